Context: an optimization exercise on an open-source flow, tuned for small area. The choices shown serve that exercise and are no tape-out recipe. Where RTL was checked, it was by simulation tests only, not by an equivalence proof against the original. The runs stand in the order in which they began. Some may have run side by side, so a run need not build on the results above it, and the first need not be the original design. Not every run is shown, and edits may drop behaviour that the tests do not exercise. The RTL of runs 2 and 8 was laid out without a check of its function. The flow treats the clock pin as an ideal source, which a real chip does not have. No activity file was given, so power comes from the tool's default toggle rates.

[flow/config.mk]
export PLATFORM = sky130hd
export DESIGN_NAME = programmable_pulse_generator
export DESIGN_NICKNAME = programmable_pulse_generator
export VERILOG_FILES = /design/flow/design.v
export SDC_FILE = /design/flow/constraint.sdc
export NUM_CORES = 4
export LEC_CHECK = 0
export CAP_MARGIN = 20
export CORE_MARGIN = 2
export CORE_UTILIZATION = 40
export SLEW_MARGIN = 20
[flow/constraint.sdc]
create_clock -name core_clock -period 5.5 [get_ports {clk}]
set_input_delay 1.1000 -clock core_clock [delete_from_list [all_inputs] [get_ports {clk}]]
set_output_delay 1.1000 -clock core_clock [all_outputs]
set_load 0.01 [all_outputs]
[flow/design.v]
package pulse_gen_pkg;
    localparam int DEFAULT_CNT_W = 16;
    typedef enum logic [1:0] {
        MODE_ONESHOT = 2'b00,
        MODE_BURST   = 2'b01,
        MODE_CONT    = 2'b10,
        MODE_GATED   = 2'b11
    } mode_e;
    typedef enum logic [1:0] {
        ST_IDLE  = 2'b00,
        ST_DELAY = 2'b01,
        ST_HIGH  = 2'b10,
        ST_LOW   = 2'b11
    } state_e;
endpackage
module pulse_gen_channel #(
    parameter int CNT_W = pulse_gen_pkg::DEFAULT_CNT_W
) (
    input  logic             clk,
    input  logic             rst,
    input  logic             start,
    input  logic             stop,
    input  logic [1:0]       mode,
    input  logic [CNT_W-1:0] delay_cfg,
    input  logic [CNT_W-1:0] width_cfg,
    input  logic [CNT_W-1:0] period_cfg,
    input  logic [CNT_W-1:0] count_cfg,
    output logic             pulse,
    output logic             busy,
    output logic             done
);
    localparam logic [CNT_W-1:0] ONE = CNT_W'(1);
    function automatic logic [CNT_W-1:0] at_least_one(input logic [CNT_W-1:0] v);
        at_least_one = (v == '0) ? ONE : v;
    endfunction
    pulse_gen_pkg::state_e           state, state_n;
    pulse_gen_pkg::mode_e            mode_q, mode_n, mode_in;
    logic [CNT_W-1:0] delay_q, delay_n, high_q, high_n, low_q, low_n;
    logic [CNT_W-1:0] cnt, cnt_n, pulses_left, pulses_left_n, gate_cnt, gate_cnt_n;
    logic [CNT_W-1:0] width_clamped, low_len, gate_left;
    logic             launch_q, launch_n, start_low_q, capture, done_n, rise;
    assign mode_in       = pulse_gen_pkg::mode_e'(mode);
    assign width_clamped = at_least_one(width_cfg);
    assign low_len       = (period_cfg > width_clamped) ? (period_cfg - width_clamped) : ONE;
    assign gate_left     = (gate_cnt == '0) ? at_least_one(period_cfg) : gate_cnt;
    assign rise          = start & start_low_q;
    always_comb begin
        state_n       = state;
        cnt_n         = cnt;
        pulses_left_n = pulses_left;
        gate_cnt_n    = gate_cnt;
        launch_n      = 1'b0;
        capture       = 1'b0;
        done_n        = 1'b0;
        if (stop) begin
            state_n       = pulse_gen_pkg::ST_IDLE;
            cnt_n         = '0;
            pulses_left_n = '0;
            gate_cnt_n    = '0;
        end else begin
            unique case (state)
                pulse_gen_pkg::ST_IDLE: begin
                    if (launch_q) begin
                        gate_cnt_n = '0;
                        if (delay_q == '0) begin
                            state_n = pulse_gen_pkg::ST_HIGH;
                            cnt_n   = high_q - ONE;
                        end else begin
                            state_n = pulse_gen_pkg::ST_DELAY;
                            cnt_n   = delay_q - ONE;
                        end
                    end else if (mode_in == pulse_gen_pkg::MODE_GATED) begin
                        if (!start) begin
                            gate_cnt_n = '0;
                        end else if (gate_left == ONE) begin
                            capture       = 1'b1;
                            state_n       = pulse_gen_pkg::ST_HIGH;
                            cnt_n         = width_clamped - ONE;
                            pulses_left_n = '0;
                            gate_cnt_n    = '0;
                        end else begin
                            gate_cnt_n = gate_left - ONE;
                        end
                    end else begin
                        gate_cnt_n = '0;
                        if (rise) begin
                            capture       = 1'b1;
                            launch_n      = 1'b1;
                            pulses_left_n = (mode_in == pulse_gen_pkg::MODE_BURST) ? at_least_one(count_cfg) - ONE : '0;
                        end
                    end
                end
                pulse_gen_pkg::ST_DELAY, pulse_gen_pkg::ST_LOW: begin
                    if (cnt != '0) begin
                        cnt_n = cnt - ONE;
                    end else begin
                        state_n = pulse_gen_pkg::ST_HIGH;
                        cnt_n   = high_q - ONE;
                    end
                end
                pulse_gen_pkg::ST_HIGH: begin
                    if (cnt != '0) begin
                        cnt_n = cnt - ONE;
                    end else if (mode_q != pulse_gen_pkg::MODE_CONT && pulses_left == '0) begin
                        state_n = pulse_gen_pkg::ST_IDLE;
                        done_n  = 1'b1;
                    end else begin
                        state_n = pulse_gen_pkg::ST_LOW;
                        cnt_n   = low_q - ONE;
                        if (mode_q != pulse_gen_pkg::MODE_CONT) pulses_left_n = pulses_left - ONE;
                    end
                end
                default: state_n = pulse_gen_pkg::ST_IDLE;
            endcase
        end
        mode_n  = capture ? mode_in       : mode_q;
        delay_n = capture ? delay_cfg     : delay_q;
        high_n  = capture ? width_clamped : high_q;
        low_n   = capture ? low_len       : low_q;
    end
    always_ff @(posedge clk) begin
        if (rst) begin
            state       <= pulse_gen_pkg::ST_IDLE;
            mode_q      <= pulse_gen_pkg::MODE_ONESHOT;
            delay_q     <= '0;
            high_q      <= '0;
            low_q       <= '0;
            cnt         <= '0;
            pulses_left <= '0;
            gate_cnt    <= '0;
            launch_q    <= 1'b0;
            start_low_q <= 1'b0;
            pulse       <= 1'b0;
            busy        <= 1'b0;
            done        <= 1'b0;
        end else begin
            state       <= state_n;
            mode_q      <= mode_n;
            delay_q     <= delay_n;
            high_q      <= high_n;
            low_q       <= low_n;
            cnt         <= cnt_n;
            pulses_left <= pulses_left_n;
            gate_cnt    <= gate_cnt_n;
            launch_q    <= launch_n;
            start_low_q <= ~start;
            pulse       <= (state_n == pulse_gen_pkg::ST_HIGH);
            busy        <= (state_n != pulse_gen_pkg::ST_IDLE);
            done        <= done_n;
        end
    end
endmodule
module programmable_pulse_generator #(
    parameter int NUM_CH = 4,
    parameter int CNT_W  = pulse_gen_pkg::DEFAULT_CNT_W
) (
    input  logic              clk,
    input  logic              rst,
    input  logic [NUM_CH-1:0] start,
    input  logic [NUM_CH-1:0] stop,
    input  logic [1:0]        mode,
    input  logic [CNT_W-1:0]  delay_cfg,
    input  logic [CNT_W-1:0]  width_cfg,
    input  logic [CNT_W-1:0]  period_cfg,
    input  logic [CNT_W-1:0]  count_cfg,
    output logic [NUM_CH-1:0] pulse,
    output logic [NUM_CH-1:0] busy,
    output logic [NUM_CH-1:0] done
);
    for (genvar i = 0; i < NUM_CH; i++) begin : g_ch
        pulse_gen_channel #(
            .CNT_W(CNT_W)
        ) u_ch (
            .clk        (clk),
            .rst        (rst),
            .start      (start[i]),
            .stop       (stop[i]),
            .mode       (mode),
            .delay_cfg  (delay_cfg),
            .width_cfg  (width_cfg),
            .period_cfg (period_cfg),
            .count_cfg  (count_cfg),
            .pulse      (pulse[i]),
            .busy       (busy[i]),
            .done       (done[i])
        );
    end
endmodule
[flow/run.sh]
#!/bin/bash
# synth_recipe.tcl (not shown) runs the flow's synth.tcl, then flattens the netlist and writes it again
# the make line also repeats each setting of config.mk as NAME=value (left out here)
make -C /OpenROAD-flow-scripts/flow DESIGN_CONFIG=/design/flow/config.mk WORK_HOME=/design/flow/orfs CLKGATE_MAP_FILE= SYNTH_SCRIPT=/design/flow/synth_recipe.tcl finish
==> impl_metrics.env, run 1 <==
export IMPL_status="timing/DRC/antenna clean"
export IMPL_async_reset_ff_share_pct=0
export IMPL_initial_utilization_pct=40.34
export IMPL_syn_to_final_growth_pct=13.54
export IMPL_clock_skew_final_ns=0.03393
export IMPL_layout_nets=3956
export IMPL_synthCells=3826
export IMPL_ir_worst_vdd_uv=316.5
export IMPL_power_frac_seq_pct=36.1
export IMPL_post_cts_buffers=0
export IMPL_cts_tree="built"
export IMPL_maxCapViolCount=0
export IMPL_power_internal_mw=5.923
export IMPL_die_w_um=269.5
export IMPL_ys_warn_count=1
export IMPL_synthTopCellsByArea="dfxtp_1 30%, a21oi_1 5.9%, nor2_1 5.9%, nand2_1 5.3%, xnor2_1 4.1%"
export IMPL_worst_slew_pin_slew_ns=1.086
export IMPL_ioPinCount=88
export IMPL_crit_top_cell="inv_1"
export IMPL_grt_pass1_wl_mm=164.9
export IMPL_crit_fanout=11
export IMPL_synth_edff_count=0
export IMPL_clkLatencyLatePin_ns=0.64
export IMPL_finalMaxSlewViolations=0
export IMPL_p_leak_nw=11.97
export IMPL_cts_root_buf="clkbuf_16"
export IMPL_postSynthAreaPerCell_um2=7.370
export IMPL_rows=97
export IMPL_clkPwrFrac_pct=40.0
export IMPL_slew_headroom_pct=27.44
export IMPL_htreeDepth=2
export IMPL_place_area_um2=30250
export IMPL_timing_final_crit_share_pct=84.19
export IMPL_grt_pass1_vias=26574
export IMPL_syn_area_um2=28200
export IMPL_num_vias=29620
export IMPL_final_antenna_net_count=0
export IMPL_cts_buffer_depth=3
export IMPL_clock_sinks=420
export IMPL_hold_buffers=0
export IMPL_critical_path_top_delay_family="compound AO/OA/AOI/OAI gates"
export IMPL_synth_seq_cells=420
export IMPL_viasPerCell=6.152
export IMPL_hold_path_class="flip-flop to flip-flop"
export IMPL_switching_share_pct=33.66
export IMPL_synth_most_common_cell="nor2_1"
export IMPL_wl_per_cell_um=22.83
export IMPL_dieArea_um2=72640
export IMPL_fin_tns_setup_ns=0
export IMPL_netSwitchingPower_mw=3.005
export IMPL_synth_cell_types=87
export IMPL_dp_hpwl_mm=81.12
export IMPL_cts_resized_gates=0
export IMPL_final_cells=4815
export IMPL_period_needed_ns=4.631
export IMPL_synth_flop_cell="dfxtp_1"
export IMPL_setup_violations=0
export IMPL_power_density_nw_per_um2=278.9
export IMPL_drt_iter0_drc=3199
export IMPL_wl_mm=109.9
export IMPL_fill_cells=7190
export IMPL_critPathBufInv=3
export IMPL_finalHoldViolCount=0
export IMPL_grt_max_degree=88
export IMPL_yosys_top_cells_count="441 x nor2_1, 420 x dfxtp_1, 401 x nand2_1, 333 x a21oi_1, 210 x clkbuf_1"
export IMPL_crit_arrival_ns=5.19
export IMPL_crit_path_max_incr_delay_ns=0.57
export IMPL_die_y_um=269.5
export IMPL_power_mw=8.928
export IMPL_grtUsageTotal_pct=28.84
export IMPL_placed_cells=4720
export IMPL_cp_end_kind="flip-flop"
export IMPL_port_buffer_count=87
export IMPL_syn_nets=3949
export IMPL_fmax_mhz=215.9
export IMPL_design_core_area_um2=69910
export IMPL_drive_above_1_share_pct=7.148
export IMPL_cp_required_ns=6.06
export IMPL_rsz0062_at_grt="no"
export IMPL_drc=0
export IMPL_gp_congestion=0.9995
export IMPL_r2r_cells=7
export IMPL_cp_start_kind="primary input"
export IMPL_synth_largest_area_cell="dfxtp_1"
export IMPL_pwr_share_comb_pct=23.9
export IMPL_final_util_pct=45.80
export IMPL_drt_pass1_iter_count=6
export IMPL_cts_buffers=50
export IMPL_synth_top_area_share_pct=29.82
export IMPL_worstPathCellList="clkdlybuf4s50_1, or4_1, nor2b_1, a21oi_1, inv_1, ha_1, inv_1, fa_1, a21o_1, a2111oi_0, o21a_1, o31a_1, nor2_1, and2_1, a211oi_1"
export IMPL_min_path_cells=2
export IMPL_clk_pin_slew_ns=0.06
export IMPL_crit_cells=15
export IMPL_grt_antenna_before_repair=2
export IMPL_num_antenna_cells=0
export IMPL_yosysSeqAreaShare_pct=29.82
export IMPL_stdcell_area_um2=32020
export IMPL_path_class="primary input to flip-flop"
export IMPL_cp_slowest_cell="or4_1"
export IMPL_overflow=0
layout make-up:
cell class	count	area [µm²]	area share, %
clock buffer	59	1335	4.170
inverter	101	379.1	1.184
timing repair buffer	203	1803	5.632
tap	940	1176	3.674
clock inverter	35	412.9	1.290
sequential	420	8408	26.26
multi-input combinational	3057	18500	57.79
worst min-delay path: cells and delay by family (launching register included):
family	cells	cell delay, ns
simple gates	1	0.05
flops	1	0.31
compound gates	1	0.05
power groups by stage:
| stage | Combinational [mW] | Sequential [mW] | Clock (mW) |
|---|---|---|---|
| 3_5_place_dp | 2.07 | 3.28 | 0 |
| 4_1_cts | 2.08 | 3.22 | 3.62 |
| 5_1_grt | 2.29 | 3.23 | 3.75 |
| 6_report | 2.14 | 3.22 | 3.57 |
| 3_3_place_gp | 2.07 | 3.28 | 0 |
| 2_1_floorplan | 1.42 | 3.24 | 0 |
cell families after synthesis:
group / synth area share (%)
AND/OR/NAND/NOR: 27.33
AO/OA/AOI/OAI: 24.61
adder cells (fa/ha/maj): 2.112
flip-flops: 29.82
buffers and inverters: 4.930
multiplexers: 4.118
XOR/XNOR: 7.082
routing by layer:
metal  global-route usage, %  vias to the layer above  share of wire [%]
met5                       0                        -              0.011
met4                   9.035                        2                3.3
met3                   4.105                      199                8.3
met2                   45.54                     1268                 44
met1                   40.47                    14101                 44
li1                        -                    14050                  -
sequential cells by signal, indices dropped and copies added (netlist names):
name,cells
g_ch.u_ch.mode_q,8
g_ch.u_ch.pulses_left,64
g_ch.u_ch.low_q,64
g_ch.u_ch.delay_q,64
g_ch.u_ch.high_q,64
g_ch.u_ch.busy,4
g_ch.u_ch.start_low_q,4
g_ch.u_ch.done,4
g_ch.u_ch.launch_q,4
g_ch.u_ch.state,8
g_ch.u_ch.cnt,64
g_ch.u_ch.gate_cnt,64
g_ch.u_ch.pulse,4
cells in the final DEF, fill, tap and decap left out, types with 43 or more instances in the layout:
cell,n
inv_1,99
or3_1,46
a21oi_1,333
buf_4,110
nand2_1,400
ha_1,46
mux2i_1,107
clkbuf_16,50
a31oi_1,44
nor4_1,90
clkdlybuf4s50_1,86
o31ai_1,44
xor2_1,97
nand3_1,120
a211oi_1,73
dfxtp_1,420
o21ai_0,200
and3_1,43
nor3_1,167
nor2_1,438
o211ai_1,58
xnor2_1,130
final timing paths:
path	start	end	slack, ns
worst min-delay path	g_ch[0].u_ch.mode_q[0]	g_ch[0].u_ch.mode_q[0]	0.46
worst max register to register	g_ch[0].u_ch.gate_cnt[7]	g_ch[0].u_ch.pulses_left[11]	1.90
worst max-delay path	width_cfg[3]	g_ch[2].u_ch.low_q[0]	0.87
worst min register to register	g_ch[0].u_ch.mode_q[0]	g_ch[0].u_ch.mode_q[0]	0.46
per-stage QoR:
stage	worst slack (ns)	hold slack [ns]
floorplan	0.6449	0.4318
global placement	0.3235	0.4391
detailed placement	0.2613	0.4547
CTS	0.9157	0.4672
global route	0.6290	0.4921
finish	0.8693	0.4644
==> run 2, diff against run 1 <==
==> flow/design.v (replaced) <==
package pulse_gen_pkg;
    localparam int DEFAULT_CNT_W = 16;
    localparam logic [1:0] MODE_ONESHOT = 2'b00;
    localparam logic [1:0] MODE_BURST   = 2'b01;
    localparam logic [1:0] MODE_CONT    = 2'b10;
    localparam logic [1:0] MODE_GATED   = 2'b11;
    function automatic logic [DEFAULT_CNT_W-1:0] dec(input logic [DEFAULT_CNT_W-1:0] v);
        logic b;
        b = 1'b1;
        for (int i = 0; i < DEFAULT_CNT_W; i++) begin
            dec[i] = v[i] ^ b;
            b      = b & ~v[i];
        end
    endfunction
endpackage
module pulse_gen_channel #(
    parameter int CNT_W = pulse_gen_pkg::DEFAULT_CNT_W
) (
    input  logic             clk,
    input  logic             rst,
    input  logic             start,
    input  logic             stop,
    input  logic             gated,
    input  logic             cont,
    input  logic             per_le1,
    input  logic [CNT_W-1:0] load_cnt,
    input  logic [CNT_W-1:0] load_pl,
    input  logic [CNT_W-1:0] wcl,
    input  logic [CNT_W-1:0] lm1,
    output logic             pulse,
    output logic             busy,
    output logic             done
);
    logic             b, h, lch, gact, sl, cq;
    logic [CNT_W-1:0] cnt, hq, lq, pl;
    logic             idle, cnt_hi0, pl_hi0, phase_end, fin, fire, gfire, rise, kill;
    logic             b_n, h_n, lch_n, gact_n;
    assign idle      = ~b & ~lch;
    assign cnt_hi0   = (cnt[CNT_W-1:1] == '0);
    assign pl_hi0    = (pl[CNT_W-1:2] == '0);
    assign phase_end = cnt_hi0 & (cnt[0] == h);
    assign fin       = ~cq & pl_hi0 & ~pl[1];
    assign rise      = start & sl;
    assign fire      = gact ? (pl_hi0 & ~pl[0]) : per_le1;
    assign gfire     = idle & gated & start & fire;
    assign kill      = rst | stop;
    always_comb begin
        if (b) begin
            b_n = ~(h & phase_end & fin);
            h_n = h ? (~phase_end | fin) : phase_end;
        end else if (lch) begin
            b_n = 1'b1;
            h_n = phase_end;
        end else begin
            b_n = gfire;
            h_n = gfire;
        end
    end
    assign lch_n  = idle & ~gated & rise;
    assign gact_n = idle & gated & start & ~fire;
    always_ff @(posedge clk) begin
        if (kill) begin
            b    <= 1'b0;
            h    <= 1'b0;
            lch  <= 1'b0;
            gact <= 1'b0;
        end else begin
            b    <= b_n;
            h    <= h_n;
            lch  <= lch_n;
            gact <= gact_n;
        end
        sl <= ~start & ~rst;
        if (idle) begin
            cnt <= load_cnt;
            hq  <= wcl;
            lq  <= lm1;
            cq  <= cont;
            pl  <= (gated & gact) ? pulse_gen_pkg::dec(pl) : load_pl;
        end else begin
            if (phase_end) cnt <= h ? lq : hq;
            else           cnt <= pulse_gen_pkg::dec(cnt);
            if (h & phase_end) pl <= pulse_gen_pkg::dec(pl);
        end
    end
    assign pulse = b & h;
    assign busy  = b;
    assign done  = ~b & h;
endmodule
module programmable_pulse_generator #(
    parameter int NUM_CH = 4,
    parameter int CNT_W  = pulse_gen_pkg::DEFAULT_CNT_W
) (
    input  logic              clk,
    input  logic              rst,
    input  logic [NUM_CH-1:0] start,
    input  logic [NUM_CH-1:0] stop,
    input  logic [1:0]        mode,
    input  logic [CNT_W-1:0]  delay_cfg,
    input  logic [CNT_W-1:0]  width_cfg,
    input  logic [CNT_W-1:0]  period_cfg,
    input  logic [CNT_W-1:0]  count_cfg,
    output logic [NUM_CH-1:0] pulse,
    output logic [NUM_CH-1:0] busy,
    output logic [NUM_CH-1:0] done
);
    logic             gated, cont, per_le1;
    logic [CNT_W-1:0] wcl, lsum, lm1, load_cnt, load_pl;
    logic [CNT_W:0]   lc;
    assign gated   = (mode == pulse_gen_pkg::MODE_GATED);
    assign cont    = (mode == pulse_gen_pkg::MODE_CONT);
    assign per_le1 = (period_cfg[CNT_W-1:1] == '0);
    assign wcl = {width_cfg[CNT_W-1:1], width_cfg[0] | (width_cfg == '0)};
    assign lc[0] = 1'b0;
    for (genvar k = 0; k < CNT_W; k++) begin : g_l
        assign lsum[k] = period_cfg[k] ^ ~wcl[k] ^ lc[k];
        assign lc[k+1] = (period_cfg[k] & ~wcl[k]) | (lc[k] & (period_cfg[k] | ~wcl[k]));
    end
    assign lm1 = lc[CNT_W] ? lsum : '0;
    assign load_cnt = gated ? wcl : delay_cfg;
    assign load_pl  = gated ? period_cfg
                    : ((mode == pulse_gen_pkg::MODE_BURST) ? count_cfg : '0);
    for (genvar i = 0; i < NUM_CH; i++) begin : g_ch
        pulse_gen_channel #(
            .CNT_W(CNT_W)
        ) u_ch (
            .clk      (clk),
            .rst      (rst),
            .start    (start[i]),
            .stop     (stop[i]),
            .gated    (gated),
            .cont     (cont),
            .per_le1  (per_le1),
            .load_cnt (load_cnt),
            .load_pl  (load_pl),
            .wcl      (wcl),
            .lm1      (lm1),
            .pulse    (pulse[i]),
            .busy     (busy[i]),
            .done     (done[i])
        );
    end
endmodule
==> run 2 against run 1 <==
Now fails the layout checks on setup timing. Non-clock buffer count fell by 71. Combinational power fell by 72%. Sequential power down about 20%. Largest cell class is now registers.
==> impl_metrics.env, run 2 <==
export IMPL_cts_root_buf="clkbuf_16"
export IMPL_place_area_um2=15830
export IMPL_clk_pin_slew_ns=0.06
export IMPL_power_density_nw_per_um2=306.6
export IMPL_clkLatencyLatePin_ns=0.56
export IMPL_synth_seq_cells=280
export IMPL_final_antenna_net_count=0
export IMPL_synth_largest_area_cell="edfxtp_1"
export IMPL_cp_start_kind="primary input"
export IMPL_crit_path_max_incr_delay_ns=0.41
export IMPL_postSynthAreaPerCell_um2=11.63
export IMPL_r2r_cells=17
export IMPL_crit_arrival_ns=7.64
export IMPL_slew_headroom_pct=23.80
export IMPL_gp_congestion=0.8375
export IMPL_power_mw=5.144
export IMPL_viasPerCell=5.203
export IMPL_placed_cells=1747
export IMPL_hold_buffers=0
export IMPL_grt_max_degree=68
export IMPL_timing_final_crit_share_pct=133.4
export IMPL_yosysSeqAreaShare_pct=53.11
export IMPL_ir_worst_vdd_uv=228.6
export IMPL_num_antenna_cells=0
export IMPL_synth_flop_cell="edfxtp_1"
export IMPL_final_cells=1800
export IMPL_cp_end_kind="flip-flop"
export IMPL_dieArea_um2=37140
export IMPL_cp_required_ns=5.80
export IMPL_drt_iter0_drc=758
export IMPL_grt_pass1_vias=9210
export IMPL_setup_ws_ns=-1.838
export IMPL_setup_violations=64
export IMPL_num_vias=9366
export IMPL_crit_fanout=8
export IMPL_min_path_cells=2
export IMPL_r2r_start="g_ch[0].u_ch.cnt[0]"
export IMPL_rows=69
export IMPL_cts_buffers=28
export IMPL_syn_area_um2=14250
export IMPL_htreeDepth=1
export IMPL_startpoint="width_cfg[7]"
export IMPL_finalMaxSlewViolations=0
export IMPL_p_leak_nw=6.910
export IMPL_ys_warn_count=1
export IMPL_drt_pass1_iter_count=5
export IMPL_finalHoldViolCount=0
export IMPL_grt_antenna_before_repair=1
export IMPL_syn_nets=1429
export IMPL_period_needed_ns=7.338
export IMPL_die_w_um=192.7
export IMPL_layout_nets=1521
export IMPL_overflow=0
export IMPL_cp_slowest_cell="fa_2"
export IMPL_layout_common_cells="196 x edfxtp_1, 140 x inv_1, 127 x o21ai_0"
export IMPL_maxCapViolCount=0
export IMPL_wl_per_cell_um=20.62
export IMPL_worst_slew_pin_slew_ns=1.131
export IMPL_initial_utilization_pct=40.35
export IMPL_design_core_area_um2=35310
export IMPL_dp_hpwl_mm=26.58
export IMPL_hold_path_class="flip-flop to flip-flop"
export IMPL_wl_mm=37.11
export IMPL_clock_sinks=280
export IMPL_rsz0062_at_grt="yes"
export IMPL_fmax_mhz=136.3
export IMPL_synth_top_area_share_pct=41.31
export IMPL_critPathBufInv=4
export IMPL_path_class="primary input to flip-flop"
export IMPL_async_reset_ff_share_pct=0
export IMPL_drive_above_1_share_pct=18.45
export IMPL_cts_tree="built"
export IMPL_syn_to_final_growth_pct=17.77
export IMPL_clock_skew_final_ns=0.02341
export IMPL_status="failed layout checks"
export IMPL_stdcell_area_um2=16780
export IMPL_min_from="g_ch[0].u_ch.sl"
export IMPL_critical_path_top_delay_family="adder cells"
export IMPL_synth_most_common_cell="edfxtp_1"
export IMPL_die_y_um=192.7
export IMPL_synth_cell_types=49
export IMPL_cts_buffer_depth=3
export IMPL_synth_edff_count=196
export IMPL_grt_pass1_wl_mm=55.97
export IMPL_ioPinCount=88
export IMPL_worstPathCellList="buf_2, nor4_4, a41oi_4, ha_2, fa_2, fa_2, fa_2, fa_2, fa_2, fa_2, fa_2, fa_2, fa_2, fa_2, fa_2, fa_2, fa_2, inv_2, fa_2, inv_2, fa_2, buf_8, and2_1"
export IMPL_grtUsageTotal_pct=20.30
export IMPL_synthTopCellsByArea="edfxtp_1 41%, dfxtp_1 12%, ha_1 9.9%, mux2_2 6.2%, mux2i_1 5.1%"
export IMPL_synthCells=1225
export IMPL_crit_top_cell="fa_2"
export IMPL_yosys_top_cells_count="196 x edfxtp_1, 142 x inv_1, 127 x o21ai_0, 113 x ha_1, 91 x nand2_1"
export IMPL_crit_cells=23
export IMPL_final_common_cell="edfxtp_1"
export IMPL_drc=0
export IMPL_port_buffer_count=87
export IMPL_so_faults="setup timing"
[run 2: report_power, final]
part	switching, mW	internal, mW
Sequential	0.0918	2.48
Clock	0.821	1.14
Combinational	0.334	0.275
[run 2: metrics by stage]
| stage | utilization, % | setup slack, ns | hold WS (ns) | TNS [ns] |
|---|---|---|---|---|
| detailed placement | 44.84 | -2.946 | 0.4093 | -186.90 |
| global route | 47.52 | -1.956 | 0.4312 | -123.16 |
| finish | 47.52 | -1.838 | 0.4171 | -116.32 |
| floorplan | - | -1.844 | 0.3997 | -114.61 |
| global placement | 44.84 | -2.934 | 0.4075 | -185.88 |
| CTS | 47.58 | -1.879 | 0.4182 | -118.65 |
[run 2: timing repair]
item                                    CTS  global route
endpoints found under the hold margin     0             0
setup buffers                             3             0
endpoints found under the setup margin   64            64
resized for setup                        66            21
pin swaps                                 7             1
[run 2: worst register-to-register path, cell delays in order (launching register included)]
cell     delay, ns
dfxtp_1       0.34
inv_1         0.07
ha_1          0.24
ha_1          0.21
ha_1          0.20
ha_1          0.20
ha_1          0.20
ha_1          0.21
ha_1          0.20
ha_1          0.20
ha_1          0.20
ha_1          0.20
ha_1          0.20
ha_1          0.21
ha_1          0.20
ha_1          0.28
mux2_2        0.25
o21ai_0       0.13
[run 2: worst paths after layout]
| check | slack, ns | to |
|---|---|---|
| setup / recovery | -1.84 | g_ch[0].u_ch.lq[5] |
| hold / removal | 0.42 | g_ch[0].u_ch.lch |
| hold reg to reg | 0.42 | g_ch[0].u_ch.lch |
| setup reg to reg | 1.68 | g_ch[0].u_ch.cnt[14] |
[run 2: layout make-up]
cell class,instances,area [µm²]
Clock buffer,35,777.0
Clock inverter,17,167.7
Fill cell,3132,18530
Inverter,142,533.0
Multi-Input combinational cell,733,5974
Sequential cell,280,7567
Tap cell,461,576.8
Timing Repair Buffer,132,1182
[run 2: layer usage]
layer	share of wire, %	track usage (%)
met5	0	0
met4	1.2	3.582
met3	5.7	2.437
met2	45	31.61
met1	48	30.57
[run 2: cells by family after synthesis]
family | count (synthesis) | share of synthesized area, %
XOR/XNOR | 12 | 0.7377
buffers and inverters | 212 | 6.455
multiplexers | 151 | 11.30
flip-flops | 280 | 53.11
AND/OR/NAND/NOR | 268 | 9.405
AO/OA/AOI/OAI | 174 | 6.955
adder cells (fa/ha/maj) | 128 | 12.03
==> run 3, diff against run 2 <==
--- a/flow/design.v
+++ b/flow/design.v
@@ -4,12 +4,12 @@
     localparam logic [1:0] MODE_BURST   = 2'b01;
     localparam logic [1:0] MODE_CONT    = 2'b10;
     localparam logic [1:0] MODE_GATED   = 2'b11;
-    function automatic logic [DEFAULT_CNT_W-1:0] dec(input logic [DEFAULT_CNT_W-1:0] v);
-        logic b;
-        b = 1'b1;
+    function automatic logic [DEFAULT_CNT_W-1:0] inc(input logic [DEFAULT_CNT_W-1:0] v);
+        logic c;
+        c = 1'b1;
         for (int i = 0; i < DEFAULT_CNT_W; i++) begin
-            dec[i] = v[i] ^ b;
-            b      = b & ~v[i];
+            inc[i] = v[i] ^ c;
+            c      = c & v[i];
         end
     endfunction
 endpackage
@@ -23,27 +23,37 @@
     input  logic             gated,
     input  logic             cont,
     input  logic             per_le1,
-    input  logic [CNT_W-1:0] load_cnt,
-    input  logic [CNT_W-1:0] load_pl,
-    input  logic [CNT_W-1:0] wcl,
-    input  logic [CNT_W-1:0] lm1,
+    input  logic [CNT_W-1:0] nload_cnt,
+    input  logic [CNT_W-1:0] nload_pl,
+    input  logic [CNT_W-1:0] nwcl,
+    input  logic [CNT_W-1:0] nlm1,
     output logic             pulse,
     output logic             busy,
     output logic             done
 );
     logic             b, h, lch, gact, sl, cq;
-    logic [CNT_W-1:0] cnt, hq, lq, pl;
+    logic [CNT_W-1:0] ncnt, nhq, nlq, npl;
     logic             idle, cnt_hi0, pl_hi0, phase_end, fin, fire, gfire, rise, kill;
     logic             b_n, h_n, lch_n, gact_n;
     assign idle      = ~b & ~lch;
-    assign cnt_hi0   = (cnt[CNT_W-1:1] == '0);
-    assign pl_hi0    = (pl[CNT_W-1:2] == '0);
-    assign phase_end = cnt_hi0 & (cnt[0] == h);
-    assign fin       = ~cq & pl_hi0 & ~pl[1];
+    assign cnt_hi0   = &ncnt[CNT_W-1:1];
+    assign pl_hi0    = &npl[CNT_W-1:2];
+    assign phase_end = cnt_hi0 & (ncnt[0] ^ h);
+    assign fin       = ~cq & pl_hi0 & npl[1];
     assign rise      = start & sl;
-    assign fire      = gact ? (pl_hi0 & ~pl[0]) : per_le1;
+    assign fire      = gact ? (pl_hi0 & npl[0]) : per_le1;
     assign gfire     = idle & gated & start & fire;
     assign kill      = rst | stop;
+    logic             s_load, s_inc, s_lq, s_hq, pl_en, pl_step;
+    logic [CNT_W-1:0] cnt_inc, pl_inc;
+    assign s_load  = idle;
+    assign s_inc   = ~idle & ~phase_end;
+    assign s_lq    = ~idle & phase_end & h;
+    assign s_hq    = ~idle & phase_end & ~h;
+    assign pl_en   = idle | (b & h & phase_end);
+    assign pl_step = ~idle | (gated & gact);
+    assign cnt_inc = pulse_gen_pkg::inc(ncnt);
+    assign pl_inc  = pulse_gen_pkg::inc(npl);
     always_comb begin
         if (b) begin
             b_n = ~(h & phase_end & fin);
@@ -71,17 +81,14 @@
             gact <= gact_n;
         end
         sl <= ~start & ~rst;
+        ncnt <= ({CNT_W{s_load}} & nload_cnt) | ({CNT_W{s_inc}} & cnt_inc)
+              | ({CNT_W{s_lq}} & nlq) | ({CNT_W{s_hq}} & nhq);
         if (idle) begin
-            cnt <= load_cnt;
-            hq  <= wcl;
-            lq  <= lm1;
+            nhq <= nwcl;
+            nlq <= nlm1;
             cq  <= cont;
-            pl  <= (gated & gact) ? pulse_gen_pkg::dec(pl) : load_pl;
-        end else begin
-            if (phase_end) cnt <= h ? lq : hq;
-            else           cnt <= pulse_gen_pkg::dec(cnt);
-            if (h & phase_end) pl <= pulse_gen_pkg::dec(pl);
         end
+        if (pl_en) npl <= pl_step ? pl_inc : nload_pl;
     end
     assign pulse = b & h;
     assign busy  = b;
@@ -105,18 +112,14 @@
     output logic [NUM_CH-1:0] done
 );
     logic             gated, cont, per_le1;
-    logic [CNT_W-1:0] wcl, lsum, lm1, load_cnt, load_pl;
+    logic [CNT_W-1:0] wcl, lm1, load_cnt, load_pl;
     logic [CNT_W:0]   lc;
     assign gated   = (mode == pulse_gen_pkg::MODE_GATED);
     assign cont    = (mode == pulse_gen_pkg::MODE_CONT);
     assign per_le1 = (period_cfg[CNT_W-1:1] == '0);
     assign wcl = {width_cfg[CNT_W-1:1], width_cfg[0] | (width_cfg == '0)};
-    assign lc[0] = 1'b0;
-    for (genvar k = 0; k < CNT_W; k++) begin : g_l
-        assign lsum[k] = period_cfg[k] ^ ~wcl[k] ^ lc[k];
-        assign lc[k+1] = (period_cfg[k] & ~wcl[k]) | (lc[k] & (period_cfg[k] | ~wcl[k]));
-    end
-    assign lm1 = lc[CNT_W] ? lsum : '0;
+    assign lc = {1'b0, period_cfg} + {1'b0, ~wcl};
+    assign lm1 = lc[CNT_W] ? lc[CNT_W-1:0] : '0;
     assign load_cnt = gated ? wcl : delay_cfg;
     assign load_pl  = gated ? period_cfg
                     : ((mode == pulse_gen_pkg::MODE_BURST) ? count_cfg : '0);
@@ -131,10 +134,10 @@
             .gated    (gated),
             .cont     (cont),
             .per_le1  (per_le1),
-            .load_cnt (load_cnt),
-            .load_pl  (load_pl),
-            .wcl      (wcl),
-            .lm1      (lm1),
+            .nload_cnt(~load_cnt),
+            .nload_pl (~load_pl),
+            .nwcl     (~wcl),
+            .nlm1     (~lm1),
             .pulse    (pulse[i]),
             .busy     (busy[i]),
             .done     (done[i])
==> run 3 against run 2 <==
The run now finishes clean. Total power down 0.87%. Register-to-register slack improved by 0.20 ns. Count of clock-buffer cells in the layout up 2. Setup slack improved by 3.0 ns. Routed wire length is 3.9% lower. Worst hold slack got worse by 0.0054 ns. Critical endpoint is now g_ch[1].u_ch.nlq[4]. Largest cell class unchanged.
==> impl_metrics.env, run 3 <==
export IMPL_wl_mm=35.67
export IMPL_synth_largest_area_cell="edfxtp_1"
export IMPL_status="timing/DRC/antenna clean"
export IMPL_grt_max_degree=56
export IMPL_synthCells=1237
export IMPL_ioPinCount=88
export IMPL_cts_buffers=29
export IMPL_cts_tree="built"
export IMPL_dp_hpwl_mm=26.99
export IMPL_synth_most_common_cell="edfxtp_1"
export IMPL_die_w_um=189.3
export IMPL_drt_iter0_drc=835
export IMPL_crit_fanout=15
export IMPL_layout_common_cells="196 x edfxtp_1, 151 x a21oi_1, 128 x ha_1"
export IMPL_num_antenna_cells=0
export IMPL_fmax_mhz=232.2
export IMPL_crit_arrival_ns=4.64
export IMPL_place_area_um2=15020
export IMPL_synth_flop_cell="edfxtp_1"
export IMPL_fill_cells=3146
export IMPL_final_antenna_net_count=0
export IMPL_layout_nets=1512
export IMPL_synth_seq_cells=280
export IMPL_crit_top_cell="buf_4"
export IMPL_cp_required_ns=5.83
export IMPL_cp_slowest_cell="nor4_1"
export IMPL_fin_tns_setup_ns=0
export IMPL_clock_skew_final_ns=0.01122
export IMPL_num_vias=9585
export IMPL_gp_congestion=0.8528
export IMPL_dieArea_um2=35840
export IMPL_setup_violations=0
export IMPL_finalHoldViolCount=0
export IMPL_hold_path_class="flip-flop to flip-flop"
export IMPL_synth_cell_types=65
export IMPL_clkLatencyLatePin_ns=0.55
export IMPL_worst_slew_pin_slew_ns=0.9683
export IMPL_htreeDepth=1
export IMPL_timing_final_crit_share_pct=78.32
export IMPL_clk_pin_slew_ns=0.06
export IMPL_drive_above_1_share_pct=7.223
export IMPL_rows=67
export IMPL_setup_ws_ns=1.193
export IMPL_grtUsageTotal_pct=19.86
export IMPL_async_reset_ff_share_pct=0
export IMPL_wl_per_cell_um=20.07
export IMPL_power_internal_mw=3.869
export IMPL_cp_end_kind="flip-flop"
export IMPL_synth_top_area_share_pct=42.85
export IMPL_cts_resized_gates=0
export IMPL_drc=0
export IMPL_die_y_um=189.3
export IMPL_design_core_area_um2=33700
export IMPL_cp_start_kind="primary input"
export IMPL_syn_area_um2=13740
export IMPL_power_density_nw_per_um2=319.1
export IMPL_clkPwrFrac_pct=38.9
export IMPL_min_path_cells=2
export IMPL_rsz0062_at_grt="no"
export IMPL_worstPathCellList="clkdlybuf4s50_1, nor4_1, a41oi_1, buf_4, ha_1, fa_1, a211oi_1, o21bai_1, o2bb2ai_1, buf_4, o21ai_0, a21o_1, o211ai_1"
export IMPL_yosys_top_cells_count="196 x edfxtp_1, 156 x a21oi_1, 128 x ha_1, 126 x nor2_1, 90 x nand2_1"
export IMPL_cts_root_buf="clkbuf_16"
export IMPL_place_ws_ns=0.5708
export IMPL_path_class="primary input to flip-flop"
export IMPL_postSynthAreaPerCell_um2=11.11
export IMPL_grt_pass1_wl_mm=54.99
export IMPL_final_common_cell="edfxtp_1"
export IMPL_ir_worst_vdd_uv=259.1
export IMPL_r2r_cells=17
export IMPL_pwr_share_comb_pct=10.1
export IMPL_crit_path_max_incr_delay_ns=0.60
export IMPL_synth_edff_count=196
export IMPL_post_cts_buffers=0
export IMPL_viasPerCell=5.394
export IMPL_placed_cells=1724
export IMPL_maxCapViolCount=0
export IMPL_period_needed_ns=4.307
export IMPL_finalMaxSlewViolations=0
export IMPL_port_buffer_count=87
export IMPL_slew_headroom_pct=34.77
export IMPL_power_frac_seq_pct=51.1
export IMPL_p_leak_nw=6.275
export IMPL_drt_pass1_iter_count=5
export IMPL_ys_warn_count=1
export IMPL_synthTopCellsByArea="edfxtp_1 43%, dfxtp_1 12%, ha_1 12%, a21oi_1 5.7%, nor2_1 3.4%"
export IMPL_hold_buffers=0
export IMPL_netSwitchingPower_mw=1.230
export IMPL_stdcell_area_um2=15980
export IMPL_final_cells=1777
export IMPL_syn_nets=1442
export IMPL_clock_sinks=280
export IMPL_grt_antenna_before_repair=1
export IMPL_syn_to_final_growth_pct=16.33
export IMPL_yosysSeqAreaShare_pct=55.09
export IMPL_switching_share_pct=24.12
export IMPL_initial_utilization_pct=40.76
export IMPL_grt_pass1_vias=9261
export IMPL_cts_buffer_depth=3
export IMPL_overflow=0
run 3: worst paths after layout:
path                            start              endpoint  slack (ns)
setup reg to reg  g_ch[2].u_ch.npl[0]  g_ch[2].u_ch.npl[15]        1.88
hold reg to reg       g_ch[3].u_ch.sl      g_ch[3].u_ch.lch        0.41
setup / recovery        width_cfg[11]   g_ch[1].u_ch.nlq[4]        1.19
hold / removal        g_ch[3].u_ch.sl      g_ch[3].u_ch.lch        0.41
run 3: cells by family after synthesis:
kind of cell / count (synthesis) / share of synthesized area [%]
adders and majority gates: 129 / 11.80
muxes: 23 / 1.676
and+or+nand+nor: 378 / 13.33
buffers and inverters: 91 / 3.106
xor gates and xnor gates: 21 / 1.339
DFF: 280 / 55.09
AOI/OAI and AO/OA: 315 / 13.66
run 3: cell type report:
type	count	area, µm²	area share (%)
Sequential cell	280	7567	47.35
Inverter	22	82.58	0.5168
Multi-Input combinational cell	866	5782	36.18
Clock buffer	37	797.0	4.987
Clock inverter	16	162.7	1.018
Tap cell	448	560.5	3.508
Timing Repair Buffer	108	1028	6.436
run 3: per-layer routing:
layer  vias up  part of all wire, %  track usage [%]
li1       4749                    -                -
met5         -                    0                0
met3        32                  6.3            3.021
met1      4555                   49            29.95
met2       249                   44            30.74
met4         0                  1.1            3.011
run 3: power groups by stage:
stage	clock network [mW]	logic, mW	registers [mW]
after floorplan	0	0.330	2.58
after global placement	0	0.506	2.64
after detailed placement	0	0.516	2.64
after global routing	2.09	0.591	2.62
final	1.98	0.514	2.60
after CTS	2.01	0.517	2.60
run 3: worst max-delay path: cells and delay by family:
family	cells	cell delay, ns
compound gates	7	1.47
fa+ha+maj	2	0.66
buf+inv	3	0.79
simple gates	1	0.60
run 3: through the flow:
stage	hold WS (ns)	power, mW	utilization [%]
after CTS	0.4120	5.125	47.41
after global placement	0.4039	3.149	44.56
after global routing	0.4412	5.299	47.42
final	0.4117	5.099	47.42
after detailed placement	0.4041	3.161	44.56
after floorplan	0.3952	2.908	-
==> run 4, diff against run 3 <==
--- a/flow/config.mk
+++ b/flow/config.mk
@@ -8,4 +8,6 @@
 export CAP_MARGIN = 20
 export CORE_MARGIN = 2
 export CORE_UTILIZATION = 40
+export CTS_BUF_LIST = sky130_fd_sc_hd__clkbuf_8
+export CTS_CLUSTER_SIZE = 20
 export SLEW_MARGIN = 20
==> run 4 against run 3 <==
Routed wire length fell by 0.17%. Synthesized cell count stayed put. Setup slack improved by 0.0059 ns. Sequential share of layout area is essentially flat. Cell area is essentially flat. Highest routed layer unchanged.
==> impl_metrics.env, run 4 <==
export IMPL_status="timing/DRC/antenna clean"
export IMPL_synth_most_common_cell="edfxtp_1"
export IMPL_clkLatencyLatePin_ns=0.57
export IMPL_finalMaxSlewViolations=0
export IMPL_finalHoldViolCount=0
export IMPL_drive_above_1_share_pct=8.419
export IMPL_layout_nets=1531
export IMPL_viasPerCell=5.358
export IMPL_worstHoldEndpoint="g_ch[1].u_ch.lch"
export IMPL_ioPinCount=88
export IMPL_ir_worst_vdd_uv=146.2
export IMPL_yosysSeqAreaShare_pct=55.09
export IMPL_holdWs_ns=0.4154
export IMPL_initial_utilization_pct=40.76
export IMPL_synth_top_area_share_pct=42.85
export IMPL_num_vias=9724
export IMPL_synthTopCellsByArea="edfxtp_1 43%, dfxtp_1 12%, ha_1 12%, a21oi_1 5.7%, nor2_1 3.4%"
export IMPL_design_core_area_um2=33700
export IMPL_reg2reg_slack_ns=1.87
export IMPL_cts_tree="built"
export IMPL_async_reset_ff_share_pct=0
export IMPL_stdcell_area_um2=15980
export IMPL_final_common_cell="edfxtp_1"
export IMPL_rsz0062_at_grt="no"
export IMPL_grt_pass1_vias=9418
export IMPL_synth_compound_area_share_pct=13.66
export IMPL_place_ws_ns=0.5708
export IMPL_place_area_um2=15020
export IMPL_cp_slowest_cell="nor4_1"
export IMPL_critPathBufInv=3
export IMPL_cp_end_kind="flip-flop"
export IMPL_slew_headroom_pct=33.52
export IMPL_ys_warn_count=1
export IMPL_drt_pass1_iter_count=5
export IMPL_crit_fanout=15
export IMPL_port_buffer_count=87
export IMPL_rows=67
export IMPL_cts_buffer_depth=3
export IMPL_worstPathCellList="clkdlybuf4s50_1, nor4_1, a41oi_1, buf_4, ha_1, fa_1, a211oi_1, o21bai_1, o2bb2ai_1, buf_4, o21ai_0, a21o_1, o211ai_1"
export IMPL_min_from="g_ch[1].u_ch.sl"
export IMPL_synthCells=1237
export IMPL_clock_sinks=280
export IMPL_r2r_cells=17
export IMPL_cts_resized_gates=0
export IMPL_synth_seq_cells=280
export IMPL_die_w_um=189.3
export IMPL_period_needed_ns=4.302
export IMPL_post_cts_buffers=0
export IMPL_cts_buffers=48
export IMPL_postSynthAreaPerCell_um2=11.11
export IMPL_grt_pass1_wl_mm=54.95
export IMPL_synth_mux_area_share_pct=1.676
export IMPL_synth_edff_count=196
export IMPL_crit_top_cell="buf_4"
export IMPL_fin_tns_setup_ns=0
export IMPL_p_leak_nw=6.361
export IMPL_syn_area_um2=13740
export IMPL_clk_pin_slew_ns=0.06
export IMPL_cts_root_buf="clkbuf_8"
export IMPL_r2r_start="g_ch[2].u_ch.npl[0]"
export IMPL_gp_congestion=0.8528
export IMPL_hold_path_class="flip-flop to flip-flop"
export IMPL_fmax_mhz=232.5
export IMPL_layout_common_cells="196 x edfxtp_1, 151 x a21oi_1, 128 x ha_1"
export IMPL_worst_slew_pin_slew_ns=0.9867
export IMPL_path_class="primary input to flip-flop"
export IMPL_hold_buffers=0
export IMPL_power_mw=4.968
export IMPL_overflow=0
export IMPL_critical_path_top_delay_family="compound AO/OA/AOI/OAI gates"
export IMPL_synth_cell_types=65
export IMPL_synth_xor_area_share_pct=1.339
export IMPL_crit_arrival_ns=4.65
export IMPL_clock_skew_final_ns=0.01693
export IMPL_synth_fa_ha_area_share_pct=11.80
export IMPL_power_density_nw_per_um2=310.9
export IMPL_dp_hpwl_mm=26.99
export IMPL_wl_per_cell_um=19.62
export IMPL_die_y_um=189.3
export IMPL_grtUsageTotal_pct=20.01
export IMPL_synth_largest_area_cell="edfxtp_1"
export IMPL_wl_mm=35.60
export IMPL_crit_path_max_incr_delay_ns=0.61
export IMPL_yosys_top_cells_count="196 x edfxtp_1, 156 x a21oi_1, 128 x ha_1, 126 x nor2_1, 90 x nand2_1"
export IMPL_final_cells=1815
export IMPL_grt_max_degree=56
export IMPL_syn_nets=1442
export IMPL_setup_ws_ns=1.198
export IMPL_maxCapViolCount=0
export IMPL_cp_start_kind="primary input"
export IMPL_setup_violations=0
export IMPL_min_path_cells=2
export IMPL_final_antenna_net_count=0
export IMPL_synth_flop_cell="edfxtp_1"
export IMPL_drt_iter0_drc=801
export IMPL_final_util_pct=47.41
export IMPL_htreeDepth=2
export IMPL_syn_to_final_growth_pct=16.31
export IMPL_timing_rr_end="g_ch[2].u_ch.npl[15]"
export IMPL_placed_cells=1724
export IMPL_yosys_area_share_simple_pct=13.33
export IMPL_drc=0
export IMPL_timing_final_crit_share_pct=78.21
export IMPL_cp_required_ns=5.85
export IMPL_dieArea_um2=35840
export IMPL_synth_comb_area_leader="compound AO/OA/AOI/OAI gates"
export IMPL_grt_antenna_before_repair=1
run 4: cell counts after synthesis:
Identical to the previous run, type by type.
run 4: worst register-to-register path, stage by stage, from the launching register on:
cell and delay, ns:
edfxtp_1 0.42, ha_1 0.25, ha_1 0.19, ha_1 0.19, ha_1 0.18, ha_1 0.19
ha_1 0.19, ha_1 0.18, ha_1 0.18, ha_1 0.19, ha_1 0.18, ha_1 0.18
ha_1 0.17, ha_1 0.18, ha_1 0.19, xor2_1 0.14, nor2_1 0.11, a21oi_1 0.05
run 4: per-layer routing:
metal  up-vias  part of all wire [%]  track usage [%]
li1       4796                     -                -
met1      4622                    49            29.92
met2       273                    44            30.36
met3        33                   6.4            3.466
met4         0                   1.3            4.293
met5         -                     0                0
run 4: cells by family after synthesis:
logic type,Yosys count
muxes,23
xor gates and xnor gates,21
DFF,280
and+or+nand+nor,378
buffers and inverters,91
adders and majority gates,129
AOI/OAI and AO/OA,315
run 4: cell type report:
cell class / count / area [µm²]
Fill cell: 3168 / 17720
Sequential cell: 280 / 7567
Multi-Input combinational cell: 866 / 5782
Timing Repair Buffer: 108 / 1028
Clock buffer: 52 / 715.7
Tap cell: 448 / 560.5
Clock inverter: 38 / 239.0
Inverter: 22 / 82.58
Antenna cell: 1 / 2.502
run 4: worst max-delay path by stage:
stage	end	slack, ns	start	cells after the start
after floorplan	g_ch[0].u_ch.nlq[10]	1.81	width_cfg[7]	11
after global placement	g_ch[0].u_ch.nlq[4]	0.67	width_cfg[11]	13
after detailed placement	g_ch[1].u_ch.nlq[4]	0.57	width_cfg[11]	13
after CTS	g_ch[1].u_ch.nlq[4]	1.14	width_cfg[11]	13
after global routing	g_ch[1].u_ch.nlq[4]	0.89	width_cfg[11]	13
final	g_ch[1].u_ch.nlq[4]	1.20	width_cfg[11]	13
run 4: report_power, final:
part           internal, mW  total [mW]  switching [mW]
combinational         0.223       0.513           0.290
clock                  1.01        1.85           0.837
sequential             2.48        2.61           0.121
total                  3.72        4.97            1.25
==> run 5, diff against run 4 <==
--- a/flow/config.mk
+++ b/flow/config.mk
@@ -8,6 +8,7 @@
 export CAP_MARGIN = 20
 export CORE_MARGIN = 2
 export CORE_UTILIZATION = 40
-export CTS_BUF_LIST = sky130_fd_sc_hd__clkbuf_8
-export CTS_CLUSTER_SIZE = 20
+export CTS_BUF_LIST = sky130_fd_sc_hd__clkbuf_16
+export CTS_CLUSTER_DIAMETER = 80
+export CTS_CLUSTER_SIZE = 30
 export SLEW_MARGIN = 20
==> run 5 against run 4 <==
Non-clock buffer count unchanged. Register-to-register slack got worse by 0.02 ns. Sequential share of layout area increased by 1.4 points. Combinational power about the same. First-iteration DRC count decreased by 0.50%. Die area unchanged. Critical path type unchanged. Critical endpoint unchanged. Highest routed layer unchanged.
==> impl_metrics.env, run 5 <==
export IMPL_maxCapViolCount=0
export IMPL_clock_skew_final_ns=0.02940
export IMPL_cts_tree="built"
export IMPL_synth_largest_area_cell="edfxtp_1"
export IMPL_final_util_pct=46.01
export IMPL_min_from="g_ch[3].u_ch.sl"
export IMPL_async_reset_ff_share_pct=0
export IMPL_path_class="primary input to flip-flop"
export IMPL_final_common_cell="edfxtp_1"
export IMPL_crit_fanout=15
export IMPL_fill_cells=3203
export IMPL_yosysSeqAreaShare_pct=55.09
export IMPL_hold_buffers=0
export IMPL_cp_end_kind="flip-flop"
export IMPL_drc=0
export IMPL_num_vias=9476
export IMPL_worst_slew_pin_slew_ns=0.9535
export IMPL_overflow=0
export IMPL_holdWs_ns=0.4209
export IMPL_fin_tns_setup_ns=0
export IMPL_rows=67
export IMPL_dieArea_um2=35840
export IMPL_layout_common_cells="196 x edfxtp_1, 151 x a21oi_1, 128 x ha_1"
export IMPL_slew_headroom_pct=35.76
export IMPL_setup_violations=0
export IMPL_postSynthAreaPerCell_um2=11.11
export IMPL_r2r_cells=17
export IMPL_clock_sinks=280
export IMPL_wl_mm=35.21
export IMPL_syn_area_um2=13740
export IMPL_design_core_area_um2=33700
export IMPL_clk_pin_slew_ns=0.12
export IMPL_rsz0062_at_grt="no"
export IMPL_grt_pass1_wl_mm=54.40
export IMPL_placed_cells=1724
export IMPL_drt_pass1_iter_count=4
export IMPL_synth_top_area_share_pct=42.85
export IMPL_worstHoldEndpoint="g_ch[3].u_ch.lch"
export IMPL_syn_to_final_growth_pct=12.87
export IMPL_regArea_um2=7567
export IMPL_grt_pass1_vias=9145
export IMPL_drive_above_1_share_pct=5.765
export IMPL_yosys_top_cells_count="196 x edfxtp_1, 156 x a21oi_1, 128 x ha_1, 126 x nor2_1, 90 x nand2_1"
export IMPL_final_cells=1749
export IMPL_cts_resized_gates=0
export IMPL_cp_start_kind="primary input"
export IMPL_synth_most_common_cell="edfxtp_1"
export IMPL_drt_iter0_drc=797
export IMPL_cts_root_buf="clkbuf_16"
export IMPL_ir_worst_vdd_uv=188.2
export IMPL_grt_antenna_before_repair=1
export IMPL_grt_max_degree=56
export IMPL_status="timing/DRC/antenna clean"
export IMPL_die_w_um=189.3
export IMPL_reg2reg_slack_ns=1.85
export IMPL_initial_utilization_pct=40.76
export IMPL_synth_cell_types=65
export IMPL_grtUsageTotal_pct=19.70
export IMPL_r2r_start="g_ch[3].u_ch.npl[0]"
export IMPL_ys_warn_count=1
export IMPL_dp_hpwl_mm=26.99
export IMPL_hold_path_class="flip-flop to flip-flop"
export IMPL_synth_flop_cell="edfxtp_1"
export IMPL_final_antenna_net_count=0
export IMPL_viasPerCell=5.418
export IMPL_fmax_mhz=229.2
export IMPL_cts_buffer_depth=3
export IMPL_htreeDepth=1
export IMPL_crit_arrival_ns=4.65
export IMPL_synth_seq_cells=280
export IMPL_synthCells=1237
export IMPL_cts_buffers=15
export IMPL_period_needed_ns=4.363
export IMPL_num_antenna_cells=0
export IMPL_gp_congestion=0.8528
export IMPL_layout_nets=1498
export IMPL_syn_nets=1442
export IMPL_cp_required_ns=5.79
export IMPL_synthTopCellsByArea="edfxtp_1 43%, dfxtp_1 12%, ha_1 12%, a21oi_1 5.7%, nor2_1 3.4%"
export IMPL_ioPinCount=88
export IMPL_wl_per_cell_um=20.13
export IMPL_port_buffer_count=87
export IMPL_clkLatencyLatePin_ns=0.51
export IMPL_finalHoldViolCount=0
export IMPL_synth_edff_count=196
export IMPL_p_leak_nw=6.051
export IMPL_timing_rr_end="g_ch[3].u_ch.npl[15]"
export IMPL_die_y_um=189.3
export IMPL_min_path_cells=2
export IMPL_power_density_nw_per_um2=283.1
export IMPL_multiInputGateArea_um2=5782
export IMPL_finalMaxSlewViolations=0
export IMPL_timing_final_crit_share_pct=79.32
export IMPL_post_cts_buffers=0
## run 5: worst max-delay path by stage
| stage | from | endpoint | cells after the start | slack, ns |
|---|---|---|---|---|
| floorplan | width_cfg[7] | g_ch[0].u_ch.nlq[10] | 11 | 1.81 |
| global placement | width_cfg[11] | g_ch[0].u_ch.nlq[4] | 13 | 0.67 |
| detailed placement | width_cfg[11] | g_ch[1].u_ch.nlq[4] | 13 | 0.57 |
| CTS | width_cfg[11] | g_ch[1].u_ch.nlq[4] | 13 | 1.07 |
| global route | width_cfg[11] | g_ch[3].u_ch.nlq[4] | 13 | 0.82 |
| finish | width_cfg[11] | g_ch[1].u_ch.nlq[4] | 13 | 1.14 |
## run 5: metal layers
layer  GRT usage [%]  part of all wire [%]
met2           30.29                    44
met4           2.743                  0.89
met3           3.003                   5.7
met5               0                     0
met1           29.98                    50
## run 5: cell type report
cell class / instances / area share [%]
Sequential cell: 280 / 48.81
Timing Repair Buffer: 108 / 6.633
Multi-Input combinational cell: 866 / 37.29
Inverter: 22 / 0.5326
Clock inverter: 10 / 0.7021
Clock buffer: 15 / 2.421
Tap cell: 448 / 3.615
## run 5: cells by family after synthesis
family | Yosys count | share of synthesized area (%)
muxes | 23 | 1.676
AOI/OAI and AO/OA | 315 | 13.66
DFF | 280 | 55.09
adders and majority gates | 129 | 11.80
and+or+nand+nor | 378 | 13.33
xor gates and xnor gates | 21 | 1.339
buffers and inverters | 91 | 3.106
## run 5: metrics by stage
step	instance area (µm²)	power, mW	setup slack, ns
floorplan	13740	2.908	1.808
global placement	15020	3.149	0.6739
detailed placement	15020	3.161	0.5708
CTS	15500	4.410	1.073
global route	15500	4.584	0.8230
finish	15500	4.389	1.137
## run 5: critical path, cell delays in order
cell and delay (ns):
clkdlybuf4s50_1 0.42, nor4_1 0.60, a41oi_1 0.23, buf_4 0.22
ha_1 0.23, fa_1 0.43, a211oi_1 0.28, o21bai_1 0.15
o2bb2ai_1 0.14, buf_4 0.15, o21ai_0 0.07, a21o_1 0.35
o211ai_1 0.25
## run 5: where the power goes
part / internal (mW) / leakage, nW / switching, mW
combinational: 0.223 / 3.19 / 0.291
sequential: 2.48 / 2.61 / 0.122
clock: 0.538 / 0.244 / 0.737
total: 3.24 / 6.05 / 1.15
==> run 6, diff against run 5 <==
--- a/flow/config.mk
+++ b/flow/config.mk
@@ -10,5 +10,5 @@
 export CORE_UTILIZATION = 40
 export CTS_BUF_LIST = sky130_fd_sc_hd__clkbuf_16
 export CTS_CLUSTER_DIAMETER = 80
-export CTS_CLUSTER_SIZE = 30
+export CTS_CLUSTER_SIZE = 25
 export SLEW_MARGIN = 20
==> run 6 against run 5 <==
Via count up 0.61%. Cell area up 0.12%. Largest power group unchanged. Utilization up 0.056 points. Sequential share of layout area down 0.059 points. Routed wire length up 0.26%. Final cell count up 0.17%. Sequential cell count unchanged. Total power up 0.72%. Critical path depth unchanged. Critical endpoint unchanged. Clock power about the same. Global-route usage about the same. Clock skew down 0.0096 ns. Still clean.
==> impl_metrics.env, run 6 <==
export IMPL_status="timing/DRC/antenna clean"
export IMPL_async_reset_ff_share_pct=0
export IMPL_power_mw=4.421
export IMPL_maxCapViolCount=0
export IMPL_grt_max_degree=56
export IMPL_num_antenna_cells=0
export IMPL_syn_to_final_growth_pct=13.01
export IMPL_dieArea_um2=35840
export IMPL_path_class="primary input to flip-flop"
export IMPL_finalMaxSlewViolations=0
export IMPL_synthTopCellsByArea="edfxtp_1 43%, dfxtp_1 12%, ha_1 12%, a21oi_1 5.7%, nor2_1 3.4%"
export IMPL_crit_arrival_ns=4.69
export IMPL_grtUsageTotal_pct=19.70
export IMPL_port_buffer_count=87
export IMPL_clock_sinks=280
export IMPL_cts_buffer_depth=3
export IMPL_cp_end_kind="flip-flop"
export IMPL_pwr_share_comb_pct=11.6
export IMPL_regArea_um2=7567
export IMPL_num_vias=9534
export IMPL_crit_path_max_incr_delay_ns=0.63
export IMPL_fill_cells=3195
export IMPL_switching_share_pct=25.69
export IMPL_synth_flop_cell="edfxtp_1"
export IMPL_multiInputGateArea_um2=5782
export IMPL_hold_path_class="flip-flop to flip-flop"
export IMPL_crit_top_cell="buf_4"
export IMPL_synth_most_common_cell="edfxtp_1"
export IMPL_synth_top_area_share_pct=42.85
export IMPL_cp_slowest_cell="nor4_1"
export IMPL_power_density_nw_per_um2=284.8
export IMPL_postSynthAreaPerCell_um2=11.11
export IMPL_cp_start_kind="primary input"
export IMPL_layout_nets=1499
export IMPL_grt_antenna_before_repair=1
export IMPL_die_w_um=189.3
export IMPL_ys_warn_count=1
export IMPL_synth_cell_types=65
export IMPL_cts_resized_gates=0
export IMPL_die_y_um=189.3
export IMPL_slew_headroom_pct=34.36
export IMPL_r2r_start="g_ch[3].u_ch.npl[0]"
export IMPL_synth_mux_area_share_pct=1.676
export IMPL_final_common_cell="edfxtp_1"
export IMPL_dp_hpwl_mm=26.99
export IMPL_syn_area_um2=13740
export IMPL_wl_per_cell_um=20.15
export IMPL_hold_buffers=0
export IMPL_clkLatencyLatePin_ns=0.51
export IMPL_synth_xor_area_share_pct=1.339
export IMPL_drt_pass1_iter_count=5
export IMPL_cts_root_buf="clkbuf_16"
export IMPL_worst_slew_pin_slew_ns=0.9743
export IMPL_synth_comb_area_leader="compound AO/OA/AOI/OAI gates"
export IMPL_worstHoldEndpoint="g_ch[3].u_ch.lch"
export IMPL_synthCells=1237
export IMPL_timing_final_crit_share_pct=80.03
export IMPL_synth_compound_area_share_pct=13.66
export IMPL_clk_pin_slew_ns=0.10
export IMPL_crit_fanout=15
export IMPL_timing_rr_end="g_ch[3].u_ch.npl[15]"
export IMPL_cts_tree="built"
export IMPL_fmax_mhz=227.2
export IMPL_setup_violations=0
export IMPL_initial_utilization_pct=40.76
export IMPL_cts_buffers=16
export IMPL_overflow=0
export IMPL_rsz0062_at_grt="no"
export IMPL_r2r_cells=17
export IMPL_synth_largest_area_cell="edfxtp_1"
export IMPL_grt_pass1_vias=9126
export IMPL_min_from="g_ch[3].u_ch.sl"
export IMPL_yosys_top_cells_count="196 x edfxtp_1, 156 x a21oi_1, 128 x ha_1, 126 x nor2_1, 90 x nand2_1"
export IMPL_power_internal_mw=3.285
export IMPL_power_frac_seq_pct=58.8
export IMPL_synth_fa_ha_area_share_pct=11.80
export IMPL_ioPinCount=88
export IMPL_post_cts_buffers=0
export IMPL_syn_nets=1442
export IMPL_final_antenna_net_count=0
export IMPL_synth_edff_count=196
export IMPL_htreeDepth=1
export IMPL_drive_above_1_share_pct=5.752
export IMPL_critPathBufInv=3
export IMPL_cp_required_ns=5.79
export IMPL_wl_mm=35.30
export IMPL_period_needed_ns=4.401
export IMPL_design_core_area_um2=33700
export IMPL_ir_worst_vdd_uv=179.1
export IMPL_min_path_cells=2
export IMPL_viasPerCell=5.442
export IMPL_layout_common_cells="196 x edfxtp_1, 151 x a21oi_1, 128 x ha_1"
export IMPL_worstPathCellList="clkdlybuf4s50_1, nor4_1, a41oi_1, buf_4, ha_1, fa_1, a211oi_1, o21bai_1, o2bb2ai_1, buf_4, o21ai_0, a21o_1, o211ai_1"
export IMPL_yosysSeqAreaShare_pct=55.09
export IMPL_clock_skew_final_ns=0.01982
export IMPL_critical_path_top_delay_family="compound AO/OA/AOI/OAI gates"
export IMPL_drt_iter0_drc=753
export IMPL_p_leak_nw=6.075
export IMPL_gp_congestion=0.8528
export IMPL_yosys_area_share_simple_pct=13.33
export IMPL_finalHoldViolCount=0
export IMPL_clkPwrFrac_pct=29.6
export IMPL_rows=67
export IMPL_drc=0
export IMPL_synth_seq_cells=280
export IMPL_grt_pass1_wl_mm=54.53
export IMPL_reg2reg_slack_ns=1.86
export IMPL_fin_tns_setup_ns=0
export IMPL_netSwitchingPower_mw=1.136
run 6: cell counts after synthesis:
No cell type changed its count.
run 6: layout make-up:
cell class / instances / share of cell area [%]
Inverter: 22 / 0.5320
Sequential cell: 280 / 48.75
Timing Repair Buffer: 108 / 6.625
Clock buffer: 17 / 2.740
Tap cell: 448 / 3.611
Clock inverter: 11 / 0.4997
Multi-Input combinational cell: 866 / 37.25
run 6: per-stage QoR:
stage                     instance area [µm²]  hold slack, ns  instances  util, %  worst slack [ns]
final                                   15520          0.4167       1752    46.06             1.099
after global routing                    15520          0.4445       1752    46.06            0.8193
after detailed placement                15020          0.4041       1724    44.56            0.5708
after global placement                  15020          0.4039       1724    44.56            0.6739
after floorplan                         13740          0.3952       1237        -             1.808
after CTS                               15520          0.4176       1752    46.05             1.079
run 6: tightest hold or removal path, stage by stage, from the launching register on:
cell,delay [ns]
dfxtp_1,0.31
nand2_1,0.04
nor2_1,0.03
run 6: cell families after synthesis:
| logic type | count (synthesis) |
|---|---|
| AND/OR/NAND/NOR | 378 |
| AO/OA/AOI/OAI | 315 |
| flip-flops | 280 |
| adder cells (fa/ha/maj) | 129 |
| buffers and inverters | 91 |
| multiplexers | 23 |
| XOR/XNOR | 21 |
run 6: worst max-delay path by stage:
| stage | slack, ns | cells after the start | from | end |
|---|---|---|---|---|
| 3_5_place_dp | 0.57 | 13 | width_cfg[11] | g_ch[1].u_ch.nlq[4] |
| 3_3_place_gp | 0.67 | 13 | width_cfg[11] | g_ch[0].u_ch.nlq[4] |
| 2_1_floorplan | 1.81 | 11 | width_cfg[7] | g_ch[0].u_ch.nlq[10] |
| 6_report | 1.10 | 13 | width_cfg[11] | g_ch[1].u_ch.nlq[4] |
| 4_1_cts | 1.08 | 13 | width_cfg[11] | g_ch[1].u_ch.nlq[4] |
| 5_1_grt | 0.82 | 13 | width_cfg[11] | g_ch[0].u_ch.nlq[7] |
run 6: power by group through the flow:
stage          Sequential, mW  Combinational [mW]  Clock [mW]
2_1_floorplan            2.58               0.330           0
3_3_place_gp             2.64               0.506           0
3_5_place_dp             2.64               0.516           0
4_1_cts                  2.60               0.517        1.33
5_1_grt                  2.62               0.591        1.40
6_report                 2.60               0.513        1.31
run 6: routing by layer:
layer | GRT usage, % | share of wire (%) | vias up
li1 | - | - | 4705
met1 | 30.04 | 50 | 4583
met2 | 30.29 | 44 | 224
met3 | 2.799 | 5.5 | 22
met4 | 2.892 | 0.94 | 0
met5 | 0 | 0 | -
==> run 7, diff against run 6 <==
==> flow/flow/run.sh (new file) <==
#!/bin/bash
# Standard layout, with the smallest buffer on every input and output port.
set -euo pipefail
export BUFFER_PORTS_ARGS="-buffer_cell sky130_fd_sc_hd__buf_1"
bash standard.sh > standard_flow.log 2>&1
==> flow/standard.sh (new file) <==
#!/bin/bash
# synth_recipe.tcl (not shown) runs the flow's synth.tcl, then flattens the netlist and writes it again
# the make line also repeats each setting of config.mk as NAME=value (left out here)
make -C /OpenROAD-flow-scripts/flow DESIGN_CONFIG=/design/flow/config.mk WORK_HOME=/design/flow/orfs CLKGATE_MAP_FILE= SYNTH_SCRIPT=/design/flow/synth_recipe.tcl "${@:-finish}"
removed: flow/run.sh
==> run 7 against run 6 <==
Via count barely moved. Synthesized cell count did not move. Count of clock-buffer cells in the layout rose by 1. Critical path depth fell by 2. Register-to-register slack got worse by 0.05 ns. Combinational power fell by 7.0%. Fmax fell by 1.9%. Critical path type unchanged. Utilization fell by 1.6 points. Setup slack got worse by 0.084 ns. Final cell count fell by 0.11%. Critical endpoint unchanged. Sequential power barely moved.
==> impl_metrics.env, run 7 <==
export IMPL_htreeDepth=1
export IMPL_worst_slew_pin_slew_ns=1.100
export IMPL_fin_tns_setup_ns=0
export IMPL_drt_pass1_iter_count=5
export IMPL_period_needed_ns=4.485
export IMPL_fmax_mhz=222.9
export IMPL_cts_buffers=16
export IMPL_finalMaxSlewViolations=0
export IMPL_ir_worst_vdd_uv=208.7
export IMPL_synth_seq_cells=280
export IMPL_cts_root_buf="clkbuf_16"
export IMPL_port_buffer_count=87
export IMPL_synth_flop_cell="edfxtp_1"
export IMPL_clk_pin_slew_ns=0.10
export IMPL_synth_most_common_cell="edfxtp_1"
export IMPL_dp_hpwl_mm=26.76
export IMPL_power_density_nw_per_um2=293.9
export IMPL_setup_violations=0
export IMPL_async_reset_ff_share_pct=0
export IMPL_crit_fanout=15
export IMPL_p_leak_nw=5.843
export IMPL_timing_final_crit_share_pct=81.55
export IMPL_cp_required_ns=5.80
export IMPL_syn_to_final_growth_pct=9.072
export IMPL_ys_warn_count=1
export IMPL_synth_top_area_share_pct=42.85
export IMPL_path_class="primary input to flip-flop"
export IMPL_holdWs_ns=0.4183
export IMPL_synth_largest_area_cell="edfxtp_1"
export IMPL_rows=67
export IMPL_die_y_um=189.3
export IMPL_wl_per_cell_um=20.01
export IMPL_wl_mm=35.01
export IMPL_synthCells=1237
export IMPL_gp_congestion=0.8448
export IMPL_postSynthAreaPerCell_um2=11.11
export IMPL_r2r_start="g_ch[3].u_ch.npl[0]"
export IMPL_viasPerCell=5.446
export IMPL_status="timing/DRC/antenna clean"
export IMPL_rsz0062_at_grt="no"
export IMPL_grt_pass1_vias=9171
export IMPL_yosysSeqAreaShare_pct=55.09
export IMPL_syn_area_um2=13740
export IMPL_cts_tree="built"
export IMPL_die_w_um=189.3
export IMPL_drt_iter0_drc=820
export IMPL_maxCapViolCount=0
export IMPL_final_util_pct=44.46
export IMPL_grt_antenna_before_repair=0
export IMPL_cp_start_kind="primary input"
export IMPL_cts_resized_gates=0
export IMPL_clock_skew_final_ns=0.02065
export IMPL_crit_arrival_ns=4.78
export IMPL_syn_nets=1442
export IMPL_cp_slowest_cell="nor4_1"
export IMPL_hold_path_class="flip-flop to flip-flop"
export IMPL_drive_above_1_share_pct=5.453
export IMPL_synth_cell_types=65
export IMPL_final_common_cell="edfxtp_1"
export IMPL_grt_pass1_wl_mm=54.23
export IMPL_fill_cells=3219
export IMPL_cp_end_kind="flip-flop"
export IMPL_yosys_top_cells_count="196 x edfxtp_1, 156 x a21oi_1, 128 x ha_1, 126 x nor2_1, 90 x nand2_1"
export IMPL_dieArea_um2=35840
export IMPL_hold_buffers=0
export IMPL_synth_edff_count=196
export IMPL_ioPinCount=88
export IMPL_overflow=0
export IMPL_num_vias=9531
export IMPL_slew_headroom_pct=26.65
export IMPL_design_core_area_um2=33700
export IMPL_critPathCapture="g_ch[1].u_ch.nlq[4]"
export IMPL_grtUsageTotal_pct=19.56
export IMPL_reg2reg_slack_ns=1.81
export IMPL_grt_max_degree=52
export IMPL_r2r_cells=17
export IMPL_worstPathCellList="buf_1, nor4_1, a41oi_1, ha_1, fa_1, a211oi_1, o21bai_1, o2bb2ai_1, o21ai_0, a21o_1, o211ai_1"
export IMPL_timing_rr_end="g_ch[3].u_ch.npl[15]"
export IMPL_startpoint="width_cfg[13]"
export IMPL_synthTopCellsByArea="edfxtp_1 43%, dfxtp_1 12%, ha_1 12%, a21oi_1 5.7%, nor2_1 3.4%"
export IMPL_power_mw=4.403
export IMPL_clkLatencyLatePin_ns=0.51
export IMPL_final_antenna_net_count=0
export IMPL_post_cts_buffers=0
export IMPL_finalHoldViolCount=0
export IMPL_layout_common_cells="196 x edfxtp_1, 152 x a21oi_1, 128 x ha_1"
export IMPL_drc=0
export IMPL_cts_buffer_depth=3
export IMPL_initial_utilization_pct=40.76
export IMPL_num_antenna_cells=0
export IMPL_crit_path_max_incr_delay_ns=0.59
export IMPL_clock_sinks=280
export IMPL_layout_nets=1497
## run 7: metrics by stage
stage,std cells,instance area [µm²],worst slack (ns)
after floorplan,1237,13740,1.808
after global routing,1750,14980,0.6758
final,1750,14980,1.015
after CTS,1750,14980,0.9284
after global placement,1722,14460,0.5774
after detailed placement,1722,14470,0.4267
## run 7: logic make-up after synthesis
family | count (synthesis) | synth area share, %
buf+inv | 91 | 3.106
flops | 280 | 55.09
compound gates | 315 | 13.66
simple gates | 378 | 13.33
xor+xnor | 21 | 1.339
mux | 23 | 1.676
fa+ha+maj | 129 | 11.80
## run 7: worst min path at each step
stage / start / slack [ns] / depth (start not counted) / end
after detailed placement: g_ch[0].u_ch.sl / 0.40 / 2 / g_ch[0].u_ch.lch
after global placement: g_ch[0].u_ch.sl / 0.40 / 2 / g_ch[0].u_ch.lch
final: g_ch[0].u_ch.sl / 0.42 / 2 / g_ch[0].u_ch.lch
after floorplan: g_ch[0].u_ch.sl / 0.40 / 2 / g_ch[0].u_ch.lch
after global routing: g_ch[1].u_ch.sl / 0.44 / 2 / g_ch[1].u_ch.lch
after CTS: g_ch[0].u_ch.sl / 0.42 / 2 / g_ch[0].u_ch.lch
## run 7: power by group
part / internal, mW / switching, mW
combinational: 0.186 / 0.291
clock: 0.611 / 0.712
sequential: 2.48 / 0.124
total: 3.28 / 1.13
## run 7: layout make-up
cell class / count / area [µm²] / share of cell area, %
clock buffer: 18 / 450.4 / 3.006
clock inverter: 10 / 67.56 / 0.4509
inverter: 22 / 82.58 / 0.5511
multi-input combinational: 866 / 5786 / 38.61
sequential: 280 / 7567 / 50.51
tap: 448 / 560.5 / 3.741
timing repair buffer: 106 / 469.2 / 3.132
## run 7: critical path: cells and delay by family
kind,cells,cell delay (ns)
AO/OA/AOI/OAI,7,2.13
buffers and inverters,1,0.08
AND/OR/NAND/NOR,1,0.59
adder cells (fa/ha/maj),2,0.87
## run 7: routing by layer
| layer | GRT usage (%) | routed length [µm] | up-vias |
|---|---|---|---|
| met4 | 4.323 | 658 | 0 |
| met1 | 30.41 | 17300 | 4545 |
| met5 | 0 | 0 | - |
| met2 | 29.30 | 14950 | 267 |
| li1 | - | - | 4682 |
| met3 | 1.983 | 2099 | 37 |
==> run 8, diff against run 7 <==
--- a/flow/design.v
+++ b/flow/design.v
@@ -118,7 +118,24 @@
     assign cont    = (mode == pulse_gen_pkg::MODE_CONT);
     assign per_le1 = (period_cfg[CNT_W-1:1] == '0);
     assign wcl = {width_cfg[CNT_W-1:1], width_cfg[0] | (width_cfg == '0)};
-    assign lc = {1'b0, period_cfg} + {1'b0, ~wcl};
+    logic [CNT_W-1:0] pg, pp, gg, gp;
+    assign pg = period_cfg & ~wcl;
+    assign pp = period_cfg ^ ~wcl;
+    always_comb begin
+        gg = pg;
+        gp = pp;
+        for (int d = 1; d < CNT_W; d = d * 2)
+            for (int i = 2 * d - 1; i < CNT_W; i = i + 2 * d) begin
+                gg[i] = gg[i] | (gp[i] & gg[i-d]);
+                gp[i] = gp[i] & gp[i-d];
+            end
+        for (int d = CNT_W / 4; d >= 1; d = d / 2)
+            for (int i = 3 * d - 1; i < CNT_W; i = i + 2 * d) begin
+                gg[i] = gg[i] | (gp[i] & gg[i-d]);
+                gp[i] = gp[i] & gp[i-d];
+            end
+    end
+    assign lc = {gg[CNT_W-1], pp ^ {gg[CNT_W-2:0], 1'b0}};
     assign lm1 = lc[CNT_W] ? lc[CNT_W-1:0] : '0;
     assign load_cnt = gated ? wcl : delay_cfg;
     assign load_pl  = gated ? period_cfg
==> flow/flow/run.sh (replaced) <==
#!/bin/bash
# Standard layout (standard.sh) with two changes:
#  - synthesis maps logic with an area-oriented ABC script (flow/abc_area.script);
#    registers and their names are untouched, ABC only maps combinational logic;
#  - every input and output port gets the smallest buffer (buf_1).
set -euo pipefail
rm -rf scripts_custom
cp -r "$FLOW_HOME/scripts" scripts_custom
cp flow/abc_area.script scripts_custom/abc_speed.script
export SCRIPTS_DIR="$PWD/scripts_custom"
export BUFFER_PORTS_ARGS="-buffer_cell sky130_fd_sc_hd__buf_1"
bash standard.sh > standard_flow.log 2>&1
==> flow/flow/abc_area.script (new file) <==
strash
dch
map -a
topo
stime -c
==> run 8 against run 7 <==
Critical path depth is 4 higher. Global-route usage rose by 1.4 points. Register-to-register slack got worse by 0.03 ns. Setup slack improved by 0.26 ns. Still clean on timing, DRC and antenna. Area after synthesis decreased by 4.5%. Synthesized cell count decreased by 5.1%. Count of clock-buffer cells in the layout decreased by 1. Cell area fell by 2.7%. Sequential share of layout area is 1.4 points higher. Total power shrank 3.9%.
==> impl_metrics.env, run 8 <==
export IMPL_synth_seq_cells=280
export IMPL_rows=66
export IMPL_synth_cell_types=27
export IMPL_placed_cells=1705
export IMPL_power_mw=4.231
export IMPL_dp_hpwl_mm=26.13
export IMPL_yosys_top_cells_count="242 x nand2_1, 196 x edfxtp_1, 127 x ha_1, 105 x o21ai_0, 84 x dfxtp_1"
export IMPL_async_reset_ff_share_pct=0
export IMPL_final_antenna_net_count=0
export IMPL_hold_path_class="flip-flop to flip-flop"
export IMPL_timing_final_crit_share_pct=76.82
export IMPL_ys_warn_count=2
export IMPL_p_leak_nw=5.077
export IMPL_fin_tns_setup_ns=0
export IMPL_final_cells=1731
export IMPL_holdWs_ns=0.4379
export IMPL_maxCapViolCount=0
export IMPL_grt_pass1_wl_mm=54.32
export IMPL_layout_common_cells="241 x nand2_1, 196 x edfxtp_1, 127 x ha_1"
export IMPL_die_w_um=185.1
export IMPL_synth_most_common_cell="nand2_1"
export IMPL_grt_max_degree=50
export IMPL_path_class="primary input to flip-flop"
export IMPL_cts_root_buf="clkbuf_16"
export IMPL_drive_above_1_share_pct=4.577
export IMPL_cp_start_kind="primary input"
export IMPL_crit_arrival_ns=4.45
export IMPL_crit_path_max_incr_delay_ns=0.44
export IMPL_period_needed_ns=4.225
export IMPL_routed_top_layer="met4"
export IMPL_gp_congestion=0.8605
export IMPL_drt_iter0_drc=817
export IMPL_initial_utilization_pct=40.51
export IMPL_num_antenna_cells=0
export IMPL_port_buffer_count=87
export IMPL_wl_per_cell_um=20.34
export IMPL_yosysSeqAreaShare_pct=57.70
export IMPL_worstPathCellList="buf_1, nor4_1, a41oi_1, ha_1, fa_1, a21o_2, a21oi_1, nor4_1, nor2_1, o211a_1, clkinv_1, a31oi_1, fa_1, clkinv_1, nand2_1"
export IMPL_overflow=0
export IMPL_regArea_um2=7567
export IMPL_power_density_nw_per_um2=290.2
export IMPL_grt_pass1_vias=9275
export IMPL_synthCells=1174
export IMPL_ioPinCount=88
export IMPL_drc=0
export IMPL_design_core_area_um2=32370
export IMPL_worst_slew_pin_slew_ns=1.054
export IMPL_ir_worst_vdd_uv=304.0
export IMPL_critPathBufInv=3
export IMPL_cp_slowest_cell="fa_1"
export IMPL_cts_resized_gates=0
export IMPL_critical_path_top_delay_family="compound AO/OA/AOI/OAI gates"
export IMPL_dieArea_um2=34250
export IMPL_layout_nets=1492
export IMPL_clkLatencyLatePin_ns=0.50
export IMPL_slew_headroom_pct=29.35
export IMPL_grt_antenna_before_repair=0
export IMPL_grtUsageTotal_pct=20.95
export IMPL_wl_met2_mm=16.45
export IMPL_clock_skew_final_ns=0.01930
export IMPL_synth_flop_cell="edfxtp_1"
export IMPL_finalMaxSlewViolations=0
export IMPL_cts_buffers=15
export IMPL_cts_buffer_depth=3
export IMPL_drt_pass1_iter_count=7
export IMPL_num_vias=9426
export IMPL_synth_largest_area_cell="edfxtp_1"
export IMPL_rsz0062_at_grt="no"
export IMPL_hold_buffers=0
export IMPL_postSynthAreaPerCell_um2=11.17
export IMPL_htreeDepth=1
export IMPL_fill_cells=3074
export IMPL_syn_to_final_growth_pct=11.16
export IMPL_clock_sinks=280
export IMPL_synth_top_area_share_pct=44.88
export IMPL_multiInputGateArea_um2=5311
export IMPL_synthTopCellsByArea="edfxtp_1 45%, dfxtp_1 13%, ha_1 12%, nand2_1 6.9%, o2111ai_1 4.2%"
export IMPL_post_cts_buffers=0
export IMPL_syn_area_um2=13120
export IMPL_wl_mm=35.21
export IMPL_die_y_um=185.1
export IMPL_syn_nets=1385
export IMPL_synth_edff_count=196
export IMPL_fmax_mhz=236.7
export IMPL_viasPerCell=5.445
export IMPL_cp_end_kind="flip-flop"
export IMPL_final_common_cell="nand2_1"
export IMPL_crit_fanout=4
export IMPL_cts_tree="built"
export IMPL_final_util_pct=45.04
export IMPL_setup_violations=0
export IMPL_cp_required_ns=5.73
export IMPL_drt_met1_wl_mm=15.86
export IMPL_dr_wl_met3_mm=2.221
export IMPL_clk_pin_slew_ns=0.10
export IMPL_status="timing/DRC/antenna clean"
export IMPL_finalHoldViolCount=0
## run 8: final cells by class
type	count	share of cell area [%]
Sequential cell	280	51.91
Inverter	60	1.545
Clock buffer	17	2.918
Tap cell	442	3.793
Clock inverter	8	0.2575
Timing Repair Buffer	102	3.150
Multi-Input combinational cell	822	36.43
## run 8: stage by stage
step / worst slack, ns / area, µm²
finish: 1.275 / 14580
global placement: 0.7709 / 14080
detailed placement: 0.7438 / 14080
floorplan: 1.107 / 13120
CTS: 1.260 / 14540
global route: 0.9744 / 14580
## run 8: worst paths after layout
path / depth (start not counted) / start / slack [ns] / end
setup / recovery: 15 / width_cfg[3] / 1.27 / g_ch[2].u_ch.nlq[14]
hold / removal: 2 / g_ch[1].u_ch.sl / 0.44 / g_ch[1].u_ch.lch
setup reg to reg: 18 / g_ch[2].u_ch.npl[0] / 1.78 / g_ch[2].u_ch.npl[15]
hold reg to reg: 2 / g_ch[1].u_ch.sl / 0.44 / g_ch[1].u_ch.lch
## run 8: power breakdown
part / switching (mW) / internal [mW]
Clock: 0.674 / 0.564
Combinational: 0.263 / 0.148
Sequential: 0.109 / 2.47
Total: 1.05 / 3.19
## run 8: layer usage
metal | vias up | track usage, %
li1 | 4575 | -
met1 | 4519 | 29.33
met2 | 301 | 35.16
met3 | 31 | 2.320
met4 | 0 | 4.540
met5 | - | 0
## run 8: worst min-delay path: stages (launching register included)
cell,delay [ns]
dfxtp_1,0.31
nand2_1,0.05
nor3_1,0.04
## run 8: kinds of logic after synthesis
group	Yosys count	share of synthesized area [%]
and+or+nand+nor	461	15.32
DFF	280	57.70
AOI/OAI and AO/OA	213	10.37
adders and majority gates	135	13.34
buffers and inverters	72	2.404
xor gates and xnor gates	13	0.8682
==> run 9, diff against run 8 <==
--- a/flow/design.v
+++ b/flow/design.v
@@ -118,24 +118,7 @@
     assign cont    = (mode == pulse_gen_pkg::MODE_CONT);
     assign per_le1 = (period_cfg[CNT_W-1:1] == '0);
     assign wcl = {width_cfg[CNT_W-1:1], width_cfg[0] | (width_cfg == '0)};
-    logic [CNT_W-1:0] pg, pp, gg, gp;
-    assign pg = period_cfg & ~wcl;
-    assign pp = period_cfg ^ ~wcl;
-    always_comb begin
-        gg = pg;
-        gp = pp;
-        for (int d = 1; d < CNT_W; d = d * 2)
-            for (int i = 2 * d - 1; i < CNT_W; i = i + 2 * d) begin
-                gg[i] = gg[i] | (gp[i] & gg[i-d]);
-                gp[i] = gp[i] & gp[i-d];
-            end
-        for (int d = CNT_W / 4; d >= 1; d = d / 2)
-            for (int i = 3 * d - 1; i < CNT_W; i = i + 2 * d) begin
-                gg[i] = gg[i] | (gp[i] & gg[i-d]);
-                gp[i] = gp[i] & gp[i-d];
-            end
-    end
-    assign lc = {gg[CNT_W-1], pp ^ {gg[CNT_W-2:0], 1'b0}};
+    assign lc = {1'b0, period_cfg} + {1'b0, ~wcl};
     assign lm1 = lc[CNT_W] ? lc[CNT_W-1:0] : '0;
     assign load_cnt = gated ? wcl : delay_cfg;
     assign load_pl  = gated ? period_cfg
==> run 9 against run 8 <==
Still clean on timing, DRC and antenna. Critical path depth rose by 2. Sequential power about the same. Global-route usage decreased by 0.092 points. Non-clock buffer count up 3. Utilization rose by 0.16 points. Critical endpoint is now g_ch[3].u_ch.nlq[15]. Largest power group unchanged.
==> impl_metrics.env, run 9 <==
export IMPL_status="timing/DRC/antenna clean"
export IMPL_maxCapViolCount=0
export IMPL_power_mw=4.261
export IMPL_worst_slew_pin_slew_ns=0.9750
export IMPL_cts_root_buf="clkbuf_16"
export IMPL_die_w_um=185.9
export IMPL_drive_above_1_share_pct=4.613
export IMPL_path_class="primary input to flip-flop"
export IMPL_synth_cell_types=27
export IMPL_clkPwrFrac_pct=29.2
export IMPL_cts_buffer_depth=3
export IMPL_async_reset_ff_share_pct=0
export IMPL_synth_most_common_cell="nand2_1"
export IMPL_netSwitchingPower_mw=1.077
export IMPL_postSynthAreaPerCell_um2=10.81
export IMPL_synthCells=1225
export IMPL_finalHoldViolCount=0
export IMPL_placed_cells=1760
export IMPL_num_vias=9727
export IMPL_synth_largest_area_cell="edfxtp_1"
export IMPL_synth_edff_count=196
export IMPL_place_ws_ns=0.5297
export IMPL_syn_to_final_growth_pct=11.08
export IMPL_overflow=0
export IMPL_initial_utilization_pct=40.69
export IMPL_syn_area_um2=13240
export IMPL_p_leak_nw=5.179
export IMPL_port_buffer_count=87
export IMPL_clock_sinks=280
export IMPL_fill_cells=3134
export IMPL_layout_nets=1540
export IMPL_viasPerCell=5.446
export IMPL_post_cts_buffers=0
export IMPL_hold_buffers=0
export IMPL_power_internal_mw=3.184
export IMPL_yosysSeqAreaShare_pct=57.15
export IMPL_cp_start_kind="primary input"
export IMPL_power_density_nw_per_um2=289.8
export IMPL_drt_pass1_iter_count=5
export IMPL_slew_headroom_pct=34.60
export IMPL_wl_per_cell_um=19.77
export IMPL_gp_congestion=0.8991
export IMPL_clkLatencyLatePin_ns=0.51
export IMPL_grt_pass1_vias=9308
export IMPL_grt_pass1_wl_mm=54.53
export IMPL_power_frac_seq_pct=61.0
export IMPL_cts_resized_gates=0
export IMPL_synth_flop_cell="edfxtp_1"
export IMPL_drc=0
export IMPL_die_y_um=185.9
export IMPL_cp_end_kind="flip-flop"
export IMPL_crit_fanout=7
export IMPL_design_core_area_um2=32540
export IMPL_ioPinCount=88
export IMPL_rows=66
export IMPL_clock_skew_final_ns=0.03058
export IMPL_dp_hpwl_mm=26.66
export IMPL_cts_buffers=15
export IMPL_ys_warn_count=1
export IMPL_timing_final_crit_share_pct=80.85
export IMPL_ir_worst_vdd_uv=219.8
export IMPL_yosys_top_cells_count="254 x nand2_1, 196 x edfxtp_1, 128 x ha_1, 107 x o21ai_0, 85 x nor2_1"
export IMPL_cp_required_ns=5.76
export IMPL_rsz0062_at_grt="no"
export IMPL_holdWs_ns=0.4532
export IMPL_final_cells=1786
export IMPL_num_antenna_cells=0
export IMPL_regArea_um2=7567
export IMPL_clk_pin_slew_ns=0.10
export IMPL_finalMaxSlewViolations=0
export IMPL_hold_path_class="flip-flop to flip-flop"
export IMPL_synth_seq_cells=280
export IMPL_htreeDepth=1
export IMPL_layout_common_cells="253 x nand2_1, 196 x edfxtp_1, 128 x ha_1"
export IMPL_final_common_cell="nand2_1"
export IMPL_grt_max_degree=40
export IMPL_drt_iter0_drc=862
export IMPL_grt_antenna_before_repair=0
export IMPL_multiInputGateArea_um2=5423
export IMPL_dieArea_um2=34570
export IMPL_pwr_share_comb_pct=9.8
export IMPL_switching_share_pct=25.27
export IMPL_final_antenna_net_count=0
export IMPL_wl_mm=35.32
export IMPL_cts_tree="built"
export IMPL_grtUsageTotal_pct=20.86
export IMPL_synth_top_area_share_pct=44.45
export IMPL_fin_tns_setup_ns=0
export IMPL_fmax_mhz=224.9
export IMPL_syn_nets=1430
export IMPL_synthTopCellsByArea="edfxtp_1 44%, dfxtp_1 13%, ha_1 12%, nand2_1 7.2%, o2111ai_1 4.3%"
export IMPL_crit_arrival_ns=4.70
export IMPL_setup_violations=0
export IMPL_setup_ws_ns=1.053
export IMPL_period_needed_ns=4.447
## run 9: cell count changes after synthesis, moves of 4 or more
| cell | change |
|---|---|
| nor2_1 | +20 |
| a21oi_1 | +13 |
| nand2_1 | +12 |
| fa_1 | -7 |
| xor2_1 | +6 |
| clkinv_1 | +5 |
| xnor2_1 | -4 |
## run 9: through the flow
stage / utilization (%) / cell area, µm²
after floorplan: - / 13240
after global placement: 43.71 / 14220
after detailed placement: 43.77 / 14240
after CTS: 45.18 / 14700
after global routing: 45.20 / 14710
final: 45.20 / 14710
## run 9: cells by family after synthesis
family          synth area share, %
simple gates                  16.18
flops                         57.15
compound gates                10.91
fa+ha+maj                     12.25
buf+inv                       2.523
xor+xnor                     0.9923
## run 9: critical path: stages
cell       delay, ns
buf_1           0.08
nor4_1          0.68
a41oi_1         0.44
ha_1            0.35
fa_1            0.41
a21oi_1         0.14
o21bai_1        0.10
nand3_1         0.08
nand2_1         0.08
nand3_1         0.08
clkinv_1        0.08
nor2_1          0.14
clkinv_1        0.13
nand3_1         0.09
o2111ai_1       0.29
a21boi_0        0.23
o21ai_0         0.20
## run 9: per-layer routing
layer | wire length, µm | part of all wire (%) | vias to the layer above | track usage, %
li1 | - | - | 4752 | -
met1 | 16370 | 46 | 4626 | 30.35
met2 | 15820 | 45 | 314 | 32.65
met3 | 2607 | 7.4 | 35 | 3.991
met4 | 518 | 1.5 | 0 | 3.811
met5 | 0 | 0 | - | 0
## run 9: worst paths after layout
path | cells past startpoint | to | from | slack (ns)
setup / recovery | 17 | g_ch[3].u_ch.nlq[15] | width_cfg[13] | 1.05
hold / removal | 2 | g_ch[2].u_ch.lch | g_ch[2].u_ch.sl | 0.45
setup reg to reg | 18 | g_ch[0].u_ch.npl[15] | g_ch[0].u_ch.npl[0] | 1.74
hold reg to reg | 2 | g_ch[2].u_ch.lch | g_ch[2].u_ch.sl | 0.45
## run 9: layout make-up
type                       count  area share (%)
sequential                   280           51.45
tap                          442           3.760
timing repair buffer         105           3.139
clock buffer                  15           2.552
clock inverter                11          0.5615
multi-input combinational    868           36.87
inverter                      65           1.659
## run 9: power groups by stage
| stage | Clock, mW | Combinational [mW] | Sequential, mW |
|---|---|---|---|
| 2_1_floorplan | 0 | 0.269 | 2.58 |
| 3_3_place_gp | 0 | 0.409 | 2.64 |
| 3_5_place_dp | 0 | 0.416 | 2.64 |
| 4_1_cts | 1.27 | 0.419 | 2.60 |
| 5_1_grt | 1.33 | 0.483 | 2.62 |
| 6_report | 1.24 | 0.418 | 2.60 |
==> run 10, diff against run 9 <==
--- a/flow/design.v
+++ b/flow/design.v
@@ -21,7 +21,6 @@
     input  logic             start,
     input  logic             stop,
     input  logic             gated,
-    input  logic             cont,
     input  logic             per_le1,
     input  logic [CNT_W-1:0] nload_cnt,
     input  logic [CNT_W-1:0] nload_pl,
@@ -31,7 +30,7 @@
     output logic             busy,
     output logic             done
 );
-    logic             b, h, lch, gact, sl, cq;
+    logic             b, h, lch, gact, sl;
     logic [CNT_W-1:0] ncnt, nhq, nlq, npl;
     logic             idle, cnt_hi0, pl_hi0, phase_end, fin, fire, gfire, rise, kill;
     logic             b_n, h_n, lch_n, gact_n;
@@ -39,7 +38,7 @@
     assign cnt_hi0   = &ncnt[CNT_W-1:1];
     assign pl_hi0    = &npl[CNT_W-1:2];
     assign phase_end = cnt_hi0 & (ncnt[0] ^ h);
-    assign fin       = ~cq & pl_hi0 & npl[1];
+    assign fin       = pl_hi0 & npl[1] & ~npl[0];
     assign rise      = start & sl;
     assign fire      = gact ? (pl_hi0 & npl[0]) : per_le1;
     assign gfire     = idle & gated & start & fire;
@@ -50,7 +49,7 @@
     assign s_inc   = ~idle & ~phase_end;
     assign s_lq    = ~idle & phase_end & h;
     assign s_hq    = ~idle & phase_end & ~h;
-    assign pl_en   = idle | (b & h & phase_end);
+    assign pl_en   = idle | (b & h & phase_end & ~(pl_hi0 & npl[1] & npl[0]));
     assign pl_step = ~idle | (gated & gact);
     assign cnt_inc = pulse_gen_pkg::inc(ncnt);
     assign pl_inc  = pulse_gen_pkg::inc(npl);
@@ -86,7 +85,6 @@
         if (idle) begin
             nhq <= nwcl;
             nlq <= nlm1;
-            cq  <= cont;
         end
         if (pl_en) npl <= pl_step ? pl_inc : nload_pl;
     end
@@ -111,18 +109,35 @@
     output logic [NUM_CH-1:0] busy,
     output logic [NUM_CH-1:0] done
 );
-    logic             gated, cont, per_le1;
+    logic             gated, per_le1;
     logic [CNT_W-1:0] wcl, lm1, load_cnt, load_pl;
     logic [CNT_W:0]   lc;
     assign gated   = (mode == pulse_gen_pkg::MODE_GATED);
-    assign cont    = (mode == pulse_gen_pkg::MODE_CONT);
     assign per_le1 = (period_cfg[CNT_W-1:1] == '0);
     assign wcl = {width_cfg[CNT_W-1:1], width_cfg[0] | (width_cfg == '0)};
-    assign lc = {1'b0, period_cfg} + {1'b0, ~wcl};
+    logic [CNT_W-1:0] pg, pp, gg, gp;
+    assign pg = period_cfg & ~wcl;
+    assign pp = period_cfg ^ ~wcl;
+    always_comb begin
+        gg = pg;
+        gp = pp;
+        for (int d = 1; d < CNT_W; d = d * 2)
+            for (int i = 2 * d - 1; i < CNT_W; i = i + 2 * d) begin
+                gg[i] = gg[i] | (gp[i] & gg[i-d]);
+                gp[i] = gp[i] & gp[i-d];
+            end
+        for (int d = CNT_W / 4; d >= 1; d = d / 2)
+            for (int i = 3 * d - 1; i < CNT_W; i = i + 2 * d) begin
+                gg[i] = gg[i] | (gp[i] & gg[i-d]);
+                gp[i] = gp[i] & gp[i-d];
+            end
+    end
+    assign lc = {gg[CNT_W-1], pp ^ {gg[CNT_W-2:0], 1'b0}};
     assign lm1 = lc[CNT_W] ? lc[CNT_W-1:0] : '0;
     assign load_cnt = gated ? wcl : delay_cfg;
-    assign load_pl  = gated ? period_cfg
-                    : ((mode == pulse_gen_pkg::MODE_BURST) ? count_cfg : '0);
+    assign load_pl  = gated ? {period_cfg[CNT_W-1:1], period_cfg[0] | (period_cfg == '0)}
+                    : (mode == pulse_gen_pkg::MODE_BURST) ? {count_cfg[CNT_W-1:1], count_cfg[0] | (count_cfg == '0)}
+                    : {{(CNT_W-1){1'b0}}, mode == pulse_gen_pkg::MODE_ONESHOT};
     for (genvar i = 0; i < NUM_CH; i++) begin : g_ch
         pulse_gen_channel #(
             .CNT_W(CNT_W)
@@ -132,7 +147,6 @@
             .start    (start[i]),
             .stop     (stop[i]),
             .gated    (gated),
-            .cont     (cont),
             .per_le1  (per_le1),
             .nload_cnt(~load_cnt),
             .nload_pl (~load_pl),
==> flow/flow/abc_area.script (replaced) <==
&get -n
&st
&dch
&nf -R 1000
&st
&dch
&nf -R 1000
&put
topo
stime -c
--- a/flow/config.mk
+++ b/flow/config.mk
@@ -11,4 +11,5 @@
 export CTS_BUF_LIST = sky130_fd_sc_hd__clkbuf_16
 export CTS_CLUSTER_DIAMETER = 80
 export CTS_CLUSTER_SIZE = 25
+export GPL_TIMING_DRIVEN = 0
 export SLEW_MARGIN = 20
==> run 10 against run 9 <==
Critical path type unchanged. Global-route usage decreased by 1.8 points. Die area down 2.7%. Highest routed layer unchanged. Still clean. Count of clock-buffer cells in the layout did not move. First-iteration DRC count decreased by 41%. Synthesized cell count shrank 14%. Routed wire length decreased by 12%. Setup slack worse by 0.70 ns. Register-to-register slack better by 0.08 ns. Fmax shrank 14%.
==> impl_metrics.env, run 10 <==
export IMPL_synth_largest_area_cell="edfxtp_1"
export IMPL_drive_above_1_share_pct=6.066
export IMPL_final_antenna_net_count=0
export IMPL_synth_cell_types=33
export IMPL_crit_arrival_ns=5.34
export IMPL_cts_buffers=15
export IMPL_syn_area_um2=12880
export IMPL_power_density_nw_per_um2=284.2
export IMPL_die_w_um=183.4
export IMPL_setup_violations=0
export IMPL_num_vias=8819
export IMPL_async_reset_ff_share_pct=0
export IMPL_clk_pin_slew_ns=0.10
export IMPL_syn_to_final_growth_pct=12.96
export IMPL_place_area_um2=14110
export IMPL_grt_pass1_vias=8700
export IMPL_crit_path_max_incr_delay_ns=0.44
export IMPL_dp_hpwl_mm=24.10
export IMPL_yosys_top_cells_count="192 x edfxtp_1, 127 x ha_1, 116 x a22oi_1, 109 x nand2_1, 85 x nor2_1"
export IMPL_worst_slew_pin_slew_ns=1.046
export IMPL_final_util_pct=45.99
export IMPL_timing_final_crit_share_pct=93.65
export IMPL_final_common_cell="edfxtp_1"
export IMPL_layout_nets=1390
export IMPL_drc=0
export IMPL_period_needed_ns=5.151
export IMPL_num_antenna_cells=0
export IMPL_dieArea_um2=33650
export IMPL_viasPerCell=5.550
export IMPL_htreeDepth=1
export IMPL_grtUsageTotal_pct=19.03
export IMPL_grt_max_degree=33
export IMPL_worstPathCellList="buf_1, clkinv_1, nand4_1, nor4_1, a31oi_2, ha_1, fa_1, a21o_1, a21oi_1, o21ai_0, a31oi_1, o21ai_0, a31oi_1, fa_1, nand2b_1"
export IMPL_ir_worst_vdd_uv=170.8
export IMPL_cts_buffer_depth=3
export IMPL_overflow=0
export IMPL_ioPinCount=88
export IMPL_syn_nets=1267
export IMPL_slew_headroom_pct=30.03
export IMPL_synth_most_common_cell="edfxtp_1"
export IMPL_finalMaxSlewViolations=0
export IMPL_rows=65
export IMPL_path_class="primary input to flip-flop"
export IMPL_design_core_area_um2=31640
export IMPL_rsz0062_at_grt="no"
export IMPL_cts_tree="built"
export IMPL_port_buffer_count=87
export IMPL_wl_per_cell_um=19.64
export IMPL_crit_fanout=6
export IMPL_cts_root_buf="clkbuf_16"
export IMPL_cp_slowest_cell="fa_1"
export IMPL_clkLatencyLatePin_ns=0.49
export IMPL_regArea_um2=7447
export IMPL_die_y_um=183.4
export IMPL_gp_congestion=0.8297
export IMPL_fmax_mhz=194.1
export IMPL_power_mw=4.134
export IMPL_drt_pass1_iter_count=5
export IMPL_cp_required_ns=5.69
export IMPL_stdcell_area_um2=14550
export IMPL_synthTopCellsByArea="edfxtp_1 45%, dfxtp_1 13%, ha_1 12%, a22oi_1 6.8%, nand2_1 3.2%"
export IMPL_p_leak_nw=5.511
export IMPL_grt_antenna_before_repair=0
export IMPL_maxCapViolCount=0
export IMPL_clock_skew_final_ns=0.01541
export IMPL_hold_buffers=0
export IMPL_synth_flop_cell="edfxtp_1"
export IMPL_grt_pass1_wl_mm=49.26
export IMPL_postSynthAreaPerCell_um2=12.20
export IMPL_finalHoldViolCount=0
export IMPL_initial_utilization_pct=40.71
export IMPL_ys_warn_count=2
export IMPL_cp_end_kind="flip-flop"
export IMPL_wl_mm=31.21
export IMPL_yosysSeqAreaShare_pct=57.82
export IMPL_fill_cells=2893
export IMPL_synthCells=1056
export IMPL_status="timing/DRC/antenna clean"
export IMPL_critPathBufInv=2
export IMPL_synth_edff_count=192
export IMPL_cp_start_kind="primary input"
export IMPL_multiInputGateArea_um2=5381
export IMPL_fin_tns_setup_ns=0
export IMPL_critical_path_top_delay_family="compound AO/OA/AOI/OAI gates"
export IMPL_synth_seq_cells=276
export IMPL_hold_path_class="flip-flop to flip-flop"
export IMPL_drt_iter0_drc=512
export IMPL_layout_common_cells="192 x edfxtp_1, 127 x ha_1, 116 x a22oi_1"
export IMPL_clock_sinks=276
export IMPL_synth_top_area_share_pct=44.76
## run 10: path summary, 6_finish.rpt
path,start,endpoint,slack [ns],cells past startpoint
hold / removal,g_ch[3].u_ch.sl,g_ch[3].u_ch.lch,0.42,2
hold reg to reg,g_ch[3].u_ch.sl,g_ch[3].u_ch.lch,0.42,2
setup reg to reg,g_ch[0].u_ch.npl[0],g_ch[0].u_ch.npl[15],1.82,17
setup / recovery,width_cfg[1],g_ch[2].u_ch.nlq[14],0.35,15
## run 10: metrics by stage
| step | instances | hold WS, ns | setup WS, ns |
|---|---|---|---|
| 4_1_cts | 1589 | 0.4253 | 0.2364 |
| 2_1_floorplan | 1056 | 0.3997 | 0.6731 |
| 5_1_grt | 1589 | 0.4518 | 0.1237 |
| 6_report | 1589 | 0.4231 | 0.3491 |
| 3_3_place_gp | 1545 | 0.4023 | -1.463 |
| 3_5_place_dp | 1564 | 0.4111 | -0.3000 |
## run 10: power breakdown
part	internal (mW)	total [mW]	leakage [nW]	switching [mW]
clock network	0.512	1.18	0.238	0.667
registers	2.43	2.51	2.56	0.0853
logic	0.166	0.443	2.72	0.277
total	3.10	4.13	5.51	1.03
## run 10: worst min-delay path, delay by kind of cell, from the launching register on
family           cells  cell delay (ns)
AND/OR/NAND/NOR      2             0.08
flip-flops           1             0.31
## run 10: cell type report
| class | instances | share of cell area (%) |
|---|---|---|
| well taps | 402 | 3.457 |
| multi-input cells | 743 | 36.99 |
| plain buffers | 12 | 0.6192 |
| repair buffers | 106 | 4.128 |
| clock inverters | 10 | 0.3956 |
| flip-flops and latches | 276 | 51.19 |
| inverters | 25 | 0.6450 |
| clock buffers | 15 | 2.580 |
## run 10: timing repair
| action | in CTS | in global routing |
|---|---|---|
| setup endpoints to repair | 0 | 48 |
| resized for setup | 0 | 1 |
| setup buffers | 0 | 0 |
## run 10: cell families after synthesis
group                    count (synthesis)  share of synthesized area, %
XOR/XNOR                                19                         1.292
adder cells (fa/ha/maj)                135                         13.58
AO/OA/AOI/OAI                          255                         13.19
multiplexers                            15                         1.166
AND/OR/NAND/NOR                        319                         11.52
buffers and inverters                   37                         1.428
flip-flops                             276                         57.82
## run 10: metal layers
| layer | global-route usage (%) | up-vias | routed length (µm) | share of wire (%) |
|---|---|---|---|---|
| met5 | 0 | - | 0 | 0 |
| met2 | 31.08 | 198 | 14280 | 46 |
| li1 | - | 4347 | - | - |
| met4 | 6.304 | 0 | 1090 | 3.5 |
| met1 | 26.78 | 4221 | 14510 | 46 |
| met3 | 1.704 | 53 | 1334 | 4.3 |
==> run 11, diff against run 10 <==
--- a/flow/config.mk
+++ b/flow/config.mk
@@ -7,9 +7,8 @@
 export LEC_CHECK = 0
 export CAP_MARGIN = 20
 export CORE_MARGIN = 2
-export CORE_UTILIZATION = 40
+export CORE_UTILIZATION = 65
 export CTS_BUF_LIST = sky130_fd_sc_hd__clkbuf_16
 export CTS_CLUSTER_DIAMETER = 80
 export CTS_CLUSTER_SIZE = 25
-export GPL_TIMING_DRIVEN = 0
 export SLEW_MARGIN = 20
==> run 11 against run 10 <==
Sequential share of layout area increased by 1.4 points. Sequential power about the same. First-iteration DRC count increased by 61%. Total power increased by 0.21%. Critical path depth increased by 1. Final cell count decreased by 9.0%. Critical path type unchanged. Largest power group unchanged.
==> impl_metrics.env, run 11 <==
export IMPL_finalMaxSlewViolations=0
export IMPL_clk_pin_slew_ns=0.10
export IMPL_placed_cells=1418
export IMPL_synth_largest_area_cell="edfxtp_1"
export IMPL_crit_path_max_incr_delay_ns=0.44
export IMPL_initial_utilization_pct=66.18
export IMPL_synth_fa_ha_area_share_pct=13.58
export IMPL_final_common_cell="edfxtp_1"
export IMPL_slew_headroom_pct=24.69
export IMPL_grt_max_degree=55
export IMPL_p_leak_nw=5.434
export IMPL_gp_congestion=0.9176
export IMPL_drt_iter0_drc=823
export IMPL_worstPathCellList="buf_1, clkinv_1, nand4_1, nor4_1, buf_4, a31oi_1, ha_1, fa_1, a21o_1, a21oi_1, o21ai_0, a31oi_1, o21ai_0, a31oi_1, fa_1, nand2b_1"
export IMPL_grt_util_met3_pct=5.791
export IMPL_syn_to_final_growth_pct=10.03
export IMPL_grt_pass1_vias=8535
export IMPL_synth_top_area_share_pct=44.76
export IMPL_layout_nets=1381
export IMPL_clock_skew_final_ns=0.02325
export IMPL_met2_usage_pct=51.12
export IMPL_ys_warn_count=2
export IMPL_fin_tns_setup_ns=0
export IMPL_syn_area_um2=12880
export IMPL_period_needed_ns=4.590
export IMPL_rows=51
export IMPL_num_vias=9204
export IMPL_postSynthAreaPerCell_um2=12.20
export IMPL_final_cells=1446
export IMPL_fmax_mhz=217.9
export IMPL_place_area_um2=13720
export IMPL_grt_use_met1_pct=42.70
export IMPL_port_buffer_count=87
export IMPL_hold_buffers=0
export IMPL_clkLatencyLatePin_ns=0.50
export IMPL_yosysSeqAreaShare_pct=57.82
export IMPL_clock_sinks=276
export IMPL_critPathBufInv=3
export IMPL_status="timing/DRC/antenna clean"
export IMPL_crit_top_cell="a31oi_1"
export IMPL_drc=0
export IMPL_synth_xor_area_share_pct=1.292
export IMPL_dp_hpwl_mm=24.10
export IMPL_grt_pass1_wl_mm=48.24
export IMPL_async_reset_ff_share_pct=0
export IMPL_synth_flop_cell="edfxtp_1"
export IMPL_die_w_um=144.8
export IMPL_grt_antenna_before_repair=3
export IMPL_cts_buffer_depth=3
export IMPL_stdcell_area_um2=14170
export IMPL_cp_start_kind="primary input"
export IMPL_top_usage_layer="met2"
export IMPL_cp_slowest_cell="fa_1"
export IMPL_design_core_area_um2=19460
export IMPL_yosys_top_cells_count="192 x edfxtp_1, 127 x ha_1, 116 x a22oi_1, 109 x nand2_1, 85 x nor2_1"
export IMPL_drt_pass1_iter_count=6
export IMPL_wl_mm=32.16
export IMPL_synth_seq_cells=276
export IMPL_path_class="primary input to flip-flop"
export IMPL_grtUsageTotal_pct=31.13
export IMPL_final_antenna_net_count=0
export IMPL_die_y_um=144.8
export IMPL_overflow=0
export IMPL_synth_cell_types=33
export IMPL_synth_most_common_cell="edfxtp_1"
export IMPL_wl_per_cell_um=22.24
export IMPL_synthCells=1056
export IMPL_timing_final_crit_share_pct=83.45
export IMPL_syn_nets=1267
export IMPL_worst_slew_pin_slew_ns=1.118
export IMPL_synth_edff_count=192
export IMPL_ir_worst_vdd_uv=298.8
export IMPL_setup_violations=0
export IMPL_synth_compound_area_share_pct=13.19
export IMPL_reg2reg_slack_ns=1.80
export IMPL_finalHoldViolCount=0
export IMPL_crit_arrival_ns=4.80
export IMPL_post_cts_buffers=0
export IMPL_htreeDepth=1
export IMPL_viasPerCell=6.365
export IMPL_dieArea_um2=20960
export IMPL_cts_tree="built"
export IMPL_cts_buffers=15
export IMPL_rsz0062_at_grt="no"
export IMPL_synthTopCellsByArea="edfxtp_1 45%, dfxtp_1 13%, ha_1 12%, a22oi_1 6.8%, nand2_1 3.2%"
export IMPL_layout_common_cells="192 x edfxtp_1, 127 x ha_1, 116 x a22oi_1"
export IMPL_hold_path_class="flip-flop to flip-flop"
export IMPL_crit_fanout=4
export IMPL_yosys_area_share_simple_pct=11.52
export IMPL_cp_end_kind="flip-flop"
export IMPL_synth_comb_area_leader="adder cells"
export IMPL_critical_path_top_delay_family="compound AO/OA/AOI/OAI gates"
export IMPL_cts_resized_gates=0
export IMPL_ioPinCount=88
export IMPL_cts_root_buf="clkbuf_16"
export IMPL_power_density_nw_per_um2=292.3
export IMPL_cp_required_ns=5.71
export IMPL_synth_mux_area_share_pct=1.166
export IMPL_drive_above_1_share_pct=5.004
export IMPL_maxCapViolCount=0
[run 11: cell counts after synthesis]
No cell type changed its count.
[run 11: cell families (layout without fill, tap and decap cells)]
logic type,after synthesis,after routing
buffers and inverters,37,160
DFF,276,276
and+or+nand+nor,319,319
AOI/OAI and AO/OA,255,255
other,0,2
adders and majority gates,135,135
muxes,15,15
xor gates and xnor gates,19,19
[run 11: final timing paths]
check	startpoint	cells past startpoint	to
worst max-delay path	width_cfg[11]	16	g_ch[1].u_ch.nlq[14]
worst min-delay path	g_ch[3].u_ch.sl	2	g_ch[3].u_ch.lch
worst max register to register	g_ch[1].u_ch.npl[0]	17	g_ch[1].u_ch.npl[15]
worst min register to register	g_ch[3].u_ch.sl	2	g_ch[3].u_ch.lch
[run 11: area by class of cell]
class | instances | area, µm²
Antenna cell | 2 | 5.005
Clock buffer | 15 | 375.4
Clock inverter | 11 | 63.81
Fill cell | 1400 | 5291
Inverter | 25 | 93.84
Multi-Input combinational cell | 743 | 5359
Sequential cell | 276 | 7447
Tap cell | 265 | 331.6
Timing Repair Buffer | 109 | 495.5
[run 11: worst min-delay path, delay by kind of cell (launching register included)]
kind / cells / cell delay (ns)
flip-flops: 1 / 0.31
AND/OR/NAND/NOR: 2 / 0.08
[run 11: where the power goes]
group	switching, mW	internal (mW)
clock network	0.666	0.516
registers	0.0970	2.43
logic	0.271	0.164
total	1.03	3.11
[run 11: routing by layer]
metal / wire (µm) / vias to the layer above
li1: - / 4338
met1: 13180 / 4415
met2: 15280 / 387
met3: 2698 / 64
met4: 1005 / 0
met5: 0 / -
[run 11: stage by stage]
step           setup slack, ns  hold WS [ns]  power, mW  util, %
2_1_floorplan           0.6731        0.3997      2.808        -
3_3_place_gp            0.2635        0.4052      2.978    70.35
3_5_place_dp            0.4228        0.4174      2.999    70.50
4_1_cts                 0.9559        0.4302      4.160    72.75
5_1_grt                 0.6623        0.4504      4.297    72.79
6_report                0.9103        0.4237      4.143    72.81
==> run 12, diff against run 11 <==
--- a/flow/config.mk
+++ b/flow/config.mk
@@ -5,10 +5,10 @@
 export SDC_FILE = /design/flow/constraint.sdc
 export NUM_CORES = 4
 export LEC_CHECK = 0
-export CAP_MARGIN = 20
+export CAP_MARGIN = 0
 export CORE_MARGIN = 2
-export CORE_UTILIZATION = 65
+export CORE_UTILIZATION = 40
 export CTS_BUF_LIST = sky130_fd_sc_hd__clkbuf_16
 export CTS_CLUSTER_DIAMETER = 80
 export CTS_CLUSTER_SIZE = 25
-export SLEW_MARGIN = 20
+export SLEW_MARGIN = 0
==> run 12 against run 11 <==
Die area rose by 61%. Routed wire length up 4.9%. Clock skew down 0.011 ns. Total power rose by 0.79%. Worst hold slack better by 0.00063 ns. Largest power group unchanged. Via count fell by 3.0%. Fmax down 2.4%. Still clean on timing, DRC and antenna. Non-clock buffer count stayed put. Count of clock-buffer cells in the layout is 1 higher. Sequential share of layout area is 0.56 points lower. Synthesized cell count stayed put. Utilization fell by 28 points.
==> impl_metrics.env, run 12 <==
export IMPL_crit_cells=15
export IMPL_reg2reg_slack_ns=1.83
export IMPL_htreeDepth=1
export IMPL_ys_warn_count=2
export IMPL_cts_buffer_depth=3
export IMPL_cts_tree="built"
export IMPL_period_needed_ns=4.704
export IMPL_synth_flop_cell="edfxtp_1"
export IMPL_synth_seq_cells=276
export IMPL_hold_buffers=0
export IMPL_synth_edff_count=192
export IMPL_grt_antenna_before_repair=0
export IMPL_rsz0062_at_grt="no"
export IMPL_crit_path_max_incr_delay_ns=0.43
export IMPL_slew_headroom_pct=17.06
export IMPL_drc=0
export IMPL_setup_violations=0
export IMPL_synth_comb_area_leader="adder cells"
export IMPL_cts_buffers=15
export IMPL_synth_compound_area_share_pct=13.19
export IMPL_grt_pass1_wl_mm=51.96
export IMPL_ioPinCount=88
export IMPL_synthCells=1056
export IMPL_synth_top_area_share_pct=44.76
export IMPL_syn_to_final_growth_pct=11.21
export IMPL_critPathCapture="g_ch[0].u_ch.nlq[14]"
export IMPL_timing_rr_end="g_ch[3].u_ch.ncnt[15]"
export IMPL_async_reset_ff_share_pct=0
export IMPL_crit_top_cell="a31oi_1"
export IMPL_clock_skew_final_ns=0.01232
export IMPL_cts_root_buf="clkbuf_16"
export IMPL_overflow=0
export IMPL_timing_final_crit_share_pct=85.54
export IMPL_r2r_start="g_ch[3].u_ch.ncnt[0]"
export IMPL_final_util_pct=45.28
export IMPL_syn_area_um2=12880
export IMPL_die_w_um=183.4
export IMPL_synth_most_common_cell="edfxtp_1"
export IMPL_synth_cell_types=33
export IMPL_startpoint="width_cfg[11]"
export IMPL_viasPerCell=5.653
export IMPL_clkLatencyLatePin_ns=0.49
export IMPL_yosys_top_cells_count="192 x edfxtp_1, 127 x ha_1, 116 x a22oi_1, 109 x nand2_1, 85 x nor2_1"
export IMPL_place_area_um2=13880
export IMPL_synth_xor_area_share_pct=1.292
export IMPL_ir_worst_vdd_uv=220.5
export IMPL_p_leak_nw=5.401
export IMPL_layout_nets=1381
export IMPL_synth_mux_area_share_pct=1.166
export IMPL_fin_tns_setup_ns=0
export IMPL_grt_max_degree=54
export IMPL_synth_fa_ha_area_share_pct=13.58
export IMPL_maxCapViolCount=0
export IMPL_stdcell_area_um2=14320
export IMPL_dieArea_um2=33650
export IMPL_cp_start_kind="primary input"
export IMPL_post_cts_buffers=0
export IMPL_cp_required_ns=5.72
export IMPL_grtUsageTotal_pct=20.31
export IMPL_final_antenna_net_count=0
export IMPL_gp_congestion=0.8547
export IMPL_r2r_cells=17
export IMPL_finalHoldViolCount=0
export IMPL_synth_largest_area_cell="edfxtp_1"
export IMPL_drt_iter0_drc=854
export IMPL_port_buffer_count=87
export IMPL_drive_above_1_share_pct=5.008
export IMPL_cp_slowest_cell="fa_1"
export IMPL_synthTopCellsByArea="edfxtp_1 45%, dfxtp_1 13%, ha_1 12%, a22oi_1 6.8%, nand2_1 3.2%"
export IMPL_clk_pin_slew_ns=0.10
export IMPL_path_class="primary input to flip-flop"
export IMPL_drt_pass1_iter_count=5
export IMPL_yosysSeqAreaShare_pct=57.82
export IMPL_wl_mm=33.75
export IMPL_wl_per_cell_um=21.36
export IMPL_initial_utilization_pct=40.71
export IMPL_dp_hpwl_mm=25.16
export IMPL_num_vias=8931
export IMPL_layout_common_cells="192 x edfxtp_1, 127 x ha_1, 116 x a22oi_1"
export IMPL_num_antenna_cells=0
export IMPL_design_core_area_um2=31640
export IMPL_status="timing/DRC/antenna clean"
export IMPL_yosys_area_share_simple_pct=11.52
export IMPL_crit_arrival_ns=4.92
export IMPL_crit_fanout=6
export IMPL_worstPathCellList="buf_1, clkinv_1, nand4_1, nor4_1, a31oi_1, ha_1, fa_1, a21o_1, a21oi_1, o21ai_0, a31oi_1, o21ai_0, a31oi_1, fa_1, nand2b_1"
export IMPL_fmax_mhz=212.6
export IMPL_clock_sinks=276
export IMPL_power_density_nw_per_um2=291.5
export IMPL_power_mw=4.175
export IMPL_die_y_um=183.4
export IMPL_worst_slew_pin_slew_ns=1.237
export IMPL_critical_path_top_delay_family="compound AO/OA/AOI/OAI gates"
export IMPL_grt_pass1_vias=8617
export IMPL_holdWs_ns=0.4243
export IMPL_postSynthAreaPerCell_um2=12.20
export IMPL_final_common_cell="edfxtp_1"
export IMPL_critPathBufInv=2
export IMPL_cp_end_kind="flip-flop"
export IMPL_cts_resized_gates=0
export IMPL_finalMaxSlewViolations=0
export IMPL_syn_nets=1267
export IMPL_rows=65
export IMPL_hold_path_class="flip-flop to flip-flop"
run 12: cell counts after synthesis:
Identical to the previous run, type by type.
run 12: kinds of logic after synthesis:
| kind of cell | after synthesis |
|---|---|
| buffers and inverters | 37 |
| adders and majority gates | 135 |
| AOI/OAI and AO/OA | 255 |
| xor gates and xnor gates | 19 |
| muxes | 15 |
| DFF | 276 |
| and+or+nand+nor | 319 |
run 12: metal layers:
metal  track usage [%]  vias up  wire length [µm]
li1                  -     4314                 -
met1             29.13     4301             15460
met2             32.80      276             15510
met3             2.833       40              2110
met4             4.512        0               670
met5                 0        -                 0
run 12: power by group:
| part | internal [mW] | switching [mW] | total (mW) |
|---|---|---|---|
| Combinational | 0.163 | 0.274 | 0.437 |
| Clock | 0.538 | 0.673 | 1.21 |
| Sequential | 2.43 | 0.0988 | 2.53 |
run 12: worst min path at each step:
stage	start	to	slack, ns	depth (start not counted)
after floorplan	g_ch[3].u_ch.sl	g_ch[3].u_ch.lch	0.40	2
after global placement	g_ch[0].u_ch.sl	g_ch[0].u_ch.lch	0.41	2
after detailed placement	g_ch[3].u_ch.sl	g_ch[3].u_ch.lch	0.41	2
after CTS	g_ch[3].u_ch.sl	g_ch[3].u_ch.lch	0.43	2
after global routing	g_ch[3].u_ch.sl	g_ch[3].u_ch.lch	0.46	2
final	g_ch[3].u_ch.sl	g_ch[3].u_ch.lch	0.42	2
run 12: layout make-up:
type,instances,area [µm²]
sequential,276,7447
fill,2896,17310
clock inverter,9,46.29
tap,402,503.0
clock buffer,16,400.4
multi-input combinational,743,5341
inverter,25,93.84
timing repair buffer,109,491.7
run 12: tightest hold or removal path, stage by stage (launching register included):
cell and delay, ns:
dfxtp_1 0.31, nand2_1 0.05, nor3_1 0.03
run 12: per-stage QoR:
stage / cells / setup slack (ns)
2_1_floorplan: 1056 / 0.6731
3_3_place_gp: 1555 / 0.3115
3_5_place_dp: 1555 / 0.2728
4_1_cts: 1580 / 0.7654
5_1_grt: 1580 / 0.5237
6_report: 1580 / 0.7955
==> run 13, diff against run 12 <==
==> flow/flow/run.sh (replaced) <==
#!/bin/bash
# Standard layout (standard.sh) with three changes:
#  - synthesis maps logic with an area-oriented ABC script (flow/abc_area.script);
#    registers and their names are untouched, ABC only maps combinational logic;
#  - every input and output port gets the smallest buffer (buf_1);
#  - after CTS, cells on paths with slack to spare are downsized (flow/post_cts.tcl).
set -euo pipefail
rm -rf scripts_custom
cp -r "$FLOW_HOME/scripts" scripts_custom
cp flow/abc_area.script scripts_custom/abc_speed.script
export SCRIPTS_DIR="$PWD/scripts_custom"
export BUFFER_PORTS_ARGS="-buffer_cell sky130_fd_sc_hd__buf_1"
export POST_CTS_TCL="$PWD/flow/post_cts.tcl"
bash standard.sh > standard_flow.log 2>&1
==> flow/flow/post_cts.tcl (new file) <==
# After CTS and its timing repair: give back area on paths with slack to
# spare (downsizes cells; a setup margin is kept), then re-legalize.
estimate_parasitics -placement
repair_timing -recover_power 100 -setup_margin 0.3 -verbose
detailed_placement
check_placement -verbose
estimate_parasitics -placement
report_design_area
--- a/flow/config.mk
+++ b/flow/config.mk
@@ -5,10 +5,10 @@
 export SDC_FILE = /design/flow/constraint.sdc
 export NUM_CORES = 4
 export LEC_CHECK = 0
-export CAP_MARGIN = 0
+export CAP_MARGIN = 20
 export CORE_MARGIN = 2
 export CORE_UTILIZATION = 40
 export CTS_BUF_LIST = sky130_fd_sc_hd__clkbuf_16
 export CTS_CLUSTER_DIAMETER = 80
 export CTS_CLUSTER_SIZE = 25
-export SLEW_MARGIN = 0
+export SLEW_MARGIN = 20
==> run 13 against run 12 <==
Utilization about the same. Sequential power about the same. Combinational power about the same. Non-clock buffer count increased by 3. Sequential cell count unchanged. Clock power about the same. Area after synthesis unchanged. Routed wire length decreased by 0.15%. Count of clock-buffer cells in the layout decreased by 1. Worst hold slack improved by 0.00064 ns. Clock skew increased by 0.018 ns. Largest power group unchanged.
==> impl_metrics.env, run 13 <==
export IMPL_cp_required_ns=5.72
export IMPL_setup_violations=0
export IMPL_finalMaxSlewViolations=0
export IMPL_final_cells=1584
export IMPL_num_vias=8958
export IMPL_wl_mm=33.70
export IMPL_power_internal_mw=3.105
export IMPL_port_buffer_count=87
export IMPL_netSwitchingPower_mw=1.050
export IMPL_synthCells=1056
export IMPL_final_antenna_net_count=0
export IMPL_path_class="primary input to flip-flop"
export IMPL_rsz0062_at_grt="no"
export IMPL_syn_area_um2=12880
export IMPL_status="timing/DRC/antenna clean"
export IMPL_cp_end_kind="flip-flop"
export IMPL_synth_flop_cell="edfxtp_1"
export IMPL_holdWs_ns=0.4250
export IMPL_clkLatencyLatePin_ns=0.51
export IMPL_clkPwrFrac_pct=28.7
export IMPL_drc=0
export IMPL_r2r_cells=17
export IMPL_synthTopCellsByArea="edfxtp_1 45%, dfxtp_1 13%, ha_1 12%, a22oi_1 6.8%, nand2_1 3.2%"
export IMPL_worst_slew_pin_slew_ns=1.079
export IMPL_period_needed_ns=4.723
export IMPL_synth_fa_ha_area_share_pct=13.58
export IMPL_cts_tree="built"
export IMPL_yosys_top_cells_count="192 x edfxtp_1, 127 x ha_1, 116 x a22oi_1, 109 x nand2_1, 85 x nor2_1"
export IMPL_clock_skew_final_ns=0.03073
export IMPL_power_frac_seq_pct=60.8
export IMPL_switching_share_pct=25.28
export IMPL_hold_path_class="flip-flop to flip-flop"
export IMPL_finalHoldViolCount=0
export IMPL_syn_to_final_growth_pct=11.09
export IMPL_layout_nets=1384
export IMPL_die_y_um=183.4
export IMPL_die_w_um=183.4
export IMPL_clk_pin_slew_ns=0.10
export IMPL_drt_pass1_iter_count=5
export IMPL_cp_start_kind="primary input"
export IMPL_syn_nets=1267
export IMPL_synth_compound_area_share_pct=13.19
export IMPL_num_antenna_cells=0
export IMPL_gp_congestion=0.8547
export IMPL_synth_most_common_cell="edfxtp_1"
export IMPL_wl_per_cell_um=21.27
export IMPL_synth_top_area_share_pct=44.76
export IMPL_dp_hpwl_mm=25.13
export IMPL_rows=65
export IMPL_synth_seq_cells=276
export IMPL_postSynthAreaPerCell_um2=12.20
export IMPL_viasPerCell=5.655
export IMPL_grt_max_degree=54
export IMPL_maxCapViolCount=0
export IMPL_initial_utilization_pct=40.71
export IMPL_clock_sinks=276
export IMPL_design_core_area_um2=31640
export IMPL_overflow=0
export IMPL_ioPinCount=88
export IMPL_grt_pass1_wl_mm=51.92
export IMPL_power_density_nw_per_um2=290.4
export IMPL_ir_worst_vdd_uv=210.7
export IMPL_min_path_cells=2
export IMPL_synth_edff_count=192
export IMPL_synth_xor_area_share_pct=1.292
export IMPL_drt_iter0_drc=862
export IMPL_synth_cell_types=33
export IMPL_async_reset_ff_share_pct=0
export IMPL_placed_cells=1555
export IMPL_synth_comb_area_leader="adder cells"
export IMPL_drive_above_1_share_pct=4.061
export IMPL_crit_fanout=13
export IMPL_ys_warn_count=2
export IMPL_yosysSeqAreaShare_pct=57.82
export IMPL_grt_pass1_vias=8648
export IMPL_yosys_area_share_simple_pct=11.52
export IMPL_grt_antenna_before_repair=0
export IMPL_grtUsageTotal_pct=20.32
export IMPL_synth_mux_area_share_pct=1.166
export IMPL_slew_headroom_pct=28.05
export IMPL_fin_tns_setup_ns=0
export IMPL_synth_largest_area_cell="edfxtp_1"
export IMPL_timing_final_crit_share_pct=85.88
export IMPL_final_common_cell="edfxtp_1"
export IMPL_crit_arrival_ns=4.94
export IMPL_fmax_mhz=211.7
export IMPL_p_leak_nw=5.406
export IMPL_layout_common_cells="192 x edfxtp_1, 127 x ha_1, 116 x a22oi_1"
export IMPL_pwr_share_comb_pct=10.5
export IMPL_dieArea_um2=33650
-- run 13: cell counts after synthesis --
No cell type changed its count.
-- run 13: cell type report --
type,instances,area [µm²]
sequential,276,7447
clock buffer,15,375.4
inverter,25,93.84
clock inverter,11,61.31
tap,402,503.0
multi-input combinational,743,5331
fill,2928,17330
timing repair buffer,112,496.7
-- run 13: cell families after synthesis --
| kind of cell | Yosys count |
|---|---|
| compound gates | 255 |
| xor+xnor | 19 |
| fa+ha+maj | 135 |
| buf+inv | 37 |
| flops | 276 |
| mux | 15 |
| simple gates | 319 |
-- run 13: worst max-delay path, stage by stage --
cell	delay [ns]
buf_1	0.13
clkinv_1	0.24
nand4_1	0.32
nor4_1	0.08
a31oi_1	0.46
ha_1	0.27
fa_1	0.21
a21o_1	0.12
a21oi_1	0.09
o21ai_0	0.30
a31oi_1	0.23
o21ai_0	0.36
clkinv_1	0.19
o21ai_0	0.41
buf_4	0.29
nand2_1	0.14
-- run 13: per-stage QoR --
stage	instance area, µm²	util [%]	power (mW)	setup slack, ns
after floorplan	12880	-	2.808	0.6731
after global placement	13880	43.86	2.997	0.3115
after detailed placement	13900	43.93	3.011	0.2966
after global routing	14310	45.23	4.344	0.5382
final	14310	45.23	4.156	0.7768
-- run 13: final timing paths --
check	start	to	slack, ns
worst max-delay path	width_cfg[11]	g_ch[0].u_ch.nlq[3]	0.78
worst min-delay path	g_ch[0].u_ch.sl	g_ch[0].u_ch.lch	0.42
worst max register to register	g_ch[3].u_ch.npl[0]	g_ch[3].u_ch.npl[15]	1.81
worst min register to register	g_ch[0].u_ch.sl	g_ch[0].u_ch.lch	0.42
-- run 13: power by group through the flow --
stage	combinational, mW	sequential [mW]	clock (mW)
3_5_place_dp	0.437	2.57	0
5_1_grt	0.500	2.55	1.30
3_3_place_gp	0.426	2.57	0
2_1_floorplan	0.271	2.54	0
6_report	0.437	2.53	1.19
-- run 13: layer usage --
layer,routed length [µm],vias up,global-route usage [%],part of all wire (%)
li1,-,4322,-,-
met4,707,0,4.800,2.1
met2,15310,296,32.54,45
met1,15330,4302,28.70,45
met3,2355,38,3.704,7.0
met5,0,-,0,0
==> run 14, diff against run 13 <==
==> flow/flow/run.sh (replaced) <==
#!/bin/bash
# Standard layout (standard.sh) with two changes:
#  - synthesis maps logic with an area-oriented ABC script (flow/abc_area.script);
#    registers and their names are untouched, ABC only maps combinational logic;
#  - every input and output port gets the smallest buffer (buf_1).
set -euo pipefail
rm -rf scripts_custom
cp -r "$FLOW_HOME/scripts" scripts_custom
cp flow/abc_area.script scripts_custom/abc_speed.script
export SCRIPTS_DIR="$PWD/scripts_custom"
export BUFFER_PORTS_ARGS="-buffer_cell sky130_fd_sc_hd__buf_1"
bash standard.sh > standard_flow.log 2>&1
removed: flow/flow/post_cts.tcl
==> run 14 against run 13 <==
Global-route usage about the same. Final cell count decreased by 0.19%. Count of clock-buffer cells in the layout unchanged. Sequential cell count unchanged. Critical path depth decreased by 1. Critical endpoint is now g_ch[1].u_ch.nlq[14]. Non-clock buffer count decreased by 3. Combinational power about the same. Still clean. Die area unchanged.
==> impl_metrics.env, run 14 <==
export IMPL_power_density_nw_per_um2=289.6
export IMPL_regArea_um2=7447
export IMPL_cp_end_kind="flip-flop"
export IMPL_design_core_area_um2=31640
export IMPL_yosys_top_cells_count="192 x edfxtp_1, 127 x ha_1, 116 x a22oi_1, 109 x nand2_1, 85 x nor2_1"
export IMPL_grt_antenna_before_repair=0
export IMPL_rsz0062_at_grt="no"
export IMPL_netSwitchingPower_mw=1.048
export IMPL_final_util_pct=45.33
export IMPL_num_vias=8954
export IMPL_cp_required_ns=5.74
export IMPL_port_buffer_count=87
export IMPL_p_leak_nw=5.433
export IMPL_ys_warn_count=2
export IMPL_synth_seq_cells=276
export IMPL_dp_hpwl_mm=25.13
export IMPL_clock_sinks=276
export IMPL_switching_share_pct=25.23
export IMPL_synth_flop_cell="edfxtp_1"
export IMPL_async_reset_ff_share_pct=0
export IMPL_num_antenna_cells=0
export IMPL_post_cts_buffers=0
export IMPL_fmax_mhz=216.4
export IMPL_crit_arrival_ns=4.86
export IMPL_syn_area_um2=12880
export IMPL_ir_worst_vdd_uv=212.7
export IMPL_grtUsageTotal_pct=20.31
export IMPL_ioPinCount=88
export IMPL_stdcell_area_um2=14340
export IMPL_hold_path_class="flip-flop to flip-flop"
export IMPL_multiInputGateArea_um2=5369
export IMPL_drive_above_1_share_pct=5.089
export IMPL_gp_congestion=0.8547
export IMPL_timing_final_crit_share_pct=84.00
export IMPL_layout_nets=1381
export IMPL_grt_pass1_vias=8644
export IMPL_pwr_share_comb_pct=10.5
export IMPL_synth_edff_count=192
export IMPL_top_usage_layer="met2"
export IMPL_initial_utilization_pct=40.71
export IMPL_power_internal_mw=3.106
export IMPL_layout_common_cells="192 x edfxtp_1, 127 x ha_1, 116 x a22oi_1"
export IMPL_hold_buffers=0
export IMPL_wl_per_cell_um=21.30
export IMPL_drc=0
export IMPL_place_area_um2=13900
export IMPL_final_common_cell="edfxtp_1"
export IMPL_crit_fanout=6
export IMPL_cts_tree="built"
export IMPL_synth_largest_area_cell="edfxtp_1"
export IMPL_drt_pass1_iter_count=6
export IMPL_clkLatencyLatePin_ns=0.51
export IMPL_postSynthAreaPerCell_um2=12.20
export IMPL_grt_pass1_wl_mm=51.89
export IMPL_cts_buffers=15
export IMPL_syn_to_final_growth_pct=11.35
export IMPL_grt_util_met3_pct=3.546
export IMPL_overflow=0
export IMPL_fill_cells=2915
export IMPL_syn_nets=1267
export IMPL_finalMaxSlewViolations=0
export IMPL_synth_most_common_cell="edfxtp_1"
export IMPL_cts_root_buf="clkbuf_16"
export IMPL_period_needed_ns=4.620
export IMPL_clkPwrFrac_pct=28.6
export IMPL_synth_cell_types=33
export IMPL_rows=65
export IMPL_met2_usage_pct=32.66
export IMPL_drt_iter0_drc=863
export IMPL_power_frac_seq_pct=60.9
export IMPL_path_class="primary input to flip-flop"
export IMPL_maxCapViolCount=0
export IMPL_htreeDepth=1
export IMPL_final_antenna_net_count=0
export IMPL_wl_mm=33.67
export IMPL_yosysSeqAreaShare_pct=57.82
export IMPL_status="timing/DRC/antenna clean"
export IMPL_cts_buffer_depth=3
export IMPL_fin_tns_setup_ns=0
export IMPL_synth_top_area_share_pct=44.76
export IMPL_setup_violations=0
export IMPL_slew_headroom_pct=29.27
export IMPL_cts_resized_gates=0
export IMPL_synthCells=1056
export IMPL_dieArea_um2=33650
export IMPL_grt_max_degree=54
export IMPL_clock_skew_final_ns=0.03030
export IMPL_synthTopCellsByArea="edfxtp_1 45%, dfxtp_1 13%, ha_1 12%, a22oi_1 6.8%, nand2_1 3.2%"
export IMPL_clk_pin_slew_ns=0.10
export IMPL_grt_use_met1_pct=28.74
export IMPL_finalHoldViolCount=0
export IMPL_cp_start_kind="primary input"
export IMPL_die_w_um=183.4
export IMPL_die_y_um=183.4
export IMPL_viasPerCell=5.664
export IMPL_worst_slew_pin_slew_ns=1.055
==> run 14: power by group through the flow <==
stage,combinational (mW),sequential [mW],clock (mW)
3_5_place_dp,0.437,2.57,0
5_1_grt,0.501,2.55,1.29
4_1_cts,0.438,2.53,1.22
2_1_floorplan,0.271,2.54,0
6_report,0.438,2.53,1.19
3_3_place_gp,0.426,2.57,0
==> run 14: layout make-up <==
| cell class | instances | area share, % |
|---|---|---|
| well taps | 402 | 3.507 |
| inverters | 25 | 0.6543 |
| clock buffers | 15 | 2.617 |
| multi-input cells | 743 | 37.44 |
| repair buffers | 109 | 3.429 |
| clock inverters | 11 | 0.4275 |
| flip-flops and latches | 276 | 51.93 |
==> run 14: cells by family (layout without fill, tap and decap cells) <==
group	after synthesis	after routing	synth area share [%]
xor gates and xnor gates	19	19	1.292
buffers and inverters	37	160	1.428
muxes	15	15	1.166
DFF	276	276	57.82
AOI/OAI and AO/OA	255	255	13.19
and+or+nand+nor	319	319	11.52
adders and majority gates	135	135	13.58
==> run 14: worst paths after layout <==
kind                                          start                   end  slack, ns  depth (start not counted)
worst max-delay path                  width_cfg[11]  g_ch[1].u_ch.nlq[14]       0.88                         15
worst max register to register  g_ch[3].u_ch.npl[0]  g_ch[3].u_ch.npl[15]       1.80                         17
worst min-delay path                g_ch[3].u_ch.sl      g_ch[3].u_ch.lch       0.43                          2
worst min register to register      g_ch[3].u_ch.sl      g_ch[3].u_ch.lch       0.43                          2
==> run 14: worst max-delay path, stage by stage <==
cell and delay [ns]:
buf_1 0.10, clkinv_1 0.15, nand4_1 0.29, nor4_1 0.25
a31oi_1 0.25, ha_1 0.28, fa_1 0.40, a21o_1 0.17
a21oi_1 0.22, o21ai_0 0.18, a31oi_1 0.38, o21ai_0 0.23
a31oi_1 0.24, fa_1 0.42, nand2b_1 0.20
==> run 14: metrics by stage <==
| stage | hold slack, ns | instances | setup WS, ns | total power, mW |
|---|---|---|---|---|
| 3_3_place_gp | 0.4076 | 1555 | 0.3115 | 2.997 |
| 3_5_place_dp | 0.4151 | 1555 | 0.2966 | 3.011 |
| 6_report | 0.4271 | 1581 | 0.8799 | 4.154 |
| 4_1_cts | 0.4262 | 1581 | 0.8176 | 4.184 |
| 5_1_grt | 0.4522 | 1581 | 0.5705 | 4.344 |
| 2_1_floorplan | 0.3997 | 1056 | 0.6731 | 2.808 |
==> run 14: per-layer routing <==
| metal | wire [µm] | up-vias |
|---|---|---|
| met5 | 0 | - |
| li1 | - | 4319 |
| met4 | 711 | 0 |
| met1 | 15190 | 4302 |
| met2 | 15470 | 294 |
| met3 | 2308 | 39 |
==> run 15, diff against run 14 <==
--- a/flow/config.mk
+++ b/flow/config.mk
@@ -9,6 +9,6 @@
 export CORE_MARGIN = 2
 export CORE_UTILIZATION = 40
 export CTS_BUF_LIST = sky130_fd_sc_hd__clkbuf_16
-export CTS_CLUSTER_DIAMETER = 80
-export CTS_CLUSTER_SIZE = 25
+export CTS_CLUSTER_DIAMETER = 60
+export CTS_CLUSTER_SIZE = 32
 export SLEW_MARGIN = 20
==> run 15 against run 14 <==
Still clean on timing, DRC and antenna. Fmax decreased by 0.27%. Sequential power about the same. First-iteration DRC count decreased by 9.3%. Global-route usage increased by 0.12 points. Non-clock buffer count unchanged. Via count increased by 0.16%. Sequential share of layout area decreased by 0.65 points. Count of clock-buffer cells in the layout increased by 5. Total power increased by 6.6%. Clock skew decreased by 0.013 ns. Final cell count increased by 0.51%. Critical endpoint is now g_ch[3].u_ch.nlq[14]. Largest power group unchanged. Highest routed layer unchanged.
==> impl_metrics.env, run 15 <==
export IMPL_cts_buffers=19
export IMPL_synthCells=1056
export IMPL_layout_nets=1385
export IMPL_grt_max_degree=54
export IMPL_synth_seq_cells=276
export IMPL_setup_violations=0
export IMPL_placed_cells=1555
export IMPL_die_y_um=183.4
export IMPL_wl_per_cell_um=21.20
export IMPL_clk_pin_slew_ns=0.08
export IMPL_clock_skew_final_ns=0.01737
export IMPL_timing_final_crit_share_pct=84.23
export IMPL_ir_worst_vdd_uv=220.5
export IMPL_worst_slew_pin_slew_ns=1.045
export IMPL_viasPerCell=5.644
export IMPL_slew_headroom_pct=29.60
export IMPL_cp_end_kind="flip-flop"
export IMPL_worstPathCellList="buf_1, clkinv_1, nand4_1, nor4_1, a31oi_1, ha_1, fa_1, a21o_1, a21oi_1, o21ai_0, a31oi_1, o21ai_0, a31oi_1, fa_1, nand2b_1"
export IMPL_path_class="primary input to flip-flop"
export IMPL_crit_arrival_ns=4.88
export IMPL_status="timing/DRC/antenna clean"
export IMPL_post_cts_buffers=0
export IMPL_cts_tree="built"
export IMPL_crit_fanout=6
export IMPL_synthTopCellsByArea="edfxtp_1 45%, dfxtp_1 13%, ha_1 12%, a22oi_1 6.8%, nand2_1 3.2%"
export IMPL_drt_pass1_iter_count=5
export IMPL_final_common_cell="edfxtp_1"
export IMPL_layout_common_cells="192 x edfxtp_1, 127 x ha_1, 116 x a22oi_1"
export IMPL_port_buffer_count=87
export IMPL_postSynthAreaPerCell_um2=12.20
export IMPL_grt_antenna_before_repair=0
export IMPL_yosysSeqAreaShare_pct=57.82
export IMPL_fmax_mhz=215.9
export IMPL_cp_slowest_cell="fa_1"
export IMPL_cp_start_kind="primary input"
export IMPL_synth_top_area_share_pct=44.76
export IMPL_critical_path_top_delay_family="compound AO/OA/AOI/OAI gates"
export IMPL_clock_sinks=276
export IMPL_fill_cells=2884
export IMPL_setup_ws_ns=0.8672
export IMPL_synth_largest_area_cell="edfxtp_1"
export IMPL_drive_above_1_share_pct=5.981
export IMPL_critPathBufInv=2
export IMPL_clkLatencyLatePin_ns=0.52
export IMPL_ys_warn_count=2
export IMPL_hold_buffers=0
export IMPL_async_reset_ff_share_pct=0
export IMPL_crit_top_cell="a31oi_1"
export IMPL_synth_most_common_cell="edfxtp_1"
export IMPL_place_ws_ns=0.2966
export IMPL_crit_cells=15
export IMPL_cts_buffer_depth=3
export IMPL_num_vias=8968
export IMPL_die_w_um=183.4
export IMPL_grt_pass1_wl_mm=52.11
export IMPL_cts_resized_gates=0
export IMPL_grtUsageTotal_pct=20.43
export IMPL_fin_tns_setup_ns=0
export IMPL_maxCapViolCount=0
export IMPL_power_density_nw_per_um2=304.9
export IMPL_cp_required_ns=5.75
export IMPL_overflow=0
export IMPL_rows=65
export IMPL_p_leak_nw=5.511
export IMPL_multiInputGateArea_um2=5369
export IMPL_synth_cell_types=33
export IMPL_min_path_cells=2
export IMPL_syn_to_final_growth_pct=12.76
export IMPL_gp_congestion=0.8547
export IMPL_crit_path_max_incr_delay_ns=0.42
export IMPL_initial_utilization_pct=40.71
export IMPL_final_util_pct=45.90
export IMPL_cts_root_buf="clkbuf_16"
export IMPL_period_needed_ns=4.633
export IMPL_synth_edff_count=192
export IMPL_final_antenna_net_count=0
export IMPL_finalMaxSlewViolations=0
export IMPL_num_antenna_cells=0
export IMPL_synth_flop_cell="edfxtp_1"
export IMPL_regArea_um2=7447
export IMPL_hold_path_class="flip-flop to flip-flop"
export IMPL_dieArea_um2=33650
export IMPL_r2r_cells=17
export IMPL_htreeDepth=1
export IMPL_grt_pass1_vias=8668
export IMPL_drc=0
export IMPL_yosys_top_cells_count="192 x edfxtp_1, 127 x ha_1, 116 x a22oi_1, 109 x nand2_1, 85 x nor2_1"
export IMPL_syn_nets=1267
export IMPL_drt_iter0_drc=783
export IMPL_syn_area_um2=12880
export IMPL_rsz0062_at_grt="no"
export IMPL_final_cells=1589
export IMPL_dp_hpwl_mm=25.13
export IMPL_wl_mm=33.68
export IMPL_design_core_area_um2=31640
export IMPL_finalHoldViolCount=0
export IMPL_ioPinCount=88
[run 15: cell counts after synthesis]
No cell type changed its count.
[run 15: power by group]
group	switching (mW)	internal [mW]	total [mW]
Combinational	0.275	0.163	0.438
Sequential	0.0981	2.43	2.53
Clock	0.768	0.696	1.46
[run 15: worst paths after layout]
kind / end / startpoint / slack, ns
min reg2reg: g_ch[3].u_ch.lch / g_ch[3].u_ch.sl / 0.43
max: g_ch[3].u_ch.nlq[14] / width_cfg[11] / 0.87
max reg2reg: g_ch[3].u_ch.ncnt[15] / g_ch[3].u_ch.ncnt[0] / 1.82
min: g_ch[3].u_ch.lch / g_ch[3].u_ch.sl / 0.43
[run 15: cell type report]
type | count | area share [%]
Clock inverter | 14 | 0.8099
Tap cell | 402 | 3.463
Inverter | 25 | 0.6462
Sequential cell | 276 | 51.28
Clock buffer | 20 | 3.446
Timing Repair Buffer | 109 | 3.386
Multi-Input combinational cell | 743 | 36.97
[run 15: tightest hold or removal path, delay by kind of cell, from the launching register on]
kind             cells  cell delay, ns
and+or+nand+nor      2            0.09
DFF                  1            0.30
[run 15: metrics by stage]
stage,power [mW],instance area (µm²),hold WS [ns]
final,4.428,14520,0.4258
after global routing,4.626,14520,0.4515
after CTS,4.460,14520,0.4314
after detailed placement,3.011,13900,0.4151
after global placement,2.997,13880,0.4076
after floorplan,2.808,12880,0.3997
[run 15: routing by layer]
layer  up-vias  GRT usage (%)  routed length [µm]
li1       4340              -                   -
met2       275          32.68               15440
met1      4311          28.77               15300
met4         0          5.280                 765
met3        42          3.645                2174
met5         -              0                   0
[run 15: cells by family (layout without fill, tap and decap cells)]
kind of cell / after synthesis / after routing / share of synthesized area (%)
XOR/XNOR: 19 / 19 / 1.292
AND/OR/NAND/NOR: 319 / 319 / 11.52
buffers and inverters: 37 / 168 / 1.428
AO/OA/AOI/OAI: 255 / 255 / 13.19
multiplexers: 15 / 15 / 1.166
adder cells (fa/ha/maj): 135 / 135 / 13.58
flip-flops: 276 / 276 / 57.82
==> run 16, diff against run 15 <==
--- a/flow/design.v
+++ b/flow/design.v
@@ -30,14 +30,17 @@
     output logic             busy,
     output logic             done
 );
-    logic             b, h, lch, gact, sl;
+    logic             b, h, q, sl, lch, gact;
     logic [CNT_W-1:0] ncnt, nhq, nlq, npl;
-    logic             idle, cnt_hi0, pl_hi0, phase_end, fin, fire, gfire, rise, kill;
-    logic             b_n, h_n, lch_n, gact_n;
-    assign idle      = ~b & ~lch;
+    logic             idle, hi, cnt_hi0, pl_hi0, phase_end, fin, fire, gfire, rise, kill;
+    logic             b_n, h_n, q_n;
+    assign lch       = ~b & h & q;
+    assign gact      = ~b & ~h & q;
+    assign idle      = ~b & ~(h & q);
+    assign hi        = b & h;
     assign cnt_hi0   = &ncnt[CNT_W-1:1];
     assign pl_hi0    = &npl[CNT_W-1:2];
-    assign phase_end = cnt_hi0 & (ncnt[0] ^ h);
+    assign phase_end = cnt_hi0 & (ncnt[0] ^ hi);
     assign fin       = pl_hi0 & npl[1] & ~npl[0];
     assign rise      = start & sl;
     assign fire      = gact ? (pl_hi0 & npl[0]) : per_le1;
@@ -47,9 +50,9 @@
     logic [CNT_W-1:0] cnt_inc, pl_inc;
     assign s_load  = idle;
     assign s_inc   = ~idle & ~phase_end;
-    assign s_lq    = ~idle & phase_end & h;
-    assign s_hq    = ~idle & phase_end & ~h;
-    assign pl_en   = idle | (b & h & phase_end & ~(pl_hi0 & npl[1] & npl[0]));
+    assign s_lq    = ~idle & phase_end & hi;
+    assign s_hq    = ~idle & phase_end & ~hi;
+    assign pl_en   = idle | (hi & phase_end & ~(pl_hi0 & npl[1] & npl[0]));
     assign pl_step = ~idle | (gated & gact);
     assign cnt_inc = pulse_gen_pkg::inc(ncnt);
     assign pl_inc  = pulse_gen_pkg::inc(npl);
@@ -57,27 +60,26 @@
         if (b) begin
             b_n = ~(h & phase_end & fin);
             h_n = h ? (~phase_end | fin) : phase_end;
+            q_n = 1'b0;
         end else if (lch) begin
             b_n = 1'b1;
             h_n = phase_end;
+            q_n = 1'b0;
         end else begin
             b_n = gfire;
-            h_n = gfire;
+            h_n = gfire | (~gated & rise);
+            q_n = ~gated ? rise : (start & ~fire);
         end
     end
-    assign lch_n  = idle & ~gated & rise;
-    assign gact_n = idle & gated & start & ~fire;
     always_ff @(posedge clk) begin
         if (kill) begin
-            b    <= 1'b0;
-            h    <= 1'b0;
-            lch  <= 1'b0;
-            gact <= 1'b0;
+            b <= 1'b0;
+            h <= 1'b0;
+            q <= 1'b0;
         end else begin
-            b    <= b_n;
-            h    <= h_n;
-            lch  <= lch_n;
-            gact <= gact_n;
+            b <= b_n;
+            h <= h_n;
+            q <= q_n;
         end
         sl <= ~start & ~rst;
         ncnt <= ({CNT_W{s_load}} & nload_cnt) | ({CNT_W{s_inc}} & cnt_inc)
@@ -88,9 +90,9 @@
         end
         if (pl_en) npl <= pl_step ? pl_inc : nload_pl;
     end
-    assign pulse = b & h;
+    assign pulse = hi;
     assign busy  = b;
-    assign done  = ~b & h;
+    assign done  = ~b & h & ~q;
 endmodule
 module programmable_pulse_generator #(
     parameter int NUM_CH = 4,
--- a/flow/config.mk
+++ b/flow/config.mk
@@ -9,6 +9,6 @@
 export CORE_MARGIN = 2
 export CORE_UTILIZATION = 40
 export CTS_BUF_LIST = sky130_fd_sc_hd__clkbuf_16
-export CTS_CLUSTER_DIAMETER = 60
-export CTS_CLUSTER_SIZE = 32
+export CTS_CLUSTER_DIAMETER = 80
+export CTS_CLUSTER_SIZE = 25
 export SLEW_MARGIN = 20
==> run 16 against run 15 <==
Count of clock-buffer cells in the layout down 5. Utilization down 0.67 points. Fmax down 1.0%. Critical endpoint is now g_ch[2].u_ch.nlq[14]. Worst hold slack better by 0.043 ns. Still clean. Sequential cell count down 4. Area after synthesis down 1.0%. Combinational power down 9.4%. Clock power down 18%. Largest power group unchanged. Sequential power down 3%. First-iteration DRC count down 2.8%.
==> impl_metrics.env, run 16 <==
export IMPL_period_needed_ns=4.680
export IMPL_grt_use_met1_pct=27.81
export IMPL_finalMaxSlewViolations=0
export IMPL_port_buffer_count=87
export IMPL_clk_pin_slew_ns=0.10
export IMPL_overflow=0
export IMPL_clkPwrFrac_pct=29.6
export IMPL_syn_to_final_growth_pct=11.69
export IMPL_postSynthAreaPerCell_um2=12.50
export IMPL_wl_mm=32.80
export IMPL_num_vias=8820
export IMPL_layout_common_cells="192 x edfxtp_1, 146 x nand2_1, 127 x ha_1"
export IMPL_clkLatencyLatePin_ns=0.50
export IMPL_worstHoldEndpoint="g_ch[0].u_ch.ncnt[6]"
export IMPL_final_cells=1549
export IMPL_gp_congestion=0.8534
export IMPL_maxCapViolCount=0
export IMPL_drt_iter0_drc=761
export IMPL_yosysSeqAreaShare_pct=57.80
export IMPL_clock_sinks=272
export IMPL_final_common_cell="edfxtp_1"
export IMPL_crit_fanout=4
export IMPL_cts_buffer_depth=3
export IMPL_synth_edff_count=192
export IMPL_synthTopCellsByArea="edfxtp_1 45%, dfxtp_1 13%, ha_1 12%, a22oi_1 4.4%, nand2_1 4.3%"
export IMPL_initial_utilization_pct=40.50
export IMPL_cp_end_kind="flip-flop"
export IMPL_synth_flop_cell="edfxtp_1"
export IMPL_cts_buffers=15
export IMPL_timing_final_crit_share_pct=85.09
export IMPL_grtUsageTotal_pct=19.89
export IMPL_yosys_area_share_simple_pct=10.12
export IMPL_synth_comb_area_leader="compound AO/OA/AOI/OAI gates"
export IMPL_viasPerCell=5.694
export IMPL_fill_cells=2830
export IMPL_synth_fa_ha_area_share_pct=13.72
export IMPL_min_from="g_ch[0].u_ch.nhq[6]"
export IMPL_hold_path_class="flip-flop to flip-flop"
export IMPL_switching_share_pct=24.68
export IMPL_netSwitchingPower_mw=0.9991
export IMPL_power_frac_seq_pct=60.6
export IMPL_grt_antenna_before_repair=0
export IMPL_cp_start_kind="primary input"
export IMPL_dp_hpwl_mm=24.27
export IMPL_synth_top_area_share_pct=45.23
export IMPL_placed_cells=1522
export IMPL_syn_area_um2=12750
export IMPL_finalHoldViolCount=0
export IMPL_async_reset_ff_share_pct=0
export IMPL_p_leak_nw=5.260
export IMPL_power_density_nw_per_um2=284.4
export IMPL_post_cts_buffers=0
export IMPL_grt_pass1_wl_mm=50.80
export IMPL_syn_nets=1231
export IMPL_setup_violations=0
export IMPL_htreeDepth=1
export IMPL_yosys_top_cells_count="192 x edfxtp_1, 146 x nand2_1, 127 x ha_1, 80 x dfxtp_1, 76 x o21ai_0"
export IMPL_reg2reg_slack_ns=1.83
export IMPL_layout_nets=1350
export IMPL_synth_largest_area_cell="edfxtp_1"
export IMPL_clock_skew_final_ns=0.02430
export IMPL_synth_mux_area_share_pct=1.492
export IMPL_synth_most_common_cell="edfxtp_1"
export IMPL_num_antenna_cells=0
export IMPL_synth_cell_types=41
export IMPL_slew_headroom_pct=36.43
export IMPL_status="timing/DRC/antenna clean"
export IMPL_crit_arrival_ns=4.90
export IMPL_r2r_cells=16
export IMPL_synthCells=1020
export IMPL_grt_max_degree=55
export IMPL_die_w_um=182.5
export IMPL_power_internal_mw=3.050
export IMPL_grt_pass1_vias=8536
export IMPL_wl_per_cell_um=21.17
export IMPL_synth_seq_cells=272
export IMPL_ioPinCount=88
export IMPL_final_antenna_net_count=0
export IMPL_timing_rr_end="g_ch[2].u_ch.npl[15]"
export IMPL_drc=0
export IMPL_synth_xor_area_share_pct=1.168
export IMPL_ys_warn_count=2
export IMPL_top_usage_layer="met2"
export IMPL_design_core_area_um2=31470
export IMPL_cp_required_ns=5.72
export IMPL_dieArea_um2=33310
export IMPL_cts_root_buf="clkbuf_16"
export IMPL_fin_tns_setup_ns=0
export IMPL_die_y_um=182.5
export IMPL_ir_worst_vdd_uv=251.5
export IMPL_fmax_mhz=213.7
export IMPL_r2r_start="g_ch[2].u_ch.npl[0]"
export IMPL_met2_usage_pct=32.84
export IMPL_rows=65
export IMPL_synth_compound_area_share_pct=14.14
export IMPL_worst_slew_pin_slew_ns=0.9449
export IMPL_grt_util_met3_pct=2.115
export IMPL_hold_buffers=0
export IMPL_drt_pass1_iter_count=7
export IMPL_drive_above_1_share_pct=5.057
export IMPL_holdWs_ns=0.4691
export IMPL_rsz0062_at_grt="no"
export IMPL_cts_tree="built"
export IMPL_path_class="primary input to flip-flop"
export IMPL_cts_resized_gates=0
export IMPL_pwr_share_comb_pct=9.8
export IMPL_min_path_cells=2
-- run 16: cell types whose count changed in the layout (fill, tap and decap cells not counted), moves of 10 or more --
cell and change:
a21oi_1 -58, o21ai_0 +52, nor2_1 -47, a22oi_1 -41, nand2_1 +37, a221o_1 +19
a22o_1 +18, nor3_1 -12, nand3_1 -11, xor2_1 -10
-- run 16: cell type report --
cell class	instances	area (µm²)	share of cell area (%)
Tap cell	402	503.0	3.533
Multi-Input combinational cell	707	5276	37.06
Timing Repair Buffer	114	545.5	3.832
Clock buffer	15	375.4	2.637
Sequential cell	272	7367	51.75
Inverter	29	108.9	0.7646
Clock inverter	10	60.06	0.4219
-- run 16: worst max-delay path by stage --
stage / cells past startpoint / from / endpoint
floorplan: 4 / g_ch[2].u_ch.h / g_ch[2].u_ch.npl[15]
global placement: 18 / width_cfg[4] / g_ch[2].u_ch.nlq[14]
detailed placement: 18 / width_cfg[4] / g_ch[2].u_ch.nlq[14]
CTS: 18 / width_cfg[4] / g_ch[3].u_ch.nlq[14]
global route: 18 / width_cfg[4] / g_ch[2].u_ch.nlq[14]
finish: 18 / width_cfg[4] / g_ch[2].u_ch.nlq[14]
-- run 16: through the flow --
step                setup WS, ns  utilization (%)  total power, mW  cell area [µm²]
floorplan                 0.2532                -            2.715            12750
global placement          0.2532            43.64            2.886            13730
detailed placement        0.2170            43.66            2.897            13740
CTS                       0.7206            45.04            4.068            14180
global route              0.4786            45.23            4.217            14240
finish                    0.8198            45.23            4.049            14240
-- run 16: power by group through the flow --
stage          logic, mW  clock network (mW)  registers (mW)
4_1_cts            0.398                1.22            2.45
3_5_place_dp       0.397                   0            2.50
2_1_floorplan      0.242                   0            2.47
6_report           0.397                1.20            2.45
5_1_grt            0.454                1.29            2.47
3_3_place_gp       0.388                   0            2.50
-- run 16: cells by family after synthesis --
family / Yosys count
muxes: 19
DFF: 272
xor gates and xnor gates: 17
adders and majority gates: 135
and+or+nand+nor: 279
AOI/OAI and AO/OA: 257
buffers and inverters: 41
-- run 16: worst max-delay path, cell delays in order --
cell	delay [ns]
buf_1	0.15
clkinv_1	0.10
nand4_1	0.21
nor4_1	0.24
a31oi_1	0.26
ha_1	0.28
fa_1	0.40
a21o_1	0.17
a21oi_1	0.21
o21ai_0	0.21
a31oi_1	0.30
nor2_1	0.08
a211oi_1	0.23
buf_4	0.16
nor2_1	0.05
nor2b_1	0.14
fa_1	0.41
nand2b_1	0.20
-- run 16: layer usage --
metal	vias to the layer above	share of wire, %
li1	4210	-
met1	4256	44
met2	310	47
met3	44	6.1
met4	0	2.5
met5	-	0
==> run 17, diff against run 16 <==
==> flow/flow/run.sh (replaced) <==
#!/bin/bash
# Standard layout (standard.sh) with two changes:
#  - synthesis maps logic with an area-oriented ABC script (flow/abc_area.script);
#    registers and their names are untouched, ABC only maps combinational logic;
#  - every input and output port gets the smallest buffer (buf_1);
#  - CTS (same settings as config.mk) inserts no dummy loads.
set -euo pipefail
rm -rf scripts_custom
cp -r "$FLOW_HOME/scripts" scripts_custom
cp flow/abc_area.script scripts_custom/abc_speed.script
export SCRIPTS_DIR="$PWD/scripts_custom"
export BUFFER_PORTS_ARGS="-buffer_cell sky130_fd_sc_hd__buf_1"
export CTS_ARGS="-sink_clustering_enable -repair_clock_nets -sink_clustering_size 25 -sink_clustering_max_diameter 80 -buf_list sky130_fd_sc_hd__clkbuf_16 -dont_use_dummy_load"
bash standard.sh > standard_flow.log 2>&1
==> run 17 against run 16 <==
Routed wire length down 0.23%. Synthesized cell count unchanged. Final cell count shrank 0.65%. Largest power group unchanged.
==> impl_metrics.env, run 17 <==
export IMPL_status="timing/DRC/antenna clean"
export IMPL_met2_usage_pct=32.85
export IMPL_grt_pass1_vias=8493
export IMPL_grt_util_met3_pct=2.115
export IMPL_grt_max_degree=55
export IMPL_wl_mm=32.72
export IMPL_final_antenna_net_count=0
export IMPL_drt_iter0_drc=731
export IMPL_rows=65
export IMPL_design_core_area_um2=31470
export IMPL_cts_resized_gates=0
export IMPL_path_class="primary input to flip-flop"
export IMPL_overflow=0
export IMPL_crit_arrival_ns=4.91
export IMPL_period_needed_ns=4.698
export IMPL_layout_nets=1350
export IMPL_setup_violations=0
export IMPL_layout_common_cells="192 x edfxtp_1, 146 x nand2_1, 127 x ha_1"
export IMPL_top_usage_layer="met2"
export IMPL_synthTopCellsByArea="edfxtp_1 45%, dfxtp_1 13%, ha_1 12%, a22oi_1 4.4%, nand2_1 4.3%"
export IMPL_drc=0
export IMPL_syn_nets=1231
export IMPL_slew_headroom_pct=35.77
export IMPL_port_buffer_count=87
export IMPL_cts_buffer_depth=3
export IMPL_postSynthAreaPerCell_um2=12.50
export IMPL_synthCells=1020
export IMPL_yosys_top_cells_count="192 x edfxtp_1, 146 x nand2_1, 127 x ha_1, 80 x dfxtp_1, 76 x o21ai_0"
export IMPL_fmax_mhz=212.9
export IMPL_die_y_um=182.5
export IMPL_yosysSeqAreaShare_pct=57.80
export IMPL_wl_per_cell_um=21.26
export IMPL_num_antenna_cells=0
export IMPL_clkLatencyLatePin_ns=0.49
export IMPL_cts_root_buf="clkbuf_16"
export IMPL_cp_start_kind="primary input"
export IMPL_final_common_cell="edfxtp_1"
export IMPL_die_w_um=182.5
export IMPL_grt_antenna_before_repair=0
export IMPL_cts_buffers=15
export IMPL_async_reset_ff_share_pct=0
export IMPL_worst_slew_pin_slew_ns=0.9547
export IMPL_dp_hpwl_mm=24.27
export IMPL_drt_pass1_iter_count=7
export IMPL_syn_to_final_growth_pct=11.22
export IMPL_finalMaxSlewViolations=0
export IMPL_dieArea_um2=33310
export IMPL_synth_seq_cells=272
export IMPL_p_leak_nw=5.205
export IMPL_synth_most_common_cell="edfxtp_1"
export IMPL_cts_tree="built"
export IMPL_initial_utilization_pct=40.50
export IMPL_drive_above_1_share_pct=4.837
export IMPL_clock_skew_final_ns=0.03441
export IMPL_clock_sinks=272
export IMPL_finalHoldViolCount=0
export IMPL_hold_path_class="flip-flop to flip-flop"
export IMPL_synth_top_area_share_pct=45.23
export IMPL_syn_area_um2=12750
export IMPL_htreeDepth=1
export IMPL_holdWs_ns=0.4674
export IMPL_ir_worst_vdd_uv=244.7
export IMPL_cp_required_ns=5.72
export IMPL_clk_pin_slew_ns=0.08
export IMPL_rsz0062_at_grt="no"
export IMPL_grt_pass1_wl_mm=50.64
export IMPL_fin_tns_setup_ns=0
export IMPL_grtUsageTotal_pct=19.84
export IMPL_gp_congestion=0.8534
export IMPL_ys_warn_count=2
export IMPL_hold_buffers=0
export IMPL_maxCapViolCount=0
export IMPL_synth_flop_cell="edfxtp_1"
export IMPL_grt_use_met1_pct=27.71
export IMPL_num_vias=8805
export IMPL_synth_largest_area_cell="edfxtp_1"
export IMPL_timing_final_crit_share_pct=85.42
export IMPL_synth_edff_count=192
export IMPL_viasPerCell=5.721
export IMPL_power_density_nw_per_um2=280.8
export IMPL_cp_end_kind="flip-flop"
export IMPL_crit_fanout=4
export IMPL_ioPinCount=88
export IMPL_synth_cell_types=41
export IMPL_post_cts_buffers=0
## run 17: cell counts after synthesis
No cell type changed its count.
## run 17: final timing paths
kind	cells past startpoint	slack, ns	end	start
min	2	0.47	g_ch[3].u_ch.ncnt[13]	g_ch[3].u_ch.nhq[13]
min reg2reg	2	0.47	g_ch[3].u_ch.ncnt[13]	g_ch[3].u_ch.nhq[13]
max	18	0.80	g_ch[2].u_ch.nlq[14]	width_cfg[4]
max reg2reg	16	1.83	g_ch[2].u_ch.npl[15]	g_ch[2].u_ch.npl[0]
## run 17: worst max-delay path, stage by stage
cell and delay [ns]:
buf_1 0.15, clkinv_1 0.10, nand4_1 0.21, nor4_1 0.23, a31oi_1 0.25, ha_1 0.27, fa_1 0.40, a21o_1 0.17
a21oi_1 0.21, o21ai_0 0.21, a31oi_1 0.32, nor2_1 0.09, a211oi_1 0.24, buf_4 0.16, nor2_1 0.05, nor2b_1 0.14
fa_1 0.41, nand2b_1 0.19
## run 17: final cells by class
cell class	instances	area [µm²]
fill	2828	17300
sequential	272	7367
multi-input combinational	707	5276
timing repair buffer	114	545.5
tap	402	503.0
clock buffer	15	375.4
inverter	29	108.9
## run 17: kinds of logic (layout without fill, tap and decap cells)
group           after synthesis  count (layout)  share of synthesized area (%)
simple gates                279             279                          10.12
flops                       272             272                          57.80
compound gates              257             257                          14.14
fa+ha+maj                   135             135                          13.72
buf+inv                      41             158                          1.561
mux                          19              19                          1.492
xor+xnor                     17              17                          1.168
## run 17: layer usage
layer	wire [µm]	vias up
li1	-	4211
met1	14520	4256
met2	15410	295
met3	1972	43
met4	818	0
met5	0	-
## run 17: report_power, final
group          total (mW)  switching [mW]  internal [mW]
Combinational       0.397           0.238          0.159
Sequential           2.45          0.0794           2.37
Clock                1.13           0.638          0.492
## run 17: through the flow
| step | utilization [%] | setup slack, ns | power [mW] | cells | area (µm²) |
|---|---|---|---|---|---|
| after floorplan | - | 0.2532 | 2.715 | 1020 | 12750 |
| after global placement | 43.64 | 0.2532 | 2.886 | 1522 | 13730 |
| after detailed placement | 43.66 | 0.2170 | 2.897 | 1522 | 13740 |
| after CTS | 44.85 | 0.7109 | 3.997 | 1537 | 14120 |
| after global routing | 45.04 | 0.4641 | 4.141 | 1539 | 14180 |
| final | 45.04 | 0.8021 | 3.981 | 1539 | 14180 |
==> run 18, diff against run 17 <==
==> flow/flow/run.sh (replaced) <==
#!/bin/bash
# Standard layout (standard.sh) with two changes:
#  - synthesis maps logic with an area-oriented ABC script (flow/abc_area.script);
#    registers and their names are untouched, ABC only maps combinational logic;
#  - every input and output port gets the smallest buffer (buf_1).
set -euo pipefail
rm -rf scripts_custom
cp -r "$FLOW_HOME/scripts" scripts_custom
cp flow/abc_area.script scripts_custom/abc_speed.script
export SCRIPTS_DIR="$PWD/scripts_custom"
export BUFFER_PORTS_ARGS="-buffer_cell sky130_fd_sc_hd__buf_1"
bash standard.sh > standard_flow.log 2>&1
==> flow/flow/abc_area.script (replaced) <==
&get -n
&st
&dch
&nf -R 1000
&st
&dch
&nf -R 1000
&put
buffer -c
topo
stime -c
upsize -c
dnsize -c
==> run 18 against run 17 <==
Setup slack got worse by 0.18 ns. Utilization decreased by 0.81 points. Global-route usage about the same. Sequential share of layout area decreased by 0.38 points. Sequential power about the same. Sequential cell count unchanged. Critical endpoint is now g_ch[1].u_ch.nlq[14]. Largest cell class unchanged.
==> impl_metrics.env, run 18 <==
export IMPL_synth_largest_area_cell="edfxtp_1"
export IMPL_power_density_nw_per_um2=286.7
export IMPL_viasPerCell=5.509
export IMPL_syn_area_um2=13040
export IMPL_worstPathCellList="buf_1, inv_1, nand4_1, nor4_1, a31oi_1, ha_1, fa_1, a21o_1, a21oi_2, o21ai_2, a31oi_2, nor2_1, a211oi_2, nor2_1, nor2b_1, fa_1, nand2b_1"
export IMPL_cp_slowest_cell="fa_1"
export IMPL_synth_most_common_cell="edfxtp_1"
export IMPL_ys_warn_count=2
export IMPL_fin_tns_setup_ns=0
export IMPL_port_buffer_count=87
export IMPL_num_vias=8716
export IMPL_grt_pass1_wl_mm=50.59
export IMPL_cts_buffer_depth=3
export IMPL_hold_path_class="flip-flop to flip-flop"
export IMPL_critical_path_top_delay_family="compound AO/OA/AOI/OAI gates"
export IMPL_worst_slew_pin_slew_ns=0.9341
export IMPL_yosys_area_share_simple_pct=10.29
export IMPL_gp_congestion=0.8227
export IMPL_power_mw=4.094
export IMPL_initial_utilization_pct=40.39
export IMPL_crit_fanout=6
export IMPL_synth_xor_area_share_pct=1.142
export IMPL_cp_start_kind="primary input"
export IMPL_dieArea_um2=34070
export IMPL_ir_worst_vdd_uv=231.2
export IMPL_clock_skew_final_ns=0.02472
export IMPL_design_core_area_um2=32290
export IMPL_wl_per_cell_um=21.06
export IMPL_placed_cells=1556
export IMPL_finalHoldViolCount=0
export IMPL_final_util_pct=44.23
export IMPL_cp_required_ns=5.70
export IMPL_synth_compound_area_share_pct=14.03
export IMPL_grt_max_degree=55
export IMPL_yosys_top_cells_count="192 x edfxtp_1, 146 x nand2_1, 127 x ha_1, 80 x dfxtp_1, 74 x a22oi_1"
export IMPL_synth_edff_count=192
export IMPL_p_leak_nw=5.339
export IMPL_period_needed_ns=4.879
export IMPL_layout_nets=1342
export IMPL_setup_violations=0
export IMPL_die_y_um=184.6
export IMPL_async_reset_ff_share_pct=0
export IMPL_drt_iter0_drc=790
export IMPL_cts_resized_gates=0
export IMPL_critPathBufInv=2
export IMPL_hold_buffers=0
export IMPL_fmax_mhz=205.0
export IMPL_path_class="primary input to flip-flop"
export IMPL_rows=66
export IMPL_synth_comb_area_leader="compound AO/OA/AOI/OAI gates"
export IMPL_synthCells=1066
export IMPL_clock_sinks=272
export IMPL_finalMaxSlewViolations=0
export IMPL_cts_root_buf="clkbuf_16"
export IMPL_clk_pin_slew_ns=0.10
export IMPL_grtUsageTotal_pct=19.85
export IMPL_drt_pass1_iter_count=5
export IMPL_synth_seq_cells=272
export IMPL_cts_buffers=15
export IMPL_crit_arrival_ns=5.08
export IMPL_synthTopCellsByArea="edfxtp_1 44%, dfxtp_1 12%, ha_1 12%, a22oi_1 4.3%, nand2_1 4.2%"
export IMPL_cts_tree="built"
export IMPL_overflow=0
export IMPL_maxCapViolCount=0
export IMPL_ioPinCount=88
export IMPL_dp_hpwl_mm=24.60
export IMPL_synth_fa_ha_area_share_pct=13.41
export IMPL_drc=0
export IMPL_grt_pass1_vias=8332
export IMPL_postSynthAreaPerCell_um2=12.23
export IMPL_post_cts_buffers=0
export IMPL_final_cells=1582
export IMPL_synth_mux_area_share_pct=1.458
export IMPL_htreeDepth=1
export IMPL_clkLatencyLatePin_ns=0.50
export IMPL_rsz0062_at_grt="no"
export IMPL_drive_above_1_share_pct=5.004
export IMPL_grt_antenna_before_repair=1
export IMPL_cp_end_kind="flip-flop"
export IMPL_crit_path_max_incr_delay_ns=0.42
export IMPL_die_w_um=184.6
export IMPL_syn_to_final_growth_pct=9.497
export IMPL_timing_final_crit_share_pct=88.70
export IMPL_status="timing/DRC/antenna clean"
export IMPL_synth_flop_cell="edfxtp_1"
export IMPL_wl_mm=33.32
export IMPL_syn_nets=1277
export IMPL_final_antenna_net_count=0
export IMPL_slew_headroom_pct=37.15
export IMPL_synth_cell_types=55
export IMPL_final_common_cell="edfxtp_1"
export IMPL_synth_top_area_share_pct=44.21
export IMPL_layout_common_cells="192 x edfxtp_1, 146 x nand2_1, 127 x ha_1"
export IMPL_yosysSeqAreaShare_pct=56.49
-- run 18: cell count changes after synthesis, sizes merged --
cell / before / now
clkbuf: 0 / 30
buf: 12 / 28
inv: 0 / 29
clkinv: 29 / 0
-- run 18: final timing paths --
check / start / to / slack (ns) / depth (start not counted)
worst max-delay path: width_cfg[4] / g_ch[1].u_ch.nlq[14] / 0.62 / 17
worst min-delay path: g_ch[1].u_ch.nhq[2] / g_ch[1].u_ch.ncnt[2] / 0.46 / 2
worst max register to register: g_ch[1].u_ch.npl[0] / g_ch[1].u_ch.npl[15] / 1.84 / 16
worst min register to register: g_ch[1].u_ch.nhq[2] / g_ch[1].u_ch.ncnt[2] / 0.46 / 2
-- run 18: power breakdown --
group	switching [mW]	internal, mW
registers	0.0852	2.38
logic	0.241	0.156
clock network	0.679	0.558
total	1.00	3.09
-- run 18: worst register-to-register path, stage by stage, from the launching register on --
cell	delay, ns
edfxtp_1	0.48
ha_1	0.28
ha_1	0.19
ha_1	0.18
ha_1	0.18
ha_1	0.19
ha_1	0.18
ha_1	0.19
ha_1	0.18
ha_1	0.18
ha_1	0.19
ha_1	0.20
ha_1	0.18
ha_1	0.18
ha_1	0.20
xnor2_1	0.14
a21oi_1	0.08
-- run 18: logic make-up after synthesis --
logic type                 count (synthesis)
AOI/OAI and AO/OA                        257
adders and majority gates                135
buffers and inverters                     87
xor gates and xnor gates                  17
and+or+nand+nor                          279
DFF                                      272
muxes                                     19
-- run 18: per-stage QoR --
stage          setup slack, ns  hold slack [ns]  cell area (µm²)
6_report                0.6213           0.4645            14280
5_1_grt                 0.5618           0.4894            14280
4_1_cts                 0.6351           0.4688            14250
3_5_place_dp            0.1192           0.4477            13790
3_3_place_gp            0.2939           0.4423            13790
2_1_floorplan            1.153           0.4321            13040
-- run 18: routing by layer --
layer	part of all wire [%]	track usage [%]
met4	2.0	5.120
met5	0	0
met3	6.6	2.865
met1	44	27.69
met2	47	32.45
-- run 18: final cells by class --
class	count	area, µm²
well taps	442	553.0
multi-input cells	707	5323
diodes	1	2.502
inverters	29	110.1
repair buffers	106	469.2
clock buffers	15	375.4
clock inverters	10	81.33
fillers	3022	18010
flip-flops and latches	272	7367
==> run 19, diff against run 18 <==
==> flow/flow/run.sh (replaced) <==
#!/bin/bash
# Standard layout (standard.sh) with three changes:
#  - synthesis maps logic with an area-oriented ABC script (flow/abc_area.script);
#    registers and their names are untouched, ABC only maps combinational logic;
#  - every input and output port gets the smallest buffer (buf_1);
#  - CTS (same settings as config.mk) inserts no dummy loads.
set -euo pipefail
rm -rf scripts_custom
cp -r "$FLOW_HOME/scripts" scripts_custom
cp flow/abc_area.script scripts_custom/abc_speed.script
export SCRIPTS_DIR="$PWD/scripts_custom"
export BUFFER_PORTS_ARGS="-buffer_cell sky130_fd_sc_hd__buf_1"
export CTS_ARGS="-sink_clustering_enable -repair_clock_nets -sink_clustering_size 25 -sink_clustering_max_diameter 80 -buf_list sky130_fd_sc_hd__clkbuf_16 -dont_use_dummy_load"
bash standard.sh > standard_flow.log 2>&1
==> flow/flow/abc_area.script (replaced) <==
&get -n
&st
&dch
&nf -R 1000
&st
&dch
&nf -R 1000
&put
topo
stime -c
==> run 19 against run 18 <==
Total power is 2.8% lower. Clock power shrank 9%. Clock skew grew 0.0097 ns. Synthesized cell count decreased by 4.3%. Count of clock-buffer cells in the layout did not move. Die area fell by 2.2%. Sequential cell count is the same. Critical path type unchanged. Largest cell class unchanged. Largest power group unchanged.
==> impl_metrics.env, run 19 <==
export IMPL_htreeDepth=1
export IMPL_status="timing/DRC/antenna clean"
export IMPL_grt_antenna_before_repair=0
export IMPL_grt_pass1_wl_mm=50.64
export IMPL_synth_flop_cell="edfxtp_1"
export IMPL_fin_tns_setup_ns=0
export IMPL_ioPinCount=88
export IMPL_final_antenna_net_count=0
export IMPL_rows=65
export IMPL_finalHoldViolCount=0
export IMPL_setup_violations=0
export IMPL_dp_hpwl_mm=24.27
export IMPL_clk_pin_slew_ns=0.08
export IMPL_final_common_cell="edfxtp_1"
export IMPL_crit_arrival_ns=4.91
export IMPL_gp_congestion=0.8534
export IMPL_clock_sinks=272
export IMPL_drt_pass1_iter_count=7
export IMPL_synth_seq_cells=272
export IMPL_cts_tree="built"
export IMPL_r2r_cells=16
export IMPL_cp_start_kind="primary input"
export IMPL_power_density_nw_per_um2=280.8
export IMPL_initial_utilization_pct=40.50
export IMPL_drive_above_1_share_pct=4.837
export IMPL_layout_nets=1350
export IMPL_design_core_area_um2=31470
export IMPL_crit_fanout=4
export IMPL_slew_headroom_pct=35.77
export IMPL_syn_nets=1231
export IMPL_syn_area_um2=12750
export IMPL_maxCapViolCount=0
export IMPL_fmax_mhz=212.9
export IMPL_dieArea_um2=33310
export IMPL_synth_most_common_cell="edfxtp_1"
export IMPL_overflow=0
export IMPL_path_class="primary input to flip-flop"
export IMPL_wl_per_cell_um=21.26
export IMPL_min_path_cells=2
export IMPL_timing_rr_end="g_ch[2].u_ch.npl[15]"
export IMPL_critical_path_top_delay_family="compound AO/OA/AOI/OAI gates"
export IMPL_cp_end_kind="flip-flop"
export IMPL_clkLatencyLatePin_ns=0.49
export IMPL_synth_largest_area_cell="edfxtp_1"
export IMPL_postSynthAreaPerCell_um2=12.50
export IMPL_period_needed_ns=4.698
export IMPL_yosys_top_cells_count="192 x edfxtp_1, 146 x nand2_1, 127 x ha_1, 80 x dfxtp_1, 76 x o21ai_0"
export IMPL_hold_path_class="flip-flop to flip-flop"
export IMPL_wl_mm=32.72
export IMPL_finalMaxSlewViolations=0
export IMPL_num_antenna_cells=0
export IMPL_cts_resized_gates=0
export IMPL_synthTopCellsByArea="edfxtp_1 45%, dfxtp_1 13%, ha_1 12%, a22oi_1 4.4%, nand2_1 4.3%"
export IMPL_synth_cell_types=41
export IMPL_post_cts_buffers=0
export IMPL_layout_common_cells="192 x edfxtp_1, 146 x nand2_1, 127 x ha_1"
export IMPL_r2r_start="g_ch[2].u_ch.npl[0]"
export IMPL_cp_slowest_cell="fa_1"
export IMPL_stdcell_area_um2=14180
export IMPL_syn_to_final_growth_pct=11.22
export IMPL_worst_slew_pin_slew_ns=0.9547
export IMPL_cp_required_ns=5.72
export IMPL_port_buffer_count=87
export IMPL_timing_final_crit_share_pct=85.42
export IMPL_startpoint="width_cfg[4]"
export IMPL_place_area_um2=13740
export IMPL_ir_worst_vdd_uv=244.7
export IMPL_drt_iter0_drc=731
export IMPL_clock_skew_final_ns=0.03441
export IMPL_grtUsageTotal_pct=19.84
export IMPL_worstHoldEndpoint="g_ch[3].u_ch.ncnt[13]"
export IMPL_cts_buffer_depth=3
export IMPL_reg2reg_slack_ns=1.83
export IMPL_rsz0062_at_grt="no"
export IMPL_async_reset_ff_share_pct=0
export IMPL_cts_buffers=15
export IMPL_worstPathCellList="buf_1, clkinv_1, nand4_1, nor4_1, a31oi_1, ha_1, fa_1, a21o_1, a21oi_1, o21ai_0, a31oi_1, nor2_1, a211oi_1, buf_4, nor2_1, nor2b_1, fa_1, nand2b_1"
export IMPL_viasPerCell=5.721
export IMPL_grt_max_degree=55
export IMPL_crit_path_max_incr_delay_ns=0.41
export IMPL_fill_cells=2828
export IMPL_grt_pass1_vias=8493
export IMPL_synthCells=1020
export IMPL_multiInputGateArea_um2=5276
export IMPL_crit_cells=18
export IMPL_num_vias=8805
export IMPL_drc=0
export IMPL_die_w_um=182.5
export IMPL_p_leak_nw=5.205
export IMPL_hold_buffers=0
export IMPL_die_y_um=182.5
export IMPL_yosysSeqAreaShare_pct=57.80
export IMPL_ys_warn_count=2
export IMPL_regArea_um2=7367
export IMPL_critPathBufInv=3
export IMPL_cts_root_buf="clkbuf_16"
export IMPL_synth_edff_count=192
export IMPL_min_from="g_ch[3].u_ch.nhq[13]"
export IMPL_synth_top_area_share_pct=45.23
[run 19: worst max-delay path by stage]
stage                           endpoint  slack, ns
floorplan           g_ch[2].u_ch.npl[15]       0.25
global placement    g_ch[2].u_ch.nlq[14]       0.25
detailed placement  g_ch[2].u_ch.nlq[14]       0.22
CTS                 g_ch[3].u_ch.nlq[14]       0.71
global route        g_ch[2].u_ch.nlq[14]       0.46
finish              g_ch[2].u_ch.nlq[14]       0.80
[run 19: kinds of logic after synthesis]
group,synth area share [%]
xor gates and xnor gates,1.168
adders and majority gates,13.72
buffers and inverters,1.561
and+or+nand+nor,10.12
AOI/OAI and AO/OA,14.14
DFF,57.80
muxes,1.492
[run 19: cell type report]
cell class,instances,area share (%)
inverters,29,0.7679
repair buffers,114,3.848
flip-flops and latches,272,51.97
well taps,402,3.548
multi-input cells,707,37.22
clock buffers,15,2.648
[run 19: power breakdown]
group	internal [mW]	total (mW)	switching, mW
clock network	0.492	1.13	0.638
registers	2.37	2.45	0.0794
logic	0.159	0.397	0.238
[run 19: layer usage]
layer | track usage, % | share of wire (%) | wire, µm
met1 | 27.71 | 44 | 14520
met2 | 32.85 | 47 | 15410
met3 | 2.115 | 6.0 | 1972
met4 | 5.581 | 2.5 | 818
met5 | 0 | 0 | 0
[run 19: worst reg2reg max path: cells and delay by family (launching register included)]
family | cells | cell delay, ns
AOI/OAI and AO/OA | 1 | 0.08
xor gates and xnor gates | 1 | 0.14
adders and majority gates | 14 | 2.70
DFF | 1 | 0.49
[run 19: through the flow]
stage	setup WS (ns)	std cells	hold slack [ns]	util [%]	power [mW]
2_1_floorplan	0.2532	1020	0.4321	-	2.715
3_3_place_gp	0.2532	1522	0.4420	43.64	2.886
3_5_place_dp	0.2170	1522	0.4475	43.66	2.897
4_1_cts	0.7109	1537	0.4700	44.85	3.997
5_1_grt	0.4641	1539	0.4837	45.04	4.141
6_report	0.8021	1539	0.4674	45.04	3.981
==> run 20, diff against run 19 <==
==> flow/flow/run.sh (replaced) <==
#!/bin/bash
# Standard layout (standard.sh) with these changes:
#  - synthesis maps logic with an area-oriented ABC script (flow/abc_area.script)
#    and leaves adders to ABC (no adder cell extraction); registers and their
#    names are untouched, only combinational logic is mapped differently;
#  - every input and output port gets the smallest buffer (buf_1);
#  - CTS (same settings as config.mk) inserts no dummy loads.
set -euo pipefail
rm -rf scripts_custom
cp -r "$FLOW_HOME/scripts" scripts_custom
cp flow/abc_area.script scripts_custom/abc_speed.script
export SCRIPTS_DIR="$PWD/scripts_custom"
export ADDER_MAP_FILE=
export BUFFER_PORTS_ARGS="-buffer_cell sky130_fd_sc_hd__buf_1"
export CTS_ARGS="-sink_clustering_enable -repair_clock_nets -sink_clustering_size 25 -sink_clustering_max_diameter 80 -buf_list sky130_fd_sc_hd__clkbuf_16 -dont_use_dummy_load"
bash standard.sh > standard_flow.log 2>&1
==> run 20 against run 19 <==
Setup slack better by 0.33 ns. Critical path depth down 3. Count of clock-buffer cells in the layout grew 1. Critical endpoint is now g_ch[0].u_ch.nlq[0]. Clock skew grew 0.026 ns.
==> impl_metrics.env, run 20 <==
export IMPL_synth_cell_types=49
export IMPL_clkLatencyLatePin_ns=0.52
export IMPL_clk_pin_slew_ns=0.10
export IMPL_num_vias=10243
export IMPL_cts_tree="built"
export IMPL_cts_buffer_depth=3
export IMPL_dp_hpwl_mm=27.01
export IMPL_maxCapViolCount=0
export IMPL_num_antenna_cells=0
export IMPL_final_antenna_net_count=0
export IMPL_synth_largest_area_cell="edfxtp_1"
export IMPL_period_needed_ns=4.363
export IMPL_fmax_mhz=229.2
export IMPL_rsz0062_at_grt="no"
export IMPL_setup_violations=0
export IMPL_overflow=0
export IMPL_postSynthAreaPerCell_um2=10.50
export IMPL_gp_congestion=0.8492
export IMPL_worst_slew_pin_slew_ns=1.116
export IMPL_synthCells=1207
export IMPL_layout_nets=1397
export IMPL_syn_nets=1283
export IMPL_finalHoldViolCount=0
export IMPL_r2r_start="g_ch[2].u_ch.ncnt[11]"
export IMPL_p_leak_nw=4.806
export IMPL_design_core_area_um2=31390
export IMPL_post_cts_buffers=0
export IMPL_grtUsageTotal_pct=22.14
export IMPL_status="timing/DRC/antenna clean"
export IMPL_drt_iter0_drc=1031
export IMPL_syn_area_um2=12670
export IMPL_async_reset_ff_share_pct=0
export IMPL_ys_warn_count=2
export IMPL_hold_buffers=0
export IMPL_die_y_um=182.0
export IMPL_htreeDepth=1
export IMPL_critical_path_top_delay_family="compound AO/OA/AOI/OAI gates"
export IMPL_port_buffer_count=87
export IMPL_crit_cells=15
export IMPL_final_common_cell="edfxtp_1"
export IMPL_drt_pass1_iter_count=6
export IMPL_synthTopCellsByArea="edfxtp_1 46%, dfxtp_1 13%, o21ai_0 4.4%, nand2_1 4.4%, a21oi_1 3.9%"
export IMPL_finalMaxSlewViolations=0
export IMPL_grt_pass1_wl_mm=56.12
export IMPL_synth_seq_cells=272
export IMPL_die_w_um=182.0
export IMPL_crit_arrival_ns=4.69
export IMPL_power_density_nw_per_um2=291.0
export IMPL_cts_buffers=16
export IMPL_crit_path_max_incr_delay_ns=0.62
export IMPL_min_path_cells=2
export IMPL_wl_per_cell_um=21.48
export IMPL_clock_skew_final_ns=0.06004
export IMPL_worstPathCellList="buf_1, nor4_1, a41oi_1, and3_1, a21oi_1, o311ai_0, a211oi_1, buf_4, o21ai_0, a311oi_1, nor2b_1, nor3_1, a21oi_1, buf_4, nand3_1"
export IMPL_r2r_cells=5
export IMPL_initial_utilization_pct=40.36
export IMPL_cp_start_kind="primary input"
export IMPL_timing_final_crit_share_pct=79.33
export IMPL_synth_top_area_share_pct=45.50
export IMPL_yosysSeqAreaShare_pct=58.14
export IMPL_cts_resized_gates=0
export IMPL_drive_above_1_share_pct=3.563
export IMPL_yosys_top_cells_count="192 x edfxtp_1, 147 x nand2_1, 112 x o21ai_0, 100 x a21oi_1, 90 x nor2_1"
export IMPL_multiInputGateArea_um2=5147
export IMPL_regArea_um2=7367
export IMPL_synth_most_common_cell="edfxtp_1"
export IMPL_grt_max_degree=50
export IMPL_synth_flop_cell="edfxtp_1"
export IMPL_syn_to_final_growth_pct=10.66
export IMPL_grt_pass1_vias=9408
export IMPL_cp_required_ns=5.83
export IMPL_clock_sinks=272
export IMPL_startpoint="width_cfg[13]"
export IMPL_path_class="primary input to flip-flop"
export IMPL_layout_common_cells="192 x edfxtp_1, 147 x nand2_1, 110 x o21ai_0"
export IMPL_cts_root_buf="clkbuf_16"
export IMPL_min_from="g_ch[3].u_ch.nhq[6]"
export IMPL_synth_edff_count=192
export IMPL_ioPinCount=88
export IMPL_grt_antenna_before_repair=0
export IMPL_fill_cells=3044
export IMPL_fin_tns_setup_ns=0
export IMPL_cp_slowest_cell="nor4_1"
export IMPL_dieArea_um2=33120
export IMPL_final_util_pct=44.67
export IMPL_viasPerCell=5.952
export IMPL_cp_end_kind="flip-flop"
export IMPL_wl_mm=36.97
export IMPL_drc=0
export IMPL_slew_headroom_pct=24.83
export IMPL_critPathBufInv=3
export IMPL_hold_path_class="flip-flop to flip-flop"
export IMPL_ir_worst_vdd_uv=159.8
export IMPL_rows=65
export IMPL_reg2reg_slack_ns=2.40
export IMPL_crit_fanout=15
==> run 20: changes by cell type in the layout (fill, tap and decap cells not counted), sizes merged, moves of 16 or more <==
cell	before	now
ha	127	0
xnor2	13	36
nand3	10	54
a221o	22	6
nor3	4	22
a22oi	75	34
nor2	34	90
a21oi	19	100
and3	5	40
o21ai	76	112
==> run 20: area by class of cell <==
| type | count | share of cell area [%] |
|---|---|---|
| clock buffer | 16 | 2.855 |
| inverter | 32 | 0.8566 |
| multi-input combinational | 891 | 36.71 |
| sequential | 272 | 52.54 |
| tap | 402 | 3.587 |
| timing repair buffer | 108 | 3.453 |
==> run 20: path summary, 6_finish.rpt <==
kind,endpoint
max,g_ch[0].u_ch.nlq[0]
min reg2reg,g_ch[3].u_ch.ncnt[6]
max reg2reg,g_ch[2].u_ch.npl[15]
min,g_ch[3].u_ch.ncnt[6]
==> run 20: cells by family (layout without fill, tap and decap cells) <==
group | after synthesis | count (layout) | synth area share [%]
simple gates | 452 | 452 | 17.06
flops | 272 | 272 | 58.14
fa+ha+maj | 3 | 3 | 0.2370
compound gates | 362 | 362 | 17.59
xor+xnor | 54 | 54 | 3.733
mux | 20 | 20 | 1.580
buf+inv | 44 | 156 | 1.659
==> run 20: routing by layer <==
layer,GRT usage (%),wire (µm),vias up
li1,-,-,4825
met1,32.61,16580,4926
met2,33.59,16110,433
met3,3.369,3129,59
met4,7.032,1151,0
met5,0,0,-
==> run 20: power by group <==
part	internal (mW)	switching (mW)
logic	0.156	0.255
clock network	0.522	0.648
registers	2.38	0.120
total	3.06	1.02
==> run 20: tightest hold or removal path: cells and delay by family (launching register included) <==
family           cells  cell delay, ns
AND/OR/NAND/NOR      1            0.06
AO/OA/AOI/OAI        1            0.06
flip-flops           1            0.33
==> run 20: metrics by stage <==
step	area (µm²)	cells	hold slack, ns	worst slack [ns]	power, mW
after floorplan	12670	1207	0.4081	1.342	2.750
after global placement	13610	1705	0.4199	0.6629	2.937
after detailed placement	13610	1705	0.4261	0.6376	2.941
after CTS	14010	1721	0.4368	1.128	4.089
after global routing	14020	1721	0.4438	0.7290	4.223
final	14020	1721	0.4331	1.137	4.080
==> run 21, diff against run 20 <==
--- a/flow/config.mk
+++ b/flow/config.mk
@@ -5,10 +5,10 @@
 export SDC_FILE = /design/flow/constraint.sdc
 export NUM_CORES = 4
 export LEC_CHECK = 0
-export CAP_MARGIN = 20
+export CAP_MARGIN = 0
 export CORE_MARGIN = 2
 export CORE_UTILIZATION = 40
 export CTS_BUF_LIST = sky130_fd_sc_hd__clkbuf_16
 export CTS_CLUSTER_DIAMETER = 80
 export CTS_CLUSTER_SIZE = 25
-export SLEW_MARGIN = 20
+export SLEW_MARGIN = 0
==> run 21 against run 20 <==
Fmax increased by 0.66%. Sequential cell count unchanged. Sequential share of layout area about the same. Routed wire length increased by 0.34%. Non-clock buffer count unchanged. Global-route usage about the same. Via count decreased by 0.45%. Highest routed layer unchanged. Largest cell class unchanged. Setup slack improved by 0.029 ns. Cell area about the same. Worst hold slack improved by 0.0083 ns. Final cell count unchanged.
==> impl_metrics.env, run 21 <==
export IMPL_finalMaxSlewViolations=0
export IMPL_ys_warn_count=2
export IMPL_synth_cell_types=49
export IMPL_final_cells=1721
export IMPL_synthCells=1207
export IMPL_dp_hpwl_mm=27.04
export IMPL_die_w_um=182.0
export IMPL_wl_met2_mm=16.44
export IMPL_clock_sinks=272
export IMPL_critPathBufInv=3
export IMPL_syn_area_um2=12670
export IMPL_port_buffer_count=87
export IMPL_holdWs_ns=0.4414
export IMPL_gp_congestion=0.8492
export IMPL_hold_path_class="flip-flop to flip-flop"
export IMPL_critical_path_top_delay_family="compound AO/OA/AOI/OAI gates"
export IMPL_slew_headroom_pct=16.57
export IMPL_placed_cells=1705
export IMPL_cts_root_buf="clkbuf_16"
export IMPL_clock_skew_final_ns=0.06448
export IMPL_design_core_area_um2=31390
export IMPL_initial_utilization_pct=40.36
export IMPL_crit_arrival_ns=4.66
export IMPL_cts_buffer_depth=3
export IMPL_path_class="primary input to flip-flop"
export IMPL_cp_required_ns=5.82
export IMPL_drt_iter0_drc=1121
export IMPL_layout_nets=1397
export IMPL_fin_tns_setup_ns=0
export IMPL_num_vias=10197
export IMPL_grt_antenna_before_repair=0
export IMPL_cts_tree="built"
export IMPL_clk_pin_slew_ns=0.10
export IMPL_dieArea_um2=33120
export IMPL_cp_end_kind="flip-flop"
export IMPL_overflow=0
export IMPL_finalHoldViolCount=0
export IMPL_dr_wl_met3_mm=2.847
export IMPL_cts_buffers=16
export IMPL_layout_common_cells="192 x edfxtp_1, 147 x nand2_1, 111 x o21ai_0"
export IMPL_grt_pass1_wl_mm=56.39
export IMPL_routed_top_layer="met4"
export IMPL_grtUsageTotal_pct=22.19
export IMPL_yosysSeqAreaShare_pct=58.14
export IMPL_wl_mm=37.10
export IMPL_worstPathCellList="buf_1, nor4_1, a41oi_1, and3_1, a21oi_1, o311ai_0, a211oi_1, buf_4, o21ai_0, a311oi_1, nor2b_1, nor3_1, a21oi_1, buf_4, nand3_1"
export IMPL_worst_slew_pin_slew_ns=1.247
export IMPL_wl_per_cell_um=21.55
export IMPL_power_mw=4.074
export IMPL_final_antenna_net_count=0
export IMPL_hold_buffers=0
export IMPL_setup_violations=0
export IMPL_viasPerCell=5.925
export IMPL_drc=0
export IMPL_drt_pass1_iter_count=5
export IMPL_fmax_mhz=230.7
export IMPL_timing_final_crit_share_pct=78.81
export IMPL_yosys_top_cells_count="192 x edfxtp_1, 147 x nand2_1, 112 x o21ai_0, 100 x a21oi_1, 90 x nor2_1"
export IMPL_drt_met1_wl_mm=16.93
export IMPL_htreeDepth=1
export IMPL_final_common_cell="edfxtp_1"
export IMPL_grt_pass1_vias=9473
export IMPL_die_y_um=182.0
export IMPL_period_needed_ns=4.335
export IMPL_power_density_nw_per_um2=290.8
export IMPL_synth_seq_cells=272
export IMPL_ioPinCount=88
export IMPL_maxCapViolCount=0
export IMPL_p_leak_nw=4.805
export IMPL_postSynthAreaPerCell_um2=10.50
export IMPL_syn_to_final_growth_pct=10.57
export IMPL_cp_start_kind="primary input"
export IMPL_synth_top_area_share_pct=45.50
export IMPL_synth_edff_count=192
export IMPL_syn_nets=1283
export IMPL_cp_slowest_cell="nor4_1"
export IMPL_synth_most_common_cell="edfxtp_1"
export IMPL_status="timing/DRC/antenna clean"
export IMPL_num_antenna_cells=0
export IMPL_setup_ws_ns=1.165
export IMPL_drive_above_1_share_pct=3.412
export IMPL_clkLatencyLatePin_ns=0.52
export IMPL_crit_fanout=15
export IMPL_async_reset_ff_share_pct=0
export IMPL_synth_flop_cell="edfxtp_1"
export IMPL_cts_resized_gates=0
export IMPL_crit_path_max_incr_delay_ns=0.61
export IMPL_post_cts_buffers=0
export IMPL_rows=65
export IMPL_rsz0062_at_grt="no"
export IMPL_place_ws_ns=0.6700
export IMPL_synth_largest_area_cell="edfxtp_1"
export IMPL_synthTopCellsByArea="edfxtp_1 46%, dfxtp_1 13%, o21ai_0 4.4%, nand2_1 4.4%, a21oi_1 3.9%"
export IMPL_ir_worst_vdd_uv=197.8
export IMPL_grt_max_degree=50
[run 21: cell counts after synthesis]
Identical to the previous run, type by type.
[run 21: layer usage]
metal / up-vias / GRT usage (%)
met5: - / 0
met4: 0 / 5.839
met3: 53 / 3.329
met2: 410 / 34.42
met1: 4926 / 32.56
li1: 4808 / -
[run 21: area by class of cell]
| type | count | area (µm²) |
|---|---|---|
| Fill cell | 3038 | 17380 |
| Sequential cell | 272 | 7367 |
| Multi-Input combinational cell | 891 | 5135 |
| Tap cell | 402 | 503.0 |
| Timing Repair Buffer | 108 | 484.2 |
| Clock buffer | 16 | 400.4 |
| Inverter | 32 | 120.1 |
[run 21: cell families after synthesis]
group | synth area share, %
buffers and inverters | 1.659
and+or+nand+nor | 17.06
AOI/OAI and AO/OA | 17.59
adders and majority gates | 0.2370
xor gates and xnor gates | 3.733
DFF | 58.14
muxes | 1.580
[run 21: tightest hold or removal path, delay by kind of cell (launching register included)]
family        cells  cell delay (ns)
flops             1             0.33
simple gates      2             0.08
[run 21: report_power, final]
| group | switching, mW | leakage, nW | internal, mW |
|---|---|---|---|
| logic | 0.254 | 2.07 | 0.156 |
| clock network | 0.643 | 0.197 | 0.522 |
| registers | 0.120 | 2.54 | 2.38 |
| total | 1.02 | 4.80 | 3.06 |
[run 21: stage by stage]
| step | area (µm²) | utilization (%) |
|---|---|---|
| final | 14010 | 44.63 |
| after floorplan | 12670 | - |
| after CTS | 14010 | 44.63 |
| after global placement | 13610 | 43.35 |
| after detailed placement | 13610 | 43.35 |
| after global routing | 14010 | 44.63 |
[run 21: final timing paths]
| kind | startpoint | endpoint | slack [ns] | depth (start not counted) |
|---|---|---|---|---|
| max | width_cfg[13] | g_ch[0].u_ch.nlq[0] | 1.17 | 15 |
| min | g_ch[3].u_ch.nhq[4] | g_ch[3].u_ch.ncnt[4] | 0.44 | 2 |
| max reg2reg | g_ch[2].u_ch.ncnt[11] | g_ch[2].u_ch.npl[9] | 2.38 | 5 |
| min reg2reg | g_ch[3].u_ch.nhq[4] | g_ch[3].u_ch.ncnt[4] | 0.44 | 2 |
==> run 22, diff against run 21 <==
--- a/flow/config.mk
+++ b/flow/config.mk
@@ -5,10 +5,11 @@
 export SDC_FILE = /design/flow/constraint.sdc
 export NUM_CORES = 4
 export LEC_CHECK = 0
-export CAP_MARGIN = 0
+export CAP_MARGIN = 20
 export CORE_MARGIN = 2
 export CORE_UTILIZATION = 40
 export CTS_BUF_LIST = sky130_fd_sc_hd__clkbuf_16
 export CTS_CLUSTER_DIAMETER = 80
 export CTS_CLUSTER_SIZE = 25
-export SLEW_MARGIN = 0
+export PLACE_DENSITY = 0.8
+export SLEW_MARGIN = 20
==> run 22 against run 21 <==
First-iteration DRC count fell by 1.2%. Sequential share of layout area is 0.23 points higher. Register-to-register slack improved by 0.02 ns. Area after synthesis unchanged. Non-clock buffer count is 1 higher. Die area is the same. Clock power is 9% lower. Cell area is 0.43% lower. Critical path depth down 2. Global-route usage is 0.98 points lower. Sequential power about the same. Combinational power fell by 2%. Highest routed layer is now met5.
==> impl_metrics.env, run 22 <==
export IMPL_synth_most_common_cell="edfxtp_1"
export IMPL_final_antenna_net_count=0
export IMPL_layout_nets=1396
export IMPL_overflow=0
export IMPL_cts_buffers=14
export IMPL_ys_warn_count=2
export IMPL_die_y_um=182.0
export IMPL_design_core_area_um2=31390
export IMPL_fmax_mhz=221.6
export IMPL_synthCells=1207
export IMPL_layout_common_cells="192 x edfxtp_1, 147 x nand2_1, 111 x o21ai_0"
export IMPL_dieArea_um2=33120
export IMPL_wl_per_cell_um=20.46
export IMPL_synth_flop_cell="edfxtp_1"
export IMPL_num_vias=10433
export IMPL_timing_final_crit_share_pct=82.05
export IMPL_synth_xor_area_share_pct=3.733
export IMPL_async_reset_ff_share_pct=0
export IMPL_synth_largest_area_cell="edfxtp_1"
export IMPL_synth_mux_area_share_pct=1.580
export IMPL_finalHoldViolCount=0
export IMPL_crit_arrival_ns=4.71
export IMPL_dp_hpwl_mm=25.58
export IMPL_port_buffer_count=87
export IMPL_multiInputGateArea_um2=5117
export IMPL_drt_iter0_drc=1107
export IMPL_setup_violations=0
export IMPL_clk_pin_slew_ns=0.10
export IMPL_rsz0062_at_grt="no"
export IMPL_syn_area_um2=12670
export IMPL_ir_worst_vdd_uv=181.9
export IMPL_holdWs_ns=0.4636
export IMPL_cts_resized_gates=0
export IMPL_clkLatencyLatePin_ns=0.48
export IMPL_die_w_um=182.0
export IMPL_synth_top_area_share_pct=45.50
export IMPL_path_class="primary input to flip-flop"
export IMPL_syn_nets=1283
export IMPL_hold_path_class="flip-flop to flip-flop"
export IMPL_gp_congestion=0.9300
export IMPL_power_density_nw_per_um2=284.9
export IMPL_final_common_cell="edfxtp_1"
export IMPL_slew_headroom_pct=31.73
export IMPL_post_cts_buffers=0
export IMPL_cp_required_ns=5.70
export IMPL_clock_sinks=272
export IMPL_cts_buffer_depth=3
export IMPL_cp_start_kind="primary input"
export IMPL_synthTopCellsByArea="edfxtp_1 46%, dfxtp_1 13%, o21ai_0 4.4%, nand2_1 4.4%, a21oi_1 3.9%"
export IMPL_synth_compound_area_share_pct=17.59
export IMPL_syn_to_final_growth_pct=10.09
export IMPL_viasPerCell=6.066
export IMPL_maxCapViolCount=0
export IMPL_rows=65
export IMPL_synth_seq_cells=272
export IMPL_crit_fanout=4
export IMPL_period_needed_ns=4.513
export IMPL_wl_mm=35.20
export IMPL_num_antenna_cells=0
export IMPL_ioPinCount=88
export IMPL_synth_cell_types=49
export IMPL_drive_above_1_share_pct=3.111
export IMPL_drc=0
export IMPL_cts_tree="built"
export IMPL_grtUsageTotal_pct=21.21
export IMPL_clock_skew_final_ns=0.01400
export IMPL_worst_slew_pin_slew_ns=1.013
export IMPL_htreeDepth=1
export IMPL_grt_antenna_before_repair=1
export IMPL_yosys_area_share_simple_pct=17.06
export IMPL_grt_max_degree=50
export IMPL_synth_fa_ha_area_share_pct=0.2370
export IMPL_synth_comb_area_leader="compound AO/OA/AOI/OAI gates"
export IMPL_yosysSeqAreaShare_pct=58.14
export IMPL_fin_tns_setup_ns=0
export IMPL_finalMaxSlewViolations=0
export IMPL_drt_pass1_iter_count=5
export IMPL_regArea_um2=7367
export IMPL_synth_edff_count=192
export IMPL_status="timing/DRC/antenna clean"
export IMPL_hold_buffers=0
export IMPL_cp_end_kind="flip-flop"
export IMPL_grt_pass1_wl_mm=55.12
export IMPL_cts_root_buf="clkbuf_16"
export IMPL_yosys_top_cells_count="192 x edfxtp_1, 147 x nand2_1, 112 x o21ai_0, 100 x a21oi_1, 90 x nor2_1"
export IMPL_p_leak_nw=4.767
export IMPL_postSynthAreaPerCell_um2=10.50
export IMPL_initial_utilization_pct=40.36
export IMPL_fill_cells=2890
export IMPL_grt_pass1_vias=9830
-- run 22: cell counts after synthesis --
Identical to the previous run, type by type.
-- run 22: stage by stage --
stage                     util, %  worst slack (ns)  cells  total power [mW]  cell area, µm²
after floorplan                 -             1.342   1207             2.750           12670
after global placement      43.30            0.6624   1705             2.914           13590
after detailed placement    43.30            0.5583   1705             2.932           13590
after CTS                   44.41             1.033   1719             3.969           13940
after global routing        44.44            0.7818   1720             4.097           13950
final                       44.44            0.9870   1720             3.974           13950
-- run 22: final timing paths --
check                             from                   end  slack [ns]  cells past startpoint
setup / recovery          width_cfg[5]  g_ch[3].u_ch.nlq[15]        0.99                     13
hold / removal     g_ch[1].u_ch.nhq[9]  g_ch[1].u_ch.ncnt[9]        0.46                      2
setup reg to reg  g_ch[3].u_ch.ncnt[3]   g_ch[3].u_ch.npl[4]        2.40                      6
hold reg to reg    g_ch[1].u_ch.nhq[9]  g_ch[1].u_ch.ncnt[9]        0.46                      2
-- run 22: cell families (layout without fill, tap and decap cells) --
group | count (synthesis) | after routing
XOR/XNOR | 54 | 54
flip-flops | 272 | 272
multiplexers | 20 | 20
AND/OR/NAND/NOR | 452 | 452
buffers and inverters | 44 | 155
AO/OA/AOI/OAI | 362 | 362
adder cells (fa/ha/maj) | 3 | 3
-- run 22: per-layer routing --
layer  global-route usage (%)  routed length [µm]  up-vias
li1                         -                   -     4812
met1                    28.75               13990     4906
met2                    34.10               16260      635
met3                    3.490                3689       78
met4                    8.484                1249        2
met5                        0                  11        -
-- run 22: cell type report --
| class | count | share of cell area [%] |
|---|---|---|
| flip-flops and latches | 272 | 52.81 |
| multi-input cells | 891 | 36.68 |
| well taps | 402 | 3.606 |
| repair buffers | 109 | 3.525 |
| clock buffers | 14 | 2.511 |
| inverters | 32 | 0.8611 |
-- run 22: power by group --
group          total, mW  switching [mW]  internal, mW
Combinational      0.401           0.247         0.155
Clock               1.07           0.611         0.460
Sequential          2.50           0.124          2.38
-- run 22: critical path, cell delays in order --
cell and delay (ns):
buf_1 0.12, nor4_1 0.66, buf_4 0.23, a41oi_1 0.23
and3_1 0.26, a21oi_1 0.19, o311ai_0 0.25, a211oi_1 0.27
buf_4 0.17, o21ai_0 0.16, a311oi_1 0.42, nor2b_1 0.11
o21ai_0 0.53
==> run 23, diff against run 22 <==
--- a/flow/flow/run.sh
+++ b/flow/flow/run.sh
@@ -12,5 +12,5 @@
 export SCRIPTS_DIR="$PWD/scripts_custom"
 export ADDER_MAP_FILE=
 export BUFFER_PORTS_ARGS="-buffer_cell sky130_fd_sc_hd__buf_1"
-export CTS_ARGS="-sink_clustering_enable -repair_clock_nets -sink_clustering_size 25 -sink_clustering_max_diameter 80 -buf_list sky130_fd_sc_hd__clkbuf_16 -dont_use_dummy_load"
+export CTS_ARGS="-sink_clustering_enable -repair_clock_nets -sink_clustering_size 20 -sink_clustering_max_diameter 80 -buf_list \"sky130_fd_sc_hd__clkbuf_8 sky130_fd_sc_hd__clkbuf_16\" -dont_use_dummy_load"
 bash standard.sh > standard_flow.log 2>&1
--- a/flow/config.mk
+++ b/flow/config.mk
@@ -8,8 +8,8 @@
 export CAP_MARGIN = 20
 export CORE_MARGIN = 2
 export CORE_UTILIZATION = 40
-export CTS_BUF_LIST = sky130_fd_sc_hd__clkbuf_16
+export CTS_BUF_LIST = sky130_fd_sc_hd__clkbuf_8 sky130_fd_sc_hd__clkbuf_16
 export CTS_CLUSTER_DIAMETER = 80
-export CTS_CLUSTER_SIZE = 25
+export CTS_CLUSTER_SIZE = 20
 export PLACE_DENSITY = 0.8
 export SLEW_MARGIN = 20
==> run 23 against run 22 <==
Clock power up 12%. Synthesized cell count did not move. Worst hold slack worse by 0.026 ns. Clock skew grew 0.021 ns. Sequential power about the same. Final cell count grew 0.17%. Sequential cell count is the same. Die area stayed put. Utilization up 0.24 points. Cell area up 0.54%. Largest power group unchanged. Highest routed layer unchanged.
==> impl_metrics.env, run 23 <==
export IMPL_status="timing/DRC/antenna clean"
export IMPL_grtUsageTotal_pct=21.39
export IMPL_synth_xor_area_share_pct=3.733
export IMPL_postSynthAreaPerCell_um2=10.50
export IMPL_period_needed_ns=4.592
export IMPL_drc=0
export IMPL_grt_pass1_wl_mm=55.90
export IMPL_synthTopCellsByArea="edfxtp_1 46%, dfxtp_1 13%, o21ai_0 4.4%, nand2_1 4.4%, a21oi_1 3.9%"
export IMPL_synth_fa_ha_area_share_pct=0.2370
export IMPL_drt_pass1_iter_count=5
export IMPL_htreeDepth=1
export IMPL_crit_path_max_incr_delay_ns=0.69
export IMPL_setup_violations=0
export IMPL_rows=65
export IMPL_gp_congestion=0.9300
export IMPL_fmax_mhz=217.8
export IMPL_cp_end_kind="flip-flop"
export IMPL_grt_antenna_before_repair=1
export IMPL_synth_seq_cells=272
export IMPL_cts_buffer_depth=3
export IMPL_clkPwrFrac_pct=29.2
export IMPL_final_util_pct=44.68
export IMPL_port_buffer_count=87
export IMPL_clk_pin_slew_ns=0.08
export IMPL_viasPerCell=6.088
export IMPL_crit_arrival_ns=4.91
export IMPL_final_common_cell="edfxtp_1"
export IMPL_cts_resized_gates=0
export IMPL_post_cts_buffers=0
export IMPL_die_w_um=182.0
export IMPL_wl_per_cell_um=20.64
export IMPL_fin_tns_setup_ns=0
export IMPL_synth_flop_cell="edfxtp_1"
export IMPL_overflow=0
export IMPL_syn_to_final_growth_pct=10.68
export IMPL_num_vias=10490
export IMPL_die_y_um=182.0
export IMPL_synth_compound_area_share_pct=17.59
export IMPL_ioPinCount=88
export IMPL_path_class="primary input to flip-flop"
export IMPL_synth_largest_area_cell="edfxtp_1"
export IMPL_power_frac_seq_pct=61.0
export IMPL_grt_pass1_vias=9929
export IMPL_dp_hpwl_mm=25.58
export IMPL_grt_max_degree=50
export IMPL_finalMaxSlewViolations=0
export IMPL_dieArea_um2=33120
export IMPL_layout_common_cells="192 x edfxtp_1, 147 x nand2_1, 111 x o21ai_0"
export IMPL_critPathBufInv=4
export IMPL_cts_buffers=17
export IMPL_cp_slowest_cell="nor4_1"
export IMPL_rsz0062_at_grt="no"
export IMPL_cts_tree="built"
export IMPL_finalHoldViolCount=0
export IMPL_cp_required_ns=5.82
export IMPL_design_core_area_um2=31390
export IMPL_cts_root_buf="clkbuf_16"
export IMPL_hold_buffers=0
export IMPL_pwr_share_comb_pct=9.8
export IMPL_switching_share_pct=24.77
export IMPL_synth_most_common_cell="edfxtp_1"
export IMPL_yosys_top_cells_count="192 x edfxtp_1, 147 x nand2_1, 112 x o21ai_0, 100 x a21oi_1, 90 x nor2_1"
export IMPL_clock_skew_final_ns=0.03540
export IMPL_ir_worst_vdd_uv=256.4
export IMPL_layout_nets=1399
export IMPL_initial_utilization_pct=40.36
export IMPL_async_reset_ff_share_pct=0
export IMPL_hold_path_class="flip-flop to flip-flop"
export IMPL_drive_above_1_share_pct=3.331
export IMPL_synth_comb_area_leader="compound AO/OA/AOI/OAI gates"
export IMPL_syn_area_um2=12670
export IMPL_synth_edff_count=192
export IMPL_ys_warn_count=2
export IMPL_yosys_area_share_simple_pct=17.06
export IMPL_maxCapViolCount=0
export IMPL_timing_final_crit_share_pct=83.49
export IMPL_wl_mm=35.56
export IMPL_syn_nets=1283
export IMPL_drt_iter0_drc=1308
export IMPL_p_leak_nw=4.804
export IMPL_worst_slew_pin_slew_ns=1.016
export IMPL_power_internal_mw=3.087
export IMPL_synth_top_area_share_pct=45.50
export IMPL_power_density_nw_per_um2=292.6
export IMPL_worstPathCellList="buf_1, nor4_1, buf_4, a41oi_1, and3_1, a21oi_1, o311ai_0, a211oi_1, buf_4, o21ai_0, a311oi_1, nor2b_1, nor3_1, a21oi_1, buf_4, nand3_1"
export IMPL_netSwitchingPower_mw=1.016
export IMPL_cp_start_kind="primary input"
export IMPL_crit_top_cell="buf_4"
export IMPL_synth_mux_area_share_pct=1.580
export IMPL_synthCells=1207
export IMPL_synth_cell_types=49
export IMPL_crit_fanout=15
export IMPL_final_antenna_net_count=0
export IMPL_critical_path_top_delay_family="compound AO/OA/AOI/OAI gates"
export IMPL_clkLatencyLatePin_ns=0.50
export IMPL_yosysSeqAreaShare_pct=58.14
export IMPL_clock_sinks=272
export IMPL_slew_headroom_pct=31.55
export IMPL_num_antenna_cells=0
==> run 23: cell counts after synthesis <==
No cell type changed its count.
==> run 23: cell type report <==
class	instances	area, µm²
Timing Repair Buffer	109	491.7
Sequential cell	272	7367
Fill cell	2872	17370
Clock buffer	17	425.4
Multi-Input combinational cell	891	5117
Inverter	32	120.1
Tap cell	402	503.0
==> run 23: tightest hold or removal path, stage by stage (launching register included) <==
cell and delay [ns]:
edfxtp_1 0.33, a22oi_1 0.06, nand2_1 0.05
==> run 23: through the flow <==
step | cell area (µm²) | setup slack (ns) | std cells | power (mW) | hold slack (ns)
finish | 14020 | 0.9082 | 1723 | 4.103 | 0.4373
global route | 14020 | 0.7028 | 1723 | 4.230 | 0.4779
CTS | 14020 | 0.9868 | 1722 | 4.093 | 0.4437
detailed placement | 13590 | 0.5583 | 1705 | 2.932 | 0.4399
global placement | 13590 | 0.6624 | 1705 | 2.914 | 0.4148
floorplan | 12670 | 1.342 | 1207 | 2.750 | 0.4081
==> run 23: cells by family after synthesis <==
kind of cell | Yosys count
AND/OR/NAND/NOR | 452
multiplexers | 20
buffers and inverters | 44
adder cells (fa/ha/maj) | 3
AO/OA/AOI/OAI | 362
XOR/XNOR | 54
flip-flops | 272
==> run 23: routing by layer <==
metal | GRT usage (%) | share of wire, % | up-vias | wire, µm
met5 | 0 | 0.051 | - | 18
met4 | 7.710 | 3.5 | 2 | 1235
met3 | 3.490 | 9.8 | 80 | 3482
met2 | 34.47 | 46 | 631 | 16460
met1 | 29.28 | 40 | 4964 | 14360
li1 | - | - | 4813 | -
==> run 23: power by group through the flow <==
stage / combinational, mW / sequential [mW] / clock (mW)
floorplan: 0.256 / 2.49 / 0
global placement: 0.378 / 2.54 / 0
detailed placement: 0.392 / 2.54 / 0
CTS: 0.396 / 2.50 / 1.20
global route: 0.444 / 2.52 / 1.27
finish: 0.404 / 2.50 / 1.20
==> run 23: final timing paths <==
path | from | end | slack [ns] | cells after the start
max | width_cfg[5] | g_ch[0].u_ch.nlq[0] | 0.91 | 16
min | g_ch[1].u_ch.nhq[2] | g_ch[1].u_ch.ncnt[2] | 0.44 | 2
max reg2reg | g_ch[3].u_ch.ncnt[3] | g_ch[3].u_ch.npl[11] | 2.40 | 6
min reg2reg | g_ch[1].u_ch.nhq[2] | g_ch[1].u_ch.ncnt[2] | 0.44 | 2
==> run 24, diff against run 23 <==
--- a/flow/flow/run.sh
+++ b/flow/flow/run.sh
@@ -12,5 +12,5 @@
 export SCRIPTS_DIR="$PWD/scripts_custom"
 export ADDER_MAP_FILE=
 export BUFFER_PORTS_ARGS="-buffer_cell sky130_fd_sc_hd__buf_1"
-export CTS_ARGS="-sink_clustering_enable -repair_clock_nets -sink_clustering_size 20 -sink_clustering_max_diameter 80 -buf_list \"sky130_fd_sc_hd__clkbuf_8 sky130_fd_sc_hd__clkbuf_16\" -dont_use_dummy_load"
+export CTS_ARGS="-sink_clustering_enable -repair_clock_nets -sink_clustering_size 16 -sink_clustering_max_diameter 60 -buf_list sky130_fd_sc_hd__clkbuf_8 -dont_use_dummy_load"
 bash standard.sh > standard_flow.log 2>&1
--- a/flow/config.mk
+++ b/flow/config.mk
@@ -8,8 +8,8 @@
 export CAP_MARGIN = 20
 export CORE_MARGIN = 2
 export CORE_UTILIZATION = 40
-export CTS_BUF_LIST = sky130_fd_sc_hd__clkbuf_8 sky130_fd_sc_hd__clkbuf_16
-export CTS_CLUSTER_DIAMETER = 80
-export CTS_CLUSTER_SIZE = 20
+export CTS_BUF_LIST = sky130_fd_sc_hd__clkbuf_8
+export CTS_CLUSTER_DIAMETER = 60
+export CTS_CLUSTER_SIZE = 16
 export PLACE_DENSITY = 0.8
 export SLEW_MARGIN = 20
==> run 24 against run 23 <==
Setup slack improved by 0.13 ns. Sequential power barely moved. Highest routed layer is now met4. Final cell count grew 0.23%. Clock power fell by about 20%.
==> impl_metrics.env, run 24 <==
export IMPL_slew_headroom_pct=31.56
export IMPL_power_internal_mw=2.877
export IMPL_power_mw=3.864
export IMPL_cts_root_buf="clkbuf_8"
export IMPL_finalMaxSlewViolations=0
export IMPL_synthTopCellsByArea="edfxtp_1 46%, dfxtp_1 13%, o21ai_0 4.4%, nand2_1 4.4%, a21oi_1 3.9%"
export IMPL_design_core_area_um2=31390
export IMPL_ir_worst_vdd_uv=159.4
export IMPL_p_leak_nw=4.746
export IMPL_htreeDepth=1
export IMPL_grt_pass1_wl_mm=55.09
export IMPL_power_density_nw_per_um2=278.2
export IMPL_clkPwrFrac_pct=24.9
export IMPL_r2r_cells=6
export IMPL_synth_seq_cells=272
export IMPL_yosysSeqAreaShare_pct=58.14
export IMPL_clock_sinks=272
export IMPL_post_cts_buffers=0
export IMPL_maxCapViolCount=0
export IMPL_crit_fanout=4
export IMPL_cp_required_ns=5.77
export IMPL_netSwitchingPower_mw=0.9863
export IMPL_ys_warn_count=2
export IMPL_hold_buffers=0
export IMPL_cts_buffer_depth=3
export IMPL_fmax_mhz=224.3
export IMPL_fin_tns_setup_ns=0
export IMPL_rsz0062_at_grt="no"
export IMPL_cp_start_kind="primary input"
export IMPL_wl_mm=35.37
export IMPL_finalHoldViolCount=0
export IMPL_synth_edff_count=192
export IMPL_period_needed_ns=4.458
export IMPL_grt_antenna_before_repair=0
export IMPL_num_antenna_cells=0
export IMPL_final_antenna_net_count=0
export IMPL_clkLatencyLatePin_ns=0.55
export IMPL_worst_slew_pin_slew_ns=1.016
export IMPL_synth_cell_types=49
export IMPL_drt_iter0_drc=1210
export IMPL_port_buffer_count=87
export IMPL_pwr_share_comb_pct=10.4
export IMPL_overflow=0
export IMPL_reg2reg_slack_ns=2.38
export IMPL_synthCells=1207
export IMPL_layout_nets=1403
export IMPL_drc=0
export IMPL_postSynthAreaPerCell_um2=10.50
export IMPL_switching_share_pct=25.53
export IMPL_num_vias=10450
export IMPL_syn_nets=1283
export IMPL_drt_pass1_iter_count=6
export IMPL_status="timing/DRC/antenna clean"
export IMPL_crit_arrival_ns=4.73
export IMPL_initial_utilization_pct=40.36
export IMPL_grt_max_degree=50
export IMPL_clk_pin_slew_ns=0.10
export IMPL_gp_congestion=0.9300
export IMPL_grtUsageTotal_pct=21.14
export IMPL_path_class="primary input to flip-flop"
export IMPL_yosys_top_cells_count="192 x edfxtp_1, 147 x nand2_1, 112 x o21ai_0, 100 x a21oi_1, 90 x nor2_1"
export IMPL_drive_above_1_share_pct=3.623
export IMPL_cts_resized_gates=0
export IMPL_clock_skew_final_ns=0.04230
export IMPL_timing_final_crit_share_pct=81.05
export IMPL_layout_common_cells="192 x edfxtp_1, 147 x nand2_1, 111 x o21ai_0"
export IMPL_synth_flop_cell="edfxtp_1"
export IMPL_cp_end_kind="flip-flop"
export IMPL_wl_per_cell_um=20.48
export IMPL_power_frac_seq_pct=64.8
export IMPL_cts_buffers=21
export IMPL_hold_path_class="flip-flop to flip-flop"
export IMPL_syn_to_final_growth_pct=9.608
export IMPL_min_path_cells=2
export IMPL_setup_violations=0
export IMPL_die_w_um=182.0
export IMPL_ioPinCount=88
export IMPL_dieArea_um2=33120
export IMPL_async_reset_ff_share_pct=0
export IMPL_dp_hpwl_mm=25.58
export IMPL_die_y_um=182.0
export IMPL_synth_top_area_share_pct=45.50
export IMPL_synth_most_common_cell="edfxtp_1"
export IMPL_syn_area_um2=12670
export IMPL_viasPerCell=6.051
export IMPL_grt_pass1_vias=9865
export IMPL_rows=65
export IMPL_synth_largest_area_cell="edfxtp_1"
export IMPL_cts_tree="built"
export IMPL_final_common_cell="edfxtp_1"
[run 24: cell types whose count changed in the layout (fill, tap and decap cells not counted)]
cell,change
clkbuf_8,+21
clkbuf_16,-17
[run 24: through the flow]
step	instances	hold slack, ns	instance area (µm²)	setup slack [ns]	utilization (%)
final	1727	0.4351	13890	1.042	44.24
after global routing	1727	0.4650	13890	0.8165	44.24
after CTS	1726	0.4377	13880	1.102	44.22
after detailed placement	1705	0.4399	13590	0.5583	43.30
after global placement	1705	0.4148	13590	0.6624	43.30
after floorplan	1207	0.4081	12670	1.342	-
[run 24: path summary, 6_finish.rpt]
| path | start | to |
|---|---|---|
| worst min register to register | g_ch[1].u_ch.nhq[2] | g_ch[1].u_ch.ncnt[2] |
| worst max-delay path | width_cfg[5] | g_ch[3].u_ch.nlq[15] |
| worst min-delay path | g_ch[1].u_ch.nhq[2] | g_ch[1].u_ch.ncnt[2] |
| worst max register to register | g_ch[3].u_ch.ncnt[3] | g_ch[3].u_ch.npl[8] |
[run 24: per-layer routing]
layer | GRT usage [%] | share of wire, % | up-vias
li1 | - | - | 4822
met1 | 28.83 | 40 | 4928
met2 | 33.55 | 46 | 617
met3 | 3.670 | 11 | 83
met4 | 8.581 | 3.7 | 0
met5 | 0 | 0 | -
[run 24: worst max-delay path, stage by stage]
cell and delay [ns]:
buf_1 0.12, nor4_1 0.69, buf_4 0.23, a41oi_1 0.24, and3_1 0.26, a21oi_1 0.19, o311ai_0 0.25, a211oi_1 0.26
buf_4 0.17, o21ai_0 0.16, a311oi_1 0.39, nor2b_1 0.11, o21ai_0 0.54
[run 24: power groups by stage]
stage | clock network (mW) | logic, mW | registers (mW)
floorplan | 0 | 0.256 | 2.49
global placement | 0 | 0.378 | 2.54
detailed placement | 0 | 0.392 | 2.54
CTS | 0.964 | 0.394 | 2.50
global route | 1.03 | 0.443 | 2.52
finish | 0.961 | 0.401 | 2.50
[run 24: kinds of logic (layout without fill, tap and decap cells)]
kind of cell	count (synthesis)	in the layout	synth area share, %
buffers and inverters	44	162	1.659
AO/OA/AOI/OAI	362	362	17.59
multiplexers	20	20	1.580
XOR/XNOR	54	54	3.733
adder cells (fa/ha/maj)	3	3	0.2370
flip-flops	272	272	58.14
AND/OR/NAND/NOR	452	452	17.06
[run 24: layout make-up]
type / count / area (µm²)
tap: 402 / 503.0
multi-input combinational: 891 / 5117
sequential: 272 / 7367
fill: 2890 / 17500
inverter: 32 / 120.1
timing repair buffer: 109 / 491.7
clock buffer: 21 / 289.0
==> run 25, diff against run 24 <==
--- a/flow/flow/run.sh
+++ b/flow/flow/run.sh
@@ -12,5 +12,5 @@
 export SCRIPTS_DIR="$PWD/scripts_custom"
 export ADDER_MAP_FILE=
 export BUFFER_PORTS_ARGS="-buffer_cell sky130_fd_sc_hd__buf_1"
-export CTS_ARGS="-sink_clustering_enable -repair_clock_nets -sink_clustering_size 16 -sink_clustering_max_diameter 60 -buf_list sky130_fd_sc_hd__clkbuf_8 -dont_use_dummy_load"
+export CTS_ARGS="-sink_clustering_enable -repair_clock_nets -sink_clustering_size 10 -sink_clustering_max_diameter 40 -buf_list sky130_fd_sc_hd__clkbuf_4 -dont_use_dummy_load"
 bash standard.sh > standard_flow.log 2>&1
--- a/flow/config.mk
+++ b/flow/config.mk
@@ -8,8 +8,8 @@
 export CAP_MARGIN = 20
 export CORE_MARGIN = 2
 export CORE_UTILIZATION = 40
-export CTS_BUF_LIST = sky130_fd_sc_hd__clkbuf_8
-export CTS_CLUSTER_DIAMETER = 60
-export CTS_CLUSTER_SIZE = 16
+export CTS_BUF_LIST = sky130_fd_sc_hd__clkbuf_4
+export CTS_CLUSTER_DIAMETER = 40
+export CTS_CLUSTER_SIZE = 10
 export PLACE_DENSITY = 0.8
 export SLEW_MARGIN = 20
==> run 25 against run 24 <==
Register-to-register slack better by 0.02 ns. Via count increased by 0.65%. Sequential share of layout area increased by 0.091 points. Clock power shrank 3.2%. Utilization down 0.076 points. Routed wire length grew 0.42%. Sequential cell count unchanged. Fmax up 0.38%.
==> impl_metrics.env, run 25 <==
export IMPL_cts_root_buf="clkbuf_4"
export IMPL_clkLatencyLatePin_ns=0.63
export IMPL_cp_slowest_cell="nor4_1"
export IMPL_dieArea_um2=33120
export IMPL_hold_path_class="flip-flop to flip-flop"
export IMPL_wl_mm=35.52
export IMPL_hold_buffers=0
export IMPL_timing_rr_end="g_ch[3].u_ch.npl[13]"
export IMPL_reg2reg_slack_ns=2.40
export IMPL_maxCapViolCount=0
export IMPL_clock_sinks=272
export IMPL_drt_iter0_drc=1212
export IMPL_grtUsageTotal_pct=21.48
export IMPL_fmax_mhz=225.2
export IMPL_worstHoldEndpoint="g_ch[1].u_ch.ncnt[3]"
export IMPL_synth_seq_cells=272
export IMPL_yosysSeqAreaShare_pct=58.14
export IMPL_drc=0
export IMPL_power_mw=3.834
export IMPL_timing_final_crit_share_pct=80.74
export IMPL_rsz0062_at_grt="no"
export IMPL_status="timing/DRC/antenna clean"
export IMPL_layout_nets=1417
export IMPL_period_needed_ns=4.441
export IMPL_postSynthAreaPerCell_um2=10.50
export IMPL_clock_skew_final_ns=0.05808
export IMPL_cts_resized_gates=0
export IMPL_finalMaxSlewViolations=0
export IMPL_synth_comb_area_leader="compound AO/OA/AOI/OAI gates"
export IMPL_post_cts_buffers=0
export IMPL_cts_buffers=35
export IMPL_synth_top_area_share_pct=45.50
export IMPL_synth_edff_count=192
export IMPL_ir_worst_vdd_uv=199.7
export IMPL_synth_flop_cell="edfxtp_1"
export IMPL_fill_cells=2904
export IMPL_worst_slew_pin_slew_ns=1.012
export IMPL_syn_area_um2=12670
export IMPL_synth_largest_area_cell="edfxtp_1"
export IMPL_power_density_nw_per_um2=276.5
export IMPL_viasPerCell=6.038
export IMPL_overflow=0
export IMPL_place_ws_ns=0.5583
export IMPL_p_leak_nw=4.756
export IMPL_drt_pass1_iter_count=6
export IMPL_die_y_um=182.0
export IMPL_final_antenna_net_count=0
export IMPL_synth_fa_ha_area_share_pct=0.2370
export IMPL_critPathBufInv=3
export IMPL_finalHoldViolCount=0
export IMPL_final_common_cell="edfxtp_1"
export IMPL_synth_mux_area_share_pct=1.580
export IMPL_crit_cells=13
export IMPL_min_from="g_ch[1].u_ch.nlq[3]"
export IMPL_grt_pass1_wl_mm=55.70
export IMPL_crit_fanout=4
export IMPL_layout_common_cells="192 x edfxtp_1, 147 x nand2_1, 111 x o21ai_0"
export IMPL_rows=65
export IMPL_synth_compound_area_share_pct=17.59
export IMPL_cp_required_ns=5.82
export IMPL_final_cells=1742
export IMPL_ys_warn_count=2
export IMPL_grt_max_degree=50
export IMPL_crit_arrival_ns=4.76
export IMPL_slew_headroom_pct=31.81
export IMPL_design_core_area_um2=31390
export IMPL_r2r_cells=6
export IMPL_setup_violations=0
export IMPL_fin_tns_setup_ns=0
export IMPL_final_util_pct=44.17
export IMPL_synth_most_common_cell="edfxtp_1"
export IMPL_critical_path_top_delay_family="compound AO/OA/AOI/OAI gates"
export IMPL_yosys_area_share_simple_pct=17.06
export IMPL_synthCells=1207
export IMPL_r2r_start="g_ch[3].u_ch.ncnt[3]"
export IMPL_clk_pin_slew_ns=0.11
export IMPL_async_reset_ff_share_pct=0
export IMPL_min_path_cells=2
export IMPL_htreeDepth=2
export IMPL_drive_above_1_share_pct=4.630
export IMPL_num_vias=10518
export IMPL_syn_nets=1283
export IMPL_synth_xor_area_share_pct=3.733
export IMPL_wl_per_cell_um=20.39
export IMPL_yosys_top_cells_count="192 x edfxtp_1, 147 x nand2_1, 112 x o21ai_0, 100 x a21oi_1, 90 x nor2_1"
export IMPL_port_buffer_count=87
export IMPL_cts_buffer_depth=3
export IMPL_ioPinCount=88
export IMPL_cts_tree="built"
export IMPL_setup_ws_ns=1.059
export IMPL_synthTopCellsByArea="edfxtp_1 46%, dfxtp_1 13%, o21ai_0 4.4%, nand2_1 4.4%, a21oi_1 3.9%"
export IMPL_grt_antenna_before_repair=1
export IMPL_placed_cells=1705
export IMPL_cp_end_kind="flip-flop"
export IMPL_grt_pass1_vias=9970
export IMPL_dp_hpwl_mm=25.58
export IMPL_path_class="primary input to flip-flop"
export IMPL_initial_utilization_pct=40.36
export IMPL_syn_to_final_growth_pct=9.420
export IMPL_gp_congestion=0.9300
export IMPL_die_w_um=182.0
export IMPL_synth_cell_types=49
export IMPL_crit_path_max_incr_delay_ns=0.69
export IMPL_worstPathCellList="buf_1, nor4_1, buf_4, a41oi_1, and3_1, a21oi_1, o311ai_0, a211oi_1, buf_4, o21ai_0, a311oi_1, nor2b_1, o21ai_0"
export IMPL_cp_start_kind="primary input"
==> run 25: cell families after synthesis <==
group	after synthesis
and+or+nand+nor	452
AOI/OAI and AO/OA	362
DFF	272
xor gates and xnor gates	54
buffers and inverters	44
muxes	20
adders and majority gates	3
==> run 25: through the flow <==
stage / hold WS [ns] / area [µm²]
after global routing: 0.4937 / 13860
after detailed placement: 0.4399 / 13590
after CTS: 0.4542 / 13850
final: 0.4487 / 13860
after global placement: 0.4148 / 13590
after floorplan: 0.4081 / 12670
==> run 25: power by group <==
| group | internal (mW) | leakage (nW) | switching [mW] |
|---|---|---|---|
| Combinational | 0.155 | 2.06 | 0.247 |
| Sequential | 2.38 | 2.54 | 0.123 |
| Clock | 0.295 | 0.161 | 0.635 |
==> run 25: area by class of cell <==
class,instances,area [µm²],area share (%)
multi-input cells,891,5117,36.91
diodes,1,2.502,0.01805
well taps,402,503.0,3.628
repair buffers,109,491.7,3.547
inverters,32,120.1,0.8663
clock buffers,35,262.8,1.895
flip-flops and latches,272,7367,53.14
==> run 25: metal layers <==
metal  vias to the layer above  wire length [µm]  track usage [%]
met5                         -                 0                0
met4                         0              1319            8.710
met3                        89              3673            3.851
met2                       611             16210            34.04
met1                      4955             14320            29.27
li1                       4863                 -                -
==> run 25: how the worst max path moves through the flow <==
stage,start,to,slack (ns)
finish,width_cfg[5],g_ch[3].u_ch.nlq[15],1.06
global route,width_cfg[4],g_ch[3].u_ch.nlq[15],0.93
CTS,width_cfg[5],g_ch[3].u_ch.nlq[15],1.20
detailed placement,width_cfg[5],g_ch[0].u_ch.nlq[0],0.56
global placement,width_cfg[2],g_ch[0].u_ch.nlq[0],0.66
floorplan,width_cfg[4],g_ch[0].u_ch.nlq[12],1.34
==> run 25: worst register-to-register path, stage by stage (launching register included) <==
cell and delay (ns):
dfxtp_1 0.41, nand4_1 0.14, or3_1 0.39, nor4_1 0.27, and3_1 0.75, o21ai_0 0.22, nand2_1 0.58
==> run 26, diff against run 25 <==
--- a/flow/flow/run.sh
+++ b/flow/flow/run.sh
@@ -12,5 +12,5 @@
 export SCRIPTS_DIR="$PWD/scripts_custom"
 export ADDER_MAP_FILE=
 export BUFFER_PORTS_ARGS="-buffer_cell sky130_fd_sc_hd__buf_1"
-export CTS_ARGS="-sink_clustering_enable -repair_clock_nets -sink_clustering_size 10 -sink_clustering_max_diameter 40 -buf_list sky130_fd_sc_hd__clkbuf_4 -dont_use_dummy_load"
+export CTS_ARGS="-sink_clustering_enable -repair_clock_nets -sink_clustering_size 16 -sink_clustering_max_diameter 60 -buf_list sky130_fd_sc_hd__clkbuf_8 -dont_use_dummy_load"
 bash standard.sh > standard_flow.log 2>&1
--- a/flow/config.mk
+++ b/flow/config.mk
@@ -8,8 +8,9 @@
 export CAP_MARGIN = 20
 export CORE_MARGIN = 2
 export CORE_UTILIZATION = 40
-export CTS_BUF_LIST = sky130_fd_sc_hd__clkbuf_4
-export CTS_CLUSTER_DIAMETER = 40
-export CTS_CLUSTER_SIZE = 10
+export CTS_BUF_LIST = sky130_fd_sc_hd__clkbuf_8
+export CTS_CLUSTER_DIAMETER = 60
+export CTS_CLUSTER_SIZE = 16
 export PLACE_DENSITY = 0.8
 export SLEW_MARGIN = 20
+export SYNTH_HIERARCHICAL = 1
==> run 26 against run 25 <==
Combinational power up 2%. Die area down 0.37%. Utilization up 0.40 points. Via count up 0.75%. Clock skew down 0.025 ns. Critical path depth up 2. Sequential cell count unchanged. Setup slack worse by 0.16 ns. Count of clock-buffer cells in the layout down 14. Critical endpoint is now g_ch[0].u_ch.nlq[2].
==> impl_metrics.env, run 26 <==
export IMPL_synth_largest_area_cell="edfxtp_1"
export IMPL_post_cts_buffers=0
export IMPL_rows=65
export IMPL_design_core_area_um2=31310
export IMPL_cts_root_buf="clkbuf_8"
export IMPL_gp_congestion=0.9961
export IMPL_top_usage_layer="met2"
export IMPL_syn_to_final_growth_pct=10.55
export IMPL_cts_buffer_depth=3
export IMPL_drc=0
export IMPL_drt_pass1_iter_count=6
export IMPL_final_util_pct=44.56
export IMPL_overflow=0
export IMPL_layout_common_cells="211 x nand2_1, 192 x edfxtp_1, 87 x nor2_1, 87 x o21ai_0, 87 x buf_1"
export IMPL_synth_seq_cells=272
export IMPL_status="timing/DRC/antenna clean"
export IMPL_finalMaxSlewViolations=0
export IMPL_grt_max_degree=52
export IMPL_layout_nets=1422
export IMPL_cts_resized_gates=0
export IMPL_cts_tree="built"
export IMPL_yosys_top_cells_count="211 x nand2_1, 192 x edfxtp_1, 87 x nor2_1, 87 x o21ai_0, 83 x a21oi_1"
export IMPL_place_area_um2=13630
export IMPL_slew_headroom_pct=36.74
export IMPL_timing_rr_end="g_ch[2].u_ch.ncnt[11]"
export IMPL_final_antenna_net_count=0
export IMPL_cp_start_kind="primary input"
export IMPL_ir_worst_vdd_uv=207.3
export IMPL_grt_antenna_before_repair=3
export IMPL_synth_cell_types=38
export IMPL_num_vias=10597
export IMPL_grtUsageTotal_pct=21.88
export IMPL_startpoint="width_cfg[14]"
export IMPL_die_w_um=181.6
export IMPL_multiInputGateArea_um2=5166
export IMPL_grt_pass1_vias=10012
export IMPL_fmax_mhz=217.3
export IMPL_synth_flop_cell="edfxtp_1"
export IMPL_min_from="g_ch[0].u_ch.nlq[8]"
export IMPL_drt_iter0_drc=1242
export IMPL_wl_per_cell_um=21.06
export IMPL_fin_tns_setup_ns=0
export IMPL_cts_buffers=21
export IMPL_reg2reg_slack_ns=2.80
export IMPL_r2r_start="g_ch[2].u_ch.b"
export IMPL_async_reset_ff_share_pct=0
export IMPL_die_y_um=181.6
export IMPL_syn_nets=1293
export IMPL_final_cells=1748
export IMPL_p_leak_nw=5.062
export IMPL_cp_required_ns=5.75
export IMPL_worstHoldEndpoint="g_ch[0].u_ch.ncnt[8]"
export IMPL_met2_usage_pct=35.68
export IMPL_path_class="primary input to flip-flop"
export IMPL_stdcell_area_um2=13950
export IMPL_final_common_cell="nand2_1"
export IMPL_clock_skew_final_ns=0.03274
export IMPL_ys_warn_count=8
export IMPL_grt_use_met1_pct=28.54
export IMPL_hold_buffers=0
export IMPL_port_buffer_count=87
export IMPL_clk_pin_slew_ns=0.10
export IMPL_maxCapViolCount=0
export IMPL_placed_cells=1725
export IMPL_synthTopCellsByArea="edfxtp_1 46%, dfxtp_1 13%, nand2_1 6.3%, o21ai_0 3.4%, a21oi_1 3.3%"
export IMPL_regArea_um2=7367
export IMPL_crit_arrival_ns=4.86
export IMPL_yosysSeqAreaShare_pct=58.37
export IMPL_wl_mm=36.81
export IMPL_clock_sinks=272
export IMPL_r2r_cells=6
export IMPL_htreeDepth=1
export IMPL_min_path_cells=2
export IMPL_synth_top_area_share_pct=45.68
export IMPL_synth_edff_count=192
export IMPL_ioPinCount=88
export IMPL_viasPerCell=6.062
export IMPL_hold_path_class="flip-flop to flip-flop"
export IMPL_timing_final_crit_share_pct=83.67
export IMPL_setup_violations=0
export IMPL_fill_cells=2881
export IMPL_grt_pass1_wl_mm=56.62
export IMPL_period_needed_ns=4.602
export IMPL_power_density_nw_per_um2=278.7
export IMPL_grt_util_met3_pct=6.899
export IMPL_synth_most_common_cell="nand2_1"
export IMPL_synthCells=1217
export IMPL_rsz0062_at_grt="no"
export IMPL_postSynthAreaPerCell_um2=10.37
export IMPL_clkLatencyLatePin_ns=0.56
export IMPL_drive_above_1_share_pct=3.571
export IMPL_dp_hpwl_mm=27.05
export IMPL_syn_area_um2=12620
export IMPL_cp_end_kind="flip-flop"
export IMPL_finalHoldViolCount=0
export IMPL_dieArea_um2=32990
export IMPL_worst_slew_pin_slew_ns=0.9469
export IMPL_power_mw=3.889
export IMPL_crit_fanout=14
export IMPL_initial_utilization_pct=40.31
==> run 26: critical path, cell delays in order <==
cell,delay (ns)
buf_1,0.22
nor4_1,0.18
a41oi_1,0.44
and3_1,0.22
a21oi_1,0.06
o311ai_0,0.39
buf_4,0.22
a31oi_1,0.15
or4_1,0.54
o311ai_0,0.18
a311oi_1,0.21
or2_0,0.30
a21oi_1,0.17
buf_4,0.27
nand3b_1,0.19
==> run 26: cell families (layout without fill, tap and decap cells) <==
kind of cell	count (synthesis)	in the layout	share of synthesized area, %
and+or+nand+nor	497	497	18.15
AOI/OAI and AO/OA	342	342	17.58
DFF	272	272	58.37
xor gates and xnor gates	47	47	3.261
buffers and inverters	41	168	1.219
muxes	15	15	1.190
adders and majority gates	3	3	0.2379
other	0	2	0
==> run 26: cell type report <==
cell class / count / share of cell area, %
multi-input combinational: 904 / 37.02
inverter: 41 / 1.103
clock buffer: 21 / 2.071
timing repair buffer: 106 / 3.363
sequential: 272 / 52.80
tap: 402 / 3.605
antenna: 2 / 0.03587
==> run 26: metrics by stage <==
step           setup slack (ns)  hold slack [ns]
2_1_floorplan            0.8039           0.4262
3_3_place_gp             0.6859           0.4437
3_5_place_dp             0.5682           0.4481
4_1_cts                   1.116           0.4686
5_1_grt                  0.7735           0.4893
6_report                 0.8984           0.4667
==> run 26: power breakdown <==
part           switching (mW)  internal, mW
Combinational           0.261         0.150
Clock                   0.641         0.344
Sequential              0.117          2.38
Total                    1.02          2.87
==> run 26: how the worst max path moves through the flow <==
stage                      endpoint  slack (ns)  depth (start not counted)
2_1_floorplan  g_ch[0].u_ch.nlq[12]        0.80                         12
3_3_place_gp   g_ch[0].u_ch.nlq[12]        0.69                         15
3_5_place_dp    g_ch[0].u_ch.nlq[2]        0.57                         15
4_1_cts         g_ch[0].u_ch.nlq[8]        1.12                         15
5_1_grt         g_ch[0].u_ch.nlq[8]        0.77                         15
6_report        g_ch[0].u_ch.nlq[2]        0.90                         15
==> run 26: layer usage <==
layer	part of all wire, %	wire, µm
met2	46	17040
met4	2.3	830
met3	12	4592
met1	39	14340
met5	0	0
==> run 27, diff against run 26 <==
--- a/flow/config.mk
+++ b/flow/config.mk
@@ -11,6 +11,5 @@
 export CTS_BUF_LIST = sky130_fd_sc_hd__clkbuf_8
 export CTS_CLUSTER_DIAMETER = 60
 export CTS_CLUSTER_SIZE = 16
-export PLACE_DENSITY = 0.8
+export PLACE_DENSITY = 0.9
 export SLEW_MARGIN = 20
-export SYNTH_HIERARCHICAL = 1
==> run 27 against run 26 <==
Still clean on timing, DRC and antenna. Die area rose by 0.37%. Clock skew shrank 0.011 ns. Worst hold slack worse by 0.021 ns. Sequential power barely moved. Routed wire length shrank 4.2%. Via count is 1.1% higher. Utilization fell by 0.33 points. Final cell count down 1.4%. Sequential share of layout area is 0.26 points higher. Largest cell class unchanged.
==> impl_metrics.env, run 27 <==
export IMPL_num_antenna_cells=0
export IMPL_hold_path_class="flip-flop to flip-flop"
export IMPL_dp_hpwl_mm=26.06
export IMPL_ir_worst_vdd_uv=206.3
export IMPL_period_needed_ns=4.960
export IMPL_cts_buffer_depth=3
export IMPL_clkLatencyLatePin_ns=0.54
export IMPL_critical_path_top_delay_family="compound AO/OA/AOI/OAI gates"
export IMPL_hold_buffers=0
export IMPL_power_internal_mw=2.863
export IMPL_cts_root_buf="clkbuf_8"
export IMPL_synth_top_area_share_pct=45.50
export IMPL_clock_sinks=272
export IMPL_dieArea_um2=33120
export IMPL_netSwitchingPower_mw=0.9833
export IMPL_post_cts_buffers=0
export IMPL_synth_cell_types=49
export IMPL_async_reset_ff_share_pct=0
export IMPL_wl_mm=35.27
export IMPL_grtUsageTotal_pct=20.48
export IMPL_wl_met2_mm=16.34
export IMPL_syn_nets=1283
export IMPL_clk_pin_slew_ns=0.09
export IMPL_grt_pass1_wl_mm=53.75
export IMPL_gp_congestion=0.9457
export IMPL_syn_area_um2=12670
export IMPL_drive_above_1_share_pct=3.555
export IMPL_design_core_area_um2=31390
export IMPL_cp_start_kind="primary input"
export IMPL_final_common_cell="edfxtp_1"
export IMPL_wl_per_cell_um=20.46
export IMPL_num_vias=10710
export IMPL_postSynthAreaPerCell_um2=10.50
export IMPL_critPathBufInv=1
export IMPL_synth_flop_cell="edfxtp_1"
export IMPL_rows=65
export IMPL_power_mw=3.846
export IMPL_final_cells=1724
export IMPL_die_w_um=182.0
export IMPL_worstPathCellList="buf_1, nor4_1, a41oi_1, and3_1, a21oi_1, o311ai_0, a211oi_1, o21ai_0, a311oi_1, nor2b_1, nor3_1, a21oi_1, nand3_1"
export IMPL_cts_resized_gates=0
export IMPL_cp_end_kind="flip-flop"
export IMPL_synth_seq_cells=272
export IMPL_setup_violations=0
export IMPL_initial_utilization_pct=40.36
export IMPL_ys_warn_count=2
export IMPL_holdWs_ns=0.4455
export IMPL_dr_wl_met3_mm=4.223
export IMPL_die_y_um=182.0
export IMPL_maxCapViolCount=0
export IMPL_overflow=0
export IMPL_layout_nets=1400
export IMPL_switching_share_pct=25.57
export IMPL_power_frac_seq_pct=65.1
export IMPL_cts_tree="built"
export IMPL_final_antenna_net_count=0
export IMPL_grt_max_degree=48
export IMPL_fmax_mhz=201.6
export IMPL_crit_fanout=12
export IMPL_port_buffer_count=87
export IMPL_finalMaxSlewViolations=0
export IMPL_fill_cells=2815
export IMPL_synthCells=1207
export IMPL_synth_edff_count=192
export IMPL_drt_iter0_drc=1550
export IMPL_regArea_um2=7367
export IMPL_worst_slew_pin_slew_ns=1.074
export IMPL_multiInputGateArea_um2=5142
export IMPL_timing_final_crit_share_pct=90.18
export IMPL_grt_pass1_vias=10092
export IMPL_synth_largest_area_cell="edfxtp_1"
export IMPL_viasPerCell=6.212
export IMPL_finalHoldViolCount=0
export IMPL_crit_top_cell="a21oi_1"
export IMPL_layout_common_cells="192 x edfxtp_1, 147 x nand2_1, 111 x o21ai_0"
export IMPL_drt_met1_wl_mm=12.86
export IMPL_drt_pass1_iter_count=6
export IMPL_clock_skew_final_ns=0.02160
export IMPL_cp_required_ns=5.70
export IMPL_synthTopCellsByArea="edfxtp_1 46%, dfxtp_1 13%, o21ai_0 4.4%, nand2_1 4.4%, a21oi_1 3.9%"
export IMPL_placed_cells=1704
export IMPL_synth_most_common_cell="edfxtp_1"
export IMPL_status="timing/DRC/antenna clean"
export IMPL_slew_headroom_pct=28.42
export IMPL_p_leak_nw=4.733
export IMPL_yosys_top_cells_count="192 x edfxtp_1, 147 x nand2_1, 112 x o21ai_0, 100 x a21oi_1, 90 x nor2_1"
export IMPL_grt_antenna_before_repair=1
export IMPL_power_density_nw_per_um2=277.0
export IMPL_htreeDepth=1
export IMPL_yosysSeqAreaShare_pct=58.14
export IMPL_ioPinCount=88
export IMPL_syn_to_final_growth_pct=9.579
export IMPL_routed_top_layer="met5"
export IMPL_crit_path_max_incr_delay_ns=0.82
export IMPL_final_util_pct=44.23
export IMPL_clkPwrFrac_pct=24.3
export IMPL_crit_arrival_ns=5.16
export IMPL_path_class="primary input to flip-flop"
export IMPL_drc=0
export IMPL_pwr_share_comb_pct=10.6
export IMPL_fin_tns_setup_ns=0
export IMPL_rsz0062_at_grt="no"
export IMPL_cts_buffers=20
export IMPL_cp_slowest_cell="a21oi_1"
-- run 27: kinds of logic (layout without fill, tap and decap cells) --
group,after synthesis,in the layout,synth area share (%)
simple gates,452,452,17.06
compound gates,362,362,17.59
mux,20,20,1.580
flops,272,272,58.14
fa+ha+maj,3,3,0.2370
xor+xnor,54,54,3.733
buf+inv,44,159,1.659
-- run 27: worst paths after layout --
path	end	cells after the start	from	slack [ns]
worst min register to register	g_ch[3].u_ch.ncnt[5]	2	g_ch[3].u_ch.nlq[5]	0.45
worst min-delay path	g_ch[3].u_ch.ncnt[5]	2	g_ch[3].u_ch.nlq[5]	0.45
worst max-delay path	g_ch[0].u_ch.nlq[4]	13	width_cfg[2]	0.54
worst max register to register	g_ch[3].u_ch.npl[7]	6	g_ch[3].u_ch.ncnt[11]	2.33
-- run 27: worst register-to-register path, cell delays in order (launching register included) --
cell and delay [ns]:
dfxtp_1 0.39, nand4_1 0.20, or3_1 0.41, nor4_1 0.25, and3_1 0.78, o21ai_0 0.21, nand2_1 0.55
-- run 27: per-layer routing --
metal | track usage, % | vias up
li1 | - | 4814
met1 | 26.09 | 4953
met2 | 33.90 | 805
met4 | 10.61 | 2
met5 | 0 | -
met3 | 3.189 | 136
-- run 27: per-stage QoR --
stage | setup slack [ns] | cell area (µm²)
after floorplan | 1.342 | 12670
after global placement | 0.1836 | 13590
after detailed placement | 0.1097 | 13590
after CTS | 0.6688 | 13870
after global routing | 0.2775 | 13880
final | 0.5398 | 13880
-- run 27: power groups by stage --
stage	Clock, mW	Combinational [mW]	Sequential [mW]
2_1_floorplan	0	0.256	2.49
3_3_place_gp	0	0.375	2.53
3_5_place_dp	0	0.396	2.54
4_1_cts	0.933	0.399	2.50
5_1_grt	1.00	0.444	2.52
6_report	0.936	0.408	2.50
-- run 27: layout make-up --
class | count | area share [%]
Clock buffer | 20 | 1.983
Multi-Input combinational cell | 891 | 37.04
Inverter | 32 | 0.8651
Sequential cell | 272 | 53.06
Timing Repair Buffer | 107 | 3.433
Tap cell | 402 | 3.623
==> run 28, diff against run 27 <==
--- a/flow/design.v
+++ b/flow/design.v
@@ -4,12 +4,12 @@
     localparam logic [1:0] MODE_BURST   = 2'b01;
     localparam logic [1:0] MODE_CONT    = 2'b10;
     localparam logic [1:0] MODE_GATED   = 2'b11;
-    function automatic logic [DEFAULT_CNT_W-1:0] inc(input logic [DEFAULT_CNT_W-1:0] v);
-        logic c;
-        c = 1'b1;
+    function automatic logic [DEFAULT_CNT_W-1:0] dec(input logic [DEFAULT_CNT_W-1:0] v);
+        logic b;
+        b = 1'b1;
         for (int i = 0; i < DEFAULT_CNT_W; i++) begin
-            inc[i] = v[i] ^ c;
-            c      = c & v[i];
+            dec[i] = v[i] ^ b;
+            b      = b & ~v[i];
         end
     endfunction
 endpackage
@@ -22,40 +22,40 @@
     input  logic             stop,
     input  logic             gated,
     input  logic             per_le1,
-    input  logic [CNT_W-1:0] nload_cnt,
-    input  logic [CNT_W-1:0] nload_pl,
-    input  logic [CNT_W-1:0] nwcl,
-    input  logic [CNT_W-1:0] nlm1,
+    input  logic [CNT_W-1:0] load_cnt,
+    input  logic [CNT_W-1:0] load_pl,
+    input  logic [CNT_W-1:0] wcl,
+    input  logic [CNT_W-1:0] lm1,
     output logic             pulse,
     output logic             busy,
     output logic             done
 );
     logic             b, h, q, sl, lch, gact;
-    logic [CNT_W-1:0] ncnt, nhq, nlq, npl;
+    logic [CNT_W-1:0] cnt, hq, lq, pl;
     logic             idle, hi, cnt_hi0, pl_hi0, phase_end, fin, fire, gfire, rise, kill;
     logic             b_n, h_n, q_n;
     assign lch       = ~b & h & q;
     assign gact      = ~b & ~h & q;
     assign idle      = ~b & ~(h & q);
     assign hi        = b & h;
-    assign cnt_hi0   = &ncnt[CNT_W-1:1];
-    assign pl_hi0    = &npl[CNT_W-1:2];
-    assign phase_end = cnt_hi0 & (ncnt[0] ^ hi);
-    assign fin       = pl_hi0 & npl[1] & ~npl[0];
+    assign cnt_hi0   = ~|cnt[CNT_W-1:1];
+    assign pl_hi0    = ~|pl[CNT_W-1:2];
+    assign phase_end = cnt_hi0 & (cnt[0] == hi);
+    assign fin       = pl_hi0 & ~pl[1] & pl[0];
     assign rise      = start & sl;
-    assign fire      = gact ? (pl_hi0 & npl[0]) : per_le1;
+    assign fire      = gact ? (pl_hi0 & ~pl[0]) : per_le1;
     assign gfire     = idle & gated & start & fire;
     assign kill      = rst | stop;
     logic             s_load, s_inc, s_lq, s_hq, pl_en, pl_step;
-    logic [CNT_W-1:0] cnt_inc, pl_inc;
+    logic [CNT_W-1:0] cnt_dec, pl_dec;
     assign s_load  = idle;
     assign s_inc   = ~idle & ~phase_end;
     assign s_lq    = ~idle & phase_end & hi;
     assign s_hq    = ~idle & phase_end & ~hi;
-    assign pl_en   = idle | (hi & phase_end & ~(pl_hi0 & npl[1] & npl[0]));
+    assign pl_en   = idle | (hi & phase_end & ~(pl_hi0 & ~pl[1] & ~pl[0]));
     assign pl_step = ~idle | (gated & gact);
-    assign cnt_inc = pulse_gen_pkg::inc(ncnt);
-    assign pl_inc  = pulse_gen_pkg::inc(npl);
+    assign cnt_dec = pulse_gen_pkg::dec(cnt);
+    assign pl_dec  = pulse_gen_pkg::dec(pl);
     always_comb begin
         if (b) begin
             b_n = ~(h & phase_end & fin);
@@ -82,13 +82,13 @@
             q <= q_n;
         end
         sl <= ~start & ~rst;
-        ncnt <= ({CNT_W{s_load}} & nload_cnt) | ({CNT_W{s_inc}} & cnt_inc)
-              | ({CNT_W{s_lq}} & nlq) | ({CNT_W{s_hq}} & nhq);
+        cnt <= ({CNT_W{s_load}} & load_cnt) | ({CNT_W{s_inc}} & cnt_dec)
+             | ({CNT_W{s_lq}} & lq) | ({CNT_W{s_hq}} & hq);
         if (idle) begin
-            nhq <= nwcl;
-            nlq <= nlm1;
+            hq <= wcl;
+            lq <= lm1;
         end
-        if (pl_en) npl <= pl_step ? pl_inc : nload_pl;
+        if (pl_en) pl <= pl_step ? pl_dec : load_pl;
     end
     assign pulse = hi;
     assign busy  = b;
@@ -150,10 +150,10 @@
             .stop     (stop[i]),
             .gated    (gated),
             .per_le1  (per_le1),
-            .nload_cnt(~load_cnt),
-            .nload_pl (~load_pl),
-            .nwcl     (~wcl),
-            .nlm1     (~lm1),
+            .load_cnt (load_cnt),
+            .load_pl  (load_pl),
+            .wcl      (wcl),
+            .lm1      (lm1),
             .pulse    (pulse[i]),
             .busy     (busy[i]),
             .done     (done[i])
--- a/flow/config.mk
+++ b/flow/config.mk
@@ -11,5 +11,5 @@
 export CTS_BUF_LIST = sky130_fd_sc_hd__clkbuf_8
 export CTS_CLUSTER_DIAMETER = 60
 export CTS_CLUSTER_SIZE = 16
-export PLACE_DENSITY = 0.9
+export PLACE_DENSITY = 0.8
 export SLEW_MARGIN = 20
==> run 28 against run 27 <==
Cell area down 0.22%. Still clean on timing, DRC and antenna. Clock skew up 0.025 ns. Sequential cell count did not move. Fmax shrank 0.97%. Clock power up 1%. Worst hold slack got worse by 0.0023 ns. Routed wire length is 8.5% higher. Total power is 0.77% higher. Die area is 0.78% lower. Sequential power about the same. Setup slack worse by 0.048 ns.
==> impl_metrics.env, run 28 <==
export IMPL_p_leak_nw=4.728
export IMPL_drt_iter0_drc=1573
export IMPL_timing_final_crit_share_pct=91.07
export IMPL_syn_to_final_growth_pct=10.22
export IMPL_htreeDepth=1
export IMPL_grt_max_degree=37
export IMPL_r2r_start="g_ch[2].u_ch.cnt[6]"
export IMPL_reg2reg_slack_ns=1.69
export IMPL_synth_most_common_cell="edfxtp_1"
export IMPL_hold_path_class="flip-flop to flip-flop"
export IMPL_period_needed_ns=5.009
export IMPL_power_mw=3.876
export IMPL_grt_antenna_before_repair=5
export IMPL_slew_headroom_pct=25.27
export IMPL_setup_violations=0
export IMPL_r2r_cells=6
export IMPL_clock_skew_final_ns=0.04694
export IMPL_yosysSeqAreaShare_pct=58.61
export IMPL_grt_pass1_wl_mm=57.24
export IMPL_cts_resized_gates=0
export IMPL_gp_congestion=0.9401
export IMPL_worst_slew_pin_slew_ns=1.113
export IMPL_dieArea_um2=32860
export IMPL_drc=0
export IMPL_die_w_um=181.3
export IMPL_die_y_um=181.3
export IMPL_initial_utilization_pct=40.88
export IMPL_synth_edff_count=192
export IMPL_async_reset_ff_share_pct=0
export IMPL_wl_mm=38.28
export IMPL_cp_start_kind="primary input"
export IMPL_hold_buffers=0
export IMPL_cp_required_ns=5.76
export IMPL_synthTopCellsByArea="edfxtp_1 46%, dfxtp_1 13%, o21ai_0 4.7%, nor2_1 4.7%, xnor2_1 4.0%"
export IMPL_design_core_area_um2=30750
export IMPL_cts_root_buf="clkbuf_8"
export IMPL_layout_nets=1345
export IMPL_layout_common_cells="192 x edfxtp_1, 156 x nor2_1, 112 x o21ai_0"
export IMPL_port_buffer_count=87
export IMPL_drive_above_1_share_pct=4.736
export IMPL_clk_pin_slew_ns=0.10
export IMPL_cp_end_kind="flip-flop"
export IMPL_wl_per_cell_um=22.99
export IMPL_ir_worst_vdd_uv=169.2
export IMPL_fill_cells=2862
export IMPL_num_vias=10325
export IMPL_synth_cell_types=51
export IMPL_crit_fanout=14
export IMPL_rows=64
export IMPL_final_common_cell="edfxtp_1"
export IMPL_yosys_top_cells_count="192 x edfxtp_1, 157 x nor2_1, 118 x o21ai_0, 80 x dfxtp_1, 63 x nand2_1"
export IMPL_grtUsageTotal_pct=22.68
export IMPL_finalHoldViolCount=0
export IMPL_viasPerCell=6.201
export IMPL_synth_flop_cell="edfxtp_1"
export IMPL_synth_top_area_share_pct=45.87
export IMPL_path_class="primary input to flip-flop"
export IMPL_dp_hpwl_mm=27.49
export IMPL_min_from="g_ch[2].u_ch.lq[4]"
export IMPL_synthCells=1143
export IMPL_crit_arrival_ns=5.27
export IMPL_overflow=0
export IMPL_synth_seq_cells=272
export IMPL_finalMaxSlewViolations=0
export IMPL_rsz0062_at_grt="no"
export IMPL_fmax_mhz=199.7
export IMPL_min_path_cells=2
export IMPL_timing_rr_end="g_ch[2].u_ch.pl[13]"
export IMPL_maxCapViolCount=0
export IMPL_status="timing/DRC/antenna clean"
export IMPL_fin_tns_setup_ns=0
export IMPL_final_antenna_net_count=0
export IMPL_ys_warn_count=2
export IMPL_ioPinCount=88
export IMPL_postSynthAreaPerCell_um2=11.00
export IMPL_syn_area_um2=12570
export IMPL_post_cts_buffers=0
export IMPL_syn_nets=1219
export IMPL_worstHoldEndpoint="g_ch[2].u_ch.cnt[4]"
export IMPL_clock_sinks=272
export IMPL_holdWs_ns=0.4432
export IMPL_drt_pass1_iter_count=6
export IMPL_cts_tree="built"
export IMPL_grt_pass1_vias=9703
export IMPL_cts_buffers=20
export IMPL_clkLatencyLatePin_ns=0.56
export IMPL_synth_largest_area_cell="edfxtp_1"
export IMPL_cts_buffer_depth=3
export IMPL_power_density_nw_per_um2=279.7
-- run 28: changes by cell type after synthesis, moves of 20 or more --
cell and delta:
and3_1 -34, a22o_1 -20, a221oi_1 +24, nand3_1 -42
a21oi_1 -47, nor4_1 +22, xnor2_1 +21, a22oi_1 -24
nand2_1 -84, nor2_1 +67
-- run 28: power by group --
| part | total (mW) | internal (mW) | switching (mW) |
|---|---|---|---|
| logic | 0.434 | 0.171 | 0.263 |
| registers | 2.49 | 2.37 | 0.120 |
| clock network | 0.949 | 0.329 | 0.620 |
| total | 3.88 | 2.87 | 1.00 |
-- run 28: cell type report --
type	instances	area, µm²	share of cell area (%)
sequential	272	7367	53.17
multi-input combinational	837	5085	36.70
timing repair buffer	116	544.3	3.928
tap	396	495.5	3.576
clock buffer	20	275.3	1.987
inverter	22	82.58	0.5960
antenna	2	5.005	0.03612
-- run 28: kinds of logic after synthesis --
group	count (synthesis)	share of synthesized area, %
AND/OR/NAND/NOR	392	14.86
AO/OA/AOI/OAI	331	16.97
buffers and inverters	34	1.374
multiplexers	20	1.603
flip-flops	272	58.61
XOR/XNOR	91	6.341
adder cells (fa/ha/maj)	3	0.2389
-- run 28: how the worst max path moves through the flow --
stage | slack (ns) | from | end | depth (start not counted)
finish | 0.49 | width_cfg[11] | g_ch[3].u_ch.lq[4] | 15
detailed placement | 0.21 | width_cfg[11] | g_ch[0].u_ch.lq[4] | 15
global placement | 0.45 | width_cfg[11] | g_ch[3].u_ch.lq[0] | 15
floorplan | 1.13 | width_cfg[1] | g_ch[0].u_ch.lq[2] | 12
global route | 0.30 | width_cfg[11] | g_ch[3].u_ch.lq[4] | 15
CTS | 0.68 | width_cfg[11] | g_ch[3].u_ch.lq[4] | 15
-- run 28: critical path, cell delays in order --
cell      delay (ns)
buf_1           0.36
nor4_1          0.14
buf_4           0.16
a41oi_1         0.37
and2_0          0.28
a21oi_1         0.12
o311ai_0        0.91
a211oi_1        0.24
nor2_1          0.30
nand4_1         0.12
nand3_1         0.16
and3_1          0.23
o31ai_2         0.09
buf_4           0.21
nor3b_1         0.46
-- run 28: layer usage --
layer / global-route usage, % / up-vias / routed length (µm)
li1: - / 4639 / -
met1: 30.09 / 4917 / 14470
met2: 35.62 / 658 / 17130
met3: 5.584 / 107 / 5016
met4: 9.268 / 4 / 1647
met5: 0 / - / 25
-- run 28: stage by stage --
stage | instances | setup WS (ns) | utilization [%] | area, µm²
3_5_place_dp | 1643 | 0.2056 | 44.11 | 13560
4_1_cts | 1663 | 0.6783 | 45.01 | 13840
2_1_floorplan | 1143 | 1.127 | - | 12570
5_1_grt | 1665 | 0.2988 | 45.06 | 13850
6_report | 1665 | 0.4913 | 45.06 | 13850
3_3_place_gp | 1643 | 0.4542 | 44.11 | 13560

==> port drivers added, routing unchanged <==
The flow's constraints put no driver on any port. The routed layouts listed below were extracted and timed again, unchanged, in two steps. Step 1 assumes that a clkbuf_16 drives the clock port and a buf_2 every other input. Step 2 also shifts input and output timing later by t, the mid clock arrival at the registers, as if the neighbouring blocks saw the same clock. a / b / c = ideal ports / drivers / drivers and shift; a / b = the first two.
run	t, ns	setup WS [ns]	worst setup path after step 2	pins driven straight from the clock port
run 1	0.685	0.869 / 0.903 / 0.217	input to register	1
run 2	0.598	-1.838 / -1.812 / -2.410	input to register	1
run 3	0.592	1.193 / 1.223 / 0.631	input to register	1
run 4	0.610	1.198 / 1.224 / 0.614	input to register	1
run 5	0.553	1.137 / 1.168 / 0.615	input to register	1
run 6	0.554	1.099 / 1.129 / 0.575	input to register	1
run 7	0.548	1.015 / 1.044 / 0.496	input to register	1
run 8	0.538	1.275 / 1.305 / 0.768	input to register	1
run 9	0.545	1.053 / 1.080 / 0.535	input to register	1
run 10	0.532	0.349 / 0.378 / -0.154	input to register	1
run 11	0.538	0.910 / 0.936 / 0.397	input to register	1
run 12	0.529	0.796 / 0.823 / 0.294	input to register	1
run 13	0.542	0.777 / 0.802 / 0.260	input to register	1
run 14	0.541	0.880 / 0.908 / 0.367	input to register	1
run 15	0.562	0.867 / 0.897 / 0.335	input to register	1
run 16	0.539	0.820 / 0.842 / 0.303	input to register	1
run 17	0.526	0.802 / 0.822 / 0.297	input to register	1
run 18	0.542	0.621 / 0.610 / 0.068	input to register	1
run 19	0.526	0.802 / 0.822 / 0.297	input to register	1
run 20	0.535	1.137 / 1.167 / 0.632	input to register	1
run 21	0.533	1.165 / 1.191 / 0.658	input to register	1
run 22	0.526	0.987 / 1.016 / 0.490	input to register	1
run 23	0.523	0.908 / 0.926 / 0.403	input to register	1
run 24	0.576	1.042 / 1.063 / 0.488	input to register	1
run 25	0.639	1.059 / 1.076 / 0.438	input to register	1
run 26	0.581	0.898 / 0.890 / 0.309	input to register	1
run 27	0.574	0.540 / 0.551 / -0.023	input to register	1
run 28	0.589	0.491 / 0.515 / -0.074	input to register	1
With both steps, setup timing fails in run 10, run 27 and run 28, where it was met with ideal ports. For run 1, which loses most, drivers alone change the setup slack by +0.034 ns; drivers and shift together by -0.652 ns.
